Background: an optimization exercise with open tools, aiming at small area and a short achievable clock period. Do not read the settings as production practice.
Function was checked by simulation only, so behaviour that the tests miss may differ from the original.
Runs are listed by start time; runs that overlapped did not see each other's results, and the first one shown may already differ from the original design.
The series may have gaps, and a smaller design here may also do less where the tests do not look.
Power figures rest on the tool's default switching activity, not on a simulated workload.

$ cat flow/config.mk
export PLATFORM = sky130hd
export DESIGN_NAME = dm_pipelined
export DESIGN_NICKNAME = dm_pipelined
export VERILOG_FILES = /design/flow/design.v
export SDC_FILE = /design/flow/constraint.sdc
export NUM_CORES = 4
export LEC_CHECK = 0
export CAP_MARGIN = 20
export CORE_MARGIN = 2
export CORE_UTILIZATION = 35
export SLEW_MARGIN = 20
$ cat flow/constraint.sdc
create_clock -name core_clock -period 4.2 [get_ports {clka}]
set_input_delay 0.8400 -clock core_clock [delete_from_list [all_inputs] [get_ports {clka}]]
set_output_delay 0.8400 -clock core_clock [all_outputs]
set_load 0.01 [all_outputs]
$ cat flow/design.v
package dm_pkg;
  localparam int LAT_MAX = 4;
  function automatic int lanes(input int w);
    lanes = w / 8;
  endfunction
  function automatic logic par8(input logic [7:0] b);
    par8 = ^b;
  endfunction
endpackage
module dm_delay_line #(
  parameter int DEPTH = 1,
  parameter int PW    = 32
) (
  input  logic          clk,
  input  logic          rst,
  input  logic          i_vld,
  input  logic [PW-1:0] i_dat,
  output logic          o_vld,
  output logic [PW-1:0] o_dat
);
  logic [DEPTH-1:0] r_vld;
  logic [PW-1:0]    r_dat [DEPTH];
  always_ff @(posedge clk or posedge rst) begin
    if (rst) begin
      r_vld <= '0;
      for (int i = 0; i < DEPTH; i++) begin
        r_dat[i] <= '0;
      end
    end else begin
      r_vld[0] <= i_vld;
      if (i_vld) begin
        r_dat[0] <= i_dat;
      end
      for (int i = 1; i < DEPTH; i++) begin
        r_vld[i] <= r_vld[i-1];
        if (r_vld[i-1]) begin
          r_dat[i] <= r_dat[i-1];
        end
      end
    end
  end
  assign o_vld = r_vld[DEPTH-1];
  assign o_dat = r_dat[DEPTH-1];
endmodule
module dm_pipelined #(
  parameter int N   = 7,
  parameter int W   = 32,
  parameter int LAT = 2
) (
  input  logic               clka,
  input  logic               rst,
  input  logic               ena,
  input  logic [dm_pkg::lanes(W)-1:0] wea,
  input  logic [N-1:0]       addra,
  input  logic [W-1:0]       dina,
  output logic [W-1:0]       douta,
  output logic               done
);
  localparam int B     = dm_pkg::lanes(W);
  localparam int DEPTH = 2 ** N;
  localparam int PW = W;
  if (LAT < 1 || LAT > dm_pkg::LAT_MAX) begin : g_bad_lat
    $error("dm_pipelined: LAT must be in 1..4");
  end
  if (W % 8 != 0 || W < 8) begin : g_bad_w
    $error("dm_pipelined: W must be a positive multiple of 8");
  end
  logic [W-1:0] r_mem [DEPTH];
  logic          w_ld;
  logic [W-1:0]  w_rd_dat;
  logic [PW-1:0] w_ld_pay;
  logic          w_out_vld;
  logic [PW-1:0] w_out_pay;
  assign w_ld     = ena & ~(|wea);
  assign w_rd_dat = r_mem[addra];
  always_ff @(posedge clka) begin
    if (!rst && ena) begin
      for (int i = 0; i < B; i++) begin
        if (wea[i]) begin
          r_mem[addra][8*i +: 8] <= dina[8*i +: 8];
        end
      end
    end
  end
  assign w_ld_pay = w_rd_dat;
  dm_delay_line #(
    .DEPTH (LAT),
    .PW    (PW)
  ) u_ret (
    .clk   (clka),
    .rst   (rst),
    .i_vld (w_ld),
    .i_dat (w_ld_pay),
    .o_vld (w_out_vld),
    .o_dat (w_out_pay)
  );
  assign done  = w_out_vld;
  assign douta = w_out_pay[W-1:0];
endmodule
$ cat flow/run.sh
#!/bin/bash
# synth_recipe.tcl (not shown) runs the flow's synth.tcl, then flattens the netlist and writes it again
# the make line also repeats each setting of config.mk as NAME=value (left out here)
make -C /OpenROAD-flow-scripts/flow DESIGN_CONFIG=/design/flow/config.mk WORK_HOME=/design/flow/orfs CLKGATE_MAP_FILE= SYNTH_SCRIPT=/design/flow/synth_recipe.tcl finish
==> results of run 1 <==
==> cells by family (layout without fill, tap and decap cells) <==
group | count (synthesis) | after routing | synth area share
mux | 926 | 926 | 0.0767
flops | 4162 | 4162 | 0.770
compound gates | 2066 | 2066 | 0.0951
buf+inv | 692 | 2101 | 0.0231
other cells | 0 | 61 | 0
simple gates | 1416 | 1416 | 0.0352
==> path summary, 6_finish.rpt <==
path,endpoint,slack [ps],cells past startpoint
worst max-delay path,u_ret.r_dat[0][7]$_DFFE_PP0P_,660,11
worst min-delay path,u_ret.r_dat[1][30]$_DFFE_PP0P_,230,2
worst max register to register,u_ret.r_dat[0][7]$_DFFE_PP0P_,1130,9
worst min register to register,u_ret.r_dat[1][16]$_DFFE_PP0P_,500,1
max in group asynchronous,u_ret.r_dat[1][9]$_DFFE_PP0P_,3170,3
min in group core_clock,r_mem[73][31]$_DFFE_PP_,270,1
==> layer usage <==
layer  vias up  wire, um  global-route usage
met5         -       429                   0
met4        54     42100               0.151
met3      1579     85500              0.0830
met2      8312    276000               0.386
met1     53100    223000               0.329
li1      40100         -                   -
==> final cells by class <==
type                       instances  area (um^2)  share of cell area
antenna                           61          153            0.000795
tap                             6149         7690              0.0401
timing repair buffer            1298        11900              0.0618
clock inverter                   265         2700              0.0141
clock buffer                     529        11200              0.0582
multi-input combinational       4408        33700               0.176
sequential                      4162       125000               0.649
inverter                           9         63.8            0.000332
==> cell usage after synthesis (9+ instances only) <==
library cell and count:
a22o_1 72, a311oi_1 15, o31ai_1 11, a211oi_1 42, mux4_2 222, nor4_1 9
nor2b_1 14, a221oi_1 518, clkbuf_1 209, o21ai_0 277, and3_1 9, o22ai_1 68
o32a_1 10, nor2_1 818, nor3_1 28, a222oi_1 37, buf_1 58, mux2i_1 416
buf_4 110, nand2b_1 12, nand2_1 432, nand4_1 14, buf_6 43, o221ai_1 69
edfxtp_1 4096, nand3_1 43, a41oi_1 17, o221a_2 9, o2111ai_1 17, o211ai_1 46
a2111oi_0 11, a21oi_1 306, buf_2 257, a221o_1 116, o2bb2ai_1 25, mux2_2 285
a22oi_1 264, a31oi_1 57, dfrtp_1 66
==> power by group through the flow <==
stage	combinational [mW]	clock [mW]	sequential [mW]
finish	6.07	38.1	46.2
global route	6.14	39.8	46.2
detailed placement	5.86	0	47.1
floorplan	2.43	0	46.8
global placement	5.81	0	47.1
CTS	5.88	38.3	46.2
==> stage by stage <==
| step | hold slack (ps) | worst slack [ps] | area, um^2 | utilization |
|---|---|---|---|---|
| finish | 234 | 656 | 192000 | 0.417 |
| global route | 254 | 680 | 192000 | 0.417 |
| CTS | 203 | 744 | 192000 | 0.417 |
| detailed placement | 495 | -329 | 178000 | 0.387 |
| global placement | 491 | -576 | 178000 | 0.386 |
| floorplan | 352 | 1070 | 162000 | - |
==> sequential cells by signal, indices dropped and copies added, names as in the netlist <==
register,count
r_mem,4096
u_ret.r_dat,64
u_ret.r_vld,2
==> worst reg2reg max path: stages, from the launching register on <==
cell and delay [ps]:
edfxtp_1 390, mux2i_1 160, o22ai_1 100, a221o_1 270, a221oi_1 230, buf_4 170
o211ai_1 310, buf_4 290, nor4b_1 750, a41oi_1 210
==> flow_summary.json, run 1 <==
{
  "layout.nets": 10300,
  "cts_num_sinks": 4162,
  "cts_resized": 0,
  "dr_total_vias": 103000,
  "cts-buffers-inserted": 423,
  "slew_viol_final": 0,
  "cp-startpoint": "addra[2]",
  "clkSlewWorstSetupHoldPaths_ps": 60,
  "grt_pass1_vias": 97500,
  "synth_ff_type": "edfxtp_1",
  "ys_seq_area_frac": 0.770,
  "die_h_um": 684,
  "place_hpwl_um": 416000,
  "cts_tree": "built",
  "area_growth_pct": 18.6,
  "place_congestion": 0.957,
  "max_freq_mhz": 282,
  "p_leak_nw": 62.0,
  "startpoint_type": "primary input",
  "synth_area_um2": 162000,
  "ir_drop_v": 0.000385,
  "path_buf_inv": 4,
  "dpl.cell_count": 16000,
  "path_cells": "buf_8 -> buf_4 -> nor2b_4 -> buf_4 -> a221oi_1 -> nor2_1 -> o21ai_0 -> o211ai_1 -> buf_4 -> nor4b_1 -> a41oi_1",
  "finalSetupViolCount": 0,
  "yosysTopAreaCellShare": 0.760,
  "synthTopCellsByArea": "edfxtp_1, mux4_2, a221oi_1",
  "critPathMaxFanout": 26,
  "ctsHoldBuffers": 0,
  "dr.pass1.iters": 9,
  "netlist-cell-type-count": 88,
  "final_common_cell": "edfxtp_1",
  "cts_max_level": 5,
  "outcome": "complete, no violations",
  "finalSetupTns_ps": 0,
  "io_buffers": 78,
  "ant_nets": 0,
  "period_share": 0.844,
  "min_period_ps": 3540,
  "finClkSkew_ps": 50.9,
  "slew_headroom": 0.185,
  "syn_inst": 9262,
  "synth_fp_nets": 9308,
  "antenna_found_initial": 74,
  "die_area_um2": 468000,
  "required_ps": 5020,
  "netSwitchingFraction": 0.231,
  "critPathSlowestCell": "nor4b_1",
  "boundaryPins": 79,
  "grt_pass1_wl_um": 837000,
  "endpoint_kind": "register",
  "ys.warnings.count": 3,
  "stdcell_count": 16900,
  "critPathArrivalTime_ps": 4370,
  "cts_max_path_buffers": 4,
  "combPwrFrac": 0.067,
  "wl_per_cell_um": 37.2,
  "post_cts_buffers": 0,
  "coreArea_um2": 460000,
  "crit_family": "buffers and inverters",
  "avgSynthCellArea_um2": 17.5,
  "synth_seq_cells": 4162,
  "row_count": 249,
  "rsz0062_at_grt": "false",
  "drive_gt1_frac": 0.231,
  "fillCellCount": 40500,
  "ys_async_sr_fraction": 0.0159,
  "final_cell_mix": "edfxtp_1, buf_4, nor2_1",
  "finalHoldViolCount": 0,
  "drt-total-wl_um": 627000,
  "grt_overflow_total": 0,
  "netSwitchingPower_mw": 20.9,
  "power_mw": 90.4,
  "internal_power_mw": 69.4,
  "tightestPinTransition_ps": 1220,
  "via_per_inst": 6.11,
  "root_buffer": "clkbuf_16",
  "drc_errors": 0,
  "slowest_delay_ps": 750,
  "synth_edf_count": 4096,
  "clkPwrFrac": 0.422,
  "p_per_area_nw_per_um2": 470,
  "path_class": "in -> reg",
  "seqPwrFrac": 0.511,
  "r2r-start": "r_mem[38][7]$_DFFE_PP_",
  "hp-class": "in -> async",
  "initial_utilization": 0.352,
  "cap_violations": 0,
  "die_w_um": 684,
  "grt_util_all_layers": 0.258,
  "cpMostUsedCell": "buf_4",
  "yosysTopAreaCell": "edfxtp_1",
  "initialDrtViolationCount": 18200,
  "grt_max_degree": 129,
  "insertion_delay_ps": 1020
}
==> inputs of run 2 (changes only) <==
--- a/flow/design.v
+++ b/flow/design.v
@@ -58,42 +58,43 @@
 );
   localparam int B     = dm_pkg::lanes(W);
   localparam int DEPTH = 2 ** N;
-  localparam int PW = W;
-  if (LAT < 1 || LAT > dm_pkg::LAT_MAX) begin : g_bad_lat
-    $error("dm_pipelined: LAT must be in 1..4");
+  if (LAT != 2) begin : g_bad_lat
+    $error("dm_pipelined: this implementation supports LAT = 2 only");
   end
   if (W % 8 != 0 || W < 8) begin : g_bad_w
     $error("dm_pipelined: W must be a positive multiple of 8");
   end
   logic [W-1:0] r_mem [DEPTH];
-  logic          w_ld;
-  logic [W-1:0]  w_rd_dat;
-  logic [PW-1:0] w_ld_pay;
-  logic          w_out_vld;
-  logic [PW-1:0] w_out_pay;
-  assign w_ld     = ena & ~(|wea);
-  assign w_rd_dat = r_mem[addra];
+  logic [N-1:0] r_addr;
+  logic [W-1:0] r_wdat;
+  logic [B-1:0] r_we;
+  logic         r_ld;
+  logic         r_done;
+  logic [W-1:0] r_q;
   always_ff @(posedge clka) begin
-    if (!rst && ena) begin
-      for (int i = 0; i < B; i++) begin
-        if (wea[i]) begin
-          r_mem[addra][8*i +: 8] <= dina[8*i +: 8];
-        end
+    r_addr <= addra;
+    r_wdat <= dina;
+    r_we   <= (ena && !rst) ? wea : '0;
+  end
+  always_ff @(posedge clka or posedge rst) begin
+    if (rst) begin
+      r_ld   <= 1'b0;
+      r_done <= 1'b0;
+    end else begin
+      r_ld   <= ena & ~(|wea);
+      r_done <= r_ld;
+    end
+  end
+  always_ff @(posedge clka) begin
+    for (int i = 0; i < B; i++) begin
+      if (r_we[i]) begin
+        r_mem[r_addr][8*i +: 8] <= r_wdat[8*i +: 8];
       end
     end
   end
-  assign w_ld_pay = w_rd_dat;
-  dm_delay_line #(
-    .DEPTH (LAT),
-    .PW    (PW)
-  ) u_ret (
-    .clk   (clka),
-    .rst   (rst),
-    .i_vld (w_ld),
-    .i_dat (w_ld_pay),
-    .o_vld (w_out_vld),
-    .o_dat (w_out_pay)
-  );
-  assign done  = w_out_vld;
-  assign douta = w_out_pay[W-1:0];
+  always_ff @(posedge clka) begin
+    r_q <= r_mem[r_addr];
+  end
+  assign done  = r_done;
+  assign douta = r_q;
 endmodule
==> flow_summary.json, run 2 <==
{
  "outcome": "complete, no violations",
  "coreArea_um2": 459000,
  "cts-buffers-inserted": 408,
  "cts_max_level": 5,
  "synth_area_um2": 161000,
  "cts_resized": 0,
  "io_buffers": 78,
  "synth_ff_type": "edfxtp_1",
  "yosysTopAreaCellShare": 0.764,
  "yosysMostFrequentCell": "edfxtp_1",
  "drive_gt1_frac": 0.152,
  "top_register": "r_mem",
  "initial_utilization": 0.351,
  "drt-total-wl_um": 569000,
  "endpoint_kind": "register",
  "place_congestion": 0.902,
  "antenna_found_initial": 69,
  "max_freq_mhz": 254,
  "ys.warnings.count": 1,
  "largest_reg_flops": 4096,
  "insertion_delay_ps": 1040,
  "period_share": 0.939,
  "syn_inst": 9837,
  "min_period_ps": 3940,
  "grt_max_degree": 129,
  "root_buffer": "clkbuf_16",
  "ant_nets": 0,
  "critPathMaxFanout": 31,
  "die_w_um": 682,
  "yosysTopAreaCell": "edfxtp_1",
  "slowest_delay_ps": 1070,
  "area_growth_pct": 15.8,
  "initialDrtViolationCount": 17700,
  "critPathSlowestCell": "and3b_4",
  "cts_tree": "built",
  "place_hpwl_um": 357000,
  "ys_seq_area_frac": 0.774,
  "cap_violations": 0,
  "finalHoldViolCount": 0,
  "synth_edf_count": 4096,
  "dr_total_vias": 102000,
  "critPathArrivalTime_ps": 4540,
  "p_leak_nw": 58.4,
  "finalSetupViolCount": 0,
  "post_cts_buffers": 0,
  "synthTopCellsByArea": "edfxtp_1, a22oi_1, a221oi_1",
  "die_h_um": 682,
  "clkSlewWorstSetupHoldPaths_ps": 70,
  "path_class": "reg -> reg",
  "finalSetupTns_ps": 0,
  "row_count": 249,
  "rsz0062_at_grt": "false",
  "startpoint_type": "register",
  "ys_async_sr_fraction": 0.000479,
  "grt_pass1_vias": 97900,
  "required_ps": 4800,
  "hp-class": "in -> async",
  "synth_seq_cells": 4173,
  "avgSynthCellArea_um2": 16.4,
  "path_cells": "and3b_4 -> nand2_1 -> buf_4 -> nor2_1",
  "cts_num_sinks": 4173,
  "tightestPinTransition_ps": 1270,
  "drc_errors": 0,
  "ctsHoldBuffers": 0,
  "finClkSkew_ps": 93.9,
  "netlist-cell-type-count": 83,
  "wl_per_cell_um": 33.7,
  "final_cell_mix": "edfxtp_1, nor2_1, a22oi_1",
  "boundaryPins": 79,
  "slew_viol_final": 0,
  "p_per_area_nw_per_um2": 472,
  "whs_ps": 83.2,
  "grt_pass1_wl_um": 781000,
  "fillCellCount": 40700,
  "largest_registers": "r_mem x4096, r_q x32, r_wdat x32",
  "synth_top_cells_by_count": "edfxtp_1, nor2_1, a22oi_1",
  "synth_fp_nets": 9883,
  "multi_input_area_um2": 32700,
  "regArea_um2": 125000,
  "layout.nets": 10400,
  "dr.pass1.iters": 10,
  "cts_max_path_buffers": 4,
  "final_common_cell": "edfxtp_1",
  "slew_headroom": 0.144,
  "grt_overflow_total": 0,
  "ir_drop_v": 0.000375,
  "grt_util_all_layers": 0.236,
  "die_area_um2": 465000,
  "via_per_inst": 6.07
}
-- run 2: changes by cell type in the layout (fill, tap and decap cells not counted), moves of 75 or more --
| cell | delta |
|---|---|
| a21oi_1 | +233 |
| a22oi_1 | +421 |
| nor2_1 | -98 |
| mux2_2 | -182 |
| mux2i_1 | -104 |
| a22o_1 | +75 |
| a221oi_1 | -111 |
| buf_4 | -416 |
| o22ai_1 | +78 |
| mux4_2 | -211 |
-- run 2: cells by family (layout without fill, tap and decap cells) --
logic type	count (synthesis)	after routing	share of synthesized area
other	0	83	0
muxes	429	429	0.0284
AOI/OAI and AO/OA	2964	2964	0.133
DFF	4173	4173	0.774
and+or+nand+nor	1459	1459	0.0401
buffers and inverters	812	1621	0.0248
-- run 2: worst paths after layout --
path | startpoint | to | slack [ps] | cells after the start
hold reg to reg | r_ld$_DFF_PP0_ | r_done$_DFF_PP0_ | 360 | 0
min in group core_clock | dina[6] | r_wdat[6]$_DFF_P_ | 250 | 1
max in group asynchronous | rst | r_done$_DFF_PP0_ | 4010 | 2
setup reg to reg | r_addr[1]$_DFF_P_ | r_mem[70][1]$_DFFE_PP_ | 260 | 4
hold / removal | rst | r_ld$_DFF_PP0_ | 80 | 2
setup / recovery | r_addr[1]$_DFF_P_ | r_mem[70][1]$_DFFE_PP_ | 260 | 4
-- run 2: per-stage QoR --
| step | std cells | cell area, um^2 | setup slack (ps) | power [mW] | util |
|---|---|---|---|---|---|
| floorplan | 9837 | 161000 | 1670 | 49.4 | - |
| global placement | 16000 | 173000 | 265 | 52.3 | 0.377 |
| detailed placement | 16000 | 173000 | 428 | 52.4 | 0.377 |
| CTS | 16800 | 186000 | 378 | 88.0 | 0.406 |
| global route | 16900 | 186000 | 281 | 89.7 | 0.406 |
| finish | 16900 | 186000 | 256 | 87.9 | 0.406 |
-- run 2: final cells by class --
type                            count  share of cell area
Clock inverter                    213              0.0113
Timing Repair Buffer              860              0.0428
Sequential cell                  4173               0.669
Inverter                           10            0.000302
Clock buffer                      538              0.0589
Antenna cell                       83             0.00111
Multi-Input combinational cell   4852               0.176
Tap cell                         6149              0.0413
-- run 2: where the power goes --
part           total [mW]  internal, mW  switching [mW]
Combinational        5.25          1.49            3.76
Sequential           46.4          45.8           0.575
Clock                36.3          20.2            16.0
-- run 2: layer usage --
layer / routed length (um) / GRT usage / part of all wire / vias up
met5: 228 / 0 / 0.00040 / -
met4: 34500 / 0.129 / 0.061 / 34
met3: 68100 / 0.0517 / 0.12 / 1239
met2: 257000 / 0.364 / 0.45 / 7651
met1: 209000 / 0.312 / 0.37 / 52400
li1: - / - / - / 41000
-- run 2: worst max-delay path: cells and delay by family, from the launching register on --
kind          cells  cell delay [ps]
simple gates      3             2440
flops             1              670
buf+inv           1              360
==> inputs of run 3 (changes only) <==
--- a/flow/design.v
+++ b/flow/design.v
@@ -65,14 +65,16 @@
     $error("dm_pipelined: W must be a positive multiple of 8");
   end
   logic [W-1:0] r_mem [DEPTH];
-  logic [N-1:0] r_addr;
+  logic [DEPTH-1:0] r_sel;   
   logic [W-1:0] r_wdat;
   logic [B-1:0] r_we;
   logic         r_ld;
   logic         r_done;
   logic [W-1:0] r_q;
   always_ff @(posedge clka) begin
-    r_addr <= addra;
+    for (int w = 0; w < DEPTH; w++) begin
+      r_sel[w] <= (addra == N'(w));
+    end
     r_wdat <= dina;
     r_we   <= (ena && !rst) ? wea : '0;
   end
@@ -86,15 +88,84 @@
     end
   end
   always_ff @(posedge clka) begin
-    for (int i = 0; i < B; i++) begin
-      if (r_we[i]) begin
-        r_mem[r_addr][8*i +: 8] <= r_wdat[8*i +: 8];
+    for (int w = 0; w < DEPTH; w++) begin
+      for (int i = 0; i < B; i++) begin
+        if (r_sel[w] && r_we[i]) begin
+          r_mem[w][8*i +: 8] <= r_wdat[8*i +: 8];
+        end
       end
     end
   end
+  logic [W-1:0] w_rd;
+  for (genvar b = 0; b < W; b++) begin : g_col
+    logic [DEPTH-1:0] w_col;
+    for (genvar w = 0; w < DEPTH; w++) begin : g_w
+      assign w_col[w] = r_mem[w][b];
+    end
+    dm_rd_col #(.DEPTH(DEPTH)) u_col (
+      .i_sel (r_sel),
+      .i_dat (w_col),
+      .o_dat (w_rd[b])
+    );
+  end
   always_ff @(posedge clka) begin
-    r_q <= r_mem[r_addr];
+    r_q <= w_rd;
   end
   assign done  = r_done;
   assign douta = r_q;
 endmodule
+module dm_rd_col #(
+  parameter int DEPTH = 128
+) (
+  input  logic [DEPTH-1:0] i_sel,
+  input  logic [DEPTH-1:0] i_dat,
+  output logic             o_dat
+);
+  localparam int N1 = (DEPTH + 2) / 3;    
+  localparam int N2 = (N1 + 3) / 4;       
+  localparam int N3 = (N2 + 3) / 4;       
+  logic [N1-1:0] w_l1;
+  logic [N2-1:0] w_l2;
+  logic [N3-1:0] w_l3;
+  for (genvar k = 0; k < N1; k++) begin : g_l1
+    localparam int LO = 3 * k;
+    localparam int HI = (3 * k + 2 < DEPTH) ? 3 * k + 2 : DEPTH - 1;
+    dm_aoi #(.K(HI - LO + 1)) u_g (.a(i_sel[HI:LO]), .b(i_dat[HI:LO]), .y(w_l1[k]));
+  end
+  for (genvar k = 0; k < N2; k++) begin : g_l2
+    localparam int LO = 4 * k;
+    localparam int HI = (4 * k + 3 < N1) ? 4 * k + 3 : N1 - 1;
+    dm_nand #(.K(HI - LO + 1)) u_g (.a(w_l1[HI:LO]), .y(w_l2[k]));
+  end
+  for (genvar k = 0; k < N3; k++) begin : g_l3
+    localparam int LO = 4 * k;
+    localparam int HI = (4 * k + 3 < N2) ? 4 * k + 3 : N2 - 1;
+    dm_nor #(.K(HI - LO + 1)) u_g (.a(w_l2[HI:LO]), .y(w_l3[k]));
+  end
+  dm_nand #(.K(N3)) u_out (.a(w_l3), .y(o_dat));
+endmodule
+module dm_aoi #(
+  parameter int K = 3
+) (
+  input  logic [K-1:0] a,
+  input  logic [K-1:0] b,
+  output logic         y
+);
+  assign y = ~|(a & b);
+endmodule
+module dm_nand #(
+  parameter int K = 4
+) (
+  input  logic [K-1:0] a,
+  output logic         y
+);
+  assign y = ~&a;
+endmodule
+module dm_nor #(
+  parameter int K = 4
+) (
+  input  logic [K-1:0] a,
+  output logic         y
+);
+  assign y = ~|a;
+endmodule
--- a/flow/config.mk
+++ b/flow/config.mk
@@ -9,3 +9,4 @@
 export CORE_MARGIN = 2
 export CORE_UTILIZATION = 35
 export SLEW_MARGIN = 20
+export SYNTH_HIERARCHICAL = 1
==> flow_summary.json, run 3 <==
{
  "yosysTopAreaCellShare": 0.828,
  "cts-buffers-inserted": 417,
  "combPwrFrac": 0.020,
  "largest_registers": "r_mem x4096, r_sel x128",
  "ys_seq_area_frac": 0.854,
  "area_growth_pct": 16.0,
  "insertion_delay_ps": 990,
  "ys_async_sr_fraction": 0.000466,
  "grt_overflow_total": 0,
  "required_ps": 3360,
  "boundaryPins": 79,
  "slew_viol_final": 0,
  "row_count": 239,
  "initialDrtViolationCount": 14800,
  "root_buffer": "clkbuf_16",
  "min_period_ps": 3410,
  "final_cell_mix": "edfxtp_1, a222oi_1, and2_1",
  "dpl.cell_count": 12800,
  "tightestPinTransition_ps": 1190,
  "syn_inst": 6908,
  "drt-total-wl_um": 405000,
  "grt_pass1_wl_um": 570000,
  "endpoint_kind": "primary output",
  "cts_max_level": 5,
  "slew_headroom": 0.203,
  "path_cells": "clkdlybuf4s50_1",
  "layout_setup_ws_ps": 789,
  "synth_edf_count": 4096,
  "path_buf_inv": 1,
  "p_per_area_nw_per_um2": 501,
  "critPathMaxFanout": 1,
  "period_share": 0.812,
  "clkSlewWorstSetupHoldPaths_ps": 60,
  "path_class": "reg -> out",
  "via_per_inst": 5.85,
  "place_congestion": 0.878,
  "clkPwrFrac": 0.429,
  "p_leak_nw": 52.7,
  "drc_errors": 0,
  "initial_utilization": 0.351,
  "antenna_found_initial": 32,
  "netSwitchingFraction": 0.207,
  "synth_seq_cells": 4294,
  "avgSynthCellArea_um2": 21.5,
  "dp_worst_setup_slack_ps": 961,
  "seqPwrFrac": 0.550,
  "largest_reg_flops": 4096,
  "post_cts_buffers": 0,
  "startpoint_type": "register",
  "die_w_um": 656,
  "ant_nets": 0,
  "synth_area_um2": 149000,
  "yosysMostFrequentCell": "edfxtp_1",
  "netlist-cell-type-count": 26,
  "ys.warnings.count": 8,
  "crit_family": "flip-flops",
  "grt_util_all_layers": 0.181,
  "ctsHoldBuffers": 1,
  "coreArea_um2": 423000,
  "hp-class": "in -> reg",
  "synth_top_cells_by_count": "edfxtp_1, a222oi_1, and2_1",
  "grt_pass1_vias": 76900,
  "slowest_delay_ps": 810,
  "netSwitchingPower_mw": 17.9,
  "ir_drop_v": 0.000344,
  "yosysTopAreaCell": "edfxtp_1",
  "max_freq_mhz": 293,
  "synthTopCellsByArea": "edfxtp_1, a222oi_1, dfxtp_1",
  "grt_max_degree": 129,
  "finalHoldViolCount": 0,
  "place_hpwl_um": 266000,
  "outcome": "complete, no violations",
  "cts_max_path_buffers": 4,
  "synth_fp_nets": 6954,
  "cap_violations": 0,
  "stdcell_count": 13600,
  "drive_gt1_frac": 0.133,
  "dr_total_vias": 79500,
  "die_h_um": 656,
  "dr.pass1.iters": 11,
  "rsz0062_at_grt": "false",
  "finalSetupViolCount": 0,
  "io_buffers": 78,
  "cts_tree": "built",
  "wl_per_cell_um": 29.8,
  "cts_resized": 0,
  "die_area_um2": 430000,
  "top_register": "r_mem",
  "cts_num_sinks": 4294,
  "layout.nets": 7602,
  "finClkSkew_ps": 87.0,
  "internal_power_mw": 68.6,
  "finalSetupTns_ps": 0,
  "critPathArrivalTime_ps": 2570,
  "final_common_cell": "edfxtp_1",
  "critPathSlowestCell": "dfxtp_1",
  "synth_ff_type": "edfxtp_1"
}
==> run 3: cell types whose count changed after synthesis, sizes merged, moves of 274 or more <==
cell    previous run  this run
a21oi            539         0
nand2            423         0
a22oi            685        32
a221oi           418         0
and2              29       517
a222oi            17      1344
nand4             47       321
nor2             702       128
buf              461        19
o21ai            355         0
clkbuf           341        67
mux2i            312         0
==> run 3: final cells by class <==
class	instances	area [um^2]
well taps	5663	7090
flip-flops and latches	4294	127000
repair buffers	315	3030
fillers	36800	251000
multi-input cells	2527	21400
diodes	16	40.0
clock buffers	527	11100
clock inverters	245	2540
inverters	1	3.75
==> run 3: worst register-to-register path, delay by kind of cell, from the launching register on <==
kind            cells  cell delay, ps
buf+inv             1             440
compound gates      1             430
flops               1             670
simple gates        3            1570
==> run 3: kinds of logic after synthesis <==
group	synth area share
simple gates	0.0500
compound gates	0.0932
flops	0.854
buf+inv	0.00253
==> run 3: power groups by stage <==
stage	Sequential [mW]	Clock, mW	Combinational (mW)
after detailed placement	48.5	0	1.75
after floorplan	48.4	0	0.366
after global routing	47.6	39.3	1.83
after CTS	47.6	37.6	1.75
after global placement	48.5	0	1.66
final	47.6	37.1	1.77
==> run 3: per-layer routing <==
layer,global-route usage,vias up,part of all wire
met5,0,-,0.00027
li1,-,33100,-
met1,0.243,41400,0.39
met3,0.0276,584,0.090
met2,0.302,4379,0.49
met4,0.0588,16,0.033
==> run 3: per-stage QoR <==
| stage | util | power, mW | hold slack [ps] | cell area [um^2] |
|---|---|---|---|---|
| 6_report | 0.407 | 86.4 | 295 | 172000 |
| 5_1_grt | 0.407 | 88.6 | 270 | 172000 |
| 4_1_cts | 0.407 | 86.9 | 217 | 172000 |
| 3_5_place_dp | 0.375 | 50.3 | 360 | 159000 |
| 3_3_place_gp | 0.374 | 50.2 | 343 | 158000 |
| 2_1_floorplan | - | 48.7 | 331 | 149000 |
==> run 3: path summary, 6_finish.rpt <==
path                                  start                  to  slack, ps  cells past startpoint
min in group asynchronous               rst    r_done$_DFF_PP0_        620                      3
max in group asynchronous               rst      r_ld$_DFF_PP0_       3470                      3
hold / removal                     dina[30]  r_wdat[30]$_DFF_P_        300                      1
setup / recovery            r_q[18]$_DFF_P_           douta[18]        790                      1
hold reg to reg              r_ld$_DFF_PP0_    r_done$_DFF_PP0_        370                      0
setup reg to reg           r_sel[0]$_DFF_P_      r_q[3]$_DFF_P_        880                      5
==> inputs of run 4 (changes only) <==
--- a/flow/design.v
+++ b/flow/design.v
@@ -65,18 +65,38 @@
     $error("dm_pipelined: W must be a positive multiple of 8");
   end
   logic [W-1:0] r_mem [DEPTH];
-  logic [DEPTH-1:0] r_sel;   
-  logic [W-1:0] r_wdat;
-  logic [B-1:0] r_we;
-  logic         r_ld;
-  logic         r_done;
-  logic [W-1:0] r_q;
+  logic [DEPTH-1:0] w_wl;    
+  logic [B-1:0]     w_we;    
+  logic [W-1:0]     w_rd;    
+  logic             r_ld;
+  logic             r_done;
+  logic [W-1:0]     r_q1;
+  logic [W-1:0]     r_q2;
+  always_comb begin
+    for (int w = 0; w < DEPTH; w++) begin
+      w_wl[w] = (addra == N'(w));
+    end
+  end
+  assign w_we = (ena && !rst) ? wea : '0;
   always_ff @(posedge clka) begin
     for (int w = 0; w < DEPTH; w++) begin
-      r_sel[w] <= (addra == N'(w));
+      for (int i = 0; i < B; i++) begin
+        if (w_wl[w] && w_we[i]) begin
+          r_mem[w][8*i +: 8] <= dina[8*i +: 8];
+        end
+      end
     end
-    r_wdat <= dina;
-    r_we   <= (ena && !rst) ? wea : '0;
+  end
+  for (genvar b = 0; b < W; b++) begin : g_col
+    logic [DEPTH-1:0] w_col;
+    for (genvar w = 0; w < DEPTH; w++) begin : g_w
+      assign w_col[w] = r_mem[w][b];
+    end
+    dm_rd_col #(.DEPTH(DEPTH)) u_col (
+      .i_sel (w_wl),
+      .i_dat (w_col),
+      .o_dat (w_rd[b])
+    );
   end
   always_ff @(posedge clka or posedge rst) begin
     if (rst) begin
@@ -88,31 +108,11 @@
     end
   end
   always_ff @(posedge clka) begin
-    for (int w = 0; w < DEPTH; w++) begin
-      for (int i = 0; i < B; i++) begin
-        if (r_sel[w] && r_we[i]) begin
-          r_mem[w][8*i +: 8] <= r_wdat[8*i +: 8];
-        end
-      end
-    end
-  end
-  logic [W-1:0] w_rd;
-  for (genvar b = 0; b < W; b++) begin : g_col
-    logic [DEPTH-1:0] w_col;
-    for (genvar w = 0; w < DEPTH; w++) begin : g_w
-      assign w_col[w] = r_mem[w][b];
-    end
-    dm_rd_col #(.DEPTH(DEPTH)) u_col (
-      .i_sel (r_sel),
-      .i_dat (w_col),
-      .o_dat (w_rd[b])
-    );
-  end
-  always_ff @(posedge clka) begin
-    r_q <= w_rd;
+    r_q1 <= w_rd;
+    r_q2 <= r_q1;
   end
   assign done  = r_done;
-  assign douta = r_q;
+  assign douta = r_q2;
 endmodule
 module dm_rd_col #(
   parameter int DEPTH = 128
--- a/flow/config.mk
+++ b/flow/config.mk
@@ -7,6 +7,9 @@
 export LEC_CHECK = 0
 export CAP_MARGIN = 20
 export CORE_MARGIN = 2
-export CORE_UTILIZATION = 35
+export CORE_UTILIZATION = 50
+export CTS_CLUSTER_DIAMETER = 100
+export CTS_CLUSTER_SIZE = 25
+export SETUP_SLACK_MARGIN = 2.0
 export SLEW_MARGIN = 20
 export SYNTH_HIERARCHICAL = 1
==> flow_summary.json, run 4 <==
{
  "ys_async_sr_fraction": 0.000481,
  "wl_per_cell_um": 39.4,
  "via_per_inst": 7.09,
  "finalHoldViolCount": 0,
  "ant_nets": 0,
  "cts-buffers-inserted": 189,
  "reg2reg_to": "r_q1[11]$_DFF_P_",
  "synth_compound_area_frac": 0.0945,
  "ys_seq_area_frac": 0.848,
  "r2r-start": "r_mem[21][11]$_DFFE_PP_",
  "synth_comb_area_leader": "compound AO/OA/AOI/OAI gates",
  "finalSetupTns_ps": 0,
  "syn_inst": 6889,
  "die_h_um": 546,
  "drive_gt1_frac": 0.286,
  "synth_fp_nets": 6935,
  "final_cell_mix": "edfxtp_1, a222oi_1, buf_4",
  "grt_pass1_vias": 82400,
  "antenna_found_initial": 27,
  "coreArea_um2": 291000,
  "tightestPinTransition_ps": 1210,
  "slew_viol_final": 0,
  "synth_area_um2": 147000,
  "hp-class": "in -> async",
  "die_w_um": 546,
  "initialDrtViolationCount": 19500,
  "whs_ps": 164,
  "grt_overflow_total": 0,
  "dr_total_vias": 88000,
  "drc_errors": 0,
  "critPathMaxFanout": 7,
  "initial_utilization": 0.503,
  "min_period_ps": 3080,
  "avgSynthCellArea_um2": 21.3,
  "endpoint_kind": "register",
  "cts_tree": "built",
  "io_buffers": 78,
  "grt_util_all_layers": 0.319,
  "synth_ff_type": "edfxtp_1",
  "yosysTopAreaCellShare": 0.839,
  "outcome": "complete, no violations",
  "ys.warnings.count": 8,
  "grt_pass1_wl_um": 661000,
  "top_register": "r_mem",
  "max_freq_mhz": 325,
  "synth_mux_area_frac": 0,
  "yosysTopAreaCell": "edfxtp_1",
  "boundaryPins": 79,
  "synth-simple-area-share": 0.0515,
  "p_leak_nw": 58.3,
  "required_ps": 4960,
  "synth_edf_count": 4096,
  "finalSetupViolCount": 0,
  "place_congestion": 0.917,
  "synth_top_cells_by_count": "edfxtp_1, a222oi_1, nor3_1",
  "p_per_area_nw_per_um2": 396,
  "critPathArrivalTime_ps": 3840,
  "place_hpwl_um": 297000,
  "largest_registers": "r_mem x4096, r_q1 x32, r_q2 x32",
  "largest_reg_flops": 4096,
  "netlist-cell-type-count": 25,
  "final_area_um2": 178000,
  "synth_xor_area_frac": 0,
  "fin_util": 0.611,
  "power_mw": 70.5,
  "path_class": "in -> reg",
  "ir_drop_v": 0.000367,
  "insertion_delay_ps": 930,
  "cts_max_level": 4,
  "cts_num_sinks": 4162,
  "root_buffer": "clkbuf_16",
  "grt_max_degree": 129,
  "layout.nets": 8387,
  "clkSlewWorstSetupHoldPaths_ps": 100,
  "yosysMostFrequentCell": "edfxtp_1",
  "drt-total-wl_um": 489000,
  "cap_violations": 0,
  "final_common_cell": "edfxtp_1",
  "r2r_slack_ps": 1540,
  "synthAdderAreaFrac": 0,
  "row_count": 198,
  "synth_seq_cells": 4162,
  "period_share": 0.733,
  "dr.pass1.iters": 12,
  "synthTopCellsByArea": "edfxtp_1, a222oi_1, nand4_1",
  "reg2reg_depth": 5,
  "placed_area_um2": 164000,
  "rsz0062_at_grt": "true",
  "die_area_um2": 298000,
  "area_growth_pct": 21.4,
  "startpoint_type": "primary input",
  "finClkSkew_ps": 59.8,
  "slew_headroom": 0.191,
  "cts_max_path_buffers": 4
}
-- run 4: logic make-up (layout without fill, tap and decap cells) --
kind of cell | Yosys count | in the layout
compound gates | 1376 | 1376
buf+inv | 201 | 1710
flops | 4162 | 4162
other cells | 0 | 48
simple gates | 1150 | 1205
-- run 4: power by group --
part	switching (mW)	internal, mW
combinational	2.37	0.933
clock	12.5	8.67
sequential	0.253	45.7
total	15.1	55.3
-- run 4: worst max-delay path by stage --
stage / startpoint / to / cells past startpoint
finish: addra[6] / r_q1[28]$_DFF_P_ / 14
detailed placement: addra[6] / r_q1[28]$_DFF_P_ / 12
CTS: addra[6] / r_q1[7]$_DFF_P_ / 13
global route: addra[6] / r_q1[19]$_DFF_P_ / 14
global placement: addra[6] / r_q1[2]$_DFF_P_ / 14
floorplan: addra[0] / r_q1[10]$_DFF_P_ / 8
-- run 4: area by class of cell --
class                      count  area [um^2]
clock buffer                 290         5170
clock inverter                13          154
timing repair buffer        1406        16000
multi-input combinational   2581        27400
fill                       20600       113000
tap                         3900         4880
sequential                  4162       124000
inverter                       1         3.75
antenna                       48          120
-- run 4: metrics by stage --
| stage | setup slack (ps) | instances |
|---|---|---|
| after floorplan | 1680 | 6889 |
| after global placement | -892 | 11500 |
| after detailed placement | -534 | 11500 |
| after CTS | 1420 | 12200 |
| after global routing | 1250 | 12400 |
| final | 1120 | 12400 |
-- run 4: timing repair --
| item | CTS | global route |
|---|---|---|
| hold buffers | 0 | 0 |
| hold endpoints to repair | 0 | 0 |
| gates resized for setup | 528 | 139 |
| endpoints found under the setup margin | 3300 | 912 |
| setup buffers | 308 | 151 |
| pin swaps | 373 | 257 |
| gates cloned | 66 | 14 |
-- run 4: critical path: stages --
cell and delay [ps]:
buf_12 100, buf_6 110, buf_6 110, buf_6 110, nand3b_1 130, buf_12 130, buf_16 160, buf_12 120
buf_12 100, nor2_4 50, a222oi_1 620, nand4_1 400, nor3_4 700, nand3_1 140
-- run 4: per-layer routing --
metal / track usage / vias to the layer above / wire length (um)
met4: 0.129 / 16 / 24100
li1: - / 34900 / -
met2: 0.496 / 6431 / 227000
met1: 0.447 / 45700 / 176000
met5: 0 / - / 241
met3: 0.0594 / 862 / 61900
==> inputs of run 5 (changes only) <==
--- a/flow/design.v
+++ b/flow/design.v
@@ -65,38 +65,18 @@
     $error("dm_pipelined: W must be a positive multiple of 8");
   end
   logic [W-1:0] r_mem [DEPTH];
-  logic [DEPTH-1:0] w_wl;    
-  logic [B-1:0]     w_we;    
-  logic [W-1:0]     w_rd;    
-  logic             r_ld;
-  logic             r_done;
-  logic [W-1:0]     r_q1;
-  logic [W-1:0]     r_q2;
-  always_comb begin
-    for (int w = 0; w < DEPTH; w++) begin
-      w_wl[w] = (addra == N'(w));
-    end
-  end
-  assign w_we = (ena && !rst) ? wea : '0;
+  logic [DEPTH-1:0] r_sel;   
+  logic [W-1:0] r_wdat;
+  logic [B-1:0] r_we;
+  logic         r_ld;
+  logic         r_done;
+  logic [W-1:0] r_q;
   always_ff @(posedge clka) begin
     for (int w = 0; w < DEPTH; w++) begin
-      for (int i = 0; i < B; i++) begin
-        if (w_wl[w] && w_we[i]) begin
-          r_mem[w][8*i +: 8] <= dina[8*i +: 8];
-        end
-      end
+      r_sel[w] <= (addra == N'(w));
     end
-  end
-  for (genvar b = 0; b < W; b++) begin : g_col
-    logic [DEPTH-1:0] w_col;
-    for (genvar w = 0; w < DEPTH; w++) begin : g_w
-      assign w_col[w] = r_mem[w][b];
-    end
-    dm_rd_col #(.DEPTH(DEPTH)) u_col (
-      .i_sel (w_wl),
-      .i_dat (w_col),
-      .o_dat (w_rd[b])
-    );
+    r_wdat <= dina;
+    r_we   <= (ena && !rst) ? wea : '0;
   end
   always_ff @(posedge clka or posedge rst) begin
     if (rst) begin
@@ -108,11 +88,31 @@
     end
   end
   always_ff @(posedge clka) begin
-    r_q1 <= w_rd;
-    r_q2 <= r_q1;
+    for (int w = 0; w < DEPTH; w++) begin
+      for (int i = 0; i < B; i++) begin
+        if (r_sel[w] && r_we[i]) begin
+          r_mem[w][8*i +: 8] <= r_wdat[8*i +: 8];
+        end
+      end
+    end
+  end
+  logic [W-1:0] w_rd;
+  for (genvar b = 0; b < W; b++) begin : g_col
+    logic [DEPTH-1:0] w_col;
+    for (genvar w = 0; w < DEPTH; w++) begin : g_w
+      assign w_col[w] = r_mem[w][b];
+    end
+    dm_rd_col #(.DEPTH(DEPTH)) u_col (
+      .i_sel (r_sel),
+      .i_dat (w_col),
+      .o_dat (w_rd[b])
+    );
+  end
+  always_ff @(posedge clka) begin
+    r_q <= w_rd;
   end
   assign done  = r_done;
-  assign douta = r_q2;
+  assign douta = r_q;
 endmodule
 module dm_rd_col #(
   parameter int DEPTH = 128
==> flow_summary.json, run 5 <==
{
  "die_h_um": 549,
  "wl_per_cell_um": 34.7,
  "area_growth_pct": 10.3,
  "grt_pass1_vias": 74400,
  "coreArea_um2": 296000,
  "yosysTopAreaCell": "edfxtp_1",
  "layout.nets": 7486,
  "syn_inst": 6908,
  "seqPwrFrac": 0.668,
  "synth_ff_type": "edfxtp_1",
  "finalHoldViolCount": 0,
  "dr.pass1.iters": 13,
  "largest_registers": "r_mem x4096, r_sel x128",
  "finClkSkew_ps": 56.9,
  "place_congestion": 0.836,
  "synth_compound_area_frac": 0.0932,
  "synth_edf_count": 4096,
  "grt_max_degree": 129,
  "dr_total_vias": 78300,
  "clkPwrFrac": 0.306,
  "slowest_delay_ps": 640,
  "synth_xor_area_frac": 0,
  "min_period_ps": 2660,
  "r2r_slack_ps": 1540,
  "fillCellCount": 22200,
  "final_common_cell": "edfxtp_1",
  "largest_reg_flops": 4096,
  "clkSlewWorstSetupHoldPaths_ps": 100,
  "initialDrtViolationCount": 15400,
  "cp-startpoint": "r_sel[20]$_DFF_P_",
  "finalSetupTns_ps": 0,
  "hp-class": "in -> async",
  "internal_power_mw": 56.5,
  "endpoint": "r_q[25]$_DFF_P_",
  "reg2reg_depth": 5,
  "cap_violations": 0,
  "tightestPinTransition_ps": 1150,
  "die_area_um2": 302000,
  "path_cells": "buf_6 -> a222oi_1 -> nand4_1 -> nor4_4 -> nand3_1",
  "grt_overflow_total": 0,
  "cts_num_sinks": 4294,
  "ys_seq_area_frac": 0.854,
  "drive_gt1_frac": 0.119,
  "synthTopCellsByArea": "edfxtp_1, a222oi_1, dfxtp_1",
  "synth_comb_area_leader": "compound AO/OA/AOI/OAI gates",
  "yosysTopAreaCellShare": 0.828,
  "slew_viol_final": 0,
  "die_w_um": 549,
  "top_register": "r_mem",
  "outcome": "complete, no violations",
  "critPathArrivalTime_ps": 3410,
  "cts_tree": "built",
  "drc_errors": 0,
  "startpoint_type": "register",
  "power_mw": 71.0,
  "finalSetupViolCount": 0,
  "ant_nets": 0,
  "rsz0062_at_grt": "true",
  "yosysMostFrequentCell": "edfxtp_1",
  "period_share": 0.634,
  "place_hpwl_um": 253000,
  "reg2reg_to": "r_q[25]$_DFF_P_",
  "avgSynthCellArea_um2": 21.5,
  "synth-simple-area-share": 0.0500,
  "netSwitchingPower_mw": 14.5,
  "p_leak_nw": 49.6,
  "ys.warnings.count": 8,
  "insertion_delay_ps": 930,
  "root_buffer": "clkbuf_16",
  "synth_fp_nets": 6954,
  "via_per_inst": 6.80,
  "cts_max_path_buffers": 4,
  "netlist-cell-type-count": 26,
  "synth_seq_cells": 4294,
  "io_buffers": 78,
  "synth_area_um2": 149000,
  "required_ps": 4950,
  "initial_utilization": 0.502,
  "critPathMaxFanout": 8,
  "boundaryPins": 79,
  "grt_util_all_layers": 0.259,
  "ys_async_sr_fraction": 0.000466,
  "synth_mux_area_frac": 0,
  "cts_max_level": 4,
  "slew_headroom": 0.233,
  "final_cell_mix": "edfxtp_1, a222oi_1, and2_1",
  "critPathSlowestCell": "nor4_4",
  "p_per_area_nw_per_um2": 433,
  "max_freq_mhz": 375,
  "r2r-start": "r_sel[20]$_DFF_P_",
  "synthAdderAreaFrac": 0,
  "antenna_found_initial": 14,
  "row_count": 200,
  "drt-total-wl_um": 399000,
  "ir_drop_v": 0.000346,
  "synth_top_cells_by_count": "edfxtp_1, a222oi_1, and2_1",
  "grt_pass1_wl_um": 559000,
  "cts-buffers-inserted": 195,
  "netSwitchingFraction": 0.205,
  "path_class": "reg -> reg",
  "endpoint_kind": "register",
  "combPwrFrac": 0.025
}
[run 5: logic make-up after synthesis]
logic type,Yosys count
DFF,4294
buffers and inverters,87
AOI/OAI and AO/OA,1376
and+or+nand+nor,1151
[run 5: area by class of cell]
class / instances / area (um^2) / share of cell area
sequential: 4294 / 127000 / 0.777
inverter: 1 / 3.75 / 0.0000229
clock buffer: 315 / 5440 / 0.0331
tap: 3939 / 4930 / 0.0300
timing repair buffer: 421 / 4330 / 0.0264
multi-input combinational: 2527 / 21700 / 0.132
clock inverter: 12 / 150 / 0.000915
antenna: 4 / 10.0 / 0.0000610
[run 5: repair_timing]
action | 4_1_cts | 5_1_grt
cloned | 6 | 0
setup endpoints to repair | 540 | 196
pin swaps | 167 | 61
hold buffers | 0 | 0
setup buffers | 90 | 13
gates resized for setup | 482 | 40
[run 5: critical path: cells and delay by family (launching register included)]
family	cells	cell delay [ps]
AO/OA/AOI/OAI	1	500
AND/OR/NAND/NOR	3	1400
flip-flops	1	420
buffers and inverters	1	160
[run 5: how the worst min path moves through the flow]
stage,startpoint,end,slack (ps)
detailed placement,r_ld$_DFF_PP0_,r_done$_DFF_PP0_,350
finish,rst,r_ld$_DFF_PP0_,90
global route,rst,r_ld$_DFF_PP0_,60
global placement,r_ld$_DFF_PP0_,r_done$_DFF_PP0_,350
floorplan,r_ld$_DFF_PP0_,r_done$_DFF_PP0_,330
CTS,rst,r_ld$_DFF_PP0_,40
[run 5: power by group through the flow]
stage	combinational [mW]	clock [mW]	sequential, mW
3_3_place_gp	1.67	0	48.4
6_report	1.80	21.7	47.5
3_5_place_dp	1.70	0	48.5
2_1_floorplan	0.366	0	48.3
5_1_grt	1.87	23.4	47.5
4_1_cts	1.79	22.0	47.5
[run 5: through the flow]
step / setup slack, ps / cell area (um^2) / util / std cells / hold slack, ps
2_1_floorplan: 2200 / 149000 / - / 6908 / 331
3_3_place_gp: 831 / 156000 / 0.527 / 11100 / 345
3_5_place_dp: 805 / 156000 / 0.527 / 11100 / 348
4_1_cts: 1630 / 164000 / 0.553 / 11500 / 38.6
5_1_grt: 1580 / 164000 / 0.554 / 11500 / 64.0
6_report: 1540 / 164000 / 0.554 / 11500 / 93.1
[run 5: layer usage]
layer / GRT usage / share of wire
met4: 0.0473 / 0.020
met1: 0.376 / 0.40
met2: 0.422 / 0.49
met5: 0 / 0.000058
met3: 0.0381 / 0.095
==> inputs of run 6 (changes only) <==
--- a/flow/design.v
+++ b/flow/design.v
@@ -5,6 +5,12 @@
   endfunction
   function automatic logic par8(input logic [7:0] b);
     par8 = ^b;
+  endfunction
+  function automatic int rd_np(input int depth);
+    int n1, n2;
+    n1 = (depth + 2) / 3;
+    n2 = (n1 + 3) / 4;
+    rd_np = (n2 + 1) / 2;
   endfunction
 endpackage
 module dm_delay_line #(
@@ -65,18 +71,39 @@
     $error("dm_pipelined: W must be a positive multiple of 8");
   end
   logic [W-1:0] r_mem [DEPTH];
-  logic [DEPTH-1:0] r_sel;   
-  logic [W-1:0] r_wdat;
-  logic [B-1:0] r_we;
-  logic         r_ld;
-  logic         r_done;
-  logic [W-1:0] r_q;
+  logic [DEPTH-1:0] w_wl;    
+  logic [B-1:0]     w_we;    
+  localparam int NP = dm_pkg::rd_np(DEPTH);
+  logic [NP-1:0]    w_rd [W];   
+  logic             r_ld;
+  logic             r_done;
+  logic [NP-1:0]    r_q1 [W];
+  logic [W-1:0]     r_q2;
+  always_comb begin
+    for (int w = 0; w < DEPTH; w++) begin
+      w_wl[w] = (addra == N'(w));
+    end
+  end
+  assign w_we = (ena && !rst) ? wea : '0;
   always_ff @(posedge clka) begin
     for (int w = 0; w < DEPTH; w++) begin
-      r_sel[w] <= (addra == N'(w));
+      for (int i = 0; i < B; i++) begin
+        if (w_wl[w] && w_we[i]) begin
+          r_mem[w][8*i +: 8] <= dina[8*i +: 8];
+        end
+      end
     end
-    r_wdat <= dina;
-    r_we   <= (ena && !rst) ? wea : '0;
+  end
+  for (genvar b = 0; b < W; b++) begin : g_col
+    logic [DEPTH-1:0] w_col;
+    for (genvar w = 0; w < DEPTH; w++) begin : g_w
+      assign w_col[w] = r_mem[w][b];
+    end
+    dm_rd_col #(.DEPTH(DEPTH)) u_col (
+      .i_sel (w_wl),
+      .i_dat (w_col),
+      .o_pn  (w_rd[b])
+    );
   end
   always_ff @(posedge clka or posedge rst) begin
     if (rst) begin
@@ -88,45 +115,26 @@
     end
   end
   always_ff @(posedge clka) begin
-    for (int w = 0; w < DEPTH; w++) begin
-      for (int i = 0; i < B; i++) begin
-        if (r_sel[w] && r_we[i]) begin
-          r_mem[w][8*i +: 8] <= r_wdat[8*i +: 8];
-        end
-      end
+    for (int b = 0; b < W; b++) begin
+      r_q1[b] <= w_rd[b];
+      r_q2[b] <= ~(&r_q1[b]);
     end
   end
-  logic [W-1:0] w_rd;
-  for (genvar b = 0; b < W; b++) begin : g_col
-    logic [DEPTH-1:0] w_col;
-    for (genvar w = 0; w < DEPTH; w++) begin : g_w
-      assign w_col[w] = r_mem[w][b];
-    end
-    dm_rd_col #(.DEPTH(DEPTH)) u_col (
-      .i_sel (r_sel),
-      .i_dat (w_col),
-      .o_dat (w_rd[b])
-    );
-  end
-  always_ff @(posedge clka) begin
-    r_q <= w_rd;
-  end
   assign done  = r_done;
-  assign douta = r_q;
+  assign douta = r_q2;
 endmodule
 module dm_rd_col #(
   parameter int DEPTH = 128
 ) (
-  input  logic [DEPTH-1:0] i_sel,
-  input  logic [DEPTH-1:0] i_dat,
-  output logic             o_dat
+  input  logic [DEPTH-1:0]                   i_sel,
+  input  logic [DEPTH-1:0]                   i_dat,
+  output logic [dm_pkg::rd_np(DEPTH)-1:0]     o_pn
 );
   localparam int N1 = (DEPTH + 2) / 3;    
   localparam int N2 = (N1 + 3) / 4;       
-  localparam int N3 = (N2 + 3) / 4;       
+  localparam int N3 = dm_pkg::rd_np(DEPTH);
   logic [N1-1:0] w_l1;
   logic [N2-1:0] w_l2;
-  logic [N3-1:0] w_l3;
   for (genvar k = 0; k < N1; k++) begin : g_l1
     localparam int LO = 3 * k;
     localparam int HI = (3 * k + 2 < DEPTH) ? 3 * k + 2 : DEPTH - 1;
@@ -138,11 +146,10 @@
     dm_nand #(.K(HI - LO + 1)) u_g (.a(w_l1[HI:LO]), .y(w_l2[k]));
   end
   for (genvar k = 0; k < N3; k++) begin : g_l3
-    localparam int LO = 4 * k;
-    localparam int HI = (4 * k + 3 < N2) ? 4 * k + 3 : N2 - 1;
-    dm_nor #(.K(HI - LO + 1)) u_g (.a(w_l2[HI:LO]), .y(w_l3[k]));
+    localparam int LO = 2 * k;
+    localparam int HI = (2 * k + 1 < N2) ? 2 * k + 1 : N2 - 1;
+    dm_nor #(.K(HI - LO + 1)) u_g (.a(w_l2[HI:LO]), .y(o_pn[k]));
   end
-  dm_nand #(.K(N3)) u_out (.a(w_l3), .y(o_dat));
 endmodule
 module dm_aoi #(
   parameter int K = 3
==> flow_summary.json, run 6 <==
{
  "startpoint_type": "primary input",
  "synth_edf_count": 4096,
  "largest_registers": "r_mem x4096, r_q1 x192, r_q2 x32",
  "synth-simple-area-share": 0.0488,
  "root_buffer": "clkbuf_16",
  "stdcell_count": 12500,
  "synthTopCellsByArea": "edfxtp_1, a222oi_1, dfxtp_1",
  "row_count": 200,
  "layout_setup_ws_ps": 1850,
  "cts_max_path_buffers": 4,
  "period_share": 0.559,
  "required_ps": 5070,
  "via_per_inst": 7.04,
  "endpoint_kind": "register",
  "die_h_um": 551,
  "fillCellCount": 21000,
  "cp-startpoint": "addra[3]",
  "reg2reg_to": "r_q1[18][4]$_DFF_P_",
  "area_growth_pct": 19.6,
  "boundaryPins": 79,
  "die_w_um": 551,
  "synth_top_cells_by_count": "edfxtp_1, a222oi_1, nor3_1",
  "clkSlewWorstSetupHoldPaths_ps": 100,
  "synth_fp_nets": 7223,
  "slew_headroom": 0.180,
  "ant_nets": 0,
  "grt_util_all_layers": 0.313,
  "r2r-start": "r_mem[111][18]$_DFFE_PP_",
  "r2r_slack_ps": 2420,
  "finClkSkew_ps": 56.6,
  "dr.pass1.iters": 9,
  "coreArea_um2": 298000,
  "yosysMostFrequentCell": "edfxtp_1",
  "path_class": "in -> reg",
  "drive_gt1_frac": 0.244,
  "p_per_area_nw_per_um2": 407,
  "io_buffers": 78,
  "slowest_delay_ps": 570,
  "critPathArrivalTime_ps": 3220,
  "final_area_um2": 179000,
  "power_mw": 72.8,
  "synth_compound_area_frac": 0.0925,
  "wl_per_cell_um": 38.7,
  "largest_reg_flops": 4096,
  "outcome": "complete, no violations",
  "finalHoldViolCount": 0,
  "fin_util": 0.602,
  "antenna_found_initial": 26,
  "grt_overflow_total": 0,
  "initialDrtViolationCount": 19000,
  "multi_input_area_um2": 26800,
  "reg2reg_depth": 4,
  "ctsHoldBuffers": 0,
  "synthAdderAreaFrac": 0,
  "synth_mux_area_frac": 0,
  "layout.nets": 8423,
  "final_common_cell": "edfxtp_1",
  "top_register": "r_mem",
  "dp_worst_setup_slack_ps": -243,
  "cts_num_sinks": 4322,
  "slew_viol_final": 0,
  "dr_total_vias": 88100,
  "yosysTopAreaCell": "edfxtp_1",
  "grt_max_degree": 129,
  "hp-class": "in -> async",
  "min_period_ps": 2350,
  "p_leak_nw": 57.9,
  "synth_area_um2": 150000,
  "cts-buffers-inserted": 196,
  "synth_ff_type": "edfxtp_1",
  "tightestPinTransition_ps": 1230,
  "endpoint": "r_q1[18][4]$_DFF_P_",
  "avgSynthCellArea_um2": 20.9,
  "die_area_um2": 304000,
  "synth_comb_area_leader": "compound AO/OA/AOI/OAI gates",
  "ir_drop_v": 0.000366,
  "netlist-cell-type-count": 26,
  "grt_pass1_vias": 82300,
  "regArea_um2": 128000,
  "drt-total-wl_um": 484000,
  "synth_xor_area_frac": 0,
  "ys.warnings.count": 12,
  "ys_async_sr_fraction": 0.000463,
  "placed_area_um2": 164000,
  "critPathSlowestCell": "a222oi_1",
  "initial_utilization": 0.503,
  "finalSetupViolCount": 0,
  "grt_pass1_wl_um": 661000,
  "max_freq_mhz": 426,
  "rsz0062_at_grt": "true",
  "final_cell_mix": "edfxtp_1, a222oi_1, buf_4",
  "syn_inst": 7177,
  "insertion_delay_ps": 950,
  "place_hpwl_um": 285000,
  "place_congestion": 0.878,
  "path_cells": "buf_12 -> buf_4 -> nand4_1 -> buf_12 -> nor2_4 -> a222oi_1 -> nand4_1 -> nor2_1 -> buf_4",
  "cap_violations": 0,
  "yosysTopAreaCellShare": 0.821,
  "drc_errors": 0,
  "critPathMaxFanout": 16,
  "synth_seq_cells": 4322,
  "dpl.cell_count": 11500,
  "cts_tree": "built",
  "ys_seq_area_frac": 0.852,
  "cts_max_level": 4
}
-- run 6: cells by family after synthesis --
| family | Yosys count |
|---|---|
| and+or+nand+nor | 1246 |
| DFF | 4322 |
| AOI/OAI and AO/OA | 1376 |
| buffers and inverters | 233 |
-- run 6: worst max-delay path, delay by kind of cell --
kind	cells	cell delay [ps]
buffers and inverters	4	700
AO/OA/AOI/OAI	1	570
AND/OR/NAND/NOR	4	1080
-- run 6: timing repair --
| action | CTS | global route |
|---|---|---|
| endpoints found under the setup margin | 3813 | 1187 |
| gates resized for setup | 431 | 91 |
| setup buffers | 368 | 118 |
| pin swaps | 254 | 195 |
| endpoints found under the hold margin | 0 | 0 |
| gates cloned | 91 | 12 |
-- run 6: power breakdown --
part	leakage [nW]	switching, mW	internal [mW]
sequential	38.7	0.264	47.3
combinational	16.5	2.23	0.749
clock	2.73	13.1	9.26
-- run 6: per-layer routing --
metal | GRT usage | share of wire | vias up
met5 | 0 | 0.00015 | -
met4 | 0.120 | 0.049 | 10
met3 | 0.0542 | 0.12 | 784
met2 | 0.491 | 0.47 | 6014
met1 | 0.442 | 0.37 | 46000
li1 | - | - | 35200
-- run 6: area by class of cell --
class / instances / share of cell area
flip-flops and latches: 4322 / 0.712
multi-input cells: 2690 / 0.150
repair buffers: 1134 / 0.0775
clock buffers: 348 / 0.0310
well taps: 3939 / 0.0275
clock inverters: 13 / 0.00110
inverters: 33 / 0.000691
diodes: 26 / 0.000363
-- run 6: how the worst min path moves through the flow --
stage	cells after the start	slack, ps	end
finish	2	140	r_ld$_DFF_PP0_
global route	2	140	r_done$_DFF_PP0_
CTS	2	80	r_ld$_DFF_PP0_
detailed placement	0	340	r_done$_DFF_PP0_
global placement	0	340	r_done$_DFF_PP0_
floorplan	0	330	r_done$_DFF_PP0_
-- run 6: stage by stage --
stage / setup TNS (ps) / hold slack [ps]
2_1_floorplan: 0 / 331
4_1_cts: 0 / 81.6
6_report: 0 / 142
5_1_grt: 0 / 141
3_3_place_gp: -3250 / 339
3_5_place_dp: -4440 / 343
==> inputs of run 7 (changes only) <==
--- a/flow/design.v
+++ b/flow/design.v
@@ -7,10 +7,7 @@
     par8 = ^b;
   endfunction
   function automatic int rd_np(input int depth);
-    int n1, n2;
-    n1 = (depth + 2) / 3;
-    n2 = (n1 + 3) / 4;
-    rd_np = (n2 + 1) / 2;
+    rd_np = ((depth + 2) / 3 + 3) / 4;
   endfunction
 endpackage
 module dm_delay_line #(
@@ -79,11 +76,10 @@
   logic             r_done;
   logic [NP-1:0]    r_q1 [W];
   logic [W-1:0]     r_q2;
-  always_comb begin
-    for (int w = 0; w < DEPTH; w++) begin
-      w_wl[w] = (addra == N'(w));
-    end
-  end
+  dm_dec #(.N(N)) u_dec (
+    .i_addr (addra),
+    .o_wl   (w_wl)
+  );
   assign w_we = (ena && !rst) ? wea : '0;
   always_ff @(posedge clka) begin
     for (int w = 0; w < DEPTH; w++) begin
@@ -102,7 +98,7 @@
     dm_rd_col #(.DEPTH(DEPTH)) u_col (
       .i_sel (w_wl),
       .i_dat (w_col),
-      .o_pn  (w_rd[b])
+      .o_p   (w_rd[b])
     );
   end
   always_ff @(posedge clka or posedge rst) begin
@@ -117,7 +113,7 @@
   always_ff @(posedge clka) begin
     for (int b = 0; b < W; b++) begin
       r_q1[b] <= w_rd[b];
-      r_q2[b] <= ~(&r_q1[b]);
+      r_q2[b] <= |r_q1[b];
     end
   end
   assign done  = r_done;
@@ -126,15 +122,13 @@
 module dm_rd_col #(
   parameter int DEPTH = 128
 ) (
-  input  logic [DEPTH-1:0]                   i_sel,
-  input  logic [DEPTH-1:0]                   i_dat,
-  output logic [dm_pkg::rd_np(DEPTH)-1:0]     o_pn
+  input  logic [DEPTH-1:0]                i_sel,
+  input  logic [DEPTH-1:0]                i_dat,
+  output logic [dm_pkg::rd_np(DEPTH)-1:0] o_p
 );
   localparam int N1 = (DEPTH + 2) / 3;    
-  localparam int N2 = (N1 + 3) / 4;       
-  localparam int N3 = dm_pkg::rd_np(DEPTH);
+  localparam int N2 = dm_pkg::rd_np(DEPTH);
   logic [N1-1:0] w_l1;
-  logic [N2-1:0] w_l2;
   for (genvar k = 0; k < N1; k++) begin : g_l1
     localparam int LO = 3 * k;
     localparam int HI = (3 * k + 2 < DEPTH) ? 3 * k + 2 : DEPTH - 1;
@@ -143,12 +137,19 @@
   for (genvar k = 0; k < N2; k++) begin : g_l2
     localparam int LO = 4 * k;
     localparam int HI = (4 * k + 3 < N1) ? 4 * k + 3 : N1 - 1;
-    dm_nand #(.K(HI - LO + 1)) u_g (.a(w_l1[HI:LO]), .y(w_l2[k]));
+    dm_nand #(.K(HI - LO + 1)) u_g (.a(w_l1[HI:LO]), .y(o_p[k]));
   end
-  for (genvar k = 0; k < N3; k++) begin : g_l3
-    localparam int LO = 2 * k;
-    localparam int HI = (2 * k + 1 < N2) ? 2 * k + 1 : N2 - 1;
-    dm_nor #(.K(HI - LO + 1)) u_g (.a(w_l2[HI:LO]), .y(o_pn[k]));
+endmodule
+module dm_dec #(
+  parameter int N = 7
+) (
+  input  logic [N-1:0]    i_addr,
+  output logic [2**N-1:0] o_wl
+);
+  always_comb begin
+    for (int w = 0; w < 2**N; w++) begin
+      o_wl[w] = (i_addr == N'(w));
+    end
   end
 endmodule
 module dm_aoi #(
--- a/flow/config.mk
+++ b/flow/config.mk
@@ -10,6 +10,6 @@
 export CORE_UTILIZATION = 50
 export CTS_CLUSTER_DIAMETER = 100
 export CTS_CLUSTER_SIZE = 25
-export SETUP_SLACK_MARGIN = 2.0
+export SETUP_SLACK_MARGIN = 1.9
 export SLEW_MARGIN = 20
 export SYNTH_HIERARCHICAL = 1
==> flow_summary.json, run 7 <==
{
  "max_freq_mhz": 426,
  "final_cell_mix": "edfxtp_1, a222oi_1, dfxtp_1",
  "seqPwrFrac": 0.664,
  "netSwitchingPower_mw": 15.1,
  "coreArea_um2": 303000,
  "antenna_found_initial": 17,
  "cap_violations": 0,
  "via_per_inst": 6.77,
  "grt_util_all_layers": 0.259,
  "path_buf_inv": 1,
  "hp-class": "in -> async",
  "dr.pass1.iters": 9,
  "final_common_cell": "edfxtp_1",
  "cts_max_level": 4,
  "required_ps": 3360,
  "grt_max_degree": 111,
  "area_growth_pct": 11.2,
  "r2r-start": "r_q1[30][1]$_DFF_P_",
  "path_class": "reg -> out",
  "ir_drop_v": 0.000343,
  "slew_viol_final": 0,
  "io_buffers": 78,
  "drive_gt1_frac": 0.158,
  "p_per_area_nw_per_um2": 435,
  "fillCellCount": 22200,
  "synth_seq_cells": 4482,
  "slowest_delay_ps": 440,
  "initial_utilization": 0.503,
  "finalHoldViolCount": 0,
  "path_cells": "buf_6",
  "die_w_um": 556,
  "synthTopCellsByArea": "edfxtp_1, a222oi_1, dfxtp_1",
  "netlist-cell-type-count": 27,
  "yosysTopAreaCellShare": 0.807,
  "layout.nets": 7691,
  "tightestPinTransition_ps": 1310,
  "synth_fp_nets": 7141,
  "ant_nets": 0,
  "ys_seq_area_frac": 0.858,
  "clkSlewWorstSetupHoldPaths_ps": 100,
  "finalSetupViolCount": 0,
  "crit_family": "flip-flops",
  "grt_overflow_total": 0,
  "grt_pass1_vias": 75500,
  "die_h_um": 556,
  "cts_tree": "built",
  "yosysMostFrequentCell": "edfxtp_1",
  "syn_inst": 7095,
  "cp-startpoint": "r_q2[14]$_DFF_P_",
  "insertion_delay_ps": 940,
  "top_register": "r_mem",
  "critPathArrivalTime_ps": 1510,
  "synth_area_um2": 152000,
  "cts_num_sinks": 4482,
  "wl_per_cell_um": 34.7,
  "largest_reg_flops": 4096,
  "drt-total-wl_um": 410000,
  "rsz0062_at_grt": "true",
  "largest_registers": "r_mem x4096, r_q1 x352, r_q2 x32",
  "clkPwrFrac": 0.307,
  "combPwrFrac": 0.029,
  "initialDrtViolationCount": 15300,
  "grt_pass1_wl_um": 571000,
  "cts_max_path_buffers": 4,
  "synth_ff_type": "edfxtp_1",
  "dr_total_vias": 79900,
  "finalSetupTns_ps": 0,
  "ys_async_sr_fraction": 0.000446,
  "die_area_um2": 309000,
  "outcome": "complete, no violations",
  "critPathSlowestCell": "dfxtp_4",
  "netSwitchingFraction": 0.205,
  "internal_power_mw": 58.7,
  "slew_headroom": 0.122,
  "boundaryPins": 79,
  "ctsHoldBuffers": 0,
  "multi_input_area_um2": 22600,
  "period_share": 0.559,
  "min_period_ps": 2350,
  "startpoint_type": "register",
  "avgSynthCellArea_um2": 21.5,
  "r2r_slack_ps": 2030,
  "drc_errors": 0,
  "regArea_um2": 131000,
  "row_count": 202,
  "cts-buffers-inserted": 202,
  "place_congestion": 0.874,
  "place_hpwl_um": 258000,
  "finClkSkew_ps": 42.6,
  "synth_edf_count": 4096,
  "p_leak_nw": 51.7,
  "endpoint_kind": "primary output",
  "final_area_um2": 170000,
  "yosysTopAreaCell": "edfxtp_1",
  "synth_top_cells_by_count": "edfxtp_1, a222oi_1, and2_1",
  "ys.warnings.count": 13,
  "critPathMaxFanout": 1,
  "placed_area_um2": 163000,
  "root_buffer": "clkbuf_16"
}
run 7: final timing paths:
check                                     endpoint  cells after the start
max in group asynchronous         r_done$_DFF_PP0_                      2
min in group core_clock    r_mem[69][30]$_DFFE_PP_                      1
setup reg to reg                  r_q2[30]$_DFF_P_                      2
hold reg to reg                   r_done$_DFF_PP0_                      0
setup / recovery                         douta[14]                      1
hold / removal                      r_ld$_DFF_PP0_                      2
run 7: metrics by stage:
stage          utilization  setup WS, ps  instances  hold WS, ps  power [mW]
2_1_floorplan            -          1150       7095          331        50.4
3_3_place_gp         0.539           306      11400          340        52.1
3_5_place_dp         0.539           263      11400          349        52.2
4_1_cts              0.559          1800      11800         75.8        74.2
5_1_grt              0.559          1830      11800          133        75.7
6_report             0.559          1850      11800          137        73.8
run 7: area by class of cell:
type / instances / share of cell area
diodes: 10 / 0.000148
clock buffers: 359 / 0.0335
clock inverters: 14 / 0.00131
inverters: 1 / 0.0000221
multi-input cells: 2527 / 0.133
flip-flops and latches: 4482 / 0.771
well taps: 3978 / 0.0294
repair buffers: 431 / 0.0310
run 7: power by group through the flow:
stage | Sequential [mW] | Combinational [mW] | Clock [mW]
finish | 49.0 | 2.14 | 22.7
global placement | 50.0 | 2.13 | 0
floorplan | 49.9 | 0.472 | 0
global route | 49.0 | 2.22 | 24.5
detailed placement | 50.0 | 2.18 | 0
CTS | 49.0 | 2.15 | 23.0
run 7: timing repair:
item | 4_1_cts | 5_1_grt
pin swaps | 9 | 5
resized for setup | 200 | 15
setup endpoints to repair | 3997 | 196
setup buffers | 17 | 12
gates cloned | 1 | 0
run 7: cells by family (layout without fill, tap and decap cells):
family | Yosys count | in the layout | share of synthesized area
simple gates | 1150 | 1151 | 0.0451
compound gates | 1376 | 1376 | 0.0909
other cells | 0 | 10 | 0
flops | 4482 | 4482 | 0.858
buf+inv | 87 | 805 | 0.00644
run 7: per-layer routing:
| metal | wire [um] | track usage | vias to the layer above |
|---|---|---|---|
| li1 | - | - | 33200 |
| met1 | 164000 | 0.380 | 42100 |
| met2 | 195000 | 0.411 | 4216 |
| met3 | 38900 | 0.0320 | 411 |
| met4 | 12700 | 0.0746 | 0 |
| met5 | 0 | 0 | - |
==> inputs of run 8 (changes only) <==
==> flow/design.v: back to that of run 6 <==
--- a/flow/config.mk
+++ b/flow/config.mk
@@ -10,6 +10,6 @@
 export CORE_UTILIZATION = 50
 export CTS_CLUSTER_DIAMETER = 100
 export CTS_CLUSTER_SIZE = 25
-export SETUP_SLACK_MARGIN = 1.9
+export SETUP_SLACK_MARGIN = 1.75
 export SLEW_MARGIN = 20
 export SYNTH_HIERARCHICAL = 1
==> flow_summary.json, run 8 <==
{
  "outcome": "complete, no violations",
  "cap_violations": 0,
  "clkPwrFrac": 0.306,
  "min_period_ps": 2550,
  "drt-total-wl_um": 466000,
  "place_congestion": 0.878,
  "netSwitchingPower_mw": 15.2,
  "path_cells": "buf_2 -> buf_4 -> nand4bb_4 -> buf_16 -> nor2_4 -> a222oi_1 -> nand4_1 -> nor2_1",
  "finalSetupTns_ps": 0,
  "path_buf_inv": 3,
  "synthTopCellsByArea": "edfxtp_1, a222oi_1, dfxtp_1",
  "final_common_cell": "edfxtp_1",
  "yosysMostFrequentCell": "edfxtp_1",
  "seqPwrFrac": 0.659,
  "synth_edf_count": 4096,
  "grt_pass1_wl_um": 637000,
  "dr.pass1.iters": 10,
  "finClkSkew_ps": 69.7,
  "endpoint_kind": "register",
  "largest_registers": "r_mem x4096, r_q1 x192, r_q2 x32",
  "netSwitchingFraction": 0.211,
  "ys_seq_area_frac": 0.852,
  "io_buffers": 78,
  "finalHoldViolCount": 0,
  "ant_nets": 0,
  "yosysTopAreaCellShare": 0.821,
  "startpoint_type": "primary input",
  "boundaryPins": 79,
  "crit_family": "simple AND/OR/NAND/NOR gates",
  "critPathArrivalTime_ps": 3370,
  "slew_viol_final": 0,
  "critPathMaxFanout": 32,
  "die_h_um": 551,
  "combPwrFrac": 0.035,
  "grt_util_all_layers": 0.299,
  "p_leak_nw": 50.7,
  "die_area_um2": 304000,
  "die_w_um": 551,
  "synth_ff_type": "edfxtp_1",
  "cts_tree": "built",
  "ctsHoldBuffers": 0,
  "antenna_found_initial": 43,
  "ys_async_sr_fraction": 0.000463,
  "path_class": "in -> reg",
  "tightestPinTransition_ps": 1250,
  "syn_inst": 7177,
  "internal_power_mw": 56.9,
  "initialDrtViolationCount": 19600,
  "finalSetupViolCount": 0,
  "coreArea_um2": 298000,
  "synth_area_um2": 150000,
  "fillCellCount": 21800,
  "area_growth_pct": 13.6,
  "ys.warnings.count": 12,
  "required_ps": 5020,
  "grt_pass1_vias": 80000,
  "slew_headroom": 0.164,
  "cts_max_path_buffers": 4,
  "yosysTopAreaCell": "edfxtp_1",
  "final_cell_mix": "edfxtp_1, a222oi_1, buf_4",
  "synth_top_cells_by_count": "edfxtp_1, a222oi_1, nor3_1",
  "initial_utilization": 0.503,
  "slowest_delay_ps": 820,
  "netlist-cell-type-count": 26,
  "max_freq_mhz": 392,
  "cts-buffers-inserted": 195,
  "ir_drop_v": 0.000309,
  "critPathSlowestCell": "nor2_4",
  "insertion_delay_ps": 950,
  "grt_overflow_total": 0,
  "hp-class": "in -> async",
  "drc_errors": 0,
  "wl_per_cell_um": 38.4,
  "cts_max_level": 4,
  "layout.nets": 8067,
  "grt_max_degree": 115,
  "dr_total_vias": 85500,
  "top_register": "r_mem",
  "largest_reg_flops": 4096,
  "period_share": 0.607,
  "synth_fp_nets": 7223,
  "place_hpwl_um": 280000,
  "synth_seq_cells": 4322,
  "root_buffer": "clkbuf_16",
  "avgSynthCellArea_um2": 20.9,
  "row_count": 200,
  "p_per_area_nw_per_um2": 424,
  "clkSlewWorstSetupHoldPaths_ps": 100,
  "fin_util": 0.572,
  "via_per_inst": 7.04,
  "cts_num_sinks": 4322,
  "rsz0062_at_grt": "true",
  "drive_gt1_frac": 0.203
}
==> run 8: changes by cell type in the layout (fill, tap and decap cells not counted), moves of 31 or more <==
cell     before  now
nor4_1       34    1
nor2_1        0  160
nor2_4      100  166
dfxtp_1     367  221
and4_1        0   32
and2_4      312    0
buf_12      147   77
buf_4       203  614
nor3_2        2  439
nor4_2       31    0
and2_2       56    0
inv_1         1   33
and2_1      145    1
==> run 8: final timing paths <==
kind / cells after the start / to / start / slack [ps]
hold reg to reg: 0 / r_done$_DFF_PP0_ / r_ld$_DFF_PP0_ / 360
min in group core_clock: 0 / r_done$_DFF_PP0_ / r_ld$_DFF_PP0_ / 360
setup reg to reg: 3 / r_q1[3][3]$_DFF_P_ / r_mem[90][3]$_DFFE_PP_ / 2260
hold / removal: 2 / r_done$_DFF_PP0_ / rst / 140
setup / recovery: 8 / r_q1[0][4]$_DFF_P_ / addra[0] / 1650
max in group asynchronous: 2 / r_done$_DFF_PP0_ / rst / 3940
==> run 8: logic make-up after synthesis <==
group                  after synthesis  share of synthesized area
flip-flops                        4322                      0.852
AO/OA/AOI/OAI                     1376                     0.0925
AND/OR/NAND/NOR                   1246                     0.0488
buffers and inverters              233                    0.00712
==> run 8: metal layers <==
layer	GRT usage	wire (um)	vias up
li1	-	-	34300
met3	0.0547	56400	656
met1	0.428	174000	44500
met2	0.469	217000	6010
met4	0.0986	18400	10
met5	0	98	-
==> run 8: what timing repair did <==
action	4_1_cts	5_1_grt
gates resized for setup	139	32
setup buffers	51	17
cloned	49	12
setup endpoints to repair	2210	362
pin swaps	63	32
endpoints found under the hold margin	0	0
==> run 8: area by class of cell <==
class | instances | area (um^2) | area share
flip-flops and latches | 4322 | 128000 | 0.750
inverters | 33 | 124 | 0.000728
diodes | 21 | 52.6 | 0.000309
clock buffers | 347 | 5590 | 0.0328
multi-input cells | 2676 | 24400 | 0.143
repair buffers | 793 | 7450 | 0.0438
clock inverters | 6 | 93.8 | 0.000552
well taps | 3939 | 4930 | 0.0290
==> run 8: power groups by stage <==
| stage | clock network, mW | registers, mW | logic (mW) |
|---|---|---|---|
| 2_1_floorplan | 0 | 48.3 | 0.620 |
| 3_3_place_gp | 0 | 48.5 | 2.31 |
| 3_5_place_dp | 0 | 48.5 | 2.37 |
| 4_1_cts | 22.2 | 47.5 | 2.42 |
| 5_1_grt | 23.7 | 47.5 | 2.58 |
| 6_report | 22.1 | 47.5 | 2.51 |
==> run 8: per-stage QoR <==
stage | hold WS [ps] | power [mW] | cells | worst slack (ps) | area (um^2)
final | 140 | 72.1 | 12100 | 1650 | 170000
after global routing | 147 | 73.8 | 12100 | 1670 | 170000
after CTS | 77.9 | 72.2 | 12100 | 1690 | 170000
after detailed placement | 340 | 50.9 | 11600 | -221 | 163000
after global placement | 337 | 50.8 | 11600 | -145 | 163000
after floorplan | 331 | 49.0 | 7177 | 1570 | 152000
==> inputs of run 9 (changes only) <==
--- a/flow/design.v
+++ b/flow/design.v
@@ -79,11 +79,10 @@
   logic             r_done;
   logic [NP-1:0]    r_q1 [W];
   logic [W-1:0]     r_q2;
-  always_comb begin
-    for (int w = 0; w < DEPTH; w++) begin
-      w_wl[w] = (addra == N'(w));
-    end
-  end
+  dm_dec #(.N(N)) u_dec (
+    .i_addr (addra),
+    .o_wl   (w_wl)
+  );
   assign w_we = (ena && !rst) ? wea : '0;
   always_ff @(posedge clka) begin
     for (int w = 0; w < DEPTH; w++) begin
@@ -151,6 +150,18 @@
     dm_nor #(.K(HI - LO + 1)) u_g (.a(w_l2[HI:LO]), .y(o_pn[k]));
   end
 endmodule
+module dm_dec #(
+  parameter int N = 7
+) (
+  input  logic [N-1:0]    i_addr,
+  output logic [2**N-1:0] o_wl
+);
+  always_comb begin
+    for (int w = 0; w < 2**N; w++) begin
+      o_wl[w] = (i_addr == N'(w));
+    end
+  end
+endmodule
 module dm_aoi #(
   parameter int K = 3
 ) (
--- a/flow/config.mk
+++ b/flow/config.mk
@@ -10,6 +10,6 @@
 export CORE_UTILIZATION = 50
 export CTS_CLUSTER_DIAMETER = 100
 export CTS_CLUSTER_SIZE = 25
-export SETUP_SLACK_MARGIN = 1.75
+export SETUP_SLACK_MARGIN = 1.9
 export SLEW_MARGIN = 20
 export SYNTH_HIERARCHICAL = 1
==> flow_summary.json, run 9 <==
{
  "outcome": "complete, no violations",
  "final_cell_mix": "edfxtp_1, a222oi_1, nand4_1",
  "layout.nets": 7644,
  "antenna_found_initial": 35,
  "finalSetupViolCount": 0,
  "synth_compound_area_frac": 0.0925,
  "tightestPinTransition_ps": 1200,
  "cts_tree": "built",
  "syn_inst": 7063,
  "clkSlewWorstSetupHoldPaths_ps": 100,
  "largest_reg_flops": 4096,
  "power_mw": 71.7,
  "period_share": 0.565,
  "dr_total_vias": 79400,
  "min_period_ps": 2370,
  "drive_gt1_frac": 0.153,
  "root_buffer": "clkbuf_16",
  "final_common_cell": "edfxtp_1",
  "yosysTopAreaCell": "edfxtp_1",
  "row_count": 200,
  "avgSynthCellArea_um2": 21.2,
  "grt_pass1_wl_um": 565000,
  "synth_comb_area_leader": "compound AO/OA/AOI/OAI gates",
  "required_ps": 5040,
  "largest_registers": "r_mem x4096, r_q1 x192, r_q2 x32",
  "synth_edf_count": 4096,
  "synthTopCellsByArea": "edfxtp_1, a222oi_1, dfxtp_1",
  "insertion_delay_ps": 930,
  "place_hpwl_um": 250000,
  "path_buf_inv": 3,
  "die_area_um2": 304000,
  "ir_drop_v": 0.000445,
  "grt_max_degree": 108,
  "cts_max_path_buffers": 4,
  "clkPwrFrac": 0.308,
  "yosysMostFrequentCell": "edfxtp_1",
  "netSwitchingFraction": 0.206,
  "io_buffers": 78,
  "via_per_inst": 6.78,
  "grt_overflow_total": 0,
  "slowest_delay_ps": 590,
  "max_freq_mhz": 422,
  "seqPwrFrac": 0.663,
  "rsz0062_at_grt": "true",
  "endpoint_kind": "register",
  "finalSetupTns_ps": 0,
  "place_congestion": 0.838,
  "critPathMaxFanout": 36,
  "finClkSkew_ps": 49.2,
  "netlist-cell-type-count": 27,
  "grt_util_all_layers": 0.261,
  "synth_seq_cells": 4322,
  "ys.warnings.count": 13,
  "critPathSlowestCell": "a222oi_1",
  "fillCellCount": 22100,
  "crit_family": "simple AND/OR/NAND/NOR gates",
  "p_leak_nw": 50.4,
  "drt-total-wl_um": 404000,
  "final_area_um2": 167000,
  "synth_xor_area_frac": 0,
  "path_class": "in -> reg",
  "combPwrFrac": 0.029,
  "startpoint_type": "primary input",
  "ctsHoldBuffers": 0,
  "top_register": "r_mem",
  "synth_fp_nets": 7109,
  "p_per_area_nw_per_um2": 431,
  "die_w_um": 551,
  "drc_errors": 0,
  "cap_violations": 0,
  "path_cells": "clkdlybuf4s15_2 -> nand3b_1 -> buf_6 -> nor2_4 -> buf_12 -> a222oi_1 -> nand4_1 -> nor2_2",
  "cts-buffers-inserted": 197,
  "ant_nets": 0,
  "initialDrtViolationCount": 15300,
  "grt_pass1_vias": 75400,
  "placed_area_um2": 160000,
  "synth_top_cells_by_count": "edfxtp_1, a222oi_1, and2_1",
  "synth-simple-area-share": 0.0481,
  "synth_mux_area_frac": 0,
  "boundaryPins": 79,
  "whs_ps": 152,
  "yosysTopAreaCellShare": 0.822,
  "slew_viol_final": 0,
  "finalHoldViolCount": 0,
  "critPathArrivalTime_ps": 3210,
  "slew_headroom": 0.198,
  "coreArea_um2": 297000,
  "synthAdderAreaFrac": 0,
  "cts_num_sinks": 4322,
  "internal_power_mw": 56.9,
  "synth_area_um2": 150000,
  "ys_async_sr_fraction": 0.000463,
  "hp-class": "in -> async",
  "wl_per_cell_um": 34.4,
  "die_h_um": 551,
  "initial_utilization": 0.504,
  "ys_seq_area_frac": 0.852,
  "area_growth_pct": 11.2,
  "crit_cells": 8,
  "netSwitchingPower_mw": 14.8,
  "cts_max_level": 4,
  "reg2reg_depth": 3,
  "dr.pass1.iters": 10,
  "synth_ff_type": "edfxtp_1"
}
-- run 9: cell count changes in the layout (fill, tap and decap cells not counted), sizes merged, moves of 5 or more --
cell,change
nor2,-53
dlygate4sd2,-22
clkdlybuf4s15,-6
inv,+9
clkbuf,-6
and2,+512
bufbuf,-5
nor3,-512
buf,-334
-- run 9: per-stage QoR --
step / instances / util / worst slack, ps
3_3_place_gp: 11300 / 0.538 / -4.79
3_5_place_dp: 11300 / 0.539 / -17.7
4_1_cts: 11700 / 0.559 / 1860
6_report: 11700 / 0.560 / 1830
5_1_grt: 11700 / 0.560 / 1820
2_1_floorplan: 7063 / - / 1150
-- run 9: worst paths after layout --
path / start / end / slack [ps]
worst min-delay path: rst / r_ld$_DFF_PP0_ / 150
worst max-delay path: addra[4] / r_q1[26][4]$_DFF_P_ / 1830
min in group core_clock: dina[23] / r_mem[69][23]$_DFFE_PP_ / 240
worst min register to register: r_ld$_DFF_PP0_ / r_done$_DFF_PP0_ / 360
max in group asynchronous: rst / r_done$_DFF_PP0_ / 3940
worst max register to register: r_mem[45][5]$_DFFE_PP_ / r_q1[5][1]$_DFF_P_ / 2450
-- run 9: what timing repair did --
item                        CTS  global route
setup endpoints to repair  3957           274
gates resized for setup     224            20
setup buffers                14            31
pin swaps                    14            18
-- run 9: power groups by stage --
stage | Sequential (mW) | Clock (mW) | Combinational [mW]
floorplan | 48.3 | 0 | 0.499
global placement | 48.5 | 0 | 2.05
detailed placement | 48.5 | 0 | 2.09
CTS | 47.5 | 22.4 | 2.08
global route | 47.5 | 23.8 | 2.17
finish | 47.5 | 22.1 | 2.08
-- run 9: logic make-up after synthesis --
logic type / Yosys count
simple gates: 1246
compound gates: 1376
flops: 4322
buf+inv: 119
-- run 9: layout make-up --
cell class / instances / area [um^2] / area share
Clock buffer: 345 / 5530 / 0.0332
Antenna cell: 25 / 62.6 / 0.000376
Inverter: 33 / 124 / 0.000744
Clock inverter: 16 / 269 / 0.00162
Sequential cell: 4322 / 128000 / 0.766
Multi-Input combinational cell: 2622 / 22800 / 0.137
Timing Repair Buffer: 422 / 5240 / 0.0314
Tap cell: 3939 / 4930 / 0.0296
-- run 9: per-layer routing --
layer  part of all wire  vias up  GRT usage
met5           0.000067        -          0
met4              0.025        4     0.0624
met3              0.091      378     0.0295
met2               0.49     4355      0.425
met1               0.40    41700      0.380
li1                   -    33000          -
==> inputs of run 10 (changes only) <==
--- a/flow/design.v
+++ b/flow/design.v
@@ -64,6 +64,7 @@
 );
   localparam int B     = dm_pkg::lanes(W);
   localparam int DEPTH = 2 ** N;
+  localparam int NP    = dm_pkg::rd_np(DEPTH);
   if (LAT != 2) begin : g_bad_lat
     $error("dm_pipelined: this implementation supports LAT = 2 only");
   end
@@ -71,24 +72,38 @@
     $error("dm_pipelined: W must be a positive multiple of 8");
   end
   logic [W-1:0] r_mem [DEPTH];
-  logic [DEPTH-1:0] w_wl;    
-  logic [B-1:0]     w_we;    
-  localparam int NP = dm_pkg::rd_np(DEPTH);
-  logic [NP-1:0]    w_rd [W];   
+  logic [DEPTH-1:0] w_rwl;        
+  logic [DEPTH-1:0] w_wwl;        
+  logic [NP-1:0]    w_rd [W];     
+  logic [N-1:0]     r_wa;
+  logic [W-1:0]     r_wd;
+  logic [B-1:0]     r_we;
+  logic [B-1:0]     r_fwe;
+  logic [W-1:0]     r_fwd;
   logic             r_ld;
   logic             r_done;
   logic [NP-1:0]    r_q1 [W];
   logic [W-1:0]     r_q2;
-  dm_dec #(.N(N)) u_dec (
+  dm_dec #(.N(N)) u_rdec (
     .i_addr (addra),
-    .o_wl   (w_wl)
+    .o_wl   (w_rwl)
   );
-  assign w_we = (ena && !rst) ? wea : '0;
+  dm_dec #(.N(N)) u_wdec (
+    .i_addr (r_wa),
+    .o_wl   (w_wwl)
+  );
+  always_ff @(posedge clka) begin
+    r_wa  <= addra;
+    r_wd  <= dina;
+    r_we  <= (ena && !rst) ? wea : '0;
+    r_fwe <= (addra == r_wa) ? r_we : '0;
+    r_fwd <= r_wd;
+  end
   always_ff @(posedge clka) begin
     for (int w = 0; w < DEPTH; w++) begin
       for (int i = 0; i < B; i++) begin
-        if (w_wl[w] && w_we[i]) begin
-          r_mem[w][8*i +: 8] <= dina[8*i +: 8];
+        if (w_wwl[w] && r_we[i]) begin
+          r_mem[w][8*i +: 8] <= r_wd[8*i +: 8];
         end
       end
     end
@@ -99,7 +114,7 @@
       assign w_col[w] = r_mem[w][b];
     end
     dm_rd_col #(.DEPTH(DEPTH)) u_col (
-      .i_sel (w_wl),
+      .i_sel (w_rwl),
       .i_dat (w_col),
       .o_pn  (w_rd[b])
     );
@@ -116,7 +131,7 @@
   always_ff @(posedge clka) begin
     for (int b = 0; b < W; b++) begin
       r_q1[b] <= w_rd[b];
-      r_q2[b] <= ~(&r_q1[b]);
+      r_q2[b] <= r_fwe[b/8] ? r_fwd[b] : ~(&r_q1[b]);
     end
   end
   assign done  = r_done;
--- a/flow/config.mk
+++ b/flow/config.mk
@@ -10,6 +10,6 @@
 export CORE_UTILIZATION = 50
 export CTS_CLUSTER_DIAMETER = 100
 export CTS_CLUSTER_SIZE = 25
-export SETUP_SLACK_MARGIN = 1.9
+export SETUP_SLACK_MARGIN = 2.0
 export SLEW_MARGIN = 20
 export SYNTH_HIERARCHICAL = 1
==> flow_summary.json, run 10 <==
{
  "drc_errors": 0,
  "cts_num_sinks": 4401,
  "grt.busiest_layer": "met2",
  "max_freq_mhz": 439,
  "period_share": 0.543,
  "min_period_ps": 2280,
  "die_h_um": 556,
  "largest_reg_flops": 4096,
  "p_leak_nw": 51.6,
  "antenna_found_initial": 31,
  "dpl.cell_count": 11700,
  "synthTopCellsByArea": "edfxtp_1, a222oi_1, dfxtp_1",
  "synthAdderAreaFrac": 0,
  "wl_per_cell_um": 35.4,
  "grt_pass1_wl_um": 597000,
  "synth_ff_type": "edfxtp_1",
  "synth_seq_cells": 4401,
  "place_congestion": 0.909,
  "required_ps": 3360,
  "synth-simple-area-share": 0.0528,
  "dp_worst_setup_slack_ps": 191,
  "die_area_um2": 309000,
  "critPathMaxFanout": 1,
  "top_register": "r_mem",
  "critPathArrivalTime_ps": 1440,
  "reg2reg_to": "r_mem[50][13]$_DFFE_PP_",
  "insertion_delay_ps": 940,
  "synth_xor_area_frac": 0.000403,
  "final_area_um2": 169000,
  "grt_util_all_layers": 0.272,
  "grt_max_degree": 130,
  "via_per_inst": 6.80,
  "critPathSlowestCell": "dfrtp_1",
  "coreArea_um2": 303000,
  "netlist-cell-type-count": 30,
  "final_common_cell": "edfxtp_1",
  "r2r_slack_ps": 1950,
  "grt_util_met1": 0.387,
  "combPwrFrac": 0.026,
  "tightestPinTransition_ps": 1200,
  "netSwitchingPower_mw": 15.0,
  "layout.nets": 8060,
  "crit_family": "flip-flops",
  "clkSlewWorstSetupHoldPaths_ps": 90,
  "yosysTopAreaCell": "edfxtp_1",
  "startpoint_type": "register",
  "area_growth_pct": 11.4,
  "ys.warnings.count": 13,
  "die_w_um": 556,
  "path_cells": "buf_6",
  "grt_overflow_total": 0,
  "rsz0062_at_grt": "true",
  "synth_mux_area_frac": 0,
  "stdcell_count": 12200,
  "outcome": "complete, no violations",
  "ant_nets": 0,
  "seqPwrFrac": 0.668,
  "path_class": "reg -> out",
  "avgSynthCellArea_um2": 20.4,
  "cts_max_path_buffers": 4,
  "ys_seq_area_frac": 0.849,
  "drt-total-wl_um": 431000,
  "endpoint_kind": "primary output",
  "root_buffer": "clkbuf_16",
  "path_buf_inv": 1,
  "synth_area_um2": 152000,
  "hp-class": "in -> async",
  "use_met3": 0.0471,
  "finalSetupViolCount": 0,
  "syn_inst": 7446,
  "cap_violations": 0,
  "boundaryPins": 79,
  "drive_gt1_frac": 0.180,
  "slew_headroom": 0.200,
  "dr_total_vias": 82800,
  "clkPwrFrac": 0.306,
  "slowest_delay_ps": 380,
  "p_per_area_nw_per_um2": 429,
  "synth_edf_count": 4096,
  "initialDrtViolationCount": 15600,
  "ys_async_sr_fraction": 0.000454,
  "layout_setup_ws_ps": 1920,
  "place_hpwl_um": 280000,
  "yosysMostFrequentCell": "edfxtp_1",
  "synth_top_cells_by_count": "edfxtp_1, a222oi_1, and2_1",
  "cts-buffers-inserted": 198,
  "final_cell_mix": "edfxtp_1, a222oi_1, and2_2",
  "synth_comb_area_leader": "compound AO/OA/AOI/OAI gates",
  "finalHoldViolCount": 0,
  "initial_utilization": 0.502,
  "grt_use_met2": 0.429,
  "synth_compound_area_frac": 0.0921,
  "placed_area_um2": 161000,
  "finClkSkew_ps": 50.9,
  "largest_registers": "r_mem x4096, r_q1 x192",
  "r2r-start": "r_wa[1]$_DFF_P_",
  "cts_max_level": 4,
  "netSwitchingFraction": 0.206,
  "io_buffers": 78,
  "power_mw": 72.8,
  "dr.pass1.iters": 10,
  "ir_drop_v": 0.000316,
  "row_count": 202,
  "grt_pass1_vias": 77700,
  "yosysTopAreaCellShare": 0.809,
  "slew_viol_final": 0,
  "cts_tree": "built",
  "reg2reg_depth": 5,
  "internal_power_mw": 57.8,
  "synth_fp_nets": 7492,
  "finalSetupTns_ps": 0
}
## run 10: cell types whose count changed after synthesis, moves of 31 or more
cell | previous run | this run
nand3_1 | 65 | 34
buf_8 | 40 | 0
inv_1 | 33 | 65
dfxtp_1 | 224 | 303
nor2_1 | 272 | 384
nand2_1 | 0 | 37
nor3_1 | 0 | 36
and4_1 | 32 | 0
clkbuf_2 | 0 | 44
nand4_1 | 321 | 355
a21oi_1 | 0 | 32
## run 10: kinds of logic (layout without fill, tap and decap cells)
| logic type | count (synthesis) | count (layout) |
|---|---|---|
| flip-flops | 4401 | 4401 |
| AO/OA/AOI/OAI | 1408 | 1408 |
| buffers and inverters | 189 | 885 |
| AND/OR/NAND/NOR | 1441 | 1476 |
| XOR/XNOR | 7 | 7 |
| other | 0 | 17 |
## run 10: routing by layer
metal  up-vias  share of wire  wire length [um]
met5         -       0.000063                27
met4         4          0.037             16000
met3       544           0.10             44600
met2      4700           0.47            203000
met1     43400           0.39            168000
li1      34200              -                 -
## run 10: power groups by stage
stage	clock network (mW)	logic, mW	registers [mW]
4_1_cts	22.5	1.78	48.6
6_report	22.3	1.88	48.6
3_3_place_gp	0	1.64	49.6
2_1_floorplan	0	0.508	49.5
3_5_place_dp	0	1.69	49.6
5_1_grt	24.0	1.95	48.7
## run 10: through the flow
stage | utilization | hold WS (ps)
2_1_floorplan | - | 331
3_3_place_gp | 0.530 | 344
3_5_place_dp | 0.530 | 337
4_1_cts | 0.557 | 60.9
5_1_grt | 0.560 | 91.3
6_report | 0.560 | 91.0
## run 10: repair_timing
| action | CTS | global route |
|---|---|---|
| hold buffers | 0 | 0 |
| pin swaps | 80 | 49 |
| gates resized for setup | 836 | 180 |
| setup buffers | 76 | 23 |
| endpoints found under the setup margin | 4314 | 1283 |
| gates cloned | 33 | 5 |
## run 10: worst max-delay path by stage
stage,start,to,slack (ps),cells past startpoint
floorplan,addra[0],r_q1[0][1]$_DFF_P_,1450,6
global placement,addra[1],r_q1[9][3]$_DFF_P_,150,8
detailed placement,addra[3],r_q1[9][3]$_DFF_P_,190,9
CTS,r_done$_DFF_PP0_,done,1870,1
global route,r_done$_DFF_PP0_,done,1870,1
finish,r_done$_DFF_PP0_,done,1920,1
## run 10: final cells by class
cell class                 count  area (um^2)
fill                       22600       133000
sequential                  4401       129000
multi-input combinational   2891        24400
clock buffer                 358         5670
tap                         3978         4980
timing repair buffer         457         4750
inverter                      65          244
clock inverter                 5         76.3
antenna                       17         42.5
==> inputs of run 11 (changes only) <==
--- a/flow/design.v
+++ b/flow/design.v
@@ -7,10 +7,7 @@
     par8 = ^b;
   endfunction
   function automatic int rd_np(input int depth);
-    int n1, n2;
-    n1 = (depth + 2) / 3;
-    n2 = (n1 + 3) / 4;
-    rd_np = (n2 + 1) / 2;
+    rd_np = ((depth + 7) / 8 + 1) / 2;
   endfunction
 endpackage
 module dm_delay_line #(
@@ -140,24 +137,17 @@
 module dm_rd_col #(
   parameter int DEPTH = 128
 ) (
-  input  logic [DEPTH-1:0]                   i_sel,
-  input  logic [DEPTH-1:0]                   i_dat,
-  output logic [dm_pkg::rd_np(DEPTH)-1:0]     o_pn
-);
-  localparam int N1 = (DEPTH + 2) / 3;    
-  localparam int N2 = (N1 + 3) / 4;       
+  input  logic [DEPTH-1:0]                i_sel,
+  input  logic [DEPTH-1:0]                i_dat,
+  output logic [dm_pkg::rd_np(DEPTH)-1:0] o_pn
+);
+  localparam int N2 = (DEPTH + 7) / 8;    
   localparam int N3 = dm_pkg::rd_np(DEPTH);
-  logic [N1-1:0] w_l1;
   logic [N2-1:0] w_l2;
-  for (genvar k = 0; k < N1; k++) begin : g_l1
-    localparam int LO = 3 * k;
-    localparam int HI = (3 * k + 2 < DEPTH) ? 3 * k + 2 : DEPTH - 1;
-    dm_aoi #(.K(HI - LO + 1)) u_g (.a(i_sel[HI:LO]), .b(i_dat[HI:LO]), .y(w_l1[k]));
-  end
   for (genvar k = 0; k < N2; k++) begin : g_l2
-    localparam int LO = 4 * k;
-    localparam int HI = (4 * k + 3 < N1) ? 4 * k + 3 : N1 - 1;
-    dm_nand #(.K(HI - LO + 1)) u_g (.a(w_l1[HI:LO]), .y(w_l2[k]));
+    localparam int LO = 8 * k;
+    localparam int HI = (8 * k + 7 < DEPTH) ? 8 * k + 7 : DEPTH - 1;
+    dm_grp #(.K(HI - LO + 1)) u_g (.a(i_sel[HI:LO]), .b(i_dat[HI:LO]), .y(w_l2[k]));
   end
   for (genvar k = 0; k < N3; k++) begin : g_l3
     localparam int LO = 2 * k;
@@ -165,6 +155,22 @@
     dm_nor #(.K(HI - LO + 1)) u_g (.a(w_l2[HI:LO]), .y(o_pn[k]));
   end
 endmodule
+module dm_grp #(
+  parameter int K = 8
+) (
+  input  logic [K-1:0] a,
+  input  logic [K-1:0] b,
+  output logic         y
+);
+  localparam int M = (K + 1) / 2;
+  logic [M-1:0] w_t;
+  for (genvar k = 0; k < M; k++) begin : g_t
+    localparam int LO = 2 * k;
+    localparam int HI = (2 * k + 1 < K) ? 2 * k + 1 : K - 1;
+    assign w_t[k] = ~|(a[HI:LO] & b[HI:LO]);
+  end
+  assign y = ~&w_t;
+endmodule
 module dm_dec #(
   parameter int N = 7
 ) (
==> flow_summary.json, run 11 <==
{
  "outcome": "complete, no violations",
  "max_freq_mhz": 433,
  "synth_area_um2": 157000,
  "fin_util": 0.563,
  "p_leak_nw": 53.2,
  "die_h_um": 564,
  "combPwrFrac": 0.027,
  "ys_async_sr_fraction": 0.000448,
  "synthTopCellsByArea": "edfxtp_1, a22oi_1, dfxtp_1",
  "internal_power_mw": 58.6,
  "top_register": "r_mem",
  "final_common_cell": "edfxtp_1",
  "netSwitchingPower_mw": 15.7,
  "place_hpwl_um": 305000,
  "via_per_inst": 6.61,
  "cap_violations": 0,
  "regArea_um2": 131000,
  "largest_registers": "r_mem x4096, r_q1 x256",
  "hp-class": "in -> async",
  "root_buffer": "clkbuf_16",
  "initialDrtViolationCount": 14700,
  "multi_input_area_um2": 27200,
  "grt_pass1_wl_um": 658000,
  "tightestPinTransition_ps": 1150,
  "endpoint_kind": "register",
  "fillCellCount": 23600,
  "cts_tree": "built",
  "dr.pass1.iters": 6,
  "stdcell_count": 13300,
  "ys_seq_area_frac": 0.832,
  "synth_ff_type": "edfxtp_1",
  "yosysTopAreaCellShare": 0.785,
  "wl_per_cell_um": 36.4,
  "finClkSkew_ps": 79.1,
  "yosysTopAreaCell": "edfxtp_1",
  "dpl.cell_count": 12800,
  "slew_viol_final": 0,
  "ctsHoldBuffers": 0,
  "drive_gt1_frac": 0.167,
  "ant_nets": 0,
  "grt_max_degree": 130,
  "grt_pass1_vias": 82700,
  "clkSlewWorstSetupHoldPaths_ps": 110,
  "cts-buffers-inserted": 202,
  "cts_num_sinks": 4465,
  "synth_edf_count": 4096,
  "r2r_slack_ps": 1890,
  "whs_ps": 77.3,
  "required_ps": 4850,
  "boundaryPins": 79,
  "finalHoldViolCount": 0,
  "min_period_ps": 2310,
  "die_w_um": 564,
  "drc_errors": 0,
  "path_class": "reg -> reg",
  "yosysMostFrequentCell": "edfxtp_1",
  "finalSetupViolCount": 0,
  "finalSetupTns_ps": 0,
  "slew_headroom": 0.236,
  "clkPwrFrac": 0.308,
  "synth_fp_nets": 8451,
  "antenna_found_initial": 58,
  "reg2reg_to": "r_mem[114][5]$_DFFE_PP_",
  "rsz0062_at_grt": "true",
  "cts_max_level": 4,
  "largest_reg_flops": 4096,
  "period_share": 0.550,
  "area_growth_pct": 12.2,
  "avgSynthCellArea_um2": 18.6,
  "insertion_delay_ps": 960,
  "syn_inst": 8405,
  "reg2reg_depth": 6,
  "synth_top_cells_by_count": "edfxtp_1, a22oi_1, nand4_1",
  "r2r-start": "r_wa[0]$_DFF_P_",
  "critPathMaxFanout": 16,
  "layout.nets": 9078,
  "drt-total-wl_um": 486000,
  "dr_total_vias": 88200,
  "final_cell_mix": "edfxtp_1, a22oi_1, nand4_1",
  "coreArea_um2": 312000,
  "row_count": 205,
  "ir_drop_v": 0.000343,
  "netSwitchingFraction": 0.211,
  "cts_max_path_buffers": 4,
  "place_congestion": 0.913,
  "startpoint_type": "register",
  "netlist-cell-type-count": 27,
  "synth_seq_cells": 4465,
  "critPathArrivalTime_ps": 2960,
  "grt_util_all_layers": 0.297,
  "ys.warnings.count": 13,
  "io_buffers": 78,
  "initial_utilization": 0.502,
  "grt_overflow_total": 0,
  "die_area_um2": 318000,
  "p_per_area_nw_per_um2": 423,
  "seqPwrFrac": 0.664
}
[run 11: cell types whose count changed after synthesis, moves of 37 or more]
cell	previous run	this run
a22oi_1	0	2048
clkbuf_2	44	0
buf_6	8	68
dfxtp_1	303	367
nand2_1	37	0
a222oi_1	1344	0
nand4_1	355	579
nor2_1	384	484
[run 11: worst max path at each step]
stage / startpoint / endpoint / slack, ps / cells past startpoint
2_1_floorplan: addra[3] / r_q1[0][1]$_DFF_P_ / 1490 / 6
3_3_place_gp: addra[2] / r_q1[12][1]$_DFF_P_ / 220 / 9
3_5_place_dp: addra[2] / r_q1[12][1]$_DFF_P_ / 190 / 9
4_1_cts: r_done$_DFF_PP0_ / done / 1830 / 1
6_report: r_wa[0]$_DFF_P_ / r_mem[114][5]$_DFFE_PP_ / 1890 / 6
5_1_grt: r_done$_DFF_PP0_ / done / 1850 / 1
[run 11: cells by family after synthesis]
logic type,share of synthesized area
AO/OA/AOI/OAI,0.0992
XOR/XNOR,0.000391
buffers and inverters,0.00731
flip-flops,0.832
AND/OR/NAND/NOR,0.0607
[run 11: power by group through the flow]
stage                     Combinational [mW]  Clock (mW)  Sequential [mW]
after CTS                               1.93        23.0             49.3
final                                   2.01        22.9             49.4
after global placement                  1.81           0             50.3
after floorplan                        0.525           0             50.1
after detailed placement                1.84           0             50.3
after global routing                    2.05        24.5             49.4
[run 11: layout make-up]
class	instances	share of cell area
Antenna cell	16	0.000228
Clock buffer	354	0.0324
Clock inverter	11	0.00113
Inverter	33	0.000705
Multi-Input combinational cell	3783	0.155
Sequential cell	4465	0.743
Tap cell	4140	0.0295
Timing Repair Buffer	547	0.0379
[run 11: timing repair]
action,4_1_cts,5_1_grt
hold endpoints to repair,0,0
endpoints found under the setup margin,4385,1864
gates resized for setup,916,209
setup buffers,101,44
pin swaps,49,30
gates cloned,11,10
[run 11: layer usage]
metal,routed length (um),vias to the layer above,share of wire,GRT usage
li1,-,36200,-,-
met1,189000,46200,0.39,0.425
met2,223000,4970,0.46,0.457
met3,54000,731,0.11,0.0591
met4,19900,34,0.041,0.106
met5,231,-,0.00048,0
[run 11: worst max-delay path, cell delays in order (launching register included)]
cell     delay, ps
dfxtp_4        440
or4b_4         580
buf_12         190
buf_4          170
nor2_1         110
buf_4          190
and2_4         280
[run 11: through the flow]
stage / total power [mW] / worst slack, ps / area, um^2
2_1_floorplan: 50.6 / 1490 / 157000
3_3_place_gp: 52.1 / 222 / 166000
3_5_place_dp: 52.2 / 189 / 166000
4_1_cts: 74.3 / 1830 / 174000
5_1_grt: 75.9 / 1850 / 176000
6_report: 74.3 / 1890 / 176000
==> inputs of run 12 (changes only) <==
--- a/flow/design.v
+++ b/flow/design.v
@@ -7,7 +7,10 @@
     par8 = ^b;
   endfunction
   function automatic int rd_np(input int depth);
-    rd_np = ((depth + 7) / 8 + 1) / 2;
+    int n1, n2;
+    n1 = (depth + 2) / 3;
+    n2 = (n1 + 3) / 4;
+    rd_np = (n2 + 1) / 2;
   endfunction
 endpackage
 module dm_delay_line #(
@@ -69,12 +72,17 @@
     $error("dm_pipelined: W must be a positive multiple of 8");
   end
   logic [W-1:0] r_mem [DEPTH];
+  localparam int NL = N / 2;
+  localparam int NH = N - NL;
   logic [DEPTH-1:0] w_rwl;        
-  logic [DEPTH-1:0] w_wwl;        
+  logic [2**NL-1:0] w_pl;         
+  logic [2**NH-1:0] w_ph;         
   logic [NP-1:0]    w_rd [W];     
   logic [N-1:0]     r_wa;
   logic [W-1:0]     r_wd;
   logic [B-1:0]     r_we;
+  logic [B-1:0]     r_plwe_n [2**NL];
+  logic [2**NH-1:0] r_ph_n;
   logic [B-1:0]     r_fwe;
   logic [W-1:0]     r_fwd;
   logic             r_ld;
@@ -85,11 +93,19 @@
     .i_addr (addra),
     .o_wl   (w_rwl)
   );
-  dm_dec #(.N(N)) u_wdec (
-    .i_addr (r_wa),
-    .o_wl   (w_wwl)
+  dm_dec #(.N(NL)) u_pl (
+    .i_addr (addra[NL-1:0]),
+    .o_wl   (w_pl)
+  );
+  dm_dec #(.N(NH)) u_ph (
+    .i_addr (addra[N-1:NL]),
+    .o_wl   (w_ph)
   );
   always_ff @(posedge clka) begin
+    for (int l = 0; l < 2**NL; l++) begin
+      r_plwe_n[l] <= ~({B{w_pl[l]}} & ((ena && !rst) ? wea : '0));
+    end
+    r_ph_n <= ~w_ph;
     r_wa  <= addra;
     r_wd  <= dina;
     r_we  <= (ena && !rst) ? wea : '0;
@@ -99,7 +115,7 @@
   always_ff @(posedge clka) begin
     for (int w = 0; w < DEPTH; w++) begin
       for (int i = 0; i < B; i++) begin
-        if (w_wwl[w] && r_we[i]) begin
+        if (!(r_plwe_n[w % 2**NL][i] || r_ph_n[w / 2**NL])) begin
           r_mem[w][8*i +: 8] <= r_wd[8*i +: 8];
         end
       end
@@ -137,17 +153,24 @@
 module dm_rd_col #(
   parameter int DEPTH = 128
 ) (
-  input  logic [DEPTH-1:0]                i_sel,
-  input  logic [DEPTH-1:0]                i_dat,
-  output logic [dm_pkg::rd_np(DEPTH)-1:0] o_pn
-);
-  localparam int N2 = (DEPTH + 7) / 8;    
+  input  logic [DEPTH-1:0]                   i_sel,
+  input  logic [DEPTH-1:0]                   i_dat,
+  output logic [dm_pkg::rd_np(DEPTH)-1:0]     o_pn
+);
+  localparam int N1 = (DEPTH + 2) / 3;    
+  localparam int N2 = (N1 + 3) / 4;       
   localparam int N3 = dm_pkg::rd_np(DEPTH);
+  logic [N1-1:0] w_l1;
   logic [N2-1:0] w_l2;
+  for (genvar k = 0; k < N1; k++) begin : g_l1
+    localparam int LO = 3 * k;
+    localparam int HI = (3 * k + 2 < DEPTH) ? 3 * k + 2 : DEPTH - 1;
+    dm_aoi #(.K(HI - LO + 1)) u_g (.a(i_sel[HI:LO]), .b(i_dat[HI:LO]), .y(w_l1[k]));
+  end
   for (genvar k = 0; k < N2; k++) begin : g_l2
-    localparam int LO = 8 * k;
-    localparam int HI = (8 * k + 7 < DEPTH) ? 8 * k + 7 : DEPTH - 1;
-    dm_grp #(.K(HI - LO + 1)) u_g (.a(i_sel[HI:LO]), .b(i_dat[HI:LO]), .y(w_l2[k]));
+    localparam int LO = 4 * k;
+    localparam int HI = (4 * k + 3 < N1) ? 4 * k + 3 : N1 - 1;
+    dm_nand #(.K(HI - LO + 1)) u_g (.a(w_l1[HI:LO]), .y(w_l2[k]));
   end
   for (genvar k = 0; k < N3; k++) begin : g_l3
     localparam int LO = 2 * k;
@@ -155,41 +178,25 @@
     dm_nor #(.K(HI - LO + 1)) u_g (.a(w_l2[HI:LO]), .y(o_pn[k]));
   end
 endmodule
-module dm_grp #(
-  parameter int K = 8
+module dm_dec #(
+  parameter int N = 7
+) (
+  input  logic [N-1:0]    i_addr,
+  output logic [2**N-1:0] o_wl
+);
+  always_comb begin
+    for (int w = 0; w < 2**N; w++) begin
+      o_wl[w] = (i_addr == N'(w));
+    end
+  end
+endmodule
+module dm_aoi #(
+  parameter int K = 3
 ) (
   input  logic [K-1:0] a,
   input  logic [K-1:0] b,
   output logic         y
 );
-  localparam int M = (K + 1) / 2;
-  logic [M-1:0] w_t;
-  for (genvar k = 0; k < M; k++) begin : g_t
-    localparam int LO = 2 * k;
-    localparam int HI = (2 * k + 1 < K) ? 2 * k + 1 : K - 1;
-    assign w_t[k] = ~|(a[HI:LO] & b[HI:LO]);
-  end
-  assign y = ~&w_t;
-endmodule
-module dm_dec #(
-  parameter int N = 7
-) (
-  input  logic [N-1:0]    i_addr,
-  output logic [2**N-1:0] o_wl
-);
-  always_comb begin
-    for (int w = 0; w < 2**N; w++) begin
-      o_wl[w] = (i_addr == N'(w));
-    end
-  end
-endmodule
-module dm_aoi #(
-  parameter int K = 3
-) (
-  input  logic [K-1:0] a,
-  input  logic [K-1:0] b,
-  output logic         y
-);
   assign y = ~|(a & b);
 endmodule
 module dm_nand #(
==> flow_summary.json, run 12 <==
{
  "synth_edf_count": 4096,
  "place_hpwl_um": 288000,
  "die_w_um": 555,
  "startpoint_type": "register",
  "crit_family": "flip-flops",
  "finalSetupViolCount": 0,
  "ys_async_sr_fraction": 0.000450,
  "top_register": "r_mem",
  "grt_max_degree": 130,
  "final_cell_mix": "edfxtp_1, a222oi_1, nor2_1",
  "antenna_found_initial": 33,
  "clkSlewWorstSetupHoldPaths_ps": 100,
  "boundaryPins": 79,
  "largest_reg_flops": 4096,
  "cts-buffers-inserted": 202,
  "grt_overflow_total": 0,
  "dr_total_vias": 85900,
  "ctsHoldBuffers": 0,
  "min_period_ps": 2420,
  "die_h_um": 555,
  "required_ps": 3360,
  "critPathSlowestCell": "dfrtp_2",
  "fillCellCount": 22500,
  "crit_cells": 1,
  "area_growth_pct": 13.0,
  "path_buf_inv": 1,
  "cts_max_path_buffers": 4,
  "finalHoldViolCount": 0,
  "outcome": "complete, no violations",
  "critPathMaxFanout": 1,
  "ir_drop_v": 0.000417,
  "multi_input_area_um2": 21800,
  "synth_fp_nets": 7495,
  "hp-class": "in -> async",
  "whs_ps": 257,
  "netlist-cell-type-count": 37,
  "dr.pass1.iters": 9,
  "initial_utilization": 0.502,
  "cap_violations": 0,
  "ant_nets": 0,
  "finalSetupTns_ps": 0,
  "ys.warnings.count": 17,
  "cts_num_sinks": 4449,
  "drc_errors": 0,
  "period_share": 0.577,
  "layout.nets": 8201,
  "p_leak_nw": 51.8,
  "row_count": 202,
  "slew_headroom": 0.138,
  "critPathArrivalTime_ps": 1580,
  "p_per_area_nw_per_um2": 432,
  "cts_max_level": 4,
  "yosysTopAreaCellShare": 0.811,
  "max_freq_mhz": 413,
  "synth_area_um2": 152000,
  "final_area_um2": 171000,
  "synth_seq_cells": 4449,
  "path_class": "reg -> out",
  "final_common_cell": "edfxtp_1",
  "root_buffer": "clkbuf_16",
  "synthTopCellsByArea": "edfxtp_1, a222oi_1, dfxtp_1",
  "drive_gt1_frac": 0.136,
  "avgSynthCellArea_um2": 20.4,
  "slowest_delay_ps": 490,
  "placed_area_um2": 161000,
  "reg2reg_depth": 1,
  "place_congestion": 0.878,
  "grt_util_all_layers": 0.300,
  "regArea_um2": 130000,
  "grt_pass1_wl_um": 643000,
  "drt-total-wl_um": 474000,
  "slew_viol_final": 0,
  "rsz0062_at_grt": "true",
  "endpoint_kind": "primary output",
  "largest_registers": "r_mem x4096, r_q1 x192",
  "syn_inst": 7449,
  "grt_pass1_vias": 80400,
  "yosysTopAreaCell": "edfxtp_1",
  "insertion_delay_ps": 950,
  "coreArea_um2": 302000,
  "synth_ff_type": "edfxtp_1",
  "cts_tree": "built",
  "yosysMostFrequentCell": "edfxtp_1",
  "path_cells": "buf_6",
  "die_area_um2": 308000,
  "io_buffers": 78,
  "tightestPinTransition_ps": 1290,
  "via_per_inst": 6.98,
  "initialDrtViolationCount": 18100,
  "synth_top_cells_by_count": "edfxtp_1, a222oi_1, nor2_1",
  "wl_per_cell_um": 38.5,
  "ys_seq_area_frac": 0.858,
  "finClkSkew_ps": 57.5
}
-- run 12: changes by cell type after synthesis, moves of 32 or more --
| cell | before | now |
|---|---|---|
| nor2_1 | 484 | 785 |
| a22oi_1 | 2048 | 0 |
| buf_6 | 68 | 8 |
| a22oi_2 | 0 | 32 |
| inv_1 | 33 | 81 |
| buf_2 | 36 | 71 |
| clkbuf_1 | 20 | 71 |
| nand4_1 | 579 | 354 |
| and2_1 | 517 | 4 |
| a222oi_1 | 0 | 1344 |
| nand2_1 | 0 | 70 |
-- run 12: area by class of cell --
class / instances / share of cell area
sequential: 4449 / 0.761
clock inverter: 14 / 0.00125
tap: 3978 / 0.0291
inverter: 81 / 0.00177
multi-input combinational: 2798 / 0.128
antenna: 11 / 0.000161
timing repair buffer: 623 / 0.0461
clock buffer: 359 / 0.0336
-- run 12: kinds of logic after synthesis --
| family | after synthesis | share of synthesized area |
|---|---|---|
| xor gates and xnor gates | 7 | 0.000404 |
| DFF | 4449 | 0.858 |
| buffers and inverters | 239 | 0.00710 |
| and+or+nand+nor | 1346 | 0.0423 |
| AOI/OAI and AO/OA | 1408 | 0.0924 |
-- run 12: worst paths after layout --
check	endpoint	start	slack, ps
max reg2reg	r_mem[105][0]$_DFFE_PN_	r_plwe_n[1][0]$_DFF_P_	1990
max in group asynchronous	r_done$_DFF_PP0_	rst	3810
min reg2reg	r_done$_DFF_PP0_	r_ld$_DFF_PP0_	360
max	done	r_done$_DFF_PP0_	1780
min in group core_clock	r_wd[16]$_DFF_P_	dina[16]	330
min	r_ld$_DFF_PP0_	rst	260
-- run 12: power by group --
| group | total, mW | switching, mW | internal [mW] | leakage [nW] |
|---|---|---|---|---|
| Combinational | 2.01 | 1.43 | 0.582 | 9.28 |
| Sequential | 49.2 | 0.641 | 48.5 | 39.7 |
| Clock | 22.9 | 13.4 | 9.46 | 2.82 |
-- run 12: repair_timing --
item / 4_1_cts / 5_1_grt
setup endpoints to repair: 225 / 173
setup buffers: 152 / 76
cloned: 51 / 8
pin swaps: 126 / 48
resized for setup: 334 / 72
-- run 12: through the flow --
step           cells  worst slack, ps   util  power [mW]
6_report       12300             1780  0.567        74.1
3_3_place_gp   11600              259  0.532        51.9
4_1_cts        12200             1720  0.563        74.1
5_1_grt        12300             1730  0.567        75.7
2_1_floorplan   7449             1450      -        50.4
3_5_place_dp   11600              250  0.532        51.9
-- run 12: per-layer routing --
metal  vias up  GRT usage  routed length, um
met5         -          0                166
met4        24      0.123              22700
met3       773     0.0641              59700
met2      5992      0.470             220000
met1     44700      0.412             171000
li1      34400          -                  -
==> inputs of run 13 (changes only) <==
--- a/flow/config.mk
+++ b/flow/config.mk
@@ -7,7 +7,7 @@
 export LEC_CHECK = 0
 export CAP_MARGIN = 20
 export CORE_MARGIN = 2
-export CORE_UTILIZATION = 50
+export CORE_UTILIZATION = 65
 export CTS_CLUSTER_DIAMETER = 100
 export CTS_CLUSTER_SIZE = 25
 export SETUP_SLACK_MARGIN = 2.0
==> flow_summary.json, run 13 <==
{
  "top_register": "r_mem",
  "grt_max_degree": 130,
  "ctsHoldBuffers": 0,
  "endpoint_kind": "register",
  "synth_top_cells_by_count": "edfxtp_1, a222oi_1, nor2_1",
  "io_buffers": 78,
  "netSwitchingFraction": 0.206,
  "finalHoldViolCount": 0,
  "row_count": 177,
  "drt-total-wl_um": 451000,
  "min_period_ps": 2310,
  "largest_registers": "r_mem x4096, r_q1 x192",
  "yosysTopAreaCellShare": 0.811,
  "startpoint_type": "primary input",
  "grt_pass1_vias": 79400,
  "initial_utilization": 0.653,
  "ys_seq_area_frac": 0.858,
  "combPwrFrac": 0.028,
  "rsz0062_at_grt": "true",
  "fin_util": 0.726,
  "critPathMaxFanout": 16,
  "dr.pass1.iters": 13,
  "p_per_area_nw_per_um2": 435,
  "via_per_inst": 7.59,
  "ys.warnings.count": 17,
  "cts_max_path_buffers": 3,
  "place_hpwl_um": 278000,
  "dpl.cell_count": 10700,
  "area_growth_pct": 11.2,
  "slew_headroom": 0.120,
  "tightestPinTransition_ps": 1320,
  "synth_area_um2": 152000,
  "max_freq_mhz": 433,
  "cts-buffers-inserted": 196,
  "cts_max_level": 4,
  "synth_ff_type": "edfxtp_1",
  "cts_tree": "built",
  "power_mw": 73.4,
  "ir_drop_v": 0.000494,
  "clkSlewWorstSetupHoldPaths_ps": 100,
  "initialDrtViolationCount": 20000,
  "synth_fp_nets": 7495,
  "ys_async_sr_fraction": 0.000450,
  "netlist-cell-type-count": 37,
  "critPathArrivalTime_ps": 3140,
  "p_leak_nw": 51.2,
  "hp-class": "in -> async",
  "finClkSkew_ps": 29.9,
  "ant_nets": 0,
  "place_congestion": 0.916,
  "root_buffer": "clkbuf_16",
  "dp_worst_setup_slack_ps": 129,
  "stdcell_count": 11300,
  "finalSetupTns_ps": 0,
  "synthTopCellsByArea": "edfxtp_1, a222oi_1, dfxtp_1",
  "layout_setup_ws_ps": 1890,
  "yosysMostFrequentCell": "edfxtp_1",
  "wl_per_cell_um": 39.8,
  "syn_inst": 7449,
  "boundaryPins": 79,
  "finalSetupViolCount": 0,
  "die_h_um": 487,
  "outcome": "complete, no violations",
  "internal_power_mw": 58.3,
  "drive_gt1_frac": 0.128,
  "grt_pass1_wl_um": 617000,
  "drc_errors": 0,
  "yosysTopAreaCell": "edfxtp_1",
  "grt_util_all_layers": 0.376,
  "clkPwrFrac": 0.303,
  "path_class": "in -> reg",
  "period_share": 0.550,
  "final_cell_mix": "edfxtp_1, a222oi_1, nor2_1",
  "slew_viol_final": 0,
  "dr_total_vias": 86100,
  "die_area_um2": 237000,
  "die_w_um": 487,
  "cts_num_sinks": 4449,
  "largest_reg_flops": 4096,
  "cap_violations": 0,
  "netSwitchingPower_mw": 15.1,
  "synth_edf_count": 4096,
  "r2r-start": "r_q1[27][3]$_DFF_P_",
  "antenna_found_initial": 37,
  "insertion_delay_ps": 910,
  "cp-startpoint": "addra[5]",
  "layout.nets": 8140,
  "required_ps": 5040,
  "avgSynthCellArea_um2": 20.4,
  "final_common_cell": "edfxtp_1",
  "seqPwrFrac": 0.669,
  "synth_seq_cells": 4449,
  "grt_overflow_total": 0,
  "coreArea_um2": 232000
}
run 13: critical path: stages:
cell and delay, ps:
buf_4 160, buf_12 160, nand3b_1 190, buf_12 230
nor2_4 140, buf_4 210, a222oi_1 540, nand4_1 450
nor2_1 190
run 13: cell type report:
type	count	area, um^2
Clock inverter	11	140
Sequential cell	4449	130000
Antenna cell	32	80.1
Timing Repair Buffer	576	6640
Fill cell	13700	63800
Clock buffer	361	5670
Multi-Input combinational cell	2790	21600
Tap cell	3043	3810
Inverter	81	304
run 13: kinds of logic after synthesis:
| kind of cell | share of synthesized area |
|---|---|
| simple gates | 0.0423 |
| compound gates | 0.0924 |
| buf+inv | 0.00710 |
| xor+xnor | 0.000404 |
| flops | 0.858 |
run 13: timing repair:
item                       4_1_cts  5_1_grt
setup endpoints to repair      228      170
cloned                          35        7
pin swaps                      100       53
setup buffers                  134       52
gates resized for setup        299       50
run 13: metal layers:
layer  vias to the layer above  track usage  wire [um]
met4                        20        0.131      18400
li1                      34400            -          -
met3                       768       0.0969      69800
met2                      6866        0.551     202000
met1                     44100        0.558     161000
met5                         -            0        127
run 13: worst paths after layout:
kind | slack (ps) | cells after the start | to
min in group core_clock | 220 | 1 | r_wa[3]$_DFF_P_
worst max-delay path | 1890 | 9 | r_q1[11][4]$_DFF_P_
max in group asynchronous | 3940 | 2 | r_ld$_DFF_PP0_
worst min-delay path | 150 | 2 | r_done$_DFF_PP0_
worst max register to register | 1970 | 3 | r_q2[27]$_DFF_P_
worst min register to register | 370 | 0 | r_done$_DFF_PP0_
run 13: power groups by stage:
stage	combinational [mW]	clock [mW]	sequential, mW
3_3_place_gp	1.82	0	50.1
6_report	2.04	22.3	49.1
3_5_place_dp	1.86	0	50.1
5_1_grt	2.07	23.8	49.1
4_1_cts	1.95	22.2	49.1
2_1_floorplan	0.496	0	49.9
run 13: stage by stage:
| stage | cell area, um^2 | hold WS, ps |
|---|---|---|
| global route | 168000 | 111 |
| finish | 169000 | 150 |
| detailed placement | 159000 | 355 |
| global placement | 159000 | 344 |
| floorplan | 152000 | 331 |
| CTS | 168000 | 103 |
==> inputs of run 14 (changes only) <==
--- a/flow/design.v
+++ b/flow/design.v
@@ -7,10 +7,7 @@
     par8 = ^b;
   endfunction
   function automatic int rd_np(input int depth);
-    int n1, n2;
-    n1 = (depth + 2) / 3;
-    n2 = (n1 + 3) / 4;
-    rd_np = (n2 + 1) / 2;
+    rd_np = ((depth + 2) / 3 + 3) / 4;
   endfunction
 endpackage
 module dm_delay_line #(
@@ -129,7 +126,7 @@
     dm_rd_col #(.DEPTH(DEPTH)) u_col (
       .i_sel (w_rwl),
       .i_dat (w_col),
-      .o_pn  (w_rd[b])
+      .o_p   (w_rd[b])
     );
   end
   always_ff @(posedge clka or posedge rst) begin
@@ -144,7 +141,7 @@
   always_ff @(posedge clka) begin
     for (int b = 0; b < W; b++) begin
       r_q1[b] <= w_rd[b];
-      r_q2[b] <= r_fwe[b/8] ? r_fwd[b] : ~(&r_q1[b]);
+      r_q2[b] <= r_fwe[b/8] ? r_fwd[b] : |r_q1[b];
     end
   end
   assign done  = r_done;
@@ -153,15 +150,13 @@
 module dm_rd_col #(
   parameter int DEPTH = 128
 ) (
-  input  logic [DEPTH-1:0]                   i_sel,
-  input  logic [DEPTH-1:0]                   i_dat,
-  output logic [dm_pkg::rd_np(DEPTH)-1:0]     o_pn
+  input  logic [DEPTH-1:0]                i_sel,
+  input  logic [DEPTH-1:0]                i_dat,
+  output logic [dm_pkg::rd_np(DEPTH)-1:0] o_p
 );
   localparam int N1 = (DEPTH + 2) / 3;    
-  localparam int N2 = (N1 + 3) / 4;       
-  localparam int N3 = dm_pkg::rd_np(DEPTH);
+  localparam int N2 = dm_pkg::rd_np(DEPTH);
   logic [N1-1:0] w_l1;
-  logic [N2-1:0] w_l2;
   for (genvar k = 0; k < N1; k++) begin : g_l1
     localparam int LO = 3 * k;
     localparam int HI = (3 * k + 2 < DEPTH) ? 3 * k + 2 : DEPTH - 1;
@@ -170,12 +165,7 @@
   for (genvar k = 0; k < N2; k++) begin : g_l2
     localparam int LO = 4 * k;
     localparam int HI = (4 * k + 3 < N1) ? 4 * k + 3 : N1 - 1;
-    dm_nand #(.K(HI - LO + 1)) u_g (.a(w_l1[HI:LO]), .y(w_l2[k]));
-  end
-  for (genvar k = 0; k < N3; k++) begin : g_l3
-    localparam int LO = 2 * k;
-    localparam int HI = (2 * k + 1 < N2) ? 2 * k + 1 : N2 - 1;
-    dm_nor #(.K(HI - LO + 1)) u_g (.a(w_l2[HI:LO]), .y(o_pn[k]));
+    dm_nand #(.K(HI - LO + 1)) u_g (.a(w_l1[HI:LO]), .y(o_p[k]));
   end
 endmodule
 module dm_dec #(
--- a/flow/config.mk
+++ b/flow/config.mk
@@ -7,7 +7,7 @@
 export LEC_CHECK = 0
 export CAP_MARGIN = 20
 export CORE_MARGIN = 2
-export CORE_UTILIZATION = 65
+export CORE_UTILIZATION = 50
 export CTS_CLUSTER_DIAMETER = 100
 export CTS_CLUSTER_SIZE = 25
 export SETUP_SLACK_MARGIN = 2.0
==> flow_summary.json, run 14 <==
{
  "crit_family": "flip-flops",
  "ir_drop_v": 0.000366,
  "yosysTopAreaCell": "edfxtp_1",
  "dr.pass1.iters": 10,
  "grt_util_all_layers": 0.300,
  "io_buffers": 78,
  "rsz0062_at_grt": "true",
  "synth_fp_nets": 7458,
  "wl_per_cell_um": 39.1,
  "netSwitchingPower_mw": 15.9,
  "period_share": 0.580,
  "finalSetupTns_ps": 0,
  "ant_nets": 0,
  "p_leak_nw": 51.6,
  "endpoint_kind": "primary output",
  "finClkSkew_ps": 90.9,
  "cts-buffers-inserted": 208,
  "largest_registers": "r_mem x4096, r_q1 x352",
  "initialDrtViolationCount": 18700,
  "root_buffer": "clkbuf_16",
  "ys_async_sr_fraction": 0.000434,
  "die_area_um2": 313000,
  "critPathSlowestCell": "dfrtp_2",
  "via_per_inst": 6.98,
  "path_cells": "buf_6",
  "syn_inst": 7412,
  "power_mw": 76.1,
  "final_common_cell": "edfxtp_1",
  "die_h_um": 560,
  "drive_gt1_frac": 0.131,
  "fin_util": 0.559,
  "r2r-start": "r_plwe_n[4][2]$_DFF_P_",
  "top_register": "r_mem",
  "reg2reg_to": "r_mem[116][23]$_DFFE_PN_",
  "synth_top_cells_by_count": "edfxtp_1, a222oi_1, nor2_1",
  "cap_violations": 0,
  "hp-class": "in -> async",
  "initial_utilization": 0.501,
  "synth_edf_count": 4096,
  "area_growth_pct": 11.5,
  "finalHoldViolCount": 0,
  "synthTopCellsByArea": "edfxtp_1, a222oi_1, dfxtp_1",
  "ys.warnings.count": 17,
  "regArea_um2": 133000,
  "final_cell_mix": "edfxtp_1, a222oi_1, nor2_1",
  "ctsHoldBuffers": 0,
  "r2r_slack_ps": 2010,
  "avgSynthCellArea_um2": 20.8,
  "clkPwrFrac": 0.308,
  "critPathArrivalTime_ps": 1590,
  "startpoint_type": "register",
  "drt-total-wl_um": 482000,
  "grt_overflow_total": 0,
  "seqPwrFrac": 0.665,
  "grt_max_degree": 130,
  "cts_tree": "built",
  "netSwitchingFraction": 0.208,
  "yosysTopAreaCellShare": 0.797,
  "drc_errors": 0,
  "layout.nets": 8061,
  "slowest_delay_ps": 460,
  "synth_ff_type": "edfxtp_1",
  "clkSlewWorstSetupHoldPaths_ps": 100,
  "largest_reg_flops": 4096,
  "required_ps": 3360,
  "synth_area_um2": 154000,
  "cts_max_level": 4,
  "grt_pass1_vias": 80400,
  "place_hpwl_um": 289000,
  "dr_total_vias": 86000,
  "antenna_found_initial": 39,
  "slew_headroom": 0.122,
  "combPwrFrac": 0.027,
  "outcome": "complete, no violations",
  "die_w_um": 560,
  "ys_seq_area_frac": 0.863,
  "tightestPinTransition_ps": 1310,
  "multi_input_area_um2": 22000,
  "row_count": 204,
  "place_congestion": 0.910,
  "cts_max_path_buffers": 4,
  "slew_viol_final": 0,
  "reg2reg_depth": 2,
  "internal_power_mw": 60.3,
  "boundaryPins": 79,
  "max_freq_mhz": 411,
  "critPathMaxFanout": 1,
  "netlist-cell-type-count": 37,
  "coreArea_um2": 308000,
  "path_class": "reg -> out",
  "min_period_ps": 2430,
  "synth_seq_cells": 4609,
  "yosysMostFrequentCell": "edfxtp_1",
  "fillCellCount": 23000,
  "finalSetupViolCount": 0,
  "insertion_delay_ps": 980,
  "path_buf_inv": 1,
  "cts_num_sinks": 4609,
  "p_per_area_nw_per_um2": 442,
  "grt_pass1_wl_um": 653000
}
run 14: cell types whose count changed after synthesis, sizes merged:
cell    delta
nor2     -156
a21oi     -32
dfxtp    +160
clkbuf    +19
buf       -23
nor3       -4
nor4      +64
inv       -64
nand2     -37
mux2      +32
nand4     -28
nand3     +32
run 14: final cells by class:
class                   count  share of cell area
clock buffers             368              0.0340
flip-flops and latches   4609               0.775
multi-input cells        2697               0.128
inverters                  17            0.000371
diodes                     12            0.000174
clock inverters            16             0.00137
well taps                4120              0.0299
repair buffers            482              0.0312
run 14: metal layers:
layer  part of all wire  global-route usage
met5            0.00018                   0
met3               0.12              0.0503
met2               0.46               0.465
met4              0.053               0.139
met1               0.37               0.419
run 14: logic make-up (layout without fill, tap and decap cells):
group,Yosys count,count (layout),share of synthesized area
flip-flops,4609,4609,0.863
AO/OA/AOI/OAI,1376,1376,0.0897
AND/OR/NAND/NOR,1217,1282,0.0392
buffers and inverters,171,883,0.00500
multiplexers,32,32,0.00233
XOR/XNOR,7,7,0.000397
other,0,12,0
run 14: worst max-delay path by stage:
stage / start / end / slack (ps) / cells past startpoint
2_1_floorplan: addra[2] / r_q1[0][4]$_DFF_P_ / 1560 / 5
3_3_place_gp: addra[2] / r_q1[1][0]$_DFF_P_ / -100 / 7
3_5_place_dp: addra[2] / r_q1[1][0]$_DFF_P_ / -80 / 7
6_report: r_done$_DFF_PP0_ / done / 1770 / 1
5_1_grt: r_done$_DFF_PP0_ / done / 1700 / 1
4_1_cts: r_done$_DFF_PP0_ / done / 1670 / 1
run 14: per-stage QoR:
| stage | std cells | setup slack, ps | cell area [um^2] | hold WS (ps) |
|---|---|---|---|---|
| floorplan | 7412 | 1560 | 155000 | 331 |
| global placement | 11700 | -104 | 163000 | 333 |
| detailed placement | 11700 | -81.3 | 163000 | 336 |
| CTS | 12300 | 1670 | 172000 | 7.16 |
| global route | 12300 | 1700 | 172000 | 65.4 |
| finish | 12300 | 1770 | 172000 | 48.7 |
run 14: what timing repair did:
action	in CTS	in global routing
gates resized for setup	303	31
setup endpoints to repair	403	312
setup buffers	85	42
cloned	70	2
pin swaps	95	22
run 14: power by group through the flow:
stage	logic (mW)	clock network, mW	registers (mW)
after global placement	1.80	0	51.7
after floorplan	0.488	0	51.5
after CTS	1.98	23.6	50.6
after global routing	2.08	25.1	50.7
final	2.05	23.4	50.7
after detailed placement	1.85	0	51.7
==> inputs of run 15 (changes only) <==
--- a/flow/config.mk
+++ b/flow/config.mk
@@ -10,6 +10,6 @@
 export CORE_UTILIZATION = 50
 export CTS_CLUSTER_DIAMETER = 100
 export CTS_CLUSTER_SIZE = 25
-export SETUP_SLACK_MARGIN = 2.0
+export SETUP_SLACK_MARGIN = 2.15
 export SLEW_MARGIN = 20
 export SYNTH_HIERARCHICAL = 1
==> flow_summary.json, run 15 <==
{
  "outcome": "complete, no violations",
  "synth_top_cells_by_count": "edfxtp_1, a222oi_1, nor2_1",
  "synth_ff_type": "edfxtp_1",
  "synth_area_um2": 154000,
  "yosysTopAreaCell": "edfxtp_1",
  "largest_reg_flops": 4096,
  "critPathMaxFanout": 1,
  "top_register": "r_mem",
  "insertion_delay_ps": 980,
  "grt_max_degree": 130,
  "path_class": "reg -> out",
  "path_cells": "buf_6",
  "dpl.cell_count": 11700,
  "io_buffers": 78,
  "critPathArrivalTime_ps": 1590,
  "synth_fp_nets": 7458,
  "yosysTopAreaCellShare": 0.797,
  "grt_util_all_layers": 0.301,
  "largest_registers": "r_mem x4096, r_q1 x352",
  "drc_errors": 0,
  "crit_family": "flip-flops",
  "cts_num_sinks": 4609,
  "yosysMostFrequentCell": "edfxtp_1",
  "antenna_found_initial": 35,
  "ys.warnings.count": 17,
  "tightestPinTransition_ps": 1290,
  "slew_headroom": 0.133,
  "netlist-cell-type-count": 37,
  "ant_nets": 0,
  "rsz0062_at_grt": "true",
  "coreArea_um2": 308000,
  "cts-buffers-inserted": 208,
  "required_ps": 3360,
  "r2r-start": "r_plwe_n[2][3]$_DFF_P_",
  "avgSynthCellArea_um2": 20.8,
  "ctsHoldBuffers": 0,
  "area_growth_pct": 12.5,
  "p_leak_nw": 52.2,
  "initial_utilization": 0.501,
  "p_per_area_nw_per_um2": 439,
  "synthTopCellsByArea": "edfxtp_1, a222oi_1, dfxtp_1",
  "layout_setup_ws_ps": 1770,
  "cts_tree": "built",
  "max_freq_mhz": 411,
  "synth_seq_cells": 4609,
  "die_w_um": 560,
  "drt-total-wl_um": 484000,
  "power_mw": 76.2,
  "layout.nets": 8142,
  "critPathSlowestCell": "dfrtp_2",
  "initialDrtViolationCount": 19000,
  "final_common_cell": "edfxtp_1",
  "slew_viol_final": 0,
  "hp-class": "in -> async",
  "place_congestion": 0.910,
  "place_hpwl_um": 289000,
  "finClkSkew_ps": 83.7,
  "wl_per_cell_um": 39.0,
  "crit_cells": 1,
  "placed_area_um2": 163000,
  "finalSetupViolCount": 0,
  "final_cell_mix": "edfxtp_1, a222oi_1, nor2_1",
  "root_buffer": "clkbuf_16",
  "endpoint_kind": "primary output",
  "drive_gt1_frac": 0.147,
  "path_buf_inv": 1,
  "r2r_slack_ps": 2040,
  "cts_max_path_buffers": 4,
  "finalHoldViolCount": 0,
  "cp-startpoint": "r_done$_DFF_PP0_",
  "stdcell_count": 12400,
  "final_area_um2": 174000,
  "grt_pass1_wl_um": 655000,
  "reg2reg_to": "r_mem[26][24]$_DFFE_PN_",
  "endpoint": "done",
  "ys_seq_area_frac": 0.863,
  "grt_pass1_vias": 80600,
  "via_per_inst": 6.95,
  "die_area_um2": 313000,
  "startpoint_type": "register",
  "synth_edf_count": 4096,
  "ys_async_sr_fraction": 0.000434,
  "row_count": 204,
  "dr_total_vias": 86200,
  "dp_worst_setup_slack_ps": -81.3,
  "period_share": 0.579,
  "grt_overflow_total": 0,
  "die_h_um": 560,
  "min_period_ps": 2430,
  "cts_max_level": 4,
  "dr.pass1.iters": 9,
  "ir_drop_v": 0.000365,
  "boundaryPins": 79,
  "cap_violations": 0,
  "syn_inst": 7412,
  "reg2reg_depth": 1,
  "clkSlewWorstSetupHoldPaths_ps": 100,
  "slowest_delay_ps": 460
}
[run 15: cell count changes in the layout (fill, tap and decap cells not counted), sizes merged]
cell	change
nor2	+1
clkbuf	+5
bufbuf	-1
diode	+1
buf	+76
[run 15: worst min-delay path by stage]
stage | from | endpoint | slack (ps) | cells past startpoint
2_1_floorplan | r_ld$_DFF_PP0_ | r_done$_DFF_PP0_ | 330 | 0
3_3_place_gp | r_ld$_DFF_PP0_ | r_done$_DFF_PP0_ | 330 | 0
3_5_place_dp | r_ld$_DFF_PP0_ | r_done$_DFF_PP0_ | 340 | 0
4_1_cts | rst | r_ld$_DFF_PP0_ | 7 | 2
5_1_grt | rst | r_done$_DFF_PP0_ | 70 | 2
6_report | rst | r_ld$_DFF_PP0_ | 50 | 2
[run 15: per-layer routing]
layer,vias to the layer above,wire [um],GRT usage
met2,5865,222000,0.464
met3,782,58400,0.0555
met5,-,162,0
met4,20,26900,0.143
met1,45000,177000,0.416
li1,34500,-,-
[run 15: kinds of logic (layout without fill, tap and decap cells)]
kind of cell           Yosys count  count (layout)  synth area share
AND/OR/NAND/NOR               1217            1283            0.0392
multiplexers                    32              32           0.00233
XOR/XNOR                         7               7          0.000397
other                            0              13                 0
flip-flops                    4609            4609             0.863
buffers and inverters          171             963           0.00500
AO/OA/AOI/OAI                 1376            1376            0.0897
[run 15: metrics by stage]
stage                     setup TNS [ps]  utilization  hold slack [ps]
after floorplan                        0            -              331
after global placement              -174        0.529              333
after detailed placement            -185        0.530              336
after CTS                              0        0.559             7.16
after global routing                   0        0.564             65.4
final                                  0        0.564             50.1
[run 15: area by class of cell]
type,instances,area (um^2)
Fill cell,22900,134000
Clock inverter,16,236
Inverter,17,63.8
Sequential cell,4609,133000
Multi-Input combinational cell,2698,22200
Antenna cell,13,32.5
Timing Repair Buffer,562,6670
Clock buffer,368,5850
Tap cell,4120,5150
[run 15: timing repair]
item                                    in CTS  in global routing
pin swaps                                  109                 55
endpoints found under the setup margin     554                559
gates cloned                                72                  3
setup buffers                              122                 83
resized for setup                          348                108
[run 15: where the power goes]
group	leakage [nW]	internal, mW	switching, mW
clock network	2.88	9.64	13.9
registers	41.0	50.0	0.615
logic	8.34	0.630	1.47
==> inputs of run 16 (changes only) <==
==> flow/flow/run.sh (new file) <==
#!/bin/bash
# The standard layout, with the reset, enable, byte-enable and done pins placed together
# on the bottom edge so that the done register sits next to its pin and its inputs.
set -e
export PRE_IO_PLACEMENT_TCL="$PWD/flow/io.tcl"
bash standard.sh > standard.log 2>&1
==> flow/flow/io.tcl (new file) <==
# Control pins and the done output share one stretch of the bottom edge.
set_io_pin_constraint -pin_names {rst ena wea[0] wea[1] wea[2] wea[3] done} -region bottom:250-310
==> flow/standard.sh (new file) <==
#!/bin/bash
# synth_recipe.tcl (not shown) runs the flow's synth.tcl, then flattens the netlist and writes it again
# the make line also repeats each setting of config.mk as NAME=value (left out here)
make -C /OpenROAD-flow-scripts/flow DESIGN_CONFIG=/design/flow/config.mk WORK_HOME=/design/flow/orfs CLKGATE_MAP_FILE= SYNTH_SCRIPT=/design/flow/synth_recipe.tcl "${@:-finish}"
removed: flow/run.sh
==> flow_summary.json, run 16 <==
{
  "outcome": "complete, no violations",
  "dr_total_vias": 85900,
  "wl_met1_um": 175000,
  "drive_gt1_frac": 0.144,
  "initialDrtViolationCount": 17700,
  "hp-class": "in -> async",
  "reg2reg_depth": 2,
  "synth_area_um2": 154000,
  "netlist-cell-type-count": 37,
  "place_hpwl_um": 291000,
  "synth_ff_type": "edfxtp_1",
  "r2r-start": "r_plwe_n[5][2]$_DFF_P_",
  "synth_seq_cells": 4609,
  "slowest_delay_ps": 400,
  "yosysTopAreaCellShare": 0.797,
  "fillCellCount": 23000,
  "layout_setup_ws_ps": 1890,
  "wl_met3_um": 57100,
  "layout.nets": 8128,
  "slew_headroom": 0.169,
  "synth_fp_nets": 7458,
  "r2r_slack_ps": 2090,
  "largest_reg_flops": 4096,
  "finalHoldViolCount": 0,
  "ctsHoldBuffers": 0,
  "via_per_inst": 6.93,
  "path_cells": "buf_6",
  "max_freq_mhz": 432,
  "path_class": "reg -> out",
  "synth_top_cells_by_count": "edfxtp_1, a222oi_1, nor2_1",
  "avgSynthCellArea_um2": 20.8,
  "tightestPinTransition_ps": 1240,
  "boundaryPins": 79,
  "reg2reg_to": "r_mem[53][17]$_DFFE_PN_",
  "rsz0062_at_grt": "true",
  "drc_errors": 0,
  "ir_drop_v": 0.000423,
  "dp_worst_setup_slack_ps": 115,
  "grt_pass1_wl_um": 651000,
  "p_per_area_nw_per_um2": 442,
  "wl_met2_um": 223000,
  "ys_async_sr_fraction": 0.000434,
  "insertion_delay_ps": 980,
  "row_count": 204,
  "synthTopCellsByArea": "edfxtp_1, a222oi_1, dfxtp_1",
  "finalSetupViolCount": 0,
  "slew_viol_final": 0,
  "startpoint_type": "register",
  "ys.warnings.count": 17,
  "crit_family": "flip-flops",
  "die_h_um": 560,
  "cts_max_level": 4,
  "place_congestion": 0.883,
  "top_layer": "met5",
  "fin_util": 0.563,
  "min_period_ps": 2310,
  "drt-total-wl_um": 479000,
  "synth_edf_count": 4096,
  "yosysTopAreaCell": "edfxtp_1",
  "final_cell_mix": "edfxtp_1, a222oi_1, nor2_1",
  "coreArea_um2": 308000,
  "die_area_um2": 313000,
  "critPathArrivalTime_ps": 1470,
  "critPathMaxFanout": 1,
  "whs_ps": 94.0,
  "dr.pass1.iters": 10,
  "finalSetupTns_ps": 0,
  "largest_registers": "r_mem x4096, r_q1 x352",
  "area_growth_pct": 12.3,
  "grt_util_all_layers": 0.297,
  "period_share": 0.551,
  "ys_seq_area_frac": 0.863,
  "syn_inst": 7412,
  "p_leak_nw": 52.3,
  "wl_per_cell_um": 38.7,
  "path_buf_inv": 1,
  "endpoint_kind": "primary output",
  "cts-buffers-inserted": 211,
  "required_ps": 3360,
  "ant_nets": 0,
  "finClkSkew_ps": 78.7,
  "grt_max_degree": 130,
  "cts_num_sinks": 4609,
  "critPathSlowestCell": "dfrtp_1",
  "root_buffer": "clkbuf_16",
  "cts_tree": "built",
  "clkSlewWorstSetupHoldPaths_ps": 90,
  "grt_pass1_vias": 80900,
  "yosysMostFrequentCell": "edfxtp_1",
  "die_w_um": 560,
  "cap_violations": 0,
  "grt_overflow_total": 0,
  "top_register": "r_mem",
  "cts_max_path_buffers": 4,
  "initial_utilization": 0.501,
  "final_common_cell": "edfxtp_1",
  "antenna_found_initial": 23,
  "power_mw": 76.7,
  "io_buffers": 78
}
==> run 16: logic make-up (layout without fill, tap and decap cells) <==
family | after synthesis | count (layout) | share of synthesized area
flip-flops | 4609 | 4609 | 0.863
AO/OA/AOI/OAI | 1376 | 1376 | 0.0897
AND/OR/NAND/NOR | 1217 | 1267 | 0.0392
buffers and inverters | 171 | 969 | 0.00500
multiplexers | 32 | 32 | 0.00233
XOR/XNOR | 7 | 7 | 0.000397
other | 0 | 11 | 0
==> run 16: area by class of cell <==
| class | instances | area [um^2] | area share |
|---|---|---|---|
| diodes | 11 | 27.5 | 0.000159 |
| clock buffers | 373 | 5950 | 0.0343 |
| clock inverters | 18 | 358 | 0.00206 |
| inverters | 17 | 63.8 | 0.000368 |
| multi-input cells | 2682 | 22200 | 0.128 |
| flip-flops and latches | 4609 | 133000 | 0.770 |
| well taps | 4120 | 5150 | 0.0297 |
| repair buffers | 561 | 6210 | 0.0358 |
==> run 16: routing by layer <==
metal	vias up	global-route usage
met5	-	0
met4	8	0.126
met3	760	0.0544
met2	5685	0.466
met1	45000	0.412
li1	34400	-
==> run 16: what timing repair did <==
item | CTS | global route
gates cloned | 51 | 7
gates resized for setup | 339 | 74
setup buffers | 138 | 48
setup endpoints to repair | 735 | 382
pin swaps | 97 | 47
==> run 16: worst max-delay path by stage <==
| stage | to | cells past startpoint | from |
|---|---|---|---|
| floorplan | r_q1[0][4]$_DFF_P_ | 5 | addra[2] |
| global placement | r_q1[12][5]$_DFF_P_ | 7 | addra[0] |
| detailed placement | r_q1[12][5]$_DFF_P_ | 7 | addra[0] |
| CTS | done | 1 | r_done$_DFF_PP0_ |
| global route | done | 1 | r_done$_DFF_PP0_ |
| finish | done | 1 | r_done$_DFF_PP0_ |
==> run 16: stage by stage <==
step           cell area, um^2  instances
2_1_floorplan           155000       7412
3_3_place_gp            163000      11700
3_5_place_dp            163000      11700
4_1_cts                 172000      12300
5_1_grt                 173000      12400
6_report                173000      12400
==> run 16: power breakdown <==
group,switching [mW],internal (mW)
combinational,1.51,0.604
clock,14.0,9.96
sequential,0.573,50.0
==> inputs of run 17 (changes only) <==
--- a/flow/design.v
+++ b/flow/design.v
@@ -7,7 +7,10 @@
     par8 = ^b;
   endfunction
   function automatic int rd_np(input int depth);
-    rd_np = ((depth + 2) / 3 + 3) / 4;
+    int n1, n2;
+    n1 = (depth + 2) / 3;
+    n2 = (n1 + 3) / 4;
+    rd_np = (n2 + 1) / 2;
   endfunction
 endpackage
 module dm_delay_line #(
@@ -126,7 +129,7 @@
     dm_rd_col #(.DEPTH(DEPTH)) u_col (
       .i_sel (w_rwl),
       .i_dat (w_col),
-      .o_p   (w_rd[b])
+      .o_pn  (w_rd[b])
     );
   end
   always_ff @(posedge clka or posedge rst) begin
@@ -141,7 +144,7 @@
   always_ff @(posedge clka) begin
     for (int b = 0; b < W; b++) begin
       r_q1[b] <= w_rd[b];
-      r_q2[b] <= r_fwe[b/8] ? r_fwd[b] : |r_q1[b];
+      r_q2[b] <= r_fwe[b/8] ? r_fwd[b] : ~(&r_q1[b]);
     end
   end
   assign done  = r_done;
@@ -150,13 +153,15 @@
 module dm_rd_col #(
   parameter int DEPTH = 128
 ) (
-  input  logic [DEPTH-1:0]                i_sel,
-  input  logic [DEPTH-1:0]                i_dat,
-  output logic [dm_pkg::rd_np(DEPTH)-1:0] o_p
+  input  logic [DEPTH-1:0]                   i_sel,
+  input  logic [DEPTH-1:0]                   i_dat,
+  output logic [dm_pkg::rd_np(DEPTH)-1:0]     o_pn
 );
   localparam int N1 = (DEPTH + 2) / 3;    
-  localparam int N2 = dm_pkg::rd_np(DEPTH);
+  localparam int N2 = (N1 + 3) / 4;       
+  localparam int N3 = dm_pkg::rd_np(DEPTH);
   logic [N1-1:0] w_l1;
+  logic [N2-1:0] w_l2;
   for (genvar k = 0; k < N1; k++) begin : g_l1
     localparam int LO = 3 * k;
     localparam int HI = (3 * k + 2 < DEPTH) ? 3 * k + 2 : DEPTH - 1;
@@ -165,7 +170,12 @@
   for (genvar k = 0; k < N2; k++) begin : g_l2
     localparam int LO = 4 * k;
     localparam int HI = (4 * k + 3 < N1) ? 4 * k + 3 : N1 - 1;
-    dm_nand #(.K(HI - LO + 1)) u_g (.a(w_l1[HI:LO]), .y(o_p[k]));
+    dm_nand #(.K(HI - LO + 1)) u_g (.a(w_l1[HI:LO]), .y(w_l2[k]));
+  end
+  for (genvar k = 0; k < N3; k++) begin : g_l3
+    localparam int LO = 2 * k;
+    localparam int HI = (2 * k + 1 < N2) ? 2 * k + 1 : N2 - 1;
+    dm_nor #(.K(HI - LO + 1)) u_g (.a(w_l2[HI:LO]), .y(o_pn[k]));
   end
 endmodule
 module dm_dec #(
==> flow_summary.json, run 17 <==
{
  "cpMostUsedCell": "buf_12",
  "insertion_delay_ps": 980,
  "drive_gt1_frac": 0.165,
  "dpl.cell_count": 11700,
  "row_count": 202,
  "path_buf_inv": 5,
  "cts-buffers-inserted": 201,
  "cts_max_level": 4,
  "p_per_area_nw_per_um2": 426,
  "hp-class": "in -> async",
  "coreArea_um2": 302000,
  "synth_seq_cells": 4449,
  "top_register": "r_mem",
  "drc_errors": 0,
  "rsz0062_at_grt": "true",
  "place_congestion": 0.911,
  "drt-total-wl_um": 498000,
  "crit_cells": 10,
  "tightestPinTransition_ps": 1360,
  "outcome": "complete, no violations",
  "slowest_delay_ps": 570,
  "netlist-cell-type-count": 37,
  "startpoint_type": "primary input",
  "yosysTopAreaCellShare": 0.811,
  "synth_edf_count": 4096,
  "netSwitchingFraction": 0.211,
  "grt_pass1_wl_um": 662000,
  "grt_max_degree": 130,
  "cts_tree": "built",
  "antenna_found_initial": 37,
  "synth_fp_nets": 7495,
  "yosysTopAreaCell": "edfxtp_1",
  "finalSetupTns_ps": 0,
  "layout_setup_ws_ps": 1870,
  "avgSynthCellArea_um2": 20.4,
  "largest_registers": "r_mem x4096, r_q1 x192",
  "cap_violations": 0,
  "boundaryPins": 79,
  "dp_worst_setup_slack_ps": 154,
  "fillCellCount": 22100,
  "finClkSkew_ps": 74.3,
  "place_hpwl_um": 301000,
  "layout.nets": 8419,
  "critPathSlowestCell": "a222oi_1",
  "root_buffer": "clkbuf_16",
  "min_period_ps": 2330,
  "grt_pass1_vias": 81100,
  "netSwitchingPower_mw": 15.6,
  "grt_overflow_total": 0,
  "ant_nets": 0,
  "slew_viol_final": 0,
  "initialDrtViolationCount": 19600,
  "cts_num_sinks": 4449,
  "final_area_um2": 174000,
  "ys_async_sr_fraction": 0.000450,
  "path_cells": "buf_12 -> buf_12 -> or4b_4 -> buf_6 -> buf_6 -> nor2_4 -> buf_12 -> a222oi_1 -> nand4_1 -> nor2_1",
  "finalHoldViolCount": 0,
  "clkSlewWorstSetupHoldPaths_ps": 100,
  "slew_headroom": 0.0936,
  "ys_seq_area_frac": 0.858,
  "internal_power_mw": 58.5,
  "crit_family": "simple AND/OR/NAND/NOR gates",
  "synthTopCellsByArea": "edfxtp_1, a222oi_1, dfxtp_1",
  "ctsHoldBuffers": 0,
  "placed_area_um2": 161000,
  "reg2reg_depth": 1,
  "final_common_cell": "edfxtp_1",
  "r2r_slack_ps": 2020,
  "period_share": 0.556,
  "finalSetupViolCount": 0,
  "cts_max_path_buffers": 4,
  "reg2reg_to": "r_mem[70][24]$_DFFE_PN_",
  "io_buffers": 78,
  "die_h_um": 555,
  "ir_drop_v": 0.000346,
  "fin_util": 0.576,
  "clkPwrFrac": 0.307,
  "dr.pass1.iters": 9,
  "final_cell_mix": "edfxtp_1, a222oi_1, nor2_1",
  "critPathArrivalTime_ps": 3180,
  "via_per_inst": 7.03,
  "initial_utilization": 0.502,
  "r2r-start": "r_plwe_n[6][3]$_DFF_P_",
  "largest_reg_flops": 4096,
  "syn_inst": 7449,
  "synth_ff_type": "edfxtp_1",
  "required_ps": 5050,
  "synth_top_cells_by_count": "edfxtp_1, a222oi_1, nor2_1",
  "ys.warnings.count": 17,
  "area_growth_pct": 14.8,
  "stdcell_count": 12500,
  "wl_per_cell_um": 39.7,
  "seqPwrFrac": 0.663,
  "yosysMostFrequentCell": "edfxtp_1",
  "die_w_um": 555,
  "endpoint_kind": "register",
  "dr_total_vias": 88200,
  "critPathMaxFanout": 16,
  "p_leak_nw": 53.3,
  "synth_area_um2": 152000,
  "max_freq_mhz": 429,
  "die_area_um2": 308000,
  "path_class": "in -> reg",
  "grt_util_all_layers": 0.310,
  "combPwrFrac": 0.031
}
run 17: cell count changes after synthesis, sizes merged, moves of 32 or more:
| cell | before | now |
|---|---|---|
| inv | 17 | 81 |
| nor2 | 645 | 801 |
| nand2 | 33 | 70 |
| nor4 | 65 | 1 |
| mux2 | 32 | 0 |
| nand3 | 65 | 33 |
| a21oi | 0 | 32 |
| dfxtp | 511 | 351 |
run 17: logic make-up after synthesis:
family,share of synthesized area
AND/OR/NAND/NOR,0.0423
XOR/XNOR,0.000404
flip-flops,0.858
buffers and inverters,0.00710
AO/OA/AOI/OAI,0.0924
run 17: per-layer routing:
metal | global-route usage | routed length, um | vias up
li1 | - | - | 34900
met1 | 0.427 | 178000 | 45900
met2 | 0.479 | 228000 | 6428
met3 | 0.0658 | 64100 | 931
met4 | 0.137 | 27600 | 24
met5 | 0 | 242 | -
run 17: through the flow:
stage	hold WS (ps)	power, mW
after floorplan	331	50.4
after global placement	340	52.0
after detailed placement	347	52.0
after CTS	85.4	74.0
after global routing	106	75.7
final	126	74.1
run 17: power by group through the flow:
stage	logic [mW]	registers, mW	clock network (mW)
2_1_floorplan	0.496	49.9	0
5_1_grt	2.32	49.1	24.2
3_5_place_dp	1.89	50.1	0
6_report	2.27	49.1	22.7
4_1_cts	2.08	49.1	22.8
3_3_place_gp	1.86	50.1	0
run 17: timing repair:
item	4_1_cts	5_1_grt
setup buffers	237	139
gates resized for setup	417	200
cloned	54	22
setup endpoints to repair	498	403
pin swaps	181	390
run 17: how the worst max path moves through the flow:
stage | start | endpoint | slack, ps
final | addra[1] | r_q1[11][0]$_DFF_P_ | 1870
after global routing | r_done$_DFF_PP0_ | done | 1880
after CTS | r_done$_DFF_PP0_ | done | 1900
after detailed placement | addra[0] | r_q1[23][3]$_DFF_P_ | 150
after global placement | addra[0] | r_q1[23][3]$_DFF_P_ | 160
after floorplan | addra[0] | r_q1[0][1]$_DFF_P_ | 1450
run 17: area by class of cell:
class	count	area (um^2)	share of cell area
multi-input cells	2787	21900	0.126
flip-flops and latches	4449	130000	0.748
clock inverters	13	166	0.000956
clock buffers	357	5680	0.0326
inverters	81	304	0.00175
repair buffers	853	10700	0.0613
diodes	23	57.6	0.000331
well taps	3978	4980	0.0286
==> inputs of run 18 (changes only) <==
--- a/flow/design.v
+++ b/flow/design.v
@@ -7,10 +7,7 @@
     par8 = ^b;
   endfunction
   function automatic int rd_np(input int depth);
-    int n1, n2;
-    n1 = (depth + 2) / 3;
-    n2 = (n1 + 3) / 4;
-    rd_np = (n2 + 1) / 2;
+    rd_np = ((depth + 2) / 3 + 3) / 4;
   endfunction
 endpackage
 module dm_delay_line #(
@@ -129,7 +126,7 @@
     dm_rd_col #(.DEPTH(DEPTH)) u_col (
       .i_sel (w_rwl),
       .i_dat (w_col),
-      .o_pn  (w_rd[b])
+      .o_p   (w_rd[b])
     );
   end
   always_ff @(posedge clka or posedge rst) begin
@@ -144,7 +141,7 @@
   always_ff @(posedge clka) begin
     for (int b = 0; b < W; b++) begin
       r_q1[b] <= w_rd[b];
-      r_q2[b] <= r_fwe[b/8] ? r_fwd[b] : ~(&r_q1[b]);
+      r_q2[b] <= r_fwe[b/8] ? r_fwd[b] : |r_q1[b];
     end
   end
   assign done  = r_done;
@@ -153,15 +150,13 @@
 module dm_rd_col #(
   parameter int DEPTH = 128
 ) (
-  input  logic [DEPTH-1:0]                   i_sel,
-  input  logic [DEPTH-1:0]                   i_dat,
-  output logic [dm_pkg::rd_np(DEPTH)-1:0]     o_pn
+  input  logic [DEPTH-1:0]                i_sel,
+  input  logic [DEPTH-1:0]                i_dat,
+  output logic [dm_pkg::rd_np(DEPTH)-1:0] o_p
 );
   localparam int N1 = (DEPTH + 2) / 3;    
-  localparam int N2 = (N1 + 3) / 4;       
-  localparam int N3 = dm_pkg::rd_np(DEPTH);
+  localparam int N2 = dm_pkg::rd_np(DEPTH);
   logic [N1-1:0] w_l1;
-  logic [N2-1:0] w_l2;
   for (genvar k = 0; k < N1; k++) begin : g_l1
     localparam int LO = 3 * k;
     localparam int HI = (3 * k + 2 < DEPTH) ? 3 * k + 2 : DEPTH - 1;
@@ -170,12 +165,7 @@
   for (genvar k = 0; k < N2; k++) begin : g_l2
     localparam int LO = 4 * k;
     localparam int HI = (4 * k + 3 < N1) ? 4 * k + 3 : N1 - 1;
-    dm_nand #(.K(HI - LO + 1)) u_g (.a(w_l1[HI:LO]), .y(w_l2[k]));
-  end
-  for (genvar k = 0; k < N3; k++) begin : g_l3
-    localparam int LO = 2 * k;
-    localparam int HI = (2 * k + 1 < N2) ? 2 * k + 1 : N2 - 1;
-    dm_nor #(.K(HI - LO + 1)) u_g (.a(w_l2[HI:LO]), .y(o_pn[k]));
+    dm_nand #(.K(HI - LO + 1)) u_g (.a(w_l1[HI:LO]), .y(o_p[k]));
   end
 endmodule
 module dm_dec #(
--- a/flow/config.mk
+++ b/flow/config.mk
@@ -7,7 +7,7 @@
 export LEC_CHECK = 0
 export CAP_MARGIN = 20
 export CORE_MARGIN = 2
-export CORE_UTILIZATION = 50
+export CORE_UTILIZATION = 65
 export CTS_CLUSTER_DIAMETER = 100
 export CTS_CLUSTER_SIZE = 25
 export SETUP_SLACK_MARGIN = 2.15
==> flow_summary.json, run 18 <==
{
  "tightestPinTransition_ps": 1330,
  "synth_xor_area_frac": 0.000397,
  "finalHoldViolCount": 0,
  "drc_errors": 0,
  "grt_overflow_total": 0,
  "cts_max_path_buffers": 3,
  "boundaryPins": 79,
  "wl_met1_um": 159000,
  "fillCellCount": 14100,
  "final_cell_mix": "edfxtp_1, a222oi_1, nor2_1",
  "grt_pass1_vias": 79400,
  "synth_area_um2": 154000,
  "dpl.cell_count": 10800,
  "hp-class": "in -> reg",
  "slew_viol_final": 0,
  "ys_seq_area_frac": 0.863,
  "cap_violations": 0,
  "largest_reg_flops": 4096,
  "ant_nets": 0,
  "fin_util": 0.726,
  "row_count": 178,
  "layout.nets": 8035,
  "syn_inst": 7412,
  "largest_registers": "r_mem x4096, r_q1 x352",
  "antenna_found_initial": 32,
  "die_area_um2": 241000,
  "place_congestion": 0.924,
  "netlist-cell-type-count": 37,
  "synth_top_cells_by_count": "edfxtp_1, a222oi_1, nor2_1",
  "finClkSkew_ps": 27.1,
  "startpoint_type": "register",
  "clkSlewWorstSetupHoldPaths_ps": 100,
  "p_leak_nw": 51.7,
  "top_register": "r_mem",
  "wl_per_cell_um": 41.1,
  "critPathSlowestCell": "dfrtp_1",
  "rsz0062_at_grt": "true",
  "via_per_inst": 7.62,
  "outcome": "complete, no violations",
  "drive_gt1_frac": 0.134,
  "min_period_ps": 2230,
  "ir_drop_v": 0.000457,
  "ys.warnings.count": 17,
  "max_freq_mhz": 448,
  "wl_met2_um": 209000,
  "synth_fp_nets": 7458,
  "coreArea_um2": 236000,
  "crit_family": "flip-flops",
  "grt_max_degree": 130,
  "dr_total_vias": 86300,
  "dp_worst_setup_slack_ps": 64.1,
  "slew_headroom": 0.115,
  "synth_comb_area_leader": "compound AO/OA/AOI/OAI gates",
  "slowest_delay_ps": 360,
  "combPwrFrac": 0.027,
  "seqPwrFrac": 0.671,
  "top_layer": "met5",
  "path_buf_inv": 1,
  "place_hpwl_um": 283000,
  "synth_edf_count": 4096,
  "required_ps": 3360,
  "synthTopCellsByArea": "edfxtp_1, a222oi_1, dfxtp_1",
  "cts_num_sinks": 4609,
  "yosysMostFrequentCell": "edfxtp_1",
  "initialDrtViolationCount": 20300,
  "synth_compound_area_frac": 0.0897,
  "io_buffers": 78,
  "initial_utilization": 0.655,
  "critPathMaxFanout": 1,
  "stdcell_count": 11300,
  "wl_met3_um": 70300,
  "netSwitchingFraction": 0.204,
  "regArea_um2": 133000,
  "die_w_um": 491,
  "endpoint_kind": "primary output",
  "synth-simple-area-share": 0.0392,
  "grt_util_all_layers": 0.380,
  "finalSetupViolCount": 0,
  "area_growth_pct": 10.8,
  "insertion_delay_ps": 920,
  "yosysTopAreaCell": "edfxtp_1",
  "final_common_cell": "edfxtp_1",
  "grt_pass1_wl_um": 632000,
  "critPathArrivalTime_ps": 1390,
  "synth_mux_area_frac": 0.00233,
  "die_h_um": 491,
  "drt-total-wl_um": 465000,
  "ys_async_sr_fraction": 0.000434,
  "synthAdderAreaFrac": 0,
  "root_buffer": "clkbuf_16",
  "layout_setup_ws_ps": 1970,
  "period_share": 0.532,
  "path_class": "reg -> out",
  "finalSetupTns_ps": 0,
  "internal_power_mw": 60.1,
  "netSwitchingPower_mw": 15.4,
  "dr.pass1.iters": 14,
  "yosysTopAreaCellShare": 0.797,
  "cts_tree": "built",
  "p_per_area_nw_per_um2": 441,
  "cts-buffers-inserted": 202,
  "synth_ff_type": "edfxtp_1",
  "cts_max_level": 4,
  "avgSynthCellArea_um2": 20.8,
  "clkPwrFrac": 0.302,
  "multi_input_area_um2": 22100,
  "synth_seq_cells": 4609,
  "path_cells": "buf_2"
}
## run 18: cell count changes after synthesis, moves of 32 or more
| cell | delta |
|---|---|
| a21oi_1 | -32 |
| dfxtp_1 | +160 |
| inv_1 | -64 |
| mux2_2 | +32 |
| nand2_1 | -37 |
| nand3_1 | +32 |
| nor2_1 | -156 |
| nor4_1 | +64 |
## run 18: repair_timing
item                                    in CTS  in global routing
cloned                                      50                  5
hold buffers                                 0                  0
pin swaps                                   97                 36
endpoints found under the setup margin     516                352
resized for setup                          360                 68
setup buffers                               99                 27
## run 18: path summary, 6_finish.rpt
check / slack, ps / cells after the start / startpoint / endpoint
setup / recovery: 1970 / 1 / r_done$_DFF_PP0_ / done
setup reg to reg: 2020 / 3 / r_q1[28][9]$_DFF_P_ / r_q2[28]$_DFF_P_
max in group asynchronous: 3940 / 2 / rst / r_ld$_DFF_PP0_
min in group asynchronous: 150 / 2 / rst / r_done$_DFF_PP0_
hold / removal: 140 / 1 / addra[3] / r_wa[3]$_DFF_P_
hold reg to reg: 360 / 0 / r_ld$_DFF_PP0_ / r_done$_DFF_PP0_
## run 18: layout make-up
class / instances / area share
flip-flops and latches: 4609 / 0.781
multi-input cells: 2680 / 0.129
clock buffers: 368 / 0.0340
repair buffers: 479 / 0.0318
well taps: 3150 / 0.0231
clock inverters: 9 / 0.000629
inverters: 17 / 0.000373
diodes: 16 / 0.000234
## run 18: through the flow
step	power, mW	hold WS (ps)	area, um^2
3_5_place_dp	53.4	337	162000
4_1_cts	75.4	73.8	170000
3_3_place_gp	53.4	332	162000
2_1_floorplan	52.0	331	155000
5_1_grt	77.0	121	171000
6_report	75.5	143	171000
## run 18: kinds of logic after synthesis
group,after synthesis
flip-flops,4609
buffers and inverters,171
AO/OA/AOI/OAI,1376
AND/OR/NAND/NOR,1217
multiplexers,32
XOR/XNOR,7
## run 18: power by group through the flow
stage                     registers, mW  clock network (mW)  logic [mW]
after floorplan                    51.5                   0       0.488
after global placement             51.6                   0        1.78
after detailed placement           51.6                   0        1.81
after CTS                          50.6                22.8        1.94
after global routing               50.6                24.3        2.08
final                              50.6                22.8        2.04
## run 18: routing by layer
metal	track usage	vias to the layer above
met5	0	-
met4	0.178	20
met3	0.0982	844
met2	0.562	6866
met1	0.539	44300
li1	-	34200
==> inputs of run 19 (changes only) <==
--- a/flow/config.mk
+++ b/flow/config.mk
@@ -7,9 +7,10 @@
 export LEC_CHECK = 0
 export CAP_MARGIN = 20
 export CORE_MARGIN = 2
-export CORE_UTILIZATION = 65
+export CORE_UTILIZATION = 50
 export CTS_CLUSTER_DIAMETER = 100
 export CTS_CLUSTER_SIZE = 25
+export PLACE_DENSITY = 0.75
 export SETUP_SLACK_MARGIN = 2.15
 export SLEW_MARGIN = 20
 export SYNTH_HIERARCHICAL = 1
==> flow_summary.json, run 19 <==
{
  "ys_async_sr_fraction": 0.000434,
  "reg2reg_to": "r_mem[72][20]$_DFFE_PN_",
  "die_h_um": 560,
  "synth_fp_nets": 7458,
  "avgSynthCellArea_um2": 20.8,
  "largest_registers": "r_mem x4096, r_q1 x352",
  "ant_nets": 0,
  "path_buf_inv": 1,
  "netlist-cell-type-count": 37,
  "synth_top_cells_by_count": "edfxtp_1, a222oi_1, nor2_1",
  "cts_max_path_buffers": 4,
  "final_area_um2": 173000,
  "layout.nets": 8099,
  "finClkSkew_ps": 86.9,
  "drt-total-wl_um": 460000,
  "slew_viol_final": 0,
  "yosysTopAreaCell": "edfxtp_1",
  "boundaryPins": 79,
  "grt_overflow_total": 0,
  "max_freq_mhz": 437,
  "reg2reg_depth": 1,
  "critPathArrivalTime_ps": 1450,
  "ys_seq_area_frac": 0.863,
  "die_w_um": 560,
  "r2r-start": "r_plwe_n[0][2]$_DFF_P_",
  "r2r_slack_ps": 2020,
  "min_period_ps": 2290,
  "slowest_delay_ps": 400,
  "coreArea_um2": 308000,
  "clkSlewWorstSetupHoldPaths_ps": 100,
  "synth_area_um2": 154000,
  "area_growth_pct": 12.2,
  "dr.pass1.iters": 13,
  "tightestPinTransition_ps": 1280,
  "synthTopCellsByArea": "edfxtp_1, a222oi_1, dfxtp_1",
  "row_count": 204,
  "drive_gt1_frac": 0.140,
  "dr_total_vias": 88000,
  "synth_seq_cells": 4609,
  "grt_pass1_wl_um": 628000,
  "finalHoldViolCount": 0,
  "initial_utilization": 0.501,
  "final_cell_mix": "edfxtp_1, a222oi_1, nor2_1",
  "required_ps": 3360,
  "cts_tree": "built",
  "synth_edf_count": 4096,
  "via_per_inst": 7.10,
  "cts_num_sinks": 4609,
  "period_share": 0.545,
  "root_buffer": "clkbuf_16",
  "grt_max_degree": 130,
  "cap_violations": 0,
  "rsz0062_at_grt": "true",
  "initialDrtViolationCount": 21200,
  "startpoint_type": "register",
  "cts_max_level": 4,
  "slew_headroom": 0.147,
  "top_register": "r_mem",
  "place_congestion": 0.911,
  "ys.warnings.count": 17,
  "drc_errors": 0,
  "finalSetupViolCount": 0,
  "ir_drop_v": 0.000357,
  "critPathMaxFanout": 1,
  "crit_family": "flip-flops",
  "placed_area_um2": 163000,
  "syn_inst": 7412,
  "yosysMostFrequentCell": "edfxtp_1",
  "p_per_area_nw_per_um2": 440,
  "largest_reg_flops": 4096,
  "wl_per_cell_um": 37.0,
  "finalSetupTns_ps": 0,
  "yosysTopAreaCellShare": 0.797,
  "path_cells": "buf_6",
  "die_area_um2": 313000,
  "antenna_found_initial": 46,
  "place_hpwl_um": 272000,
  "io_buffers": 78,
  "fin_util": 0.562,
  "hp-class": "in -> async",
  "final_common_cell": "edfxtp_1",
  "path_class": "reg -> out",
  "endpoint_kind": "primary output",
  "outcome": "complete, no violations",
  "grt_util_all_layers": 0.283,
  "p_leak_nw": 52.0,
  "cts-buffers-inserted": 215,
  "critPathSlowestCell": "dfxtp_4",
  "insertion_delay_ps": 960,
  "synth_ff_type": "edfxtp_1",
  "grt_pass1_vias": 82800
}
-- run 19: power breakdown --
part           switching, mW  total, mW  leakage [nW]  internal, mW
sequential             0.586       50.6          41.0          50.0
combinational           1.52       2.09          8.08         0.575
clock                   13.7       23.5          2.95          9.85
total                   15.8       76.2          52.0          60.5
-- run 19: metal layers --
layer | up-vias | part of all wire | track usage
met5 | - | 0.00030 | 0
met4 | 16 | 0.082 | 0.191
met3 | 1405 | 0.16 | 0.0797
met2 | 8036 | 0.45 | 0.434
met1 | 44100 | 0.31 | 0.351
li1 | 34400 | - | -
-- run 19: cell type report --
class / instances / area, um^2
timing repair buffer: 513 / 5910
fill: 21800 / 135000
clock inverter: 15 / 267
tap: 4120 / 5150
clock buffer: 372 / 5970
multi-input combinational: 2697 / 22300
sequential: 4609 / 133000
antenna: 62 / 155
inverter: 17 / 63.8
-- run 19: per-stage QoR --
step | power (mW) | hold WS, ps | worst slack, ps | cells
finish | 76.2 | 102 | 1910 | 12400
detailed placement | 53.5 | 352 | 67.5 | 11700
global route | 77.7 | 88.4 | 1890 | 12400
global placement | 53.4 | 340 | 131 | 11700
floorplan | 52.0 | 331 | 1560 | 7412
CTS | 76.0 | 72.9 | 1890 | 12300
-- run 19: timing repair --
action | CTS | global route
setup buffers | 137 | 28
pin swaps | 129 | 37
gates resized for setup | 367 | 92
endpoints found under the setup margin | 604 | 451
gates cloned | 69 | 5
hold buffers | 0 | 0
-- run 19: worst max path at each step --
stage | from | slack (ps) | depth (start not counted) | end
after floorplan | addra[2] | 1560 | 5 | r_q1[0][4]$_DFF_P_
after global placement | addra[6] | 130 | 7 | r_q1[23][0]$_DFF_P_
after detailed placement | addra[6] | 70 | 7 | r_q1[1][0]$_DFF_P_
after CTS | r_q2[20]$_DFF_P_ | 1890 | 1 | douta[20]
after global routing | r_done$_DFF_PP0_ | 1890 | 1 | done
final | r_q2[20]$_DFF_P_ | 1910 | 1 | douta[20]
-- run 19: logic make-up after synthesis --
group,synth area share
multiplexers,0.00233
AND/OR/NAND/NOR,0.0392
flip-flops,0.863
AO/OA/AOI/OAI,0.0897
XOR/XNOR,0.000397
buffers and inverters,0.00500
==> inputs of run 20 (changes only) <==
--- a/flow/config.mk
+++ b/flow/config.mk
@@ -7,10 +7,9 @@
 export LEC_CHECK = 0
 export CAP_MARGIN = 20
 export CORE_MARGIN = 2
-export CORE_UTILIZATION = 50
+export CORE_UTILIZATION = 75
 export CTS_CLUSTER_DIAMETER = 100
 export CTS_CLUSTER_SIZE = 25
-export PLACE_DENSITY = 0.75
 export SETUP_SLACK_MARGIN = 2.15
 export SLEW_MARGIN = 20
 export SYNTH_HIERARCHICAL = 1
==> flow_summary.json, run 20 <==
{
  "dr_total_vias": 87800,
  "place_congestion": 0.923,
  "cp-startpoint": "r_q2[10]$_DFF_P_",
  "netlist-cell-type-count": 37,
  "max_freq_mhz": 448,
  "p_leak_nw": 51.7,
  "ctsHoldBuffers": 0,
  "critPathSlowestCell": "dfxtp_4",
  "critPathArrivalTime_ps": 1390,
  "grt.busiest_layer": "met2",
  "r2r_slack_ps": 2010,
  "tightestPinTransition_ps": 1310,
  "grt_max_degree": 130,
  "finalSetupTns_ps": 0,
  "regArea_um2": 133000,
  "slew_headroom": 0.127,
  "final_common_cell": "edfxtp_1",
  "grt_overflow_total": 0,
  "crit_family": "flip-flops",
  "dp_worst_setup_slack_ps": 281,
  "area_growth_pct": 10.3,
  "drt-total-wl_um": 451000,
  "critPathMaxFanout": 1,
  "min_period_ps": 2230,
  "die_area_um2": 209000,
  "slowest_delay_ps": 400,
  "path_class": "reg -> out",
  "r2r-start": "r_plwe_n[3][1]$_DFF_P_",
  "combPwrFrac": 0.026,
  "initial_utilization": 0.755,
  "finalHoldViolCount": 0,
  "layout.nets": 8043,
  "startpoint_type": "register",
  "final_cell_mix": "edfxtp_1, a222oi_1, nor2_1",
  "rsz0062_at_grt": "true",
  "hp-class": "in -> async",
  "ys_seq_area_frac": 0.863,
  "path_cells": "buf_6",
  "grt_pass1_wl_um": 619000,
  "drc_errors": 0,
  "seqPwrFrac": 0.672,
  "slew_viol_final": 0,
  "ant_nets": 0,
  "wl_per_cell_um": 41.5,
  "netSwitchingPower_mw": 15.2,
  "antenna_found_initial": 26,
  "ir_drop_v": 0.000520,
  "io_buffers": 78,
  "syn_inst": 7412,
  "die_w_um": 458,
  "avgSynthCellArea_um2": 20.8,
  "required_ps": 3360,
  "clkSlewWorstSetupHoldPaths_ps": 90,
  "die_h_um": 458,
  "finalSetupViolCount": 0,
  "synth_edf_count": 4096,
  "synth_ff_type": "edfxtp_1",
  "yosysTopAreaCell": "edfxtp_1",
  "endpoint_kind": "primary output",
  "clkPwrFrac": 0.302,
  "synthTopCellsByArea": "edfxtp_1, a222oi_1, dfxtp_1",
  "cts_max_path_buffers": 3,
  "final_area_um2": 170000,
  "placed_area_um2": 161000,
  "row_count": 166,
  "via_per_inst": 8.08,
  "cts-buffers-inserted": 202,
  "synth_seq_cells": 4609,
  "largest_reg_flops": 4096,
  "grt_util_all_layers": 0.427,
  "fillCellCount": 9152,
  "path_buf_inv": 1,
  "largest_registers": "r_mem x4096, r_q1 x352",
  "dr.pass1.iters": 11,
  "multi_input_area_um2": 21900,
  "cts_num_sinks": 4609,
  "grt_use_met2": 0.613,
  "yosysTopAreaCellShare": 0.797,
  "synth_fp_nets": 7458,
  "grt_util_met1": 0.594,
  "top_register": "r_mem",
  "boundaryPins": 79,
  "yosysMostFrequentCell": "edfxtp_1",
  "period_share": 0.532,
  "root_buffer": "clkbuf_16",
  "whs_ps": 158,
  "initialDrtViolationCount": 21900,
  "synth_top_cells_by_count": "edfxtp_1, a222oi_1, nor2_1",
  "grt_pass1_vias": 81900,
  "ys_async_sr_fraction": 0.000434,
  "coreArea_um2": 205000,
  "drive_gt1_frac": 0.130,
  "place_hpwl_um": 268000,
  "cap_violations": 0,
  "outcome": "complete, no violations",
  "use_met3": 0.134,
  "internal_power_mw": 60.1,
  "cts_tree": "built",
  "ys.warnings.count": 17,
  "p_per_area_nw_per_um2": 442,
  "cts_max_level": 4,
  "insertion_delay_ps": 910,
  "layout_setup_ws_ps": 1970,
  "synth_area_um2": 154000,
  "netSwitchingFraction": 0.202,
  "finClkSkew_ps": 34.0
}
[run 20: per-layer routing]
layer,vias up,wire length [um],part of all wire
li1,34200,-,-
met1,43600,141000,0.31
met2,8705,196000,0.44
met3,1285,80000,0.18
met4,16,33800,0.075
met5,-,100,0.00022
[run 20: path summary, 6_finish.rpt]
kind,end,depth (start not counted)
setup / recovery,douta[10],1
hold / removal,r_ld$_DFF_PP0_,2
setup reg to reg,r_mem[35][8]$_DFFE_PN_,1
hold reg to reg,r_done$_DFF_PP0_,0
max in group asynchronous,r_done$_DFF_PP0_,2
min in group core_clock,r_wa[3]$_DFF_P_,1
[run 20: cell type report]
cell class	count	share of cell area
clock inverter	8	0.000500
sequential	4609	0.784
multi-input combinational	2676	0.129
tap	2688	0.0197
inverter	17	0.000375
timing repair buffer	491	0.0324
antenna	15	0.000220
clock buffer	365	0.0343
[run 20: cell families after synthesis]
logic type	share of synthesized area
muxes	0.00233
buffers and inverters	0.00500
and+or+nand+nor	0.0392
xor gates and xnor gates	0.000397
DFF	0.863
AOI/OAI and AO/OA	0.0897
[run 20: repair_timing]
action                                  4_1_cts  5_1_grt
pin swaps                                    98       31
setup buffers                               102       46
gates cloned                                 52        5
resized for setup                           357       68
endpoints found under the setup margin      419      460
[run 20: through the flow]
step           utilization  power (mW)  instances
2_1_floorplan            -        52.0       7412
3_3_place_gp         0.787        53.3      10300
3_5_place_dp         0.787        53.3      10300
4_1_cts              0.828        74.9      10800
5_1_grt              0.832        76.7      10900
6_report             0.833        75.3      10900
[run 20: power by group through the flow]
stage	clock (mW)	combinational [mW]	sequential [mW]
global placement	0	1.64	51.6
global route	24.0	2.00	50.6
floorplan	0	0.488	51.5
finish	22.7	1.99	50.6
CTS	22.5	1.82	50.6
detailed placement	0	1.69	51.6

-- afterwards: timing with drivers on the ports --
No port has a modelled driver above. Below, the same layouts with a new extraction and two added sets of constraints.
Step 1 assumes that a clkbuf_16 drives the clock port and a buf_2 every other input.
Step 2, shift: input delay + t, output delay - t, t = (earliest + latest rising clock arrival at the registers) / 2. This alone moves slack from input paths to output paths.
a / b / c = ideal ports / drivers / drivers and shift; a / b = the first two.
| run | t (ns) | setup WS [ns] | hold WS [ns] | worst setup path after step 2 |
|---|---|---|---|---|
| run 1 | 1.124 | 0.656 / 0.698 / -0.426 | 0.234 / 0.134 / 0.505 | input to register |
| run 2 | 1.104 | 0.256 / 0.256 / 0.256 | 0.083 / -0.014 / 0.360 | register to register |
| run 3 | 1.050 | 0.789 / 0.680 / 0.768 | 0.295 / 0.231 / 0.365 | input to register |
| run 4 | 1.022 | 1.119 / 1.143 / 0.121 | 0.164 / 0.073 / 0.341 | input to register |
| run 5 | 0.995 | 1.536 / 1.536 / 0.971 | 0.093 / 0.021 / 0.368 | input to register |
| run 6 | 1.025 | 1.853 / 1.802 / 0.786 | 0.142 / 0.061 / 0.364 | input to register |
| run 7 | 1.017 | 1.854 / 1.752 / 0.842 | 0.137 / 0.061 / 0.366 | input to register |
| run 8 | 1.010 | 1.651 / 1.659 / 0.648 | 0.140 / 0.063 / 0.358 | input to register |
| run 9 | 1.008 | 1.828 / 1.771 / 0.764 | 0.152 / 0.075 / 0.359 | input to register |
| run 10 | 1.006 | 1.920 / 1.835 / 0.844 | 0.091 / 0.027 / 0.364 | input to register |
| run 11 | 1.022 | 1.891 / 1.787 / 0.869 | 0.077 / -0.008 / 0.379 | input to register |
| run 12 | 1.023 | 1.778 / 1.679 / 0.941 | 0.257 / 0.178 / 0.362 | input to register |
| run 13 | 0.992 | 1.892 / 1.821 / 0.829 | 0.150 / 0.080 / 0.375 | input to register |
| run 14 | 1.038 | 1.766 / 1.665 / 0.663 | 0.049 / -0.031 / 0.358 | input to register |
| run 15 | 1.038 | 1.769 / 1.669 / 0.901 | 0.050 / -0.028 / 0.359 | input to register |
| run 16 | 1.041 | 1.886 / 1.786 / 1.045 | 0.094 / 0.015 / 0.363 | input to register |
| run 17 | 1.043 | 1.867 / 1.851 / 0.818 | 0.126 / 0.059 / 0.367 | input to register |
| run 18 | 1.004 | 1.967 / 1.870 / 0.930 | 0.143 / 0.080 / 0.360 | input to register |
| run 19 | 1.017 | 1.911 / 1.809 / 0.949 | 0.102 / 0.025 / 0.370 | input to register |
| run 20 | 0.982 | 1.968 / 1.870 / 1.082 | 0.158 / 0.083 / 0.356 | input to register |
With both steps, setup timing fails in run 1, where it was met with ideal ports. For run 14, which loses most, drivers alone change the setup slack by -0.101 ns; drivers and shift together by -1.103 ns.
